Background: an optimization exercise with open tools, aiming at a short achievable clock period and few clock cycles per item. Do not read the settings as production practice. At most, simulation tests tie the RTL to the original design; equivalence was not proved. Runs are listed by start time; runs that overlapped did not see each other's results, and the first one shown may already differ from the original design. Some runs may be left out. An edit can pass the tests and still lose a function that they never use. Function not checked in runs 1 to 3, 5, 6, 9 to 13, 18 and 20: the RTL went through the layout flow alone.

### design/flow/config.mk
export PLATFORM = sky130hd
export DESIGN_NAME = switch_top
export DESIGN_NICKNAME = switch_top
export VERILOG_FILES = /design/flow/design.v
export SDC_FILE = /design/flow/constraint.sdc
export NUM_CORES = 4
export LEC_CHECK = 0
export CAP_MARGIN = 20
export CORE_MARGIN = 2
export CORE_UTILIZATION = 40
export SLEW_MARGIN = 20
### design/flow/constraint.sdc
create_clock -name core_clock -period 4.5 [get_ports {to}]
set_input_delay 0.9000 -clock core_clock [delete_from_list [all_inputs] [get_ports {to}]]
set_output_delay 0.9000 -clock core_clock [all_outputs]
set_load 0.01 [all_outputs]
### design/flow/design.v
`default_nettype none
package switch_pkg;
	localparam int BYTE_W = 8;
	localparam int NUM_PORTS = 4;
	localparam int PORT_W = $clog2(NUM_PORTS);
	localparam logic [BYTE_W-1:0] DEV_ID_BASE = 8'h40;
	localparam logic [BYTE_W-1:0] NOP_DATA = '0;
	typedef struct packed {
		logic ctl;
		logic [BYTE_W-1:0] data;
	} flit_t;
	typedef logic [NUM_PORTS-1:0] port_sel_t;
	typedef enum logic [2:0] {
		op_none       = 3'b000,
		op_read       = 3'b001,
		op_write      = 3'b010,
		op_read_resp  = 3'b011,
		op_write_resp = 3'b100,
		op_message    = 3'b101
	} noc_op_e;
	typedef enum logic [1:0] {rt_wait_cmd, rt_wait_dest, rt_forward} route_state_e;
	typedef enum logic {fr_idle, fr_store} frame_state_e;
	typedef enum logic {sc_pick, sc_drain} sched_state_e;
	function automatic logic is_cmd(input logic [BYTE_W:0] f);
		is_cmd = f[BYTE_W] && (f[BYTE_W-1:0] != NOP_DATA);
	endfunction
	function automatic logic is_nop(input logic [BYTE_W:0] f);
		is_nop = f[BYTE_W] && (f[BYTE_W-1:0] == NOP_DATA);
	endfunction
endpackage
`default_nettype wire
`timescale 1ns/1ns
`default_nettype none
module flit_fifo #(
	parameter int DEPTH = 16
) (
	input wire logic to,
	input wire logic rst_n,
	input wire logic wr,
	input wire logic [switch_pkg::BYTE_W:0] wdata,
	input wire logic rd,
	output logic [switch_pkg::BYTE_W:0] rdata,
	output logic full,
	output logic empty
);
	localparam int AW = $clog2(DEPTH);
	logic [switch_pkg::BYTE_W:0] mem [DEPTH];
	logic [AW-1:0] wr_ptr;
	logic [AW-1:0] rd_ptr;
	logic [AW:0] count;
	logic do_wr;
	logic do_rd;
	assign do_wr = wr && !full;
	assign do_rd = rd && !empty;
	assign full = (count == (AW+1)'(DEPTH));
	assign empty = (count == '0);
	assign rdata = mem[rd_ptr];
	always_ff @(posedge to) begin
		if (do_wr) mem[wr_ptr] <= wdata;
	end
	always_ff @(posedge to or negedge rst_n) begin
		if (!rst_n) begin
			wr_ptr <= '0;
			rd_ptr <= '0;
			count <= '0;
		end else begin
			if (do_wr) wr_ptr <= wr_ptr + 1'b1;
			if (do_rd) rd_ptr <= rd_ptr + 1'b1;
			if (do_wr && !do_rd) count <= count + 1'b1;
			else if (!do_wr && do_rd) count <= count - 1'b1;
		end
	end
endmodule
`default_nettype wire
`timescale 1ns/1ns
`default_nettype none
module resp_queue #(
	parameter int FIFO_DEPTH = 16
) (
	input wire logic to,
	input wire logic rst_n,
	input wire logic dev_rx_ctl,
	input wire logic [switch_pkg::BYTE_W-1:0] dev_rx_data,
	input wire logic pop,
	output logic [switch_pkg::BYTE_W:0] head,
	output logic pkt_ready,
	output logic pkt_is_read
);
	localparam int CW = $clog2(FIFO_DEPTH) + 1;
	switch_pkg::frame_state_e state;
	logic [switch_pkg::BYTE_W:0] rx_flit;
	logic wr;
	logic full;
	logic empty;
	logic nop_in;
	logic nop_out;
	logic [CW-1:0] pkt_cnt;
	assign rx_flit = {dev_rx_ctl, dev_rx_data};
	always_comb begin
		case (state)
			switch_pkg::fr_idle: wr = switch_pkg::is_cmd(rx_flit);
			switch_pkg::fr_store: wr = 1'b1;
			default: wr = 1'b0;
		endcase
	end
	always_ff @(posedge to or negedge rst_n) begin
		if (!rst_n) begin
			state <= switch_pkg::fr_idle;
		end else begin
			case (state)
				switch_pkg::fr_idle: if (switch_pkg::is_cmd(rx_flit) && !full) state <= switch_pkg::fr_store;
				switch_pkg::fr_store: if (switch_pkg::is_nop(rx_flit)) state <= switch_pkg::fr_idle;
				default: state <= switch_pkg::fr_idle;
			endcase
		end
	end
	flit_fifo #(
		.DEPTH (FIFO_DEPTH)
	) i_flit_fifo (
		.to    (to),
		.rst_n (rst_n),
		.wr    (wr),
		.wdata (rx_flit),
		.rd    (pop),
		.rdata (head),
		.full  (full),
		.empty (empty)
	);
	assign nop_in = wr && !full && switch_pkg::is_nop(rx_flit);
	assign nop_out = pop && !empty && switch_pkg::is_nop(head);
	always_ff @(posedge to or negedge rst_n) begin
		if (!rst_n) begin
			pkt_cnt <= '0;
		end else if (nop_in && !nop_out) begin
			pkt_cnt <= pkt_cnt + 1'b1;
		end else if (!nop_in && nop_out) begin
			pkt_cnt <= pkt_cnt - 1'b1;
		end
	end
	assign pkt_ready = (pkt_cnt != '0);
	assign pkt_is_read = head[switch_pkg::BYTE_W] && (head[2:0] == switch_pkg::op_read_resp);
endmodule
`default_nettype wire
`timescale 1ns/1ns
`default_nettype none
module rr_arbiter (
	input wire logic to,
	input wire logic rst_n,
	input wire switch_pkg::port_sel_t req,
	input wire logic advance,
	output switch_pkg::port_sel_t grant
);
	logic [switch_pkg::PORT_W-1:0] ptr;
	logic [switch_pkg::PORT_W-1:0] idx;
	logic [switch_pkg::PORT_W-1:0] grant_idx;
	logic found;
	always_comb begin
		grant = '0;
		grant_idx = ptr;
		found = 1'b0;
		idx = ptr;
		for (int i = 0; i < switch_pkg::NUM_PORTS; i++) begin
			idx = ptr + switch_pkg::PORT_W'(i);
			if (!found && req[idx]) begin
				grant[idx] = 1'b1;
				grant_idx = idx;
				found = 1'b1;
			end
		end
	end
	always_ff @(posedge to or negedge rst_n) begin
		if (!rst_n) begin
			ptr <= '0;
		end else if (advance && found) begin
			ptr <= grant_idx + 1'b1;
		end
	end
endmodule
`default_nettype wire
`timescale 1ns/1ns
`default_nettype none
module resp_scheduler (
	input wire logic to,
	input wire logic rst_n,
	input wire switch_pkg::port_sel_t pkt_ready,
	input wire switch_pkg::port_sel_t pkt_is_read,
	input wire logic [switch_pkg::NUM_PORTS-1:0][switch_pkg::BYTE_W:0] head,
	output switch_pkg::port_sel_t pop,
	output logic noc_from_dev_ctl,
	output logic [switch_pkg::BYTE_W-1:0] noc_from_dev_data
);
	switch_pkg::sched_state_e state;
	switch_pkg::port_sel_t req_hi;
	switch_pkg::port_sel_t req_lo;
	switch_pkg::port_sel_t grant_hi;
	switch_pkg::port_sel_t grant_lo;
	switch_pkg::port_sel_t grant_q;
	logic adv_hi;
	logic adv_lo;
	logic [switch_pkg::BYTE_W:0] cur;
	assign req_hi = pkt_ready & pkt_is_read;
	assign req_lo = pkt_ready & ~pkt_is_read;
	assign adv_hi = (state == switch_pkg::sc_pick) && (|req_hi);
	assign adv_lo = (state == switch_pkg::sc_pick) && !(|req_hi) && (|req_lo);
	rr_arbiter i_arb_hi (
		.to      (to),
		.rst_n   (rst_n),
		.req     (req_hi),
		.advance (adv_hi),
		.grant   (grant_hi)
	);
	rr_arbiter i_arb_lo (
		.to      (to),
		.rst_n   (rst_n),
		.req     (req_lo),
		.advance (adv_lo),
		.grant   (grant_lo)
	);
	always_comb begin
		cur = {1'b1, switch_pkg::NOP_DATA};
		for (int k = 0; k < switch_pkg::NUM_PORTS; k++) begin
			if (grant_q[k]) cur = head[k];
		end
	end
	assign pop = (state == switch_pkg::sc_drain) ? grant_q : '0;
	always_ff @(posedge to or negedge rst_n) begin
		if (!rst_n) begin
			state <= switch_pkg::sc_pick;
			grant_q <= '0;
			noc_from_dev_ctl <= 1'b1;
			noc_from_dev_data <= switch_pkg::NOP_DATA;
		end else begin
			case (state)
				switch_pkg::sc_pick: begin
					noc_from_dev_ctl <= 1'b1;
					noc_from_dev_data <= switch_pkg::NOP_DATA;
					if (adv_hi) begin
						grant_q <= grant_hi;
						state <= switch_pkg::sc_drain;
					end else if (adv_lo) begin
						grant_q <= grant_lo;
						state <= switch_pkg::sc_drain;
					end
				end
				switch_pkg::sc_drain: begin
					noc_from_dev_ctl <= cur[switch_pkg::BYTE_W];
					noc_from_dev_data <= cur[switch_pkg::BYTE_W-1:0];
					if (switch_pkg::is_nop(cur)) begin
						grant_q <= '0;
						state <= switch_pkg::sc_pick;
					end
				end
				default: state <= switch_pkg::sc_pick;
			endcase
		end
	end
endmodule
`default_nettype wire
`timescale 1ns/1ns
`default_nettype none
module dest_router (
	input wire logic to,
	input wire logic rst_n,
	input wire logic noc_to_dev_ctl,
	input wire logic [switch_pkg::BYTE_W-1:0] noc_to_dev_data,
	output logic [switch_pkg::NUM_PORTS-1:0] dev_tx_ctl,
	output logic [switch_pkg::NUM_PORTS-1:0][switch_pkg::BYTE_W-1:0] dev_tx_data
);
	switch_pkg::route_state_e state;
	switch_pkg::port_sel_t sel;
	switch_pkg::port_sel_t dest_dec;
	logic [switch_pkg::BYTE_W:0] in_flit;
	logic [switch_pkg::BYTE_W:0] dly1;
	logic [switch_pkg::BYTE_W:0] dly2;
	assign in_flit = {noc_to_dev_ctl, noc_to_dev_data};
	always_comb begin
		for (int k = 0; k < switch_pkg::NUM_PORTS; k++) begin
			dest_dec[k] = (noc_to_dev_data == switch_pkg::DEV_ID_BASE + switch_pkg::BYTE_W'(k));
		end
	end
	always_ff @(posedge to or negedge rst_n) begin
		if (!rst_n) begin
			state <= switch_pkg::rt_wait_cmd;
			sel <= '0;
		end else begin
			case (state)
				switch_pkg::rt_wait_cmd: begin
					if (switch_pkg::is_cmd(in_flit)) begin
						sel <= '0;
						state <= switch_pkg::rt_wait_dest;
					end
				end
				switch_pkg::rt_wait_dest: begin
					if (!in_flit[switch_pkg::BYTE_W]) begin
						sel <= dest_dec;
						state <= switch_pkg::rt_forward;
					end else if (switch_pkg::is_nop(in_flit)) begin
						state <= switch_pkg::rt_wait_cmd;
					end
				end
				switch_pkg::rt_forward: begin
					if (switch_pkg::is_cmd(in_flit)) begin
						sel <= '0;
						state <= switch_pkg::rt_wait_dest;
					end else if (switch_pkg::is_nop(in_flit)) begin
						state <= switch_pkg::rt_wait_cmd;
					end
				end
				default: state <= switch_pkg::rt_wait_cmd;
			endcase
		end
	end
	always_ff @(posedge to) begin
		dly1 <= in_flit;
		dly2 <= dly1;
	end
	always_comb begin
		for (int k = 0; k < switch_pkg::NUM_PORTS; k++) begin
			dev_tx_ctl[k] = sel[k] ? dly2[switch_pkg::BYTE_W] : 1'b1;
			dev_tx_data[k] = sel[k] ? dly2[switch_pkg::BYTE_W-1:0] : switch_pkg::NOP_DATA;
		end
	end
endmodule
`default_nettype wire
`timescale 1ns/1ns
`default_nettype none
module switch_top #(
	parameter int FIFO_DEPTH = 16
) (
	input wire logic to,
	input wire logic rst_n,
	input wire logic noc_to_dev_ctl,
	input wire logic [switch_pkg::BYTE_W-1:0] noc_to_dev_data,
	output logic [switch_pkg::NUM_PORTS-1:0] dev_tx_ctl,
	output logic [switch_pkg::NUM_PORTS-1:0][switch_pkg::BYTE_W-1:0] dev_tx_data,
	input wire logic [switch_pkg::NUM_PORTS-1:0] dev_rx_ctl,
	input wire logic [switch_pkg::NUM_PORTS-1:0][switch_pkg::BYTE_W-1:0] dev_rx_data,
	output logic noc_from_dev_ctl,
	output logic [switch_pkg::BYTE_W-1:0] noc_from_dev_data
);
	switch_pkg::port_sel_t pkt_ready;
	switch_pkg::port_sel_t pkt_is_read;
	switch_pkg::port_sel_t pop;
	logic [switch_pkg::NUM_PORTS-1:0][switch_pkg::BYTE_W:0] head;
	dest_router i_dest_router (
		.to              (to),
		.rst_n           (rst_n),
		.noc_to_dev_ctl  (noc_to_dev_ctl),
		.noc_to_dev_data (noc_to_dev_data),
		.dev_tx_ctl      (dev_tx_ctl),
		.dev_tx_data     (dev_tx_data)
	);
	for (genvar k = 0; k < switch_pkg::NUM_PORTS; k++) begin : g_queue
		resp_queue #(
			.FIFO_DEPTH (FIFO_DEPTH)
		) i_resp_queue (
			.to          (to),
			.rst_n       (rst_n),
			.dev_rx_ctl  (dev_rx_ctl[k]),
			.dev_rx_data (dev_rx_data[k]),
			.pop         (pop[k]),
			.head        (head[k]),
			.pkt_ready   (pkt_ready[k]),
			.pkt_is_read (pkt_is_read[k])
		);
	end
	resp_scheduler i_resp_scheduler (
		.to                (to),
		.rst_n             (rst_n),
		.pkt_ready         (pkt_ready),
		.pkt_is_read       (pkt_is_read),
		.head              (head),
		.pop               (pop),
		.noc_from_dev_ctl  (noc_from_dev_ctl),
		.noc_from_dev_data (noc_from_dev_data)
	);
endmodule
`default_nettype wire
### design/flow/run.sh
#!/bin/bash
# synth_recipe.tcl (not shown) runs the flow's synth.tcl, then flattens the netlist and writes it again
# the make line also repeats each setting of config.mk as NAME=value (left out here)
make -C /OpenROAD-flow-scripts/flow DESIGN_CONFIG=/design/flow/config.mk WORK_HOME=/design/flow/orfs CLKGATE_MAP_FILE= SYNTH_SCRIPT=/design/flow/synth_recipe.tcl finish
==> results_dict.tcl, run 1 <==
set metrics [dict create \
    pin_count 92 \
    slowest_delay_ps 540 \
    startpoint_type "flip-flop" \
    crit_top_cell "nand3_1" \
    gp_congestion 0.875 \
    clk_latency_ps 620 \
    design_area_sq_um 34600 \
    die-height_um 277 \
    dr.pass1.iters 8 \
    top_layer "met4" \
    hold_viol 0 \
    post-route-util_pct 46.7 \
    synthMuxAreaShare_pct 13.6 \
    cts_root_buf "clkbuf_16" \
    synth_compound_area_share_pct 3.97 \
    grt_max_degree 52 \
    synth_comb_area_leader "multiplexers" \
    mappedNetlistArea_sq_um 29900 \
    synth_fa_ha_area_share_pct 3.38 \
    ys.flop_type "edfxtp_1" \
    syn_avg_cell_area_sq_um 17.4 \
    hpwl_mm 44.7 \
    cp_data_required_time_ps 5050 \
    wl_met2_mm 32.0 \
    cts_max_level 3 \
    gr-total-overflow 0 \
    cts_tree "done" \
    maxSlewViolCount 0 \
    core_sq_um 74200 \
    synth.distinct_cells 81 \
    worst-path-max-fanout 12 \
    min_period_ps 4070 \
    drtIter0Drc 1624 \
    rsz0062_at_grt "no" \
    grt_pass1_vias 16604 \
    startpoint "g_queue[0].i_resp_queue.i_flit_fifo.rd_ptr[0]" \
    fp-row-count 100 \
    min_path_type "input port to asynchronous set/reset pin" \
    syn_nets 1843 \
    met1_length_mm 29.5 \
    path_class "flip-flop to flip-flop" \
    vias 16077 \
    worst_pin_slew_ps 1160 \
    synth_edf_count 576 \
    final_common_cell "edfxtp_1" \
    port_buffers 91 \
    arrival_ps 4620 \
    fin_crit_sh_pct 90.5 \
    finalWirelength_mm 66.9 \
    place_area_sq_um 32200 \
    ant_nets 0 \
    fin_setup_tns_ps 0 \
    cp_slowest_cell "nand4b_1" \
    ys_seq_elements 694 \
    end_kind "flip-flop" \
    slew_headroom_pct 22.7 \
    crit_chain "buf_4 > mux4_2 > a22oi_1 > nand3_1 > nand4b_1 > o22ai_1 > nor4_1 > a211o_1 > o21a_1 > or4_1 > nand3_1" \
    cts_resized 0 \
    maxCapViolCount 0 \
    cts_setup_buffers 0 \
    synthSimpleGateAreaFrac_pct 7.52 \
    timing.rr.start "g_queue[0].i_resp_queue.i_flit_fifo.rd_ptr[0]" \
    path_clk_slew_ps 60 \
    wl_per_cell_um 22.9 \
    wl_met3_mm 4.16 \
    clock_skew_ps 28.2 \
    synth-async-reset-ratio_pct 14.4 \
    clk_path_buf_depth 3 \
    setup_viol 0 \
    final_nets 2018 \
    clock_sink_count 694 \
    grt_util_all_layers_pct 17.5 \
    layout.cells.most_common_list "edfxtp_1 (576), mux4_2 (129), nand2_1 (115), dfrtp_1 (95), clkdlybuf4s50_1 (90)" \
    die_area_sq_um 76900 \
    crit_buf_inv 1 \
    drive_gt1_share_pct 17.7 \
    cts_buffers 75 \
    antenna_found_initial 1 \
    via_per_inst 5.49 \
    die_w_um 277 \
    synth_xor_area_share_pct 1.96 \
    yosysSeqAreaShare_pct 67.5 \
    fmax_ghz 0.246 \
    holdBufCountCts 0 \
    area_growth_pct 16.0 \
    syn_inst 1720 \
    drc_errors 0 \
    grt_pass1_wl_mm 102 \
    status "complete, no violations" \
    cp_top_family "simple AND/OR/NAND/NOR gates" \
    yosys_warnings 5 \
    start_util_pct 40.3 \
]
kinds of logic (layout without fill, tap and decap cells):
group,after synthesis,in the layout
simple gates,426,426
other cells,0,1
flops,694,694
mux,183,183
compound gates,172,172
buf+inv,102,338
fa+ha+maj,76,76
xor+xnor,67,67
sequential cells by signal (all words and copies together) (netlist names):
register,flops
g_queue.i_resp_queue.pkt_cnt,20
g_queue.i_resp_queue.i_flit_fifo.rd_ptr,16
i_resp_scheduler.grant_q,4
g_queue.i_resp_queue.state,4
i_resp_scheduler.noc_from_dev_ctl,1
g_queue.i_resp_queue.i_flit_fifo.wr_ptr,16
i_dest_router.sel,4
i_dest_router.state,2
i_resp_scheduler.i_arb_lo.ptr,2
i_resp_scheduler.i_arb_hi.ptr,2
i_resp_scheduler.state,1
i_resp_scheduler.noc_from_dev_data,8
g_queue.i_resp_queue.i_flit_fifo.count,20
g_queue.i_resp_queue.i_flit_fifo.mem,576
i_dest_router.dly1,9
i_dest_router.dly2,9
cell type report:
cell class / count / area [sq um]
Timing Repair Buffer: 165 / 1550
Clock buffer: 88 / 1980
Fill cell: 6294 / 39600
Inverter: 35 / 131
Antenna cell: 1 / 2.50
Multi-Input combinational cell: 924 / 9100
Tap cell: 969 / 1210
Clock inverter: 50 / 505
Sequential cell: 694 / 20200
layer usage:
metal	vias up	track usage, %
met5	-	0
met1	8315	24.2
met2	485	28.2
met4	0	5.02
li1	7192	-
met3	85	3.53
cells in the mapped netlist (5+ instances only):
library cell,instances,area (sq um)
buf_1,6,22.5
o211ai_1,11,82.6
mux2_2,10,113
mux2i_1,7,70.1
xnor2_1,49,429
nor3_1,21,105
a31oi_1,6,37.5
dfrtp_1,99,2480
nand2_1,115,432
inv_1,33,124
and2_1,89,557
a21o_1,16,120
fa_1,8,160
and4_1,6,52.6
edfxtp_1,576,17300
buf_2,14,70.1
nor4_1,19,119
nand4_1,13,81.3
a22oi_1,12,90.1
nand2b_1,12,75.1
a21oi_1,37,185
nor2b_1,18,113
and3_1,6,37.5
clkbuf_1,22,82.6
buf_6,11,124
mux4_1,37,972
o31ai_1,5,37.5
mux4_2,129,2910
xor2_1,18,158
ha_1,68,851
a2111oi_0,5,43.8
a221oi_1,6,52.6
nor2_1,58,218
nand3_1,38,190
dfxtp_1,18,360
a222oi_1,8,80.1
o22ai_1,5,31.3
o21ai_0,29,145
final timing paths:
| check | endpoint | slack [ps] | cells past startpoint |
|---|---|---|---|
| worst max-delay path | i_resp_scheduler.i_arb_hi.ptr[1] | 430 | 11 |
| worst min-delay path | g_queue[3].i_resp_queue.i_flit_fifo.wr_ptr[1] | 320 | 1 |
| worst max register to register | i_resp_scheduler.i_arb_hi.ptr[1] | 430 | 11 |
| worst min register to register | i_dest_router.dly2[1] | 330 | 0 |
| max in group asynchronous | g_queue[0].i_resp_queue.i_flit_fifo.wr_ptr[1] | 3230 | 2 |
| min in group core_clock | i_dest_router.dly2[1] | 330 | 0 |
metrics by stage:
step	cells	hold WS, ps	setup WS, ps
finish	2926	322	429
global route	2925	332	206
floorplan	1720	310	782
detailed placement	2787	312	280
global placement	2787	310	309
CTS	2925	327	425
Power of run 1 is not shown: the default activity estimate is doubtful for this run.
==> run 2, diff against run 1 <==
==> design/flow/design.v (replaced) <==
`default_nettype none
package switch_pkg;
	localparam int BYTE_W = 8;
	localparam int NUM_PORTS = 4;
	localparam int PORT_W = $clog2(NUM_PORTS);
	localparam logic [BYTE_W-1:0] DEV_ID_BASE = 8'h40;
	localparam logic [BYTE_W-1:0] NOP_DATA = '0;
	typedef struct packed {
		logic ctl;
		logic [BYTE_W-1:0] data;
	} flit_t;
	typedef logic [NUM_PORTS-1:0] port_sel_t;
	typedef enum logic [2:0] {
		op_none       = 3'b000,
		op_read       = 3'b001,
		op_write      = 3'b010,
		op_read_resp  = 3'b011,
		op_write_resp = 3'b100,
		op_message    = 3'b101
	} noc_op_e;
	typedef enum logic [1:0] {rt_wait_cmd, rt_wait_dest, rt_forward} route_state_e;
	typedef enum logic {fr_idle, fr_store} frame_state_e;
	typedef enum logic {sc_pick, sc_drain} sched_state_e;
	function automatic logic is_cmd(input logic [BYTE_W:0] f);
		is_cmd = f[BYTE_W] && (f[BYTE_W-1:0] != NOP_DATA);
	endfunction
	function automatic logic is_nop(input logic [BYTE_W:0] f);
		is_nop = f[BYTE_W] && (f[BYTE_W-1:0] == NOP_DATA);
	endfunction
endpackage
`default_nettype wire
`timescale 1ns/1ns
`default_nettype none
module flit_fifo #(
	parameter int DEPTH = 17
) (
	input wire logic to,
	input wire logic rst_n,
	input wire logic [switch_pkg::BYTE_W:0] wdata,
	input wire logic wlast,
	input wire logic adv,
	input wire logic rd,
	output logic [DEPTH-1:0][switch_pkg::BYTE_W:0] mem,
	output logic [DEPTH-1:0] last,
	output logic [DEPTH-1:0] rd_ptr,
	output logic [DEPTH-1:0] rd_ptr_nxt
);
	logic [DEPTH-1:0] wr_ptr;
	assign rd_ptr_nxt = rd ? {rd_ptr[DEPTH-2:0], rd_ptr[DEPTH-1]} : rd_ptr;
	always_ff @(posedge to) begin
		for (int i = 0; i < DEPTH; i++) begin
			if (wr_ptr[i]) begin
				mem[i] <= wdata;
				last[i] <= wlast;
			end
		end
	end
	always_ff @(posedge to or negedge rst_n) begin
		if (!rst_n) begin
			wr_ptr <= DEPTH'(1);
			rd_ptr <= DEPTH'(1);
		end else begin
			if (adv) wr_ptr <= {wr_ptr[DEPTH-2:0], wr_ptr[DEPTH-1]};
			rd_ptr <= rd_ptr_nxt;
		end
	end
endmodule
`default_nettype wire
`timescale 1ns/1ns
`default_nettype none
module resp_queue #(
	parameter int FIFO_DEPTH = 17,
	parameter int PKT_DEPTH = 9
) (
	input wire logic to,
	input wire logic rst_n,
	input wire logic dev_rx_ctl,
	input wire logic [switch_pkg::BYTE_W-1:0] dev_rx_data,
	input wire logic rd,
	input wire logic start,
	output logic [FIFO_DEPTH-1:0][switch_pkg::BYTE_W:0] mem,
	output logic [FIFO_DEPTH-1:0] last,
	output logic [FIFO_DEPTH-1:0] rd_ptr,
	output logic [FIFO_DEPTH-1:0] rd_ptr_nxt,
	output logic pkt_avail,
	output logic pkt_is_read
);
	logic in_pkt;
	logic [switch_pkg::BYTE_W:0] rx_flit;
	logic rx_cmd;
	logic rx_nop;
	logic rx_read;
	logic acc;
	logic push;
	logic [PKT_DEPTH-1:0] pv;
	logic [PKT_DEPTH-1:0] pc;
	logic [PKT_DEPTH-1:0] sv;
	logic [PKT_DEPTH-1:0] sc;
	logic [PKT_DEPTH-1:0] wj;
	assign rx_flit = {dev_rx_ctl, dev_rx_data};
	assign rx_cmd = switch_pkg::is_cmd(rx_flit);
	assign rx_nop = switch_pkg::is_nop(rx_flit);
	assign rx_read = (dev_rx_data[2:0] == switch_pkg::op_read_resp);
	assign acc = in_pkt || rx_cmd;
	assign push = !in_pkt && rx_cmd;
	always_ff @(posedge to or negedge rst_n) begin
		if (!rst_n) begin
			in_pkt <= 1'b0;
		end else if (in_pkt) begin
			if (rx_nop) in_pkt <= 1'b0;
		end else if (rx_cmd) begin
			in_pkt <= 1'b1;
		end
	end
	flit_fifo #(
		.DEPTH (FIFO_DEPTH)
	) i_flit_fifo (
		.to         (to),
		.rst_n      (rst_n),
		.wdata      (rx_flit),
		.wlast      (rx_nop),
		.adv        (acc),
		.rd         (rd),
		.mem        (mem),
		.last       (last),
		.rd_ptr     (rd_ptr),
		.rd_ptr_nxt (rd_ptr_nxt)
	);
	always_comb begin
		for (int j = 0; j < PKT_DEPTH; j++) begin
			sv[j] = start ? ((j == PKT_DEPTH-1) ? 1'b0 : pv[(j+1)%PKT_DEPTH]) : pv[j];
			sc[j] = start ? ((j == PKT_DEPTH-1) ? 1'b0 : pc[(j+1)%PKT_DEPTH]) : pc[j];
		end
		for (int j = 0; j < PKT_DEPTH; j++) begin
			wj[j] = push && !sv[j] && ((j == 0) ? 1'b1 : sv[(j+PKT_DEPTH-1)%PKT_DEPTH]);
		end
	end
	always_ff @(posedge to or negedge rst_n) begin
		if (!rst_n) begin
			pv <= '0;
			pc <= '0;
		end else begin
			pv <= sv | wj;
			for (int j = 0; j < PKT_DEPTH; j++) begin
				pc[j] <= wj[j] ? rx_read : sc[j];
			end
		end
	end
	assign pkt_avail = pv[0];
	assign pkt_is_read = pc[0];
endmodule
`default_nettype wire
`timescale 1ns/1ns
`default_nettype none
module rr_arbiter (
	input wire switch_pkg::port_sel_t req,
	input wire switch_pkg::port_sel_t ptr,
	output switch_pkg::port_sel_t grant
);
	for (genvar i = 0; i < 4; i++) begin : g_port
		assign grant[i] = req[i] && (
			ptr[i] ||
			(ptr[(i+3)%4] && !req[(i+3)%4]) ||
			(ptr[(i+2)%4] && !req[(i+2)%4] && !req[(i+3)%4]) ||
			(ptr[(i+1)%4] && !req[(i+1)%4] && !req[(i+2)%4] && !req[(i+3)%4]));
	end
endmodule
`default_nettype wire
`timescale 1ns/1ns
`default_nettype none
module resp_scheduler #(
	parameter int FIFO_DEPTH = 17
) (
	input wire logic to,
	input wire logic rst_n,
	input wire switch_pkg::port_sel_t pkt_avail,
	input wire switch_pkg::port_sel_t pkt_is_read,
	input wire logic [switch_pkg::NUM_PORTS-1:0][FIFO_DEPTH-1:0][switch_pkg::BYTE_W:0] mem,
	input wire logic [switch_pkg::NUM_PORTS-1:0][FIFO_DEPTH-1:0] last,
	input wire logic [switch_pkg::NUM_PORTS-1:0][FIFO_DEPTH-1:0] rd_ptr_nxt,
	output switch_pkg::port_sel_t rd,
	output switch_pkg::port_sel_t start,
	output logic noc_from_dev_ctl,
	output logic [switch_pkg::BYTE_W-1:0] noc_from_dev_data
);
	localparam int NP = switch_pkg::NUM_PORTS;
	switch_pkg::port_sel_t sel;
	switch_pkg::port_sel_t sel_nxt;
	logic idle;
	logic [NP-1:0][FIFO_DEPTH-1:0] rsel;
	switch_pkg::port_sel_t nx;
	logic nx_read;
	switch_pkg::port_sel_t ptr_hi;
	switch_pkg::port_sel_t ptr_lo;
	switch_pkg::port_sel_t req_hi;
	switch_pkg::port_sel_t req_lo;
	switch_pkg::port_sel_t grant_hi;
	switch_pkg::port_sel_t grant_lo;
	switch_pkg::port_sel_t pick;
	logic any_hi;
	logic fin;
	logic [switch_pkg::BYTE_W:0] cur;
	assign req_hi = pkt_avail & pkt_is_read;
	assign req_lo = pkt_avail & ~pkt_is_read;
	assign any_hi = |req_hi;
	rr_arbiter i_arb_hi (
		.req   (req_hi),
		.ptr   (ptr_hi),
		.grant (grant_hi)
	);
	rr_arbiter i_arb_lo (
		.req   (req_lo),
		.ptr   (ptr_lo),
		.grant (grant_lo)
	);
	assign pick = any_hi ? grant_hi : grant_lo;
	always_comb begin
		cur = '0;
		fin = idle;
		for (int k = 0; k < NP; k++) begin
			for (int i = 0; i < FIFO_DEPTH; i++) begin
				cur = cur | (mem[k][i] & {(switch_pkg::BYTE_W+1){rsel[k][i]}});
				fin = fin | (last[k][i] & rsel[k][i]);
			end
		end
	end
	assign rd = sel;
	assign sel_nxt = fin ? nx : sel;
	assign start = fin ? nx : '0;
	always_ff @(posedge to or negedge rst_n) begin
		if (!rst_n) begin
			sel <= '0;
			idle <= 1'b1;
			rsel <= '0;
			nx <= '0;
			nx_read <= 1'b0;
			ptr_hi <= switch_pkg::port_sel_t'(1);
			ptr_lo <= switch_pkg::port_sel_t'(1);
			noc_from_dev_ctl <= 1'b1;
			noc_from_dev_data <= switch_pkg::NOP_DATA;
		end else begin
			nx <= pick;
			nx_read <= any_hi;
			sel <= sel_nxt;
			idle <= !(|sel_nxt);
			for (int k = 0; k < NP; k++) begin
				rsel[k] <= sel_nxt[k] ? rd_ptr_nxt[k] : '0;
			end
			if (fin && (|nx)) begin
				if (nx_read) ptr_hi <= {nx[NP-2:0], nx[NP-1]};
				else ptr_lo <= {nx[NP-2:0], nx[NP-1]};
			end
			noc_from_dev_ctl <= cur[switch_pkg::BYTE_W] | idle;
			noc_from_dev_data <= cur[switch_pkg::BYTE_W-1:0];
		end
	end
endmodule
`default_nettype wire
`timescale 1ns/1ns
`default_nettype none
module dest_router (
	input wire logic to,
	input wire logic rst_n,
	input wire logic noc_to_dev_ctl,
	input wire logic [switch_pkg::BYTE_W-1:0] noc_to_dev_data,
	output logic [switch_pkg::NUM_PORTS-1:0] dev_tx_ctl,
	output logic [switch_pkg::NUM_PORTS-1:0][switch_pkg::BYTE_W-1:0] dev_tx_data
);
	switch_pkg::route_state_e state;
	switch_pkg::port_sel_t sel;
	switch_pkg::port_sel_t dest_dec;
	logic [switch_pkg::BYTE_W:0] in_flit;
	logic [switch_pkg::BYTE_W:0] dly1;
	logic [switch_pkg::BYTE_W:0] dly2;
	assign in_flit = {noc_to_dev_ctl, noc_to_dev_data};
	always_comb begin
		for (int k = 0; k < switch_pkg::NUM_PORTS; k++) begin
			dest_dec[k] = (noc_to_dev_data == switch_pkg::DEV_ID_BASE + switch_pkg::BYTE_W'(k));
		end
	end
	always_ff @(posedge to or negedge rst_n) begin
		if (!rst_n) begin
			state <= switch_pkg::rt_wait_cmd;
			sel <= '0;
		end else begin
			case (state)
				switch_pkg::rt_wait_cmd: begin
					if (switch_pkg::is_cmd(in_flit)) begin
						sel <= '0;
						state <= switch_pkg::rt_wait_dest;
					end
				end
				switch_pkg::rt_wait_dest: begin
					if (!in_flit[switch_pkg::BYTE_W]) begin
						sel <= dest_dec;
						state <= switch_pkg::rt_forward;
					end else if (switch_pkg::is_nop(in_flit)) begin
						state <= switch_pkg::rt_wait_cmd;
					end
				end
				switch_pkg::rt_forward: begin
					if (switch_pkg::is_cmd(in_flit)) begin
						sel <= '0;
						state <= switch_pkg::rt_wait_dest;
					end else if (switch_pkg::is_nop(in_flit)) begin
						state <= switch_pkg::rt_wait_cmd;
					end
				end
				default: state <= switch_pkg::rt_wait_cmd;
			endcase
		end
	end
	always_ff @(posedge to) begin
		dly1 <= in_flit;
		dly2 <= dly1;
	end
	always_comb begin
		for (int k = 0; k < switch_pkg::NUM_PORTS; k++) begin
			dev_tx_ctl[k] = sel[k] ? dly2[switch_pkg::BYTE_W] : 1'b1;
			dev_tx_data[k] = sel[k] ? dly2[switch_pkg::BYTE_W-1:0] : switch_pkg::NOP_DATA;
		end
	end
endmodule
`default_nettype wire
`timescale 1ns/1ns
`default_nettype none
module switch_top #(
	parameter int FIFO_DEPTH = 17
) (
	input wire logic to,
	input wire logic rst_n,
	input wire logic noc_to_dev_ctl,
	input wire logic [switch_pkg::BYTE_W-1:0] noc_to_dev_data,
	output logic [switch_pkg::NUM_PORTS-1:0] dev_tx_ctl,
	output logic [switch_pkg::NUM_PORTS-1:0][switch_pkg::BYTE_W-1:0] dev_tx_data,
	input wire logic [switch_pkg::NUM_PORTS-1:0] dev_rx_ctl,
	input wire logic [switch_pkg::NUM_PORTS-1:0][switch_pkg::BYTE_W-1:0] dev_rx_data,
	output logic noc_from_dev_ctl,
	output logic [switch_pkg::BYTE_W-1:0] noc_from_dev_data
);
	localparam int NP = switch_pkg::NUM_PORTS;
	switch_pkg::port_sel_t pkt_avail;
	switch_pkg::port_sel_t pkt_is_read;
	switch_pkg::port_sel_t rd;
	switch_pkg::port_sel_t start;
	logic [NP-1:0][FIFO_DEPTH-1:0][switch_pkg::BYTE_W:0] mem;
	logic [NP-1:0][FIFO_DEPTH-1:0] last;
	logic [NP-1:0][FIFO_DEPTH-1:0] rd_ptr;
	logic [NP-1:0][FIFO_DEPTH-1:0] rd_ptr_nxt;
	dest_router i_dest_router (
		.to              (to),
		.rst_n           (rst_n),
		.noc_to_dev_ctl  (noc_to_dev_ctl),
		.noc_to_dev_data (noc_to_dev_data),
		.dev_tx_ctl      (dev_tx_ctl),
		.dev_tx_data     (dev_tx_data)
	);
	for (genvar k = 0; k < NP; k++) begin : g_queue
		resp_queue #(
			.FIFO_DEPTH (FIFO_DEPTH)
		) i_resp_queue (
			.to          (to),
			.rst_n       (rst_n),
			.dev_rx_ctl  (dev_rx_ctl[k]),
			.dev_rx_data (dev_rx_data[k]),
			.rd          (rd[k]),
			.start       (start[k]),
			.mem         (mem[k]),
			.last        (last[k]),
			.rd_ptr      (rd_ptr[k]),
			.rd_ptr_nxt  (rd_ptr_nxt[k]),
			.pkt_avail   (pkt_avail[k]),
			.pkt_is_read (pkt_is_read[k])
		);
	end
	resp_scheduler #(
		.FIFO_DEPTH (FIFO_DEPTH)
	) i_resp_scheduler (
		.to                (to),
		.rst_n             (rst_n),
		.pkt_avail         (pkt_avail),
		.pkt_is_read       (pkt_is_read),
		.mem               (mem),
		.last              (last),
		.rd_ptr_nxt        (rd_ptr_nxt),
		.rd                (rd),
		.start             (start),
		.noc_from_dev_ctl  (noc_from_dev_ctl),
		.noc_from_dev_data (noc_from_dev_data)
	);
endmodule
`default_nettype wire
==> results_dict.tcl, run 2 <==
set metrics [dict create \
    status "complete, no violations" \
    post-route-util_pct 47.1 \
    syn_nets 2174 \
    top_register "g_queue.i_resp_queue.i_flit_fifo.mem" \
    wl_per_cell_um 37.3 \
    min_path_type "input port to asynchronous set/reset pin" \
    ant_nets 0 \
    start_util_pct 40.2 \
    min_period_ps 3660 \
    yosysSeqAreaShare_pct 76.6 \
    cts_tree "done" \
    gp_congestion 1.01 \
    clock_skew_ps 101 \
    die-height_um 310 \
    drive_gt1_share_pct 19.0 \
    cp_top_family "compound AO/OA/AOI/OAI gates" \
    grt_pass1_vias 22872 \
    final_nets 2381 \
    layout.cells.most_common_list "edfxtp_1 (680), dfrtp_1 (297), mux2_2 (143), a22o_1 (134), a221oi_1 (130)" \
    holdBufCountCts 0 \
    grt_util_all_layers_pct 28.6 \
    grt_pass1_wl_mm 187 \
    core_sq_um 92900 \
    maxCapViolCount 0 \
    clk_latency_ps 730 \
    worst_pin_slew_ps 1290 \
    synth.distinct_cells 54 \
    path_class "flip-flop to flip-flop" \
    cts_max_level 3 \
    drtIter0Drc 4265 \
    cp_data_required_time_ps 5110 \
    ff2ff_setup_slack_ps 840 \
    hpwl_mm 87.4 \
    synth_edf_count 680 \
    area_growth_pct 17.2 \
    cts_setup_buffers 0 \
    clk_path_buf_depth 3 \
    worst-path-max-fanout 10 \
    arrival_ps 4270 \
    final_common_cell "edfxtp_1" \
    hold_viol 0 \
    gr-total-overflow 0 \
    maxSlewViolCount 0 \
    fmax_ghz 0.273 \
    via_per_inst 6.43 \
    slew_headroom_pct 14.3 \
    crit_chain "buf_4 > a22oi_1 > nand3_1 > or4_1 > o41ai_4 > a21boi_0 > and4_1" \
    cts_root_buf "clkbuf_16" \
    end_kind "flip-flop" \
    vias 23693 \
    die_area_sq_um 95800 \
    clock_sink_count 1011 \
    startpoint_type "flip-flop" \
    drc_errors 0 \
    fin_setup_tns_ps 0 \
    largest_reg_flops 612 \
    mappedNetlistArea_sq_um 37400 \
    synth_common_cells "edfxtp_1 (680), dfrtp_1 (301), mux2_2 (143)" \
    yosys_warnings 4 \
    syn_avg_cell_area_sq_um 17.6 \
    syn_inst 2127 \
    grt_max_degree 97 \
    yosys.area.top_type "edfxtp_1" \
    rsz0062_at_grt "no" \
    synth.most_common_cell "edfxtp_1" \
    cp_slowest_cell "o41ai_4" \
    pin_count 92 \
    cts_resized 0 \
    ys_seq_elements 1011 \
    fin_crit_sh_pct 81.4 \
    finalWirelength_mm 138 \
    antenna_found_initial 9 \
    cts_buffers 100 \
    fp-row-count 112 \
    dr.pass1.iters 6 \
    port_buffers 91 \
    ys.flop_type "edfxtp_1" \
    die_w_um 310 \
    crit_buf_inv 1 \
    setup_viol 0 \
    path_clk_slew_ps 60 \
    synth.area.top_cells "edfxtp_1 (55%), dfrtp_1 (20%), mux2_2 (4.3%), a22o_1 (3.1%), a221oi_1 (3.0%)" \
    synth_top_area_share_pct 54.7 \
    synth-async-reset-ratio_pct 31.0 \
    slowest_delay_ps 840 \
]
==> run 2: cell count changes after synthesis, sizes merged, moves of 68 or more <==
cell,previous run,this run
a221oi,6,134
a22o,1,134
a22oi,12,83
dfrtp,99,301
edfxtp,576,680
ha,68,0
mux2,10,143
mux4,166,0
nand2,115,32
==> run 2: per-stage QoR <==
step	instances	hold slack [ps]	area, sq um	setup slack, ps
after floorplan	2127	310	37400	1720
after global placement	3486	311	40300	551
after detailed placement	3486	312	40300	487
after CTS	3676	268	43700	860
after global routing	3676	290	43700	762
final	3685	213	43800	838
==> run 2: kinds of logic after synthesis <==
family | synth area share [%]
buffers and inverters | 1.47
flip-flops | 76.6
AND/OR/NAND/NOR | 5.04
AO/OA/AOI/OAI | 10.6
multiplexers | 6.21
==> run 2: final timing paths <==
check | startpoint | to | depth (start not counted)
min in group core_clock | i_dest_router.dly1[7] | i_dest_router.dly2[7] | 0
worst max register to register | i_resp_scheduler.rsel[50] | i_resp_scheduler.idle | 7
max in group asynchronous | rst_n | g_queue[0].i_resp_queue.i_flit_fifo.rd_ptr[0] | 2
worst min register to register | i_dest_router.dly1[7] | i_dest_router.dly2[7] | 0
worst min-delay path | rst_n | i_dest_router.state[0] | 1
worst max-delay path | i_resp_scheduler.rsel[50] | i_resp_scheduler.idle | 7
==> run 2: area by class of cell <==
class | count | area [sq um]
diodes | 9 | 22.5
clock buffers | 137 | 2830
clock inverters | 53 | 607
fillers | 7770 | 49200
inverters | 8 | 30.0
multi-input cells | 1002 | 8210
flip-flops and latches | 1011 | 28600
well taps | 1254 | 1570
repair buffers | 211 | 1850
==> run 2: worst reg2reg max path: stages (launching register included) <==
cell,delay [ps]
dfrtp_1,370
buf_4,210
a22oi_1,330
nand3_1,140
or4_1,830
o41ai_4,850
a21boi_0,560
and4_1,290
==> run 2: layer usage <==
layer / wire length, um / global-route usage (%) / up-vias
li1: - / - / 9021
met1: 47600 / 36.6 / 11976
met2: 58400 / 41.9 / 2190
met3: 21800 / 10.9 / 504
met4: 9690 / 16.0 / 2
met5: 14 / 0 / -
Power of run 2 is not shown: the default activity estimate is doubtful for this run.
==> run 3, diff against run 2 <==
--- a/design/flow/config.mk
+++ b/design/flow/config.mk
@@ -6,6 +6,9 @@
 export NUM_CORES = 4
 export LEC_CHECK = 0
+export ABC_CLOCK_PERIOD_IN_PS = 2000
 export CAP_MARGIN = 20
 export CORE_MARGIN = 2
 export CORE_UTILIZATION = 40
+export SETUP_SLACK_MARGIN = 2.4
 export SLEW_MARGIN = 20
+export TNS_END_PERCENT = 100
==> results_dict.tcl, run 3 <==
set metrics [dict create \
    hold_viol 0 \
    gr-total-overflow 0 \
    final_common_cell "edfxtp_1" \
    largest_reg_flops 612 \
    antenna_found_initial 6 \
    fmax_ghz 0.343 \
    die-height_um 310 \
    drc_errors 0 \
    drive_gt1_share_pct 35.3 \
    grt_pass1_vias 23720 \
    ff2ff_path_depth 11 \
    crit_top_cell "buf_6" \
    syn_avg_cell_area_sq_um 17.6 \
    wl_per_cell_um 37.8 \
    final_nets 2524 \
    cp-endpoint "i_resp_scheduler.rsel[67]" \
    r2r_end "i_resp_scheduler.rsel[67]" \
    crit_chain "buf_12 > a22oi_2 > nand2_2 > buf_6 > or4_4 > buf_6 > o41ai_4 > buf_6 > a21boi_4 > buf_6 > nor2b_1" \
    yosysSeqAreaShare_pct 76.6 \
    synth_top_area_share_pct 54.7 \
    worst-path-max-fanout 6 \
    synth-async-reset-ratio_pct 31.0 \
    status "complete, no violations" \
    end_kind "flip-flop" \
    worst_pin_slew_ps 1310 \
    synth.area.top_cells "edfxtp_1 (55%), dfrtp_1 (20%), mux2_2 (4.3%), a22o_1 (3.1%), a221oi_1 (3.0%)" \
    fillCellCount 7408 \
    die_w_um 310 \
    hpwl_mm 87.5 \
    drtIter0Drc 3971 \
    clock_sink_count 1011 \
    yosys_warnings 4 \
    post-route-util_pct 50.8 \
    slew_headroom_pct 12.6 \
    yosys.area.top_type "edfxtp_1" \
    maxSlewViolCount 0 \
    maxCapViolCount 0 \
    min_path_type "input port to asynchronous set/reset pin" \
    grt_pass1_wl_mm 195 \
    cts_max_level 3 \
    syn_nets 2174 \
    layout.cells.most_common_list "edfxtp_1 (680), dfrtp_1 (268), buf_4 (143), a22o_1 (129), clkbuf_16 (108)" \
    timing.rr.start "i_resp_scheduler.rsel[14]" \
    dr.pass1.iters 8 \
    grt_util_all_layers_pct 29.9 \
    antenna_cells_inserted 0 \
    cts_tree "done" \
    path_clk_slew_ps 60 \
    cp_data_required_time_ps 5040 \
    core_sq_um 92900 \
    fin_setup_tns_ps 0 \
    holdBufCountCts 0 \
    rsz0062_at_grt "yes" \
    area_growth_pct 26.4 \
    clk_latency_ps 720 \
    pre_cts_ws_ps 835 \
    arrival_ps 3460 \
    ff2ff_setup_slack_ps 1580 \
    port_buffers 91 \
    path_class "flip-flop to flip-flop" \
    gp_congestion 0.989 \
    startpoint_type "flip-flop" \
    cts_buffers 101 \
    top_register "g_queue.i_resp_queue.i_flit_fifo.mem" \
    clk_path_buf_depth 3 \
    startpoint "i_resp_scheduler.rsel[14]" \
    grt_max_degree 106 \
    vias 24472 \
    setup_viol 0 \
    cts_root_buf "clkbuf_16" \
    syn_inst 2127 \
    synth.most_common_cell "edfxtp_1" \
    via_per_inst 6.41 \
    slowest_delay_ps 580 \
    fp-row-count 112 \
    min_period_ps 2920 \
    finalWirelength_mm 144 \
    die_area_sq_um 95800 \
    fin_crit_sh_pct 64.9 \
    ys.flop_type "edfxtp_1" \
    start_util_pct 40.2 \
    cp_slowest_cell "or4_4" \
    ys_seq_elements 1011 \
    synth_common_cells "edfxtp_1 (680), dfrtp_1 (301), mux2_2 (143)" \
    synth.distinct_cells 54 \
    synth_edf_count 680 \
    ant_nets 0 \
    mappedNetlistArea_sq_um 37400 \
    clock_skew_ps 77.6 \
    fin_ws_ps 1580 \
    pin_count 92 \
]
## run 3: worst max-delay path: cells and delay by family (launching register included)
family / cells / cell delay [ps]
DFF: 1 / 400
and+or+nand+nor: 3 / 740
AOI/OAI and AO/OA: 3 / 800
buffers and inverters: 5 / 810
## run 3: final cells by class
class,instances,area (sq um),share of cell area [%]
Clock buffer,129,2740,5.79
Clock inverter,60,597,1.26
Inverter,8,30.0,0.0636
Multi-Input combinational cell,1012,9960,21.1
Sequential cell,1011,28700,60.8
Tap cell,1254,1570,3.32
Timing Repair Buffer,343,3620,7.66
## run 3: cells by family after synthesis
family                 synth area share [%]
multiplexers                           6.21
AND/OR/NAND/NOR                        5.04
buffers and inverters                  1.47
AO/OA/AOI/OAI                          10.6
flip-flops                             76.6
## run 3: routing by layer
metal,part of all wire (%),vias up,track usage [%]
met2,43,2148,44.7
met5,0.011,-,0
li1,-,9358,-
met3,15,503,10.2
met4,7.5,2,17.3
met1,34,12461,37.8
## run 3: what timing repair did
| item | CTS | global route |
|---|---|---|
| gates resized for setup | 396 | 241 |
| gates cloned | 16 | 5 |
| endpoints found under the setup margin | 313 | 246 |
| setup buffers | 87 | 48 |
| pin swaps | 107 | 76 |
## run 3: through the flow
stage | hold slack, ps | cells | area, sq um
2_1_floorplan | 310 | 2127 | 38100
3_3_place_gp | 313 | 3472 | 40700
3_5_place_dp | 314 | 3472 | 40700
4_1_cts | 296 | 3764 | 46100
5_1_grt | 310 | 3817 | 47200
6_report | 219 | 3817 | 47200
## run 3: worst min-delay path by stage
stage	start	endpoint	slack, ps	cells after the start
final	rst_n	i_dest_router.sel[3]	220	1
after global routing	rst_n	i_dest_router.sel[3]	310	1
after CTS	rst_n	i_dest_router.state[0]	300	1
after detailed placement	i_dest_router.dly1[7]	i_dest_router.dly2[7]	310	0
after global placement	i_dest_router.dly1[5]	i_dest_router.dly2[5]	310	0
after floorplan	i_dest_router.dly1[0]	i_dest_router.dly2[0]	310	0
Power of run 3 is not shown: the default activity estimate is doubtful for this run.
==> run 4, diff against run 3 <==
--- a/design/flow/design.v
+++ b/design/flow/design.v
@@ -41,11 +41,25 @@
 	input wire logic adv,
 	input wire logic rd,
-	output logic [DEPTH-1:0][switch_pkg::BYTE_W:0] mem,
-	output logic [DEPTH-1:0] last,
-	output logic [DEPTH-1:0] rd_ptr,
-	output logic [DEPTH-1:0] rd_ptr_nxt
+	output logic [switch_pkg::BYTE_W:0] head,
+	output logic head_last
 );
+	logic [DEPTH-1:0][switch_pkg::BYTE_W:0] mem;
+	logic [DEPTH-1:0] last;
 	logic [DEPTH-1:0] wr_ptr;
+	logic [DEPTH-1:0] rd_ptr;
+	logic [DEPTH-1:0] rd_ptr_nxt;
+	logic [switch_pkg::BYTE_W:0] mem_out;
+	logic last_out;
+	logic thru;
 	assign rd_ptr_nxt = rd ? {rd_ptr[DEPTH-2:0], rd_ptr[DEPTH-1]} : rd_ptr;
+	assign thru = |(rd_ptr_nxt & wr_ptr);
+	always_comb begin
+		mem_out = '0;
+		last_out = 1'b0;
+		for (int i = 0; i < DEPTH; i++) begin
+			mem_out = mem_out | (mem[i] & {(switch_pkg::BYTE_W+1){rd_ptr_nxt[i]}});
+			last_out = last_out | (last[i] & rd_ptr_nxt[i]);
+		end
+	end
 	always_ff @(posedge to) begin
 		for (int i = 0; i < DEPTH; i++) begin
@@ -55,4 +69,6 @@
 			end
 		end
+		head <= thru ? wdata : mem_out;
+		head_last <= thru ? wlast : last_out;
 	end
 	always_ff @(posedge to or negedge rst_n) begin
@@ -79,8 +95,6 @@
 	input wire logic rd,
 	input wire logic start,
-	output logic [FIFO_DEPTH-1:0][switch_pkg::BYTE_W:0] mem,
-	output logic [FIFO_DEPTH-1:0] last,
-	output logic [FIFO_DEPTH-1:0] rd_ptr,
-	output logic [FIFO_DEPTH-1:0] rd_ptr_nxt,
+	output logic [switch_pkg::BYTE_W:0] head,
+	output logic head_last,
 	output logic pkt_avail,
 	output logic pkt_is_read
@@ -122,8 +136,6 @@
 		.adv        (acc),
 		.rd         (rd),
-		.mem        (mem),
-		.last       (last),
-		.rd_ptr     (rd_ptr),
-		.rd_ptr_nxt (rd_ptr_nxt)
+		.head       (head),
+		.head_last  (head_last)
 	);
 	always_comb begin
@@ -169,14 +181,11 @@
 `timescale 1ns/1ns
 `default_nettype none
-module resp_scheduler #(
-	parameter int FIFO_DEPTH = 17
-) (
+module resp_scheduler (
 	input wire logic to,
 	input wire logic rst_n,
 	input wire switch_pkg::port_sel_t pkt_avail,
 	input wire switch_pkg::port_sel_t pkt_is_read,
-	input wire logic [switch_pkg::NUM_PORTS-1:0][FIFO_DEPTH-1:0][switch_pkg::BYTE_W:0] mem,
-	input wire logic [switch_pkg::NUM_PORTS-1:0][FIFO_DEPTH-1:0] last,
-	input wire logic [switch_pkg::NUM_PORTS-1:0][FIFO_DEPTH-1:0] rd_ptr_nxt,
+	input wire logic [switch_pkg::NUM_PORTS-1:0][switch_pkg::BYTE_W:0] head,
+	input wire switch_pkg::port_sel_t head_last,
 	output switch_pkg::port_sel_t rd,
 	output switch_pkg::port_sel_t start,
@@ -188,5 +197,4 @@
 	switch_pkg::port_sel_t sel_nxt;
 	logic idle;
-	logic [NP-1:0][FIFO_DEPTH-1:0] rsel;
 	switch_pkg::port_sel_t nx;
 	logic nx_read;
@@ -217,12 +225,9 @@
 	always_comb begin
 		cur = '0;
-		fin = idle;
 		for (int k = 0; k < NP; k++) begin
-			for (int i = 0; i < FIFO_DEPTH; i++) begin
-				cur = cur | (mem[k][i] & {(switch_pkg::BYTE_W+1){rsel[k][i]}});
-				fin = fin | (last[k][i] & rsel[k][i]);
-			end
+			cur = cur | (head[k] & {(switch_pkg::BYTE_W+1){sel[k]}});
 		end
 	end
+	assign fin = idle || (|(sel & head_last));
 	assign rd = sel;
 	assign sel_nxt = fin ? nx : sel;
@@ -232,5 +237,4 @@
 			sel <= '0;
 			idle <= 1'b1;
-			rsel <= '0;
 			nx <= '0;
 			nx_read <= 1'b0;
@@ -244,7 +248,4 @@
 			sel <= sel_nxt;
 			idle <= !(|sel_nxt);
-			for (int k = 0; k < NP; k++) begin
-				rsel[k] <= sel_nxt[k] ? rd_ptr_nxt[k] : '0;
-			end
 			if (fin && (|nx)) begin
 				if (nx_read) ptr_hi <= {nx[NP-2:0], nx[NP-1]};
@@ -268,9 +269,10 @@
 );
 	switch_pkg::route_state_e state;
+	switch_pkg::route_state_e state_nxt;
 	switch_pkg::port_sel_t sel;
+	switch_pkg::port_sel_t sel_nxt;
 	switch_pkg::port_sel_t dest_dec;
 	logic [switch_pkg::BYTE_W:0] in_flit;
 	logic [switch_pkg::BYTE_W:0] dly1;
-	logic [switch_pkg::BYTE_W:0] dly2;
 	assign in_flit = {noc_to_dev_ctl, noc_to_dev_data};
 	always_comb begin
@@ -279,4 +281,33 @@
 		end
 	end
+	always_comb begin
+		state_nxt = state;
+		sel_nxt = sel;
+		case (state)
+			switch_pkg::rt_wait_cmd: begin
+				if (switch_pkg::is_cmd(in_flit)) begin
+					sel_nxt = '0;
+					state_nxt = switch_pkg::rt_wait_dest;
+				end
+			end
+			switch_pkg::rt_wait_dest: begin
+				if (!in_flit[switch_pkg::BYTE_W]) begin
+					sel_nxt = dest_dec;
+					state_nxt = switch_pkg::rt_forward;
+				end else if (switch_pkg::is_nop(in_flit)) begin
+					state_nxt = switch_pkg::rt_wait_cmd;
+				end
+			end
+			switch_pkg::rt_forward: begin
+				if (switch_pkg::is_cmd(in_flit)) begin
+					sel_nxt = '0;
+					state_nxt = switch_pkg::rt_wait_dest;
+				end else if (switch_pkg::is_nop(in_flit)) begin
+					state_nxt = switch_pkg::rt_wait_cmd;
+				end
+			end
+			default: state_nxt = switch_pkg::rt_wait_cmd;
+		endcase
+	end
 	always_ff @(posedge to or negedge rst_n) begin
 		if (!rst_n) begin
@@ -284,39 +315,20 @@
 			sel <= '0;
 		end else begin
-			case (state)
-				switch_pkg::rt_wait_cmd: begin
-					if (switch_pkg::is_cmd(in_flit)) begin
-						sel <= '0;
-						state <= switch_pkg::rt_wait_dest;
-					end
-				end
-				switch_pkg::rt_wait_dest: begin
-					if (!in_flit[switch_pkg::BYTE_W]) begin
-						sel <= dest_dec;
-						state <= switch_pkg::rt_forward;
-					end else if (switch_pkg::is_nop(in_flit)) begin
-						state <= switch_pkg::rt_wait_cmd;
-					end
-				end
-				switch_pkg::rt_forward: begin
-					if (switch_pkg::is_cmd(in_flit)) begin
-						sel <= '0;
-						state <= switch_pkg::rt_wait_dest;
-					end else if (switch_pkg::is_nop(in_flit)) begin
-						state <= switch_pkg::rt_wait_cmd;
-					end
-				end
-				default: state <= switch_pkg::rt_wait_cmd;
-			endcase
+			state <= state_nxt;
+			sel <= sel_nxt;
 		end
 	end
 	always_ff @(posedge to) begin
 		dly1 <= in_flit;
-		dly2 <= dly1;
 	end
-	always_comb begin
-		for (int k = 0; k < switch_pkg::NUM_PORTS; k++) begin
-			dev_tx_ctl[k] = sel[k] ? dly2[switch_pkg::BYTE_W] : 1'b1;
-			dev_tx_data[k] = sel[k] ? dly2[switch_pkg::BYTE_W-1:0] : switch_pkg::NOP_DATA;
+	always_ff @(posedge to or negedge rst_n) begin
+		if (!rst_n) begin
+			dev_tx_ctl <= '1;
+			dev_tx_data <= '0;
+		end else begin
+			for (int k = 0; k < switch_pkg::NUM_PORTS; k++) begin
+				dev_tx_ctl[k] <= sel_nxt[k] ? dly1[switch_pkg::BYTE_W] : 1'b1;
+				dev_tx_data[k] <= sel_nxt[k] ? dly1[switch_pkg::BYTE_W-1:0] : switch_pkg::NOP_DATA;
+			end
 		end
 	end
@@ -344,8 +356,6 @@
 	switch_pkg::port_sel_t rd;
 	switch_pkg::port_sel_t start;
-	logic [NP-1:0][FIFO_DEPTH-1:0][switch_pkg::BYTE_W:0] mem;
-	logic [NP-1:0][FIFO_DEPTH-1:0] last;
-	logic [NP-1:0][FIFO_DEPTH-1:0] rd_ptr;
-	logic [NP-1:0][FIFO_DEPTH-1:0] rd_ptr_nxt;
+	logic [NP-1:0][switch_pkg::BYTE_W:0] head;
+	switch_pkg::port_sel_t head_last;
 	dest_router i_dest_router (
 		.to              (to),
@@ -366,22 +376,17 @@
 			.rd          (rd[k]),
 			.start       (start[k]),
-			.mem         (mem[k]),
-			.last        (last[k]),
-			.rd_ptr      (rd_ptr[k]),
-			.rd_ptr_nxt  (rd_ptr_nxt[k]),
+			.head        (head[k]),
+			.head_last   (head_last[k]),
 			.pkt_avail   (pkt_avail[k]),
 			.pkt_is_read (pkt_is_read[k])
 		);
 	end
-	resp_scheduler #(
-		.FIFO_DEPTH (FIFO_DEPTH)
-	) i_resp_scheduler (
+	resp_scheduler i_resp_scheduler (
 		.to                (to),
 		.rst_n             (rst_n),
 		.pkt_avail         (pkt_avail),
 		.pkt_is_read       (pkt_is_read),
-		.mem               (mem),
-		.last              (last),
-		.rd_ptr_nxt        (rd_ptr_nxt),
+		.head              (head),
+		.head_last         (head_last),
 		.rd                (rd),
 		.start             (start),
==> results_dict.tcl, run 4 <==
set metrics [dict create \
    gr-total-overflow 0 \
    final_nets 2845 \
    clk_latency_ps 710 \
    wl_per_cell_um 27.2 \
    cts_root_buf "clkbuf_16" \
    synth_common_cells "edfxtp_1 (680), a22oi_1 (288), dfrtp_1 (265)" \
    setup_viol 0 \
    die_w_um 313 \
    die_area_sq_um 97700 \
    synth.distinct_cells 50 \
    min_path_type "input port to asynchronous set/reset pin" \
    core_sq_um 94700 \
    vias 24616 \
    gp_congestion 0.815 \
    ff2ff_setup_slack_ps 1940 \
    final_common_cell "edfxtp_1" \
    hpwl_mm 59.2 \
    path_clk_slew_ps 60 \
    slowest_delay_ps 570 \
    cp_slowest_cell "dfrtp_4" \
    dr.pass1.iters 7 \
    startpoint_type "flip-flop" \
    yosys.area.top_type "edfxtp_1" \
    ant_nets 0 \
    crit_buf_inv 2 \
    pin_count 92 \
    synth_top_area_share_pct 53.6 \
    area_growth_pct 29.3 \
    grt_max_degree 91 \
    cp_top_family "multiplexers" \
    worst-path-max-fanout 12 \
    worst-path-stages 6 \
    grt_pass1_wl_mm 165 \
    largest_reg_flops 612 \
    ys.flop_type "edfxtp_1" \
    via_per_inst 5.93 \
    antenna_cells_inserted 0 \
    layout.cells.most_common_list "edfxtp_1 (680), dfrtp_1 (250), a22oi_1 (248), buf_4 (187), mux2_4 (135)" \
    crit_top_cell "mux2_4" \
    slew_headroom_pct 32.4 \
    crit_chain "buf_8 > mux2_4 > a221o_1 > nor3_4 > buf_4 > mux2_4" \
    synth_comb_area_leader "compound AO/OA/AOI/OAI gates" \
    synth_xor_area_share_pct 0.0230 \
    synth.area.top_cells "edfxtp_1 (54%), dfrtp_1 (17%), a22oi_1 (5.7%), mux2_2 (5.1%), dfxtp_1 (2.6%)" \
    ys_seq_elements 1010 \
    die-height_um 313 \
    fp-row-count 113 \
    drc_errors 0 \
    top_register "g_queue.i_resp_queue.i_flit_fifo.mem" \
    path_class "flip-flop to flip-flop" \
    finalWirelength_mm 113 \
    status "complete, no violations" \
    grt_pass1_vias 24643 \
    worst_pin_slew_ps 1010 \
    clock_skew_ps 45.8 \
    synth.most_common_cell "edfxtp_1" \
    syn_avg_cell_area_sq_um 16.2 \
    mappedNetlistArea_sq_um 38100 \
    maxSlewViolCount 0 \
    cts_max_level 3 \
    synthSimpleGateAreaFrac_pct 5.50 \
    clk_path_buf_depth 3 \
    cp_data_required_time_ps 5050 \
    hold_viol 0 \
    start_util_pct 40.2 \
    ff2ff_path_depth 6 \
    grt_util_all_layers_pct 22.6 \
    synth_compound_area_share_pct 11.8 \
    yosysSeqAreaShare_pct 74.7 \
    fillCellCount 7652 \
    antenna_found_initial 2 \
    holdBufCountCts 0 \
    drive_gt1_share_pct 34.8 \
    synth_fa_ha_area_share_pct 0 \
    port_buffers 91 \
    fin_crit_sh_pct 56.8 \
    yosys_warnings 4 \
    drtIter0Drc 2984 \
    cts_buffers 103 \
    clock_sink_count 1010 \
    end_kind "flip-flop" \
    syn_nets 2404 \
    fin_setup_tns_ps 0 \
    synth-async-reset-ratio_pct 27.8 \
    synthMuxAreaShare_pct 6.71 \
    syn_inst 2357 \
    fmax_ghz 0.391 \
    rsz0062_at_grt "yes" \
    maxCapViolCount 0 \
    synth_edf_count 680 \
    min_period_ps 2560 \
    arrival_ps 3100 \
    cts_tree "done" \
]
## run 4: cell types whose count changed after synthesis, sizes merged, moves of 31 or more
cell / previous run / this run
dfrtp: 301 / 265
nand2: 32 / 100
o21ai: 11 / 76
nor2b: 38 / 6
a221oi: 134 / 63
dfxtp: 18 / 49
a222oi: 2 / 47
a22o: 134 / 31
a21boi: 38 / 4
mux2: 143 / 174
a22oi: 83 / 288
## run 4: worst paths after layout
path / start / end
worst min register to register: g_queue[1].i_resp_queue.i_flit_fifo.head[7] / i_resp_scheduler.noc_from_dev_data[7]
max in group asynchronous: rst_n / g_queue[2].i_resp_queue.i_flit_fifo.rd_ptr[2]
worst max register to register: i_resp_scheduler.sel[3] / g_queue[3].i_resp_queue.i_flit_fifo.head[3]
worst min-delay path: rst_n / g_queue[3].i_resp_queue.i_flit_fifo.wr_ptr[15]
min in group core_clock: noc_to_dev_data[7] / i_dest_router.dly1[7]
worst max-delay path: i_resp_scheduler.sel[3] / g_queue[3].i_resp_queue.i_flit_fifo.head[3]
## run 4: through the flow
| step | instance area, sq um | hold WS [ps] | std cells | setup WS [ps] | utilization, % |
|---|---|---|---|---|---|
| 6_report | 49200 | 216 | 4150 | 1940 | 52.0 |
| 5_1_grt | 49200 | 271 | 4150 | 1880 | 52.0 |
| 4_1_cts | 47900 | 242 | 4098 | 1950 | 50.6 |
| 3_5_place_dp | 40900 | 444 | 3682 | 834 | 43.2 |
| 3_3_place_gp | 40900 | 446 | 3682 | 933 | 43.2 |
| 2_1_floorplan | 38300 | 418 | 2357 | 1970 | - |
## run 4: cell families (layout without fill, tap and decap cells)
logic type,Yosys count,count (layout)
mux,233,234
flops,1010,1010
compound gates,603,606
simple gates,396,397
buf+inv,114,637
xor+xnor,1,1
## run 4: area by class of cell
cell class / count / area, sq um / share of cell area, %
inverters: 16 / 60.1 / 0.122
clock inverters: 61 / 744 / 1.51
well taps: 1265 / 1580 / 3.22
clock buffers: 131 / 2770 / 5.63
flip-flops and latches: 1010 / 28500 / 57.9
multi-input cells: 1238 / 11000 / 22.4
repair buffers: 429 / 4540 / 9.22
## run 4: repair_timing
| item | 4_1_cts | 5_1_grt |
|---|---|---|
| pin swaps | 104 | 118 |
| setup endpoints to repair | 350 | 263 |
| gates resized for setup | 711 | 228 |
| setup buffers | 198 | 50 |
| hold endpoints to repair | 0 | 0 |
| cloned | 26 | 2 |
## run 4: layer usage
metal / share of wire (%) / global-route usage, % / wire length, um
met3: 9.2 / 3.82 / 10300
met4: 3.4 / 7.75 / 3810
met5: 0 / 0 / 0
met2: 47 / 35.8 / 53100
met1: 40 / 31.7 / 45500
## run 4: worst register-to-register path, stage by stage, from the launching register on
cell and delay (ps):
dfrtp_4 570, buf_8 190, mux2_4 420, a221o_1 370, nor3_4 270, buf_4 240, mux2_4 350
Testbench counts for the RTL of run 4, summed over its fixed seeds: cycles 7,587, items 1,536.
Power of run 4 is not shown: the default activity estimate is doubtful for this run.
==> run 5, diff against run 4 <==
--- a/design/flow/design.v
+++ b/design/flow/design.v
@@ -48,16 +48,13 @@
 	logic [DEPTH-1:0] wr_ptr;
 	logic [DEPTH-1:0] rd_ptr;
-	logic [DEPTH-1:0] rd_ptr_nxt;
-	logic [switch_pkg::BYTE_W:0] mem_out;
-	logic last_out;
-	logic thru;
-	assign rd_ptr_nxt = rd ? {rd_ptr[DEPTH-2:0], rd_ptr[DEPTH-1]} : rd_ptr;
-	assign thru = |(rd_ptr_nxt & wr_ptr);
+	logic [DEPTH:0] occ;
+	logic [switch_pkg::BYTE_W:0] mem_nxt;
+	logic last_nxt;
 	always_comb begin
-		mem_out = '0;
-		last_out = 1'b0;
+		mem_nxt = '0;
+		last_nxt = 1'b0;
 		for (int i = 0; i < DEPTH; i++) begin
-			mem_out = mem_out | (mem[i] & {(switch_pkg::BYTE_W+1){rd_ptr_nxt[i]}});
-			last_out = last_out | (last[i] & rd_ptr_nxt[i]);
+			mem_nxt = mem_nxt | (mem[i] & {(switch_pkg::BYTE_W+1){rd_ptr[(i+DEPTH-1)%DEPTH]}});
+			last_nxt = last_nxt | (last[i] & rd_ptr[(i+DEPTH-1)%DEPTH]);
 		end
 	end
@@ -69,6 +66,11 @@
 			end
 		end
-		head <= thru ? wdata : mem_out;
-		head_last <= thru ? wlast : last_out;
+		if (rd) begin
+			head <= occ[1] ? wdata : mem_nxt;
+			head_last <= occ[1] ? wlast : last_nxt;
+		end else if (occ[0]) begin
+			head <= wdata;
+			head_last <= wlast;
+		end
 	end
 	always_ff @(posedge to or negedge rst_n) begin
@@ -76,7 +78,10 @@
 			wr_ptr <= DEPTH'(1);
 			rd_ptr <= DEPTH'(1);
+			occ <= (DEPTH+1)'(1);
 		end else begin
 			if (adv) wr_ptr <= {wr_ptr[DEPTH-2:0], wr_ptr[DEPTH-1]};
-			rd_ptr <= rd_ptr_nxt;
+			if (rd) rd_ptr <= {rd_ptr[DEPTH-2:0], rd_ptr[DEPTH-1]};
+			if (adv && !rd) occ <= {occ[DEPTH-1:0], 1'b0};
+			else if (!adv && rd) occ <= {1'b0, occ[DEPTH:1]};
 		end
 	end
@@ -101,4 +106,6 @@
 );
 	logic in_pkt;
+	logic rx_ctl_n;
+	logic [switch_pkg::BYTE_W-1:0] rx_data;
 	logic [switch_pkg::BYTE_W:0] rx_flit;
 	logic rx_cmd;
@@ -112,8 +119,17 @@
 	logic [PKT_DEPTH-1:0] sc;
 	logic [PKT_DEPTH-1:0] wj;
-	assign rx_flit = {dev_rx_ctl, dev_rx_data};
+	always_ff @(posedge to or negedge rst_n) begin
+		if (!rst_n) begin
+			rx_ctl_n <= 1'b0;
+			rx_data <= switch_pkg::NOP_DATA;
+		end else begin
+			rx_ctl_n <= !dev_rx_ctl;
+			rx_data <= dev_rx_data;
+		end
+	end
+	assign rx_flit = {!rx_ctl_n, rx_data};
 	assign rx_cmd = switch_pkg::is_cmd(rx_flit);
 	assign rx_nop = switch_pkg::is_nop(rx_flit);
-	assign rx_read = (dev_rx_data[2:0] == switch_pkg::op_read_resp);
+	assign rx_read = (rx_data[2:0] == switch_pkg::op_read_resp);
 	assign acc = in_pkt || rx_cmd;
 	assign push = !in_pkt && rx_cmd;
@@ -209,4 +225,5 @@
 	logic fin;
 	logic [switch_pkg::BYTE_W:0] cur;
+	logic out_ctl_n;
 	assign req_hi = pkt_avail & pkt_is_read;
 	assign req_lo = pkt_avail & ~pkt_is_read;
@@ -241,5 +258,5 @@
 			ptr_hi <= switch_pkg::port_sel_t'(1);
 			ptr_lo <= switch_pkg::port_sel_t'(1);
-			noc_from_dev_ctl <= 1'b1;
+			out_ctl_n <= 1'b0;
 			noc_from_dev_data <= switch_pkg::NOP_DATA;
 		end else begin
@@ -252,8 +269,9 @@
 				else ptr_lo <= {nx[NP-2:0], nx[NP-1]};
 			end
-			noc_from_dev_ctl <= cur[switch_pkg::BYTE_W] | idle;
+			out_ctl_n <= !(cur[switch_pkg::BYTE_W] | idle);
 			noc_from_dev_data <= cur[switch_pkg::BYTE_W-1:0];
 		end
 	end
+	assign noc_from_dev_ctl = !out_ctl_n;
 endmodule
 `default_nettype wire
@@ -275,4 +293,5 @@
 	logic [switch_pkg::BYTE_W:0] in_flit;
 	logic [switch_pkg::BYTE_W:0] dly1;
+	switch_pkg::port_sel_t tx_ctl_n;
 	assign in_flit = {noc_to_dev_ctl, noc_to_dev_data};
 	always_comb begin
@@ -324,13 +343,14 @@
 	always_ff @(posedge to or negedge rst_n) begin
 		if (!rst_n) begin
-			dev_tx_ctl <= '1;
+			tx_ctl_n <= '0;
 			dev_tx_data <= '0;
 		end else begin
 			for (int k = 0; k < switch_pkg::NUM_PORTS; k++) begin
-				dev_tx_ctl[k] <= sel_nxt[k] ? dly1[switch_pkg::BYTE_W] : 1'b1;
+				tx_ctl_n[k] <= sel_nxt[k] && !dly1[switch_pkg::BYTE_W];
 				dev_tx_data[k] <= sel_nxt[k] ? dly1[switch_pkg::BYTE_W-1:0] : switch_pkg::NOP_DATA;
 			end
 		end
 	end
+	assign dev_tx_ctl = ~tx_ctl_n;
 endmodule
 `default_nettype wire
==> results_dict.tcl, run 5 <==
set metrics [dict create \
    fin_setup_tns_ps 0 \
    fmax_ghz 0.420 \
    area_growth_pct 23.1 \
    rsz0062_at_grt "yes" \
    worst_pin_slew_ps 960 \
    holdBufCountCts 0 \
    maxCapViolCount 0 \
    grt_pass1_wl_mm 156 \
    crit_top_cell "nor2_4" \
    antenna_cells_inserted 0 \
    slowest_delay_ps 530 \
    die_area_sq_um 107000 \
    cp_data_required_time_ps 5090 \
    vias 24583 \
    clock_sink_count 1118 \
    min_path_type "input port to asynchronous set/reset pin" \
    grt_max_degree 111 \
    synth_edf_count 720 \
    gp_congestion 0.817 \
    syn_avg_cell_area_sq_um 16.0 \
    status "complete, no violations" \
    via_per_inst 5.63 \
    wl_per_cell_um 24.3 \
    drc_errors 0 \
    slew_headroom_pct 36.0 \
    layout.cells.most_common_list "edfxtp_1 (720), dfrtp_1 (344), a22oi_1 (243), nor2_1 (137), clkbuf_16 (123)" \
    fin_crit_sh_pct 52.9 \
    cts_tree "done" \
    final_cells 4369 \
    clk_latency_ps 720 \
    synth-async-reset-ratio_pct 34.8 \
    syn_inst 2608 \
    fp-row-count 118 \
    synth_common_cells "edfxtp_1 (720), dfrtp_1 (374), a22oi_1 (249)" \
    antenna_found_initial 1 \
    cp_slowest_cell "or4_4" \
    synth.area.top_cells "edfxtp_1 (52%), dfrtp_1 (22%), a22oi_1 (4.5%), mux2_2 (3.4%), mux2i_1 (3.0%)" \
    clock_skew_ps 45.2 \
    yosys_warnings 4 \
    cts_buffers 113 \
    path_clk_slew_ps 60 \
    final_nets 2939 \
    cts_max_level 3 \
    startpoint_type "flip-flop" \
    drtIter0Drc 2464 \
    synth.most_common_cell "edfxtp_1" \
    synth_top_area_share_pct 51.9 \
    hpwl_mm 58.2 \
    yosysSeqAreaShare_pct 75.8 \
    hold_viol 0 \
    mappedNetlistArea_sq_um 41600 \
    dpl.cell_count 3967 \
    ys_seq_elements 1118 \
    ys.flop_type "edfxtp_1" \
    dr.pass1.iters 7 \
    top_register "g_queue.i_resp_queue.i_flit_fifo.mem" \
    clk_path_buf_depth 3 \
    grt_util_all_layers_pct 19.3 \
    syn_nets 2659 \
    min_period_ps 2380 \
    path_class "flip-flop to flip-flop" \
    gr-total-overflow 0 \
    largest_reg_flops 612 \
    crit_buf_inv 5 \
    drive_gt1_share_pct 27.2 \
    pin_count 92 \
    core_sq_um 103000 \
    fillCellCount 8473 \
    final_common_cell "edfxtp_1" \
    worst-path-max-fanout 5 \
    cp_top_family "simple AND/OR/NAND/NOR gates" \
    ant_nets 0 \
    end_kind "flip-flop" \
    start_util_pct 40.3 \
    grt_pass1_vias 24639 \
    synth.distinct_cells 61 \
    setup_viol 0 \
    crit_chain "buf_8 > or4_4 > nor2_4 > nor2_4 > nor2_4 > inv_4 > ha_4 > buf_12 > buf_12 > buf_16 > nand2_4 > o21ai_2" \
    finalWirelength_mm 106 \
    die_w_um 327 \
    cts_root_buf "clkbuf_16" \
    ff2ff_setup_slack_ps 2120 \
    yosys.area.top_type "edfxtp_1" \
    reg_top3 "g_queue.i_resp_queue.i_flit_fifo.mem (612), g_queue.i_resp_queue.i_flit_fifo.occ (72)" \
    maxSlewViolCount 0 \
    port_buffers 91 \
    die-height_um 327 \
    arrival_ps 2970 \
]
[run 5: cell count changes in the layout (fill, tap and decap cells not counted), moves of 58 or more]
cell / before / now
mux2_4: 135 / 17
buf_4: 187 / 100
dfrtp_1: 250 / 344
nor2_1: 40 / 137
buf_6: 122 / 45
mux2_2: 40 / 110
mux2i_1: 57 / 115
[run 5: repair_timing]
action                     CTS  global route
pin swaps                   47            58
setup endpoints to repair  351           294
gates resized for setup    345           181
hold endpoints to repair     0             0
setup buffers              109            49
gates cloned                19             9
[run 5: kinds of logic after synthesis]
family / after synthesis / share of synthesized area (%)
flops: 1118 / 75.8
compound gates: 540 / 9.58
simple gates: 497 / 5.83
mux: 270 / 6.93
buf+inv: 178 / 1.75
fa+ha+maj: 4 / 0.120
xor+xnor: 1 / 0.0210
[run 5: area by class of cell]
| cell class | instances | area (sq um) | share of cell area, % |
|---|---|---|---|
| Timing Repair Buffer | 294 | 3400 | 6.64 |
| Sequential cell | 1118 | 31600 | 61.7 |
| Clock inverter | 60 | 649 | 1.27 |
| Multi-Input combinational cell | 1314 | 10400 | 20.3 |
| Clock buffer | 156 | 3280 | 6.41 |
| Tap cell | 1380 | 1730 | 3.37 |
| Inverter | 47 | 184 | 0.359 |
[run 5: metrics by stage]
stage / util, % / hold WS, ps / setup WS [ps] / area (sq um)
floorplan: - / 435 / 2080 / 42200
global placement: 42.7 / 460 / 1310 / 44200
detailed placement: 42.7 / 465 / 1240 / 44200
CTS: 48.4 / 277 / 2150 / 50000
global route: 49.6 / 324 / 2060 / 51300
finish: 49.6 / 251 / 2120 / 51300
[run 5: final timing paths]
kind,from,end,depth (start not counted)
max,g_queue[1].i_resp_queue.rx_data[6],g_queue[1].i_resp_queue.i_flit_fifo.occ[3],12
min,rst_n,g_queue[3].i_resp_queue.rx_data[5],1
max reg2reg,g_queue[1].i_resp_queue.rx_data[6],g_queue[1].i_resp_queue.i_flit_fifo.occ[3],12
min reg2reg,i_dest_router.dly1[1],i_dest_router.dev_tx_data[1],2
max in group asynchronous,rst_n,g_queue[2].i_resp_queue.rx_data[4],2
min in group core_clock,noc_to_dev_data[2],i_dest_router.dly1[2],1
[run 5: routing by layer]
layer  up-vias  part of all wire (%)  GRT usage (%)
li1      10722                     -              -
met1     12743                    42           27.1
met2       972                    48           31.6
met3       146                   7.4           2.92
met4         0                   2.0           5.04
met5         -                     0              0
Power of run 5 is not shown: the default activity estimate is doubtful for this run.
==> run 6, diff against run 5 <==
--- a/design/flow/config.mk
+++ b/design/flow/config.mk
@@ -9,5 +9,9 @@
 export CAP_MARGIN = 20
 export CORE_MARGIN = 2
-export CORE_UTILIZATION = 40
+export CORE_UTILIZATION = 60
+export CTS_BUF_LIST = sky130_fd_sc_hd__clkbuf_16
+export CTS_CLUSTER_DIAMETER = 100
+export CTS_CLUSTER_SIZE = 30
+export PLACE_DENSITY = 0.7
 export SETUP_SLACK_MARGIN = 2.4
 export SLEW_MARGIN = 20
==> results_dict.tcl, run 6 <==
set metrics [dict create \
    maxSlewViolCount 0 \
    dpl.cell_count 3518 \
    cts_max_level 2 \
    yosys.area.top_type "edfxtp_1" \
    dr.pass1.iters 8 \
    final_nets 2880 \
    grt_util_all_layers_pct 27.9 \
    synth.most_common_cell "edfxtp_1" \
    fin_crit_sh_pct 50.4 \
    min_period_ps 2270 \
    port_buffers 91 \
    vias 24510 \
    maxCapViolCount 0 \
    cts_buffers 43 \
    clock_sink_count 1118 \
    top_register "g_queue.i_resp_queue.i_flit_fifo.mem" \
    crit_chain "or4_4 > nor2_4 > nor2_4 > nor2_8 > inv_4 > ha_4 > buf_12 > buf_12 > nand2_2 > o21ai_1" \
    synth_xor_area_share_pct 0.0210 \
    cp_slowest_cell "or4_4" \
    area_growth_pct 14.7 \
    hpwl_mm 55.7 \
    path_class "flip-flop to flip-flop" \
    design_area_sq_um 47700 \
    fp-row-count 96 \
    worst-path-max-fanout 7 \
    synth.distinct_cells 61 \
    pin_count 92 \
    via_per_inst 6.46 \
    clk_path_buf_depth 3 \
    cts_tree "done" \
    ant_nets 0 \
    synth_comb_area_leader "compound AO/OA/AOI/OAI gates" \
    largest_reg_flops 612 \
    die_w_um 267 \
    antenna_found_initial 0 \
    grt_pass1_wl_mm 148 \
    fmax_ghz 0.441 \
    worst_pin_slew_ps 910 \
    status "complete, no violations" \
    place_area_sq_um 43600 \
    syn_inst 2608 \
    synth_fa_ha_area_share_pct 0.120 \
    synth_compound_area_share_pct 9.58 \
    syn_nets 2659 \
    arrival_ps 2830 \
    final_common_cell "edfxtp_1" \
    clk_latency_ps 640 \
    path_clk_slew_ps 110 \
    drtIter0Drc 2942 \
    yosys_warnings 4 \
    slowest_delay_ps 590 \
    end_kind "flip-flop" \
    core_sq_um 68700 \
    drc_errors 0 \
    finalWirelength_mm 101 \
    ys.flop_type "edfxtp_1" \
    min_path_type "input port to asynchronous set/reset pin" \
    die_area_sq_um 71500 \
    layout.cells.most_common_list "edfxtp_1 (720), dfrtp_1 (341), a22oi_1 (239), nor2_1 (134), nand2_1 (121)" \
    setup_viol 0 \
    mappedNetlistArea_sq_um 41600 \
    antenna_cells_inserted 0 \
    holdBufCountCts 0 \
    startpoint_type "flip-flop" \
    synth.area.top_cells "edfxtp_1 (52%), dfrtp_1 (22%), a22oi_1 (4.5%), mux2_2 (3.4%), mux2i_1 (3.0%)" \
    syn_avg_cell_area_sq_um 16.0 \
    fin_setup_tns_ps 0 \
    ff2ff_path_depth 10 \
    grt_max_degree 89 \
    gr-total-overflow 0 \
    reg_top3 "g_queue.i_resp_queue.i_flit_fifo.mem (612), g_queue.i_resp_queue.i_flit_fifo.occ (72)" \
    cts_root_buf "clkbuf_16" \
    synthMuxAreaShare_pct 6.93 \
    synthSimpleGateAreaFrac_pct 5.83 \
    grt_pass1_vias 23936 \
    wl_per_cell_um 26.7 \
    gp_congestion 0.804 \
    yosysSeqAreaShare_pct 75.8 \
    slew_headroom_pct 39.3 \
    drive_gt1_share_pct 23.1 \
    synth-async-reset-ratio_pct 34.8 \
    start_util_pct 60.6 \
    hold_viol 0 \
    ys_seq_elements 1118 \
    synth_edf_count 720 \
    rsz0062_at_grt "yes" \
    clock_skew_ps 28.9 \
    cp_data_required_time_ps 5060 \
    synth_common_cells "edfxtp_1 (720), dfrtp_1 (374), a22oi_1 (249)" \
    synth_top_area_share_pct 51.9 \
    die-height_um 267 \
    final_cells 3795 \
]
run 6: cell counts after synthesis:
No cell type changed its count.
run 6: kinds of logic after synthesis:
kind of cell | count (synthesis)
XOR/XNOR | 1
AO/OA/AOI/OAI | 540
AND/OR/NAND/NOR | 497
multiplexers | 270
buffers and inverters | 178
adder cells (fa/ha/maj) | 4
flip-flops | 1118
run 6: worst paths after layout:
path	slack, ps	to	startpoint
worst max register to register	2230	g_queue[3].i_resp_queue.i_flit_fifo.occ[8]	g_queue[3].i_resp_queue.rx_data[7]
worst min register to register	480	i_dest_router.dev_tx_data[0]	i_dest_router.dly1[0]
max in group asynchronous	3250	g_queue[1].i_resp_queue.rx_data[6]	rst_n
worst min-delay path	230	g_queue[0].i_resp_queue.rx_data[6]	rst_n
worst max-delay path	2230	g_queue[3].i_resp_queue.i_flit_fifo.occ[8]	g_queue[3].i_resp_queue.rx_data[7]
min in group core_clock	410	i_dest_router.dly1[2]	noc_to_dev_data[2]
run 6: stage by stage:
step                util, %  hold slack [ps]  worst slack, ps
floorplan                 -              435             2080
global placement       63.4              457             1290
detailed placement     63.4              460             1250
CTS                    67.4              238             2300
global route           69.5              251             2180
finish                 69.5              228             2230
run 6: layout make-up:
| cell class | instances | area (sq um) |
|---|---|---|
| clock buffers | 44 | 1100 |
| clock inverters | 36 | 168 |
| repair buffers | 305 | 3320 |
| fillers | 4496 | 21000 |
| well taps | 931 | 1160 |
| flip-flops and latches | 1118 | 31600 |
| multi-input cells | 1314 | 10200 |
| inverters | 47 | 184 |
run 6: layer usage:
layer / GRT usage [%] / up-vias / part of all wire (%)
met5: 0 / - / 0
met4: 8.02 / 0 / 2.8
met3: 3.53 / 170 / 8.0
met2: 45.1 / 1079 / 49
met1: 40.4 / 12741 / 40
li1: - / 10520 / -
run 6: what timing repair did:
item / 4_1_cts / 5_1_grt
gates cloned: 12 / 16
setup buffers: 121 / 48
gates resized for setup: 305 / 171
endpoints found under the setup margin: 360 / 239
pin swaps: 38 / 60
run 6: worst max-delay path: cells and delay by family (launching register included):
kind,cells,cell delay [ps]
AOI/OAI and AO/OA,1,80
adders and majority gates,1,320
buffers and inverters,3,330
DFF,1,460
and+or+nand+nor,5,990
Power of run 6 is not shown: the default activity estimate is doubtful for this run.
==> run 7, diff against run 6 <==
--- a/design/flow/design.v
+++ b/design/flow/design.v
@@ -123,13 +123,16 @@
 			rx_ctl_n <= 1'b0;
 			rx_data <= switch_pkg::NOP_DATA;
+			rx_cmd <= 1'b0;
+			rx_nop <= 1'b1;
+			rx_read <= 1'b0;
 		end else begin
 			rx_ctl_n <= !dev_rx_ctl;
 			rx_data <= dev_rx_data;
+			rx_cmd <= switch_pkg::is_cmd({dev_rx_ctl, dev_rx_data});
+			rx_nop <= switch_pkg::is_nop({dev_rx_ctl, dev_rx_data});
+			rx_read <= (dev_rx_data[2:0] == switch_pkg::op_read_resp);
 		end
 	end
 	assign rx_flit = {!rx_ctl_n, rx_data};
-	assign rx_cmd = switch_pkg::is_cmd(rx_flit);
-	assign rx_nop = switch_pkg::is_nop(rx_flit);
-	assign rx_read = (rx_data[2:0] == switch_pkg::op_read_resp);
 	assign acc = in_pkt || rx_cmd;
 	assign push = !in_pkt && rx_cmd;
@@ -286,6 +289,7 @@
 	output logic [switch_pkg::NUM_PORTS-1:0][switch_pkg::BYTE_W-1:0] dev_tx_data
 );
-	switch_pkg::route_state_e state;
-	switch_pkg::route_state_e state_nxt;
+	logic st_cmd;
+	logic st_dest;
+	logic st_fwd;
 	switch_pkg::port_sel_t sel;
 	switch_pkg::port_sel_t sel_nxt;
@@ -293,6 +297,12 @@
 	logic [switch_pkg::BYTE_W:0] in_flit;
 	logic [switch_pkg::BYTE_W:0] dly1;
+	logic in_cmd;
+	logic in_nop;
+	logic take_dest;
+	logic clear;
 	switch_pkg::port_sel_t tx_ctl_n;
 	assign in_flit = {noc_to_dev_ctl, noc_to_dev_data};
+	assign in_cmd = switch_pkg::is_cmd(in_flit);
+	assign in_nop = switch_pkg::is_nop(in_flit);
 	always_comb begin
 		for (int k = 0; k < switch_pkg::NUM_PORTS; k++) begin
@@ -300,39 +310,17 @@
 		end
 	end
-	always_comb begin
-		state_nxt = state;
-		sel_nxt = sel;
-		case (state)
-			switch_pkg::rt_wait_cmd: begin
-				if (switch_pkg::is_cmd(in_flit)) begin
-					sel_nxt = '0;
-					state_nxt = switch_pkg::rt_wait_dest;
-				end
-			end
-			switch_pkg::rt_wait_dest: begin
-				if (!in_flit[switch_pkg::BYTE_W]) begin
-					sel_nxt = dest_dec;
-					state_nxt = switch_pkg::rt_forward;
-				end else if (switch_pkg::is_nop(in_flit)) begin
-					state_nxt = switch_pkg::rt_wait_cmd;
-				end
-			end
-			switch_pkg::rt_forward: begin
-				if (switch_pkg::is_cmd(in_flit)) begin
-					sel_nxt = '0;
-					state_nxt = switch_pkg::rt_wait_dest;
-				end else if (switch_pkg::is_nop(in_flit)) begin
-					state_nxt = switch_pkg::rt_wait_cmd;
-				end
-			end
-			default: state_nxt = switch_pkg::rt_wait_cmd;
-		endcase
-	end
+	assign take_dest = st_dest && !noc_to_dev_ctl;
+	assign clear = !st_dest && in_cmd;
+	assign sel_nxt = take_dest ? dest_dec : (clear ? '0 : sel);
 	always_ff @(posedge to or negedge rst_n) begin
 		if (!rst_n) begin
-			state <= switch_pkg::rt_wait_cmd;
+			st_cmd <= 1'b1;
+			st_dest <= 1'b0;
+			st_fwd <= 1'b0;
 			sel <= '0;
 		end else begin
-			state <= state_nxt;
+			st_cmd <= (st_cmd && !in_cmd) || ((st_dest || st_fwd) && in_nop);
+			st_dest <= (st_dest && noc_to_dev_ctl && !in_nop) || clear;
+			st_fwd <= take_dest || (st_fwd && !noc_to_dev_ctl);
 			sel <= sel_nxt;
 		end
--- a/design/flow/config.mk
+++ b/design/flow/config.mk
@@ -9,9 +9,5 @@
 export CAP_MARGIN = 20
 export CORE_MARGIN = 2
-export CORE_UTILIZATION = 60
-export CTS_BUF_LIST = sky130_fd_sc_hd__clkbuf_16
-export CTS_CLUSTER_DIAMETER = 100
-export CTS_CLUSTER_SIZE = 30
-export PLACE_DENSITY = 0.7
+export CORE_UTILIZATION = 40
 export SETUP_SLACK_MARGIN = 2.4
 export SLEW_MARGIN = 20
==> results_dict.tcl, run 7 <==
set metrics [dict create \
    finalWirelength_mm 99.5 \
    design_area_sq_um 48800 \
    hpwl_mm 59.3 \
    fin_crit_sh_pct 46.9 \
    mappedNetlistArea_sq_um 42000 \
    cts_max_level 3 \
    maxCapViolCount 0 \
    syn_avg_cell_area_sq_um 15.7 \
    synth-async-reset-ratio_pct 35.4 \
    synth_common_cells "edfxtp_1 (720), dfrtp_1 (381), a22oi_1 (229)" \
    drtIter0Drc 2499 \
    pin_count 92 \
    drc_errors 0 \
    cts_buffers 108 \
    min_period_ps 2110 \
    top_usage_layer "met2" \
    yosys_warnings 4 \
    grt_max_degree 101 \
    cts_tree "done" \
    layout.cells.most_common_list "edfxtp_1 (720), dfrtp_1 (377), a22oi_1 (228), nand2_1 (159), mux2_2 (143)" \
    synth_xor_area_share_pct 0 \
    start_util_pct 40.4 \
    clk_latency_ps 690 \
    syn_inst 2679 \
    vias 24161 \
    area_growth_pct 16.0 \
    maxSlewViolCount 0 \
    worst_pin_slew_ps 949 \
    worst-path-max-fanout 1 \
    path_clk_slew_ps 60 \
    cp_slowest_cell "dfrtp_1" \
    arrival_ps 1210 \
    grt_use_met3_pct 3.70 \
    crit_buf_inv 2 \
    gp_congestion 0.830 \
    timing.rr.start "i_resp_scheduler.sel[0]" \
    hold_viol 0 \
    fp-row-count 118 \
    final_common_cell "edfxtp_1" \
    gr-total-overflow 0 \
    synthSimpleGateAreaFrac_pct 6.55 \
    startpoint_type "flip-flop" \
    slew_headroom_pct 36.1 \
    synth_comb_area_leader "compound AO/OA/AOI/OAI gates" \
    grt_util_all_layers_pct 18.3 \
    crit_chain "inv_2 > buf_6" \
    synth_edf_count 720 \
    drive_gt1_share_pct 17.4 \
    synth_fa_ha_area_share_pct 0.119 \
    reg_top3 "g_queue.i_resp_queue.i_flit_fifo.mem (612), g_queue.i_resp_queue.i_flit_fifo.occ (72)" \
    slowest_delay_ps 390 \
    cp_data_required_time_ps 3600 \
    grt_pass1_vias 24093 \
    antenna_found_initial 4 \
    met2_usage_pct 29.0 \
    yosysSeqAreaShare_pct 75.7 \
    port_buffers 91 \
    ys_seq_elements 1129 \
    setup_viol 0 \
    use_met1_pct 25.7 \
    holdBufCountCts 0 \
    die_w_um 328 \
    yosys.area.top_type "edfxtp_1" \
    via_per_inst 5.66 \
    synth_compound_area_share_pct 10.3 \
    syn_nets 2730 \
    end_kind "output pin" \
    clock_skew_ps 40.6 \
    synth.distinct_cells 54 \
    ys.flop_type "edfxtp_1" \
    ant_nets 0 \
    post-route-util_pct 46.9 \
    clock_sink_count 1129 \
    synth.area.top_cells "edfxtp_1 (51%), dfrtp_1 (23%), a22oi_1 (4.1%), mux2_2 (3.8%), mux2i_1 (1.8%)" \
    final_nets 2848 \
    die-height_um 328 \
    wl_per_cell_um 23.3 \
    dr.pass1.iters 5 \
    synthMuxAreaShare_pct 5.64 \
    place_area_sq_um 44300 \
    min_path_type "input port to asynchronous set/reset pin" \
    core_sq_um 104000 \
    path_class "flip-flop to output pin" \
    clk_path_buf_depth 3 \
    top_register "g_queue.i_resp_queue.i_flit_fifo.mem" \
    cts_root_buf "clkbuf_16" \
    fin_hold_ws_ps 248 \
    status "complete, no violations" \
    largest_reg_flops 612 \
    startpoint "i_dest_router.tx_ctl_n[2]" \
    synth_top_area_share_pct 51.4 \
    fmax_ghz 0.474 \
    die_area_sq_um 108000 \
    rsz0062_at_grt "yes" \
    grt_pass1_wl_mm 150 \
    synth.most_common_cell "edfxtp_1" \
    cp_top_family "flip-flops" \
    fin_setup_tns_ps 0 \
]
run 7: worst register-to-register path: cells and delay by family (launching register included):
kind / cells / cell delay [ps]
muxes: 1 / 280
DFF: 1 / 420
AOI/OAI and AO/OA: 4 / 840
buffers and inverters: 2 / 400
run 7: timing repair:
item,CTS,global route
cloned,5,4
setup endpoints to repair,223,207
setup buffers,11,21
hold endpoints to repair,0,0
pin swaps,4,12
gates resized for setup,224,66
run 7: per-stage QoR:
stage	worst slack (ps)	instances
floorplan	2430	2679
global placement	1640	4026
detailed placement	1500	4026
CTS	2310	4246
global route	2310	4271
finish	2390	4272
run 7: cell families after synthesis:
group / after synthesis
compound gates: 593
fa+ha+maj: 4
buf+inv: 175
flops: 1129
mux: 219
simple gates: 559
run 7: routing by layer:
| layer | vias to the layer above | wire length [um] |
|---|---|---|
| met3 | 165 | 7160 |
| met4 | 4 | 2300 |
| met2 | 837 | 47000 |
| met5 | - | 34 |
| li1 | 10684 | - |
| met1 | 12471 | 43000 |
run 7: final timing paths:
kind	end	slack, ps	cells past startpoint
setup / recovery	dev_tx_ctl[2]	2390	2
hold / removal	i_dest_router.dev_tx_data[14]	250	1
setup reg to reg	g_queue[2].i_resp_queue.pc[0]	2420	7
hold reg to reg	i_resp_scheduler.noc_from_dev_data[5]	470	2
max in group asynchronous	g_queue[1].i_resp_queue.i_flit_fifo.wr_ptr[5]	3140	2
min in group core_clock	i_resp_scheduler.noc_from_dev_data[5]	470	2
run 7: area by class of cell:
cell class                 count  area, sq um
clock inverter                51          709
antenna                        1         2.50
inverter                      33          124
sequential                  1129        31800
multi-input combinational   1379         9860
tap                         1380         1730
timing repair buffer         146         1380
clock buffer                 153         3130
fill                        8796        55200
Testbench counts for the RTL of run 7, summed over its fixed seeds: cycles 7,595, items 1,536.
Power of run 7 is not shown: the default activity estimate is doubtful for this run.
==> run 8, diff against run 7 <==
--- a/design/flow/config.mk
+++ b/design/flow/config.mk
@@ -9,5 +9,9 @@
 export CAP_MARGIN = 20
 export CORE_MARGIN = 2
-export CORE_UTILIZATION = 40
+export CORE_UTILIZATION = 60
+export CTS_BUF_LIST = sky130_fd_sc_hd__clkbuf_16
+export CTS_CLUSTER_DIAMETER = 100
+export CTS_CLUSTER_SIZE = 30
+export PLACE_DENSITY = 0.7
 export SETUP_SLACK_MARGIN = 2.4
 export SLEW_MARGIN = 20
==> results_dict.tcl, run 8 <==
set metrics [dict create \
    cts_tree "done" \
    path_clk_slew_ps 110 \
    min_path_type "input port to asynchronous set/reset pin" \
    die-height_um 269 \
    mappedNetlistArea_sq_um 42000 \
    core_sq_um 69700 \
    reg_top3 "g_queue.i_resp_queue.i_flit_fifo.mem (612), g_queue.i_resp_queue.i_flit_fifo.occ (72)" \
    synthSimpleGateAreaFrac_pct 6.55 \
    synth-async-reset-ratio_pct 35.4 \
    port_buffers 91 \
    yosys.area.top_type "edfxtp_1" \
    maxSlewViolCount 0 \
    gp_congestion 0.841 \
    die_w_um 269 \
    die_area_sq_um 72200 \
    arrival_ps 2690 \
    syn_inst 2679 \
    grt_util_all_layers_pct 25.7 \
    end_kind "flip-flop" \
    yosys_warnings 4 \
    synth.most_common_cell "edfxtp_1" \
    final_common_cell "edfxtp_1" \
    clock_sink_count 1129 \
    clk_path_buf_depth 3 \
    dr.pass1.iters 9 \
    design_area_sq_um 45700 \
    clock_skew_ps 19.6 \
    clk_latency_ps 620 \
    synth.area.top_cells "edfxtp_1 (51%), dfrtp_1 (23%), a22oi_1 (4.1%), mux2_2 (3.8%), mux2i_1 (1.8%)" \
    largest_reg_flops 612 \
    path_class "flip-flop to flip-flop" \
    layout.cells.most_common_list "edfxtp_1 (720), dfrtp_1 (380), a22oi_1 (228), nand2_1 (159), mux2_2 (143)" \
    rsz0062_at_grt "yes" \
    ys.flop_type "edfxtp_1" \
    synth_common_cells "edfxtp_1 (720), dfrtp_1 (381), a22oi_1 (229)" \
    synth_compound_area_share_pct 10.3 \
    synth_fa_ha_area_share_pct 0.119 \
    via_per_inst 6.44 \
    startpoint "i_resp_scheduler.sel[1]" \
    top_register "g_queue.i_resp_queue.i_flit_fifo.mem" \
    drive_gt1_share_pct 13.9 \
    maxCapViolCount 0 \
    cp-endpoint "g_queue[2].i_resp_queue.pc[0]" \
    yosysSeqAreaShare_pct 75.7 \
    synthMuxAreaShare_pct 5.64 \
    place_area_sq_um 43700 \
    r2r_end "g_queue[2].i_resp_queue.pc[0]" \
    fin_crit_sh_pct 48.2 \
    fin_setup_tns_ps 0 \
    ant_nets 0 \
    pin_count 92 \
    finalWirelength_mm 92.7 \
    fmax_ghz 0.461 \
    syn_nets 2730 \
    synth_xor_area_share_pct 0 \
    fp-row-count 97 \
    min_period_ps 2170 \
    final_nets 2793 \
    drtIter0Drc 2840 \
    slew_headroom_pct 40.4 \
    synth_top_area_share_pct 51.4 \
    grt_pass1_vias 23142 \
    area_growth_pct 8.76 \
    wl_per_cell_um 25.0 \
    synth_edf_count 720 \
    cp_data_required_time_ps 5020 \
    hold_viol 0 \
    vias 23930 \
    timing.rr.start "i_resp_scheduler.sel[1]" \
    hpwl_mm 56.5 \
    gr-total-overflow 0 \
    start_util_pct 60.3 \
    cts_buffers 43 \
    grt_max_degree 106 \
    ff2ff_path_depth 9 \
    synth.distinct_cells 54 \
    status "complete, no violations" \
    cts_root_buf "clkbuf_16" \
    grt_pass1_wl_mm 140 \
    ff2ff_setup_slack_ps 2330 \
    worst_pin_slew_ps 894 \
    antenna_cells_inserted 0 \
    worst-path-max-fanout 7 \
    cts_max_level 2 \
    ys_seq_elements 1129 \
    startpoint_type "flip-flop" \
    syn_avg_cell_area_sq_um 15.7 \
    antenna_found_initial 1 \
    fin_hold_ws_ps 294 \
    drc_errors 0 \
    synth_comb_area_leader "compound AO/OA/AOI/OAI gates" \
    setup_viol 0 \
]
==> run 8: changes by cell type in the layout (fill, tap and decap cells not counted), sizes merged, moves of 2 or more <==
cell	previous run	this run
buf	99	106
bufinv	15	0
clkbuf	154	50
clkdlybuf4s50	44	40
clkinv	30	3
clkinvlp	2	0
dlymetal6s2s	1	5
inv	37	64
==> run 8: layout make-up <==
| cell class | count | area, sq um |
|---|---|---|
| Sequential cell | 1129 | 31800 |
| Fill cell | 4875 | 24000 |
| Multi-Input combinational cell | 1379 | 9910 |
| Timing Repair Buffer | 156 | 1410 |
| Tap cell | 940 | 1180 |
| Clock buffer | 45 | 1130 |
| Clock inverter | 34 | 134 |
| Inverter | 33 | 124 |
==> run 8: how the worst min path moves through the flow <==
stage,start,end,slack [ps],cells after the start
after global routing,rst_n,g_queue[1].i_resp_queue.rx_data[4],340,1
after global placement,g_queue[2].i_resp_queue.i_flit_fifo.occ[17],g_queue[2].i_resp_queue.i_flit_fifo.occ[17],460,2
after floorplan,i_dest_router.dly1[8],i_dest_router.tx_ctl_n[1],430,1
final,rst_n,g_queue[1].i_resp_queue.rx_data[4],290,1
after detailed placement,g_queue[1].i_resp_queue.i_flit_fifo.head[5],i_resp_scheduler.noc_from_dev_data[5],480,2
after CTS,rst_n,g_queue[1].i_resp_queue.rx_data[5],350,1
==> run 8: kinds of logic (layout without fill, tap and decap cells) <==
family / Yosys count / count (layout)
simple gates: 559 / 559
fa+ha+maj: 4 / 4
buf+inv: 175 / 268
compound gates: 593 / 597
flops: 1129 / 1129
mux: 219 / 219
==> run 8: repair_timing <==
item                                    in CTS  in global routing
endpoints found under the setup margin     234                183
pin swaps                                    2                 29
hold buffers                                 0                  0
gates resized for setup                    218                 58
gates cloned                                 3                  7
setup buffers                               11                 29
==> run 8: routing by layer <==
metal  share of wire (%)  global-route usage, %  up-vias
met5                   0                      0        -
met4                 2.1                   5.50        0
met3                 8.7                   4.06      126
met2                  49                   41.9     1001
met1                  41                   37.3    12313
li1                    -                      -    10490
==> run 8: critical path, stage by stage (launching register included) <==
cell and delay [ps]:
dfrtp_2 440, buf_12 130, a222oi_1 410, buf_4 240, buf_4 130, a21oi_4 90
buf_8 200, mux2i_4 160, a21oi_2 40, a31o_2 220
==> run 8: metrics by stage <==
| step | setup WS, ps | utilization, % | cells |
|---|---|---|---|
| floorplan | 2430 | - | 2679 |
| global placement | 1660 | 62.8 | 3587 |
| detailed placement | 1580 | 62.8 | 3587 |
| CTS | 2310 | 64.6 | 3680 |
| global route | 2290 | 65.6 | 3716 |
| finish | 2330 | 65.6 | 3716 |
Power of run 8 is not shown: the default activity estimate is doubtful for this run.
==> run 9, diff against run 8 <==
--- a/design/flow/design.v
+++ b/design/flow/design.v
@@ -119,4 +119,8 @@
 	logic [PKT_DEPTH-1:0] sc;
 	logic [PKT_DEPTH-1:0] wj;
+	logic [PKT_DEPTH-1:0] v0;
+	logic [PKT_DEPTH-1:0] c0;
+	logic [PKT_DEPTH-1:0] v1;
+	logic [PKT_DEPTH-1:0] c1;
 	always_ff @(posedge to or negedge rst_n) begin
 		if (!rst_n) begin
@@ -160,9 +164,13 @@
 	always_comb begin
 		for (int j = 0; j < PKT_DEPTH; j++) begin
-			sv[j] = start ? ((j == PKT_DEPTH-1) ? 1'b0 : pv[(j+1)%PKT_DEPTH]) : pv[j];
-			sc[j] = start ? ((j == PKT_DEPTH-1) ? 1'b0 : pc[(j+1)%PKT_DEPTH]) : pc[j];
+			v0[j] = pv[j] || (push && !pv[j] && ((j == 0) ? 1'b1 : pv[(j+PKT_DEPTH-1)%PKT_DEPTH]));
+			c0[j] = (push && !pv[j] && ((j == 0) ? 1'b1 : pv[(j+PKT_DEPTH-1)%PKT_DEPTH])) ? rx_read : pc[j];
+			sv[j] = (j == PKT_DEPTH-1) ? 1'b0 : pv[(j+1)%PKT_DEPTH];
+			sc[j] = (j == PKT_DEPTH-1) ? 1'b0 : pc[(j+1)%PKT_DEPTH];
 		end
 		for (int j = 0; j < PKT_DEPTH; j++) begin
 			wj[j] = push && !sv[j] && ((j == 0) ? 1'b1 : sv[(j+PKT_DEPTH-1)%PKT_DEPTH]);
+			v1[j] = sv[j] || wj[j];
+			c1[j] = wj[j] ? rx_read : sc[j];
 		end
 	end
@@ -172,8 +180,6 @@
 			pc <= '0;
 		end else begin
-			pv <= sv | wj;
-			for (int j = 0; j < PKT_DEPTH; j++) begin
-				pc[j] <= wj[j] ? rx_read : sc[j];
-			end
+			pv <= start ? v1 : v0;
+			pc <= start ? c1 : c0;
 		end
 	end
@@ -335,6 +341,14 @@
 		end else begin
 			for (int k = 0; k < switch_pkg::NUM_PORTS; k++) begin
-				tx_ctl_n[k] <= sel_nxt[k] && !dly1[switch_pkg::BYTE_W];
-				dev_tx_data[k] <= sel_nxt[k] ? dly1[switch_pkg::BYTE_W-1:0] : switch_pkg::NOP_DATA;
+				if (take_dest) begin
+					tx_ctl_n[k] <= dest_dec[k] && !dly1[switch_pkg::BYTE_W];
+					dev_tx_data[k] <= dest_dec[k] ? dly1[switch_pkg::BYTE_W-1:0] : switch_pkg::NOP_DATA;
+				end else if (clear) begin
+					tx_ctl_n[k] <= 1'b0;
+					dev_tx_data[k] <= switch_pkg::NOP_DATA;
+				end else begin
+					tx_ctl_n[k] <= sel[k] && !dly1[switch_pkg::BYTE_W];
+					dev_tx_data[k] <= sel[k] ? dly1[switch_pkg::BYTE_W-1:0] : switch_pkg::NOP_DATA;
+				end
 			end
 		end
--- a/design/flow/config.mk
+++ b/design/flow/config.mk
@@ -9,9 +9,5 @@
 export CAP_MARGIN = 20
 export CORE_MARGIN = 2
-export CORE_UTILIZATION = 60
-export CTS_BUF_LIST = sky130_fd_sc_hd__clkbuf_16
-export CTS_CLUSTER_DIAMETER = 100
-export CTS_CLUSTER_SIZE = 30
-export PLACE_DENSITY = 0.7
+export CORE_UTILIZATION = 40
 export SETUP_SLACK_MARGIN = 2.4
 export SLEW_MARGIN = 20
==> results_dict.tcl, run 9 <==
set metrics [dict create \
    fin_setup_tns_ps 0 \
    gr-total-overflow 0 \
    dr.pass1.iters 6 \
    synth_fa_ha_area_share_pct 0.120 \
    gp_congestion 0.799 \
    cts_max_level 3 \
    clock_sink_count 1129 \
    hold_viol 0 \
    maxSlewViolCount 0 \
    top_register "g_queue.i_resp_queue.i_flit_fifo.mem" \
    reg_top3 "g_queue.i_resp_queue.i_flit_fifo.mem (612), g_queue.i_resp_queue.i_flit_fifo.occ (72)" \
    crit_chain "buf_12 > a222oi_1 > buf_4 > a21oi_4 > o21ai_1 > mux2_4 > mux2_2" \
    syn_nets 2645 \
    cts_tree "done" \
    antenna_cells_inserted 0 \
    area_growth_pct 15.3 \
    layout.cells.most_common_list "edfxtp_1 (720), dfrtp_1 (379), a22oi_1 (246), nand2_1 (168), mux2_2 (142)" \
    status "complete, no violations" \
    synth_compound_area_share_pct 9.63 \
    fin_crit_sh_pct 48.5 \
    synth.distinct_cells 45 \
    grt_max_degree 104 \
    worst-path-max-fanout 6 \
    synthSimpleGateAreaFrac_pct 5.40 \
    path_class "flip-flop to flip-flop" \
    synth_edf_count 720 \
    wl_per_cell_um 23.3 \
    port_buffers 91 \
    clk_path_buf_depth 3 \
    drive_gt1_share_pct 16.3 \
    synthMuxAreaShare_pct 6.83 \
    synth_comb_area_leader "compound AO/OA/AOI/OAI gates" \
    r2r_end "g_queue[1].i_resp_queue.pc[0]" \
    ant_nets 0 \
    arrival_ps 2730 \
    die-height_um 327 \
    setup_viol 0 \
    largest_reg_flops 612 \
    grt_pass1_vias 23391 \
    fmax_ghz 0.458 \
    maxCapViolCount 0 \
    synth-async-reset-ratio_pct 35.4 \
    min_path_type "input port to asynchronous set/reset pin" \
    yosys.area.top_type "edfxtp_1" \
    ff2ff_setup_slack_ps 2320 \
    holdBufCountCts 0 \
    clock_skew_ps 20.9 \
    syn_avg_cell_area_sq_um 16.0 \
    slowest_delay_ps 470 \
    drc_errors 0 \
    path_clk_slew_ps 60 \
    cts_buffers 110 \
    finalWirelength_mm 97.8 \
    cts_root_buf "clkbuf_16" \
    end_kind "flip-flop" \
    timing.rr.start "i_resp_scheduler.sel[2]" \
    final_common_cell "edfxtp_1" \
    synth.area.top_cells "edfxtp_1 (52%), dfrtp_1 (23%), a22oi_1 (4.5%), mux2_2 (3.9%), mux2i_1 (3.0%)" \
    worst_pin_slew_ps 1150 \
    drtIter0Drc 2609 \
    die_area_sq_um 107000 \
    final_nets 2764 \
    synth_top_area_share_pct 52.0 \
    yosys_warnings 4 \
    core_sq_um 103000 \
    hpwl_mm 58.7 \
    vias 23556 \
    slew_headroom_pct 22.7 \
    via_per_inst 5.62 \
    cp_data_required_time_ps 5050 \
    pin_count 92 \
    antenna_found_initial 0 \
    die_w_um 327 \
    startpoint_type "flip-flop" \
    cp_slowest_cell "a222oi_1" \
    fillCellCount 8769 \
    ys.flop_type "edfxtp_1" \
    ff2ff_path_depth 7 \
    syn_inst 2594 \
    yosysSeqAreaShare_pct 76.5 \
    min_period_ps 2180 \
    clk_latency_ps 680 \
    grt_util_all_layers_pct 18.0 \
    rsz0062_at_grt "yes" \
    synth_xor_area_share_pct 0 \
    synth_common_cells "edfxtp_1 (720), dfrtp_1 (381), a22oi_1 (252)" \
    fp-row-count 118 \
    start_util_pct 40.3 \
    mappedNetlistArea_sq_um 41600 \
    ys_seq_elements 1129 \
    grt_pass1_wl_mm 146 \
    synth.most_common_cell "edfxtp_1" \
]
run 9: routing by layer:
layer	GRT usage [%]	share of wire, %	vias up
met5	0	0	-
met3	3.11	6.9	160
met2	28.9	48	893
met1	25.3	43	12171
met4	4.92	2.6	0
li1	-	-	10332
run 9: cell type report:
type	count	area (sq um)	area share [%]
multi-input combinational	1301	9430	19.7
timing repair buffer	136	1280	2.67
inverter	35	131	0.274
sequential	1129	31800	66.4
clock buffer	157	3090	6.45
clock inverter	52	462	0.963
tap	1380	1730	3.60
run 9: cells by family (layout without fill, tap and decap cells):
family | after synthesis | in the layout
adder cells (fa/ha/maj) | 4 | 4
AND/OR/NAND/NOR | 473 | 473
buffers and inverters | 167 | 380
multiplexers | 266 | 266
flip-flops | 1129 | 1129
AO/OA/AOI/OAI | 555 | 558
run 9: stage by stage:
stage / setup slack (ps) / std cells / hold WS (ps) / utilization [%] / instance area, sq um
after detailed placement: 1450 / 3948 / 472 / 42.5 / 43900
after global routing: 2300 / 4190 / 240 / 46.4 / 48000
after global placement: 1510 / 3948 / 462 / 42.5 / 43900
after CTS: 2280 / 4165 / 238 / 46.0 / 47500
after floorplan: 2360 / 2594 / 431 / - / 41600
final: 2320 / 4190 / 182 / 46.4 / 48000
run 9: worst max-delay path by stage:
stage	from	cells past startpoint	to	slack [ps]
2_1_floorplan	noc_to_dev_data[2]	5	i_dest_router.dev_tx_data[0]	2360
3_3_place_gp	noc_to_dev_data[2]	6	i_dest_router.dev_tx_data[7]	1510
3_5_place_dp	noc_to_dev_data[2]	6	i_dest_router.dev_tx_data[3]	1450
4_1_cts	i_dest_router.tx_ctl_n[2]	2	dev_tx_ctl[2]	2280
5_1_grt	i_dest_router.tx_ctl_n[3]	2	dev_tx_ctl[3]	2300
6_report	i_resp_scheduler.sel[2]	7	g_queue[1].i_resp_queue.pc[0]	2320
run 9: worst max-delay path: cells and delay by family, from the launching register on:
kind                   cells  cell delay [ps]
AOI/OAI and AO/OA          3              700
buffers and inverters      2              350
DFF                        1              420
muxes                      2              570
run 9: what timing repair did:
item,4_1_cts,5_1_grt
gates resized for setup,220,40
pin swaps,5,7
hold endpoints to repair,0,0
endpoints found under the setup margin,240,167
gates cloned,2,5
setup buffers,6,20
Power of run 9 is not shown: the default activity estimate is doubtful for this run.
==> run 10, diff against run 9 <==
--- a/design/flow/config.mk
+++ b/design/flow/config.mk
@@ -6,8 +6,9 @@
 export NUM_CORES = 4
 export LEC_CHECK = 0
-export ABC_CLOCK_PERIOD_IN_PS = 2000
+export ABC_CLOCK_PERIOD_IN_PS = 1000
 export CAP_MARGIN = 20
 export CORE_MARGIN = 2
 export CORE_UTILIZATION = 40
+export GPL_TIMING_DRIVEN = 1
 export SETUP_SLACK_MARGIN = 2.4
 export SLEW_MARGIN = 20
==> results_dict.tcl, run 10 <==
set metrics [dict create \
    status "complete, no violations" \
    final_common_cell "edfxtp_1" \
    fin_crit_sh_pct 48.5 \
    clk_latency_ps 680 \
    path_clk_slew_ps 60 \
    start_util_pct 40.3 \
    drive_gt1_share_pct 16.3 \
    via_per_inst 5.62 \
    dr.pass1.iters 6 \
    synth.distinct_cells 45 \
    hold_viol 0 \
    layout.cells.most_common_list "edfxtp_1 (720), dfrtp_1 (379), a22oi_1 (246), nand2_1 (168), mux2_2 (142)" \
    cts_root_buf "clkbuf_16" \
    clk_path_buf_depth 3 \
    synthMuxAreaShare_pct 6.83 \
    synth_top_area_share_pct 52.0 \
    area_growth_pct 15.3 \
    ys_seq_elements 1129 \
    ys.flop_type "edfxtp_1" \
    reg_top3 "g_queue.i_resp_queue.i_flit_fifo.mem (612), g_queue.i_resp_queue.i_flit_fifo.occ (72)" \
    hpwl_mm 58.7 \
    clock_sink_count 1129 \
    synth_compound_area_share_pct 9.63 \
    synth_comb_area_leader "compound AO/OA/AOI/OAI gates" \
    grt_max_degree 104 \
    slowest_delay_ps 470 \
    yosys.area.top_type "edfxtp_1" \
    syn_nets 2645 \
    syn_avg_cell_area_sq_um 16.0 \
    startpoint_type "flip-flop" \
    clock_skew_ps 20.9 \
    fin_hold_ws_ps 182 \
    yosysSeqAreaShare_pct 76.5 \
    synth-async-reset-ratio_pct 35.4 \
    synthSimpleGateAreaFrac_pct 5.40 \
    cts_buffers 110 \
    synth_common_cells "edfxtp_1 (720), dfrtp_1 (381), a22oi_1 (252)" \
    ff2ff_path_depth 7 \
    largest_reg_flops 612 \
    drtIter0Drc 2609 \
    worst-path-max-fanout 6 \
    slew_headroom_pct 22.7 \
    ff2ff_setup_slack_ps 2320 \
    synth.most_common_cell "edfxtp_1" \
    timing.rr.start "i_resp_scheduler.sel[2]" \
    min_period_ps 2180 \
    fmax_ghz 0.458 \
    gr-total-overflow 0 \
    rsz0062_at_grt "yes" \
    holdBufCountCts 0 \
    pin_count 92 \
    yosys_warnings 4 \
    min_path_type "input port to asynchronous set/reset pin" \
    synth.area.top_cells "edfxtp_1 (52%), dfrtp_1 (23%), a22oi_1 (4.5%), mux2_2 (3.9%), mux2i_1 (3.0%)" \
    die_area_sq_um 107000 \
    synth_xor_area_share_pct 0 \
    multiInputGateArea_sq_um 9430 \
    pre_cts_ws_ps 1450 \
    top_register "g_queue.i_resp_queue.i_flit_fifo.mem" \
    crit_chain "buf_12 > a222oi_1 > buf_4 > a21oi_4 > o21ai_1 > mux2_4 > mux2_2" \
    port_buffers 91 \
    cts_tree "done" \
    design_area_sq_um 48000 \
    worst_pin_slew_ps 1150 \
    synth_edf_count 720 \
    drc_errors 0 \
    fp-row-count 118 \
    r2r_end "g_queue[1].i_resp_queue.pc[0]" \
    setup_viol 0 \
    die-height_um 327 \
    maxSlewViolCount 0 \
    syn_inst 2594 \
    maxCapViolCount 0 \
    synth_fa_ha_area_share_pct 0.120 \
    core_sq_um 103000 \
    place_area_sq_um 43900 \
    fin_ws_ps 2320 \
    path_class "flip-flop to flip-flop" \
    grt_pass1_vias 23391 \
    wl_per_cell_um 23.3 \
    cp_slowest_cell "a222oi_1" \
    final_nets 2764 \
    grt_util_all_layers_pct 18.0 \
    antenna_cells_inserted 0 \
    die_w_um 327 \
    gp_congestion 0.799 \
    cts_max_level 3 \
    grt_pass1_wl_mm 146 \
    fin_setup_tns_ps 0 \
    arrival_ps 2730 \
    fillCellCount 8769 \
    register_area_sq_um 31800 \
    cp_data_required_time_ps 5050 \
    vias 23556 \
    ant_nets 0 \
    antenna_found_initial 0 \
    mappedNetlistArea_sq_um 41600 \
    finalWirelength_mm 97.8 \
    end_kind "flip-flop" \
]
-- run 10: cell counts in the layout (fill, tap and decap cells not counted) --
No cell type changed its count.
-- run 10: worst max-delay path: cells and delay by family (launching register included) --
kind | cells | cell delay [ps]
multiplexers | 2 | 570
flip-flops | 1 | 420
buffers and inverters | 2 | 350
AO/OA/AOI/OAI | 3 | 700
-- run 10: worst max-delay path by stage --
| stage | start | endpoint | slack, ps |
|---|---|---|---|
| after floorplan | noc_to_dev_data[2] | i_dest_router.dev_tx_data[0] | 2360 |
| final | i_resp_scheduler.sel[2] | g_queue[1].i_resp_queue.pc[0] | 2320 |
| after global routing | i_dest_router.tx_ctl_n[3] | dev_tx_ctl[3] | 2300 |
| after global placement | noc_to_dev_data[2] | i_dest_router.dev_tx_data[7] | 1510 |
| after detailed placement | noc_to_dev_data[2] | i_dest_router.dev_tx_data[3] | 1450 |
| after CTS | i_dest_router.tx_ctl_n[2] | dev_tx_ctl[2] | 2280 |
-- run 10: final cells by class --
| cell class | instances | area share [%] |
|---|---|---|
| tap | 1380 | 3.60 |
| clock buffer | 157 | 6.45 |
| timing repair buffer | 136 | 2.67 |
| multi-input combinational | 1301 | 19.7 |
| inverter | 35 | 0.274 |
| sequential | 1129 | 66.4 |
| clock inverter | 52 | 0.963 |
-- run 10: repair_timing --
action | in CTS | in global routing
resized for setup | 220 | 40
endpoints found under the setup margin | 240 | 167
gates cloned | 2 | 5
pin swaps | 5 | 7
setup buffers | 6 | 20
-- run 10: kinds of logic after synthesis --
group / after synthesis
buf+inv: 167
fa+ha+maj: 4
mux: 266
compound gates: 555
flops: 1129
simple gates: 473
-- run 10: routing by layer --
metal	GRT usage (%)	vias up	wire [um]
met4	4.92	0	2590
li1	-	10332	-
met5	0	-	0
met1	25.3	12171	41900
met3	3.11	160	6780
met2	28.9	893	46500
-- run 10: stage by stage --
step,cells,utilization [%]
after detailed placement,3948,42.5
final,4190,46.4
after global placement,3948,42.5
after global routing,4190,46.4
after CTS,4165,46.0
after floorplan,2594,-
Power of run 10 is not shown: the default activity estimate is doubtful for this run.
==> run 11, diff against run 10 <==
--- a/design/flow/design.v
+++ b/design/flow/design.v
@@ -42,5 +42,5 @@
 	input wire logic rd,
 	output logic [switch_pkg::BYTE_W:0] head,
-	output logic head_last
+	output logic head_last_nxt
 );
 	logic [DEPTH-1:0][switch_pkg::BYTE_W:0] mem;
@@ -51,4 +51,5 @@
 	logic [switch_pkg::BYTE_W:0] mem_nxt;
 	logic last_nxt;
+	logic head_last;
 	always_comb begin
 		mem_nxt = '0;
@@ -59,4 +60,5 @@
 		end
 	end
+	assign head_last_nxt = rd ? (occ[1] ? wlast : last_nxt) : (occ[0] ? wlast : head_last);
 	always_ff @(posedge to) begin
 		for (int i = 0; i < DEPTH; i++) begin
@@ -66,10 +68,9 @@
 			end
 		end
+		head_last <= head_last_nxt;
 		if (rd) begin
 			head <= occ[1] ? wdata : mem_nxt;
-			head_last <= occ[1] ? wlast : last_nxt;
 		end else if (occ[0]) begin
 			head <= wdata;
-			head_last <= wlast;
 		end
 	end
@@ -101,5 +102,5 @@
 	input wire logic start,
 	output logic [switch_pkg::BYTE_W:0] head,
-	output logic head_last,
+	output logic head_last_nxt,
 	output logic pkt_avail,
 	output logic pkt_is_read
@@ -160,5 +161,5 @@
 		.rd         (rd),
 		.head       (head),
-		.head_last  (head_last)
+		.head_last_nxt (head_last_nxt)
 	);
 	always_comb begin
@@ -212,5 +213,5 @@
 	input wire switch_pkg::port_sel_t pkt_is_read,
 	input wire logic [switch_pkg::NUM_PORTS-1:0][switch_pkg::BYTE_W:0] head,
-	input wire switch_pkg::port_sel_t head_last,
+	input wire switch_pkg::port_sel_t head_last_nxt,
 	output switch_pkg::port_sel_t rd,
 	output switch_pkg::port_sel_t start,
@@ -233,4 +234,5 @@
 	logic any_hi;
 	logic fin;
+	logic fin_nxt;
 	logic [switch_pkg::BYTE_W:0] cur;
 	logic out_ctl_n;
@@ -255,5 +257,5 @@
 		end
 	end
-	assign fin = idle || (|(sel & head_last));
+	assign fin_nxt = fin ? (!(|nx) || (|(nx & head_last_nxt))) : (|(sel & head_last_nxt));
 	assign rd = sel;
 	assign sel_nxt = fin ? nx : sel;
@@ -263,4 +265,5 @@
 			sel <= '0;
 			idle <= 1'b1;
+			fin <= 1'b1;
 			nx <= '0;
 			nx_read <= 1'b0;
@@ -274,4 +277,5 @@
 			sel <= sel_nxt;
 			idle <= !(|sel_nxt);
+			fin <= fin_nxt;
 			if (fin && (|nx)) begin
 				if (nx_read) ptr_hi <= {nx[NP-2:0], nx[NP-1]};
@@ -379,5 +383,5 @@
 	switch_pkg::port_sel_t start;
 	logic [NP-1:0][switch_pkg::BYTE_W:0] head;
-	switch_pkg::port_sel_t head_last;
+	switch_pkg::port_sel_t head_last_nxt;
 	dest_router i_dest_router (
 		.to              (to),
@@ -399,5 +403,5 @@
 			.start       (start[k]),
 			.head        (head[k]),
-			.head_last   (head_last[k]),
+			.head_last_nxt (head_last_nxt[k]),
 			.pkt_avail   (pkt_avail[k]),
 			.pkt_is_read (pkt_is_read[k])
@@ -410,5 +414,5 @@
 		.pkt_is_read       (pkt_is_read),
 		.head              (head),
-		.head_last         (head_last),
+		.head_last_nxt     (head_last_nxt),
 		.rd                (rd),
 		.start             (start),
--- a/design/flow/config.mk
+++ b/design/flow/config.mk
@@ -6,9 +6,8 @@
 export NUM_CORES = 4
 export LEC_CHECK = 0
-export ABC_CLOCK_PERIOD_IN_PS = 1000
+export ABC_CLOCK_PERIOD_IN_PS = 2000
 export CAP_MARGIN = 20
 export CORE_MARGIN = 2
-export CORE_UTILIZATION = 40
-export GPL_TIMING_DRIVEN = 1
+export CORE_UTILIZATION = 50
 export SETUP_SLACK_MARGIN = 2.4
 export SLEW_MARGIN = 20
==> results_dict.tcl, run 11 <==
set metrics [dict create \
    ant_nets 0 \
    ys_seq_elements 1130 \
    syn_avg_cell_area_sq_um 16.1 \
    drc_errors 0 \
    synth.distinct_cells 52 \
    mappedNetlistArea_sq_um 41700 \
    post-route-util_pct 58.0 \
    reg_top3 "g_queue.i_resp_queue.i_flit_fifo.mem (612), g_queue.i_resp_queue.i_flit_fifo.occ (72)" \
    drive_gt1_share_pct 17.3 \
    clock_skew_ps 17.9 \
    setup_viol 0 \
    die-height_um 293 \
    startpoint_type "flip-flop" \
    fin_setup_tns_ps 0 \
    end_kind "output pin" \
    timing.rr.start "i_resp_scheduler.sel[3]" \
    grt_max_degree 89 \
    synthMuxAreaShare_pct 6.90 \
    cts_tree "done" \
    yosys.area.top_type "edfxtp_1" \
    gr-total-overflow 0 \
    port_buffers 91 \
    grt_pass1_vias 23381 \
    gp_congestion 0.821 \
    worst-path-stages 2 \
    clock_sink_count 1130 \
    status "complete, no violations" \
    grt_util_all_layers_pct 22.9 \
    cp_top_family "flip-flops" \
    crit_chain "inv_1 > buf_2" \
    cp_data_required_time_ps 3600 \
    vias 23427 \
    core_sq_um 82200 \
    maxSlewViolCount 0 \
    synth.most_common_cell "edfxtp_1" \
    die_w_um 293 \
    synthSimpleGateAreaFrac_pct 5.14 \
    final_common_cell "edfxtp_1" \
    min_path_type "input port to asynchronous set/reset pin" \
    cts_root_buf "clkbuf_16" \
    syn_nets 2636 \
    ff2ff_path_depth 6 \
    synth.area.top_cells "edfxtp_1 (52%), dfrtp_1 (23%), a22oi_1 (4.3%), mux2_2 (3.9%), mux2i_1 (3.0%)" \
    slowest_delay_ps 370 \
    cts_max_level 3 \
    antenna_cells_inserted 0 \
    fin_crit_sh_pct 47.1 \
    slew_headroom_pct 36.3 \
    synth_comb_area_leader "compound AO/OA/AOI/OAI gates" \
    hpwl_mm 59.5 \
    drtIter0Drc 2625 \
    path_clk_slew_ps 60 \
    synth_compound_area_share_pct 9.74 \
    synth-async-reset-ratio_pct 35.5 \
    dr.pass1.iters 8 \
    holdBufCountCts 0 \
    top_register "g_queue.i_resp_queue.i_flit_fifo.mem" \
    startpoint "i_dest_router.tx_ctl_n[1]" \
    fp-row-count 105 \
    fin_ws_ps 2380 \
    grt_pass1_wl_mm 148 \
    hold_viol 0 \
    arrival_ps 1220 \
    synth_common_cells "edfxtp_1 (716), dfrtp_1 (381), a22oi_1 (237)" \
    crit_buf_inv 2 \
    min_period_ps 2120 \
    ys.flop_type "edfxtp_1" \
    cp_slowest_cell "dfrtp_1" \
    layout.cells.most_common_list "edfxtp_1 (716), dfrtp_1 (360), a22oi_1 (238), mux2_2 (144), nand2_1 (133)" \
    area_growth_pct 14.5 \
    maxCapViolCount 0 \
    fin_hold_ws_ps 272 \
    synth_fa_ha_area_share_pct 0.120 \
    cts_buffers 113 \
    clk_path_buf_depth 3 \
    syn_inst 2585 \
    register_area_sq_um 31800 \
    start_util_pct 50.7 \
    worst-path-max-fanout 1 \
    wl_per_cell_um 25.4 \
    synth_top_area_share_pct 51.6 \
    via_per_inst 6.06 \
    multiInputGateArea_sq_um 9320 \
    synth_xor_area_share_pct 0 \
    clk_latency_ps 660 \
    pre_cts_ws_ps 1680 \
    pin_count 92 \
    largest_reg_flops 612 \
    rsz0062_at_grt "yes" \
    worst_pin_slew_ps 946 \
    synth_edf_count 716 \
    final_nets 2746 \
    antenna_found_initial 1 \
    finalWirelength_mm 97.9 \
    yosys_warnings 4 \
    path_class "flip-flop to output pin" \
    fillCellCount 6229 \
    fmax_ghz 0.472 \
    die_area_sq_um 85700 \
    yosysSeqAreaShare_pct 76.4 \
]
[run 11: area by class of cell]
class	count	area share, %
repair buffers	122	2.32
multi-input cells	1267	19.5
clock inverters	64	1.48
inverters	61	0.480
flip-flops and latches	1130	66.8
clock buffers	149	6.61
well taps	1070	2.81
[run 11: what timing repair did]
item | 4_1_cts | 5_1_grt
setup buffers | 0 | 2
gates cloned | 0 | 1
hold endpoints to repair | 0 | 0
pin swaps | 1 | 6
gates resized for setup | 217 | 41
endpoints found under the setup margin | 152 | 132
[run 11: cell families after synthesis]
kind of cell / Yosys count
AO/OA/AOI/OAI: 552
buffers and inverters: 189
adder cells (fa/ha/maj): 4
flip-flops: 1130
multiplexers: 268
AND/OR/NAND/NOR: 442
[run 11: final timing paths]
check                                                                 to  slack (ps)
min                        g_queue[0].i_resp_queue.i_flit_fifo.rd_ptr[1]         270
max in group asynchronous                 g_queue[2].i_resp_queue.rx_nop        3220
min in group core_clock                            i_dest_router.dly1[4]         380
max reg2reg                  g_queue[3].i_resp_queue.i_flit_fifo.head[8]        2480
min reg2reg                               g_queue[2].i_resp_queue.in_pkt         490
max                                                        dev_tx_ctl[1]        2380
[run 11: metrics by stage]
step,cells,cell area [sq um]
floorplan,2585,41700
global placement,3647,43700
detailed placement,3647,43700
CTS,3860,47500
global route,3863,47700
finish,3863,47700
[run 11: per-layer routing]
metal	wire (um)	part of all wire (%)	GRT usage, %
met5	10	0.010	0
met4	2300	2.4	6.29
met3	6580	6.7	3.77
met2	46700	48	36.6
met1	42300	43	32.9
Power of run 11 is not shown: the default activity estimate is doubtful for this run.
==> run 12, diff against run 11 <==
--- a/design/flow/config.mk
+++ b/design/flow/config.mk
@@ -9,5 +9,5 @@
 export CAP_MARGIN = 20
 export CORE_MARGIN = 2
-export CORE_UTILIZATION = 50
+export CORE_UTILIZATION = 40
 export SETUP_SLACK_MARGIN = 2.4
 export SLEW_MARGIN = 20
==> results_dict.tcl, run 12 <==
set metrics [dict create \
    grt_pass1_wl_mm 152 \
    syn_nets 2636 \
    drc_errors 0 \
    slew_headroom_pct 36.1 \
    drtIter0Drc 2493 \
    antenna_found_initial 1 \
    holdBufCountCts 0 \
    gr-total-overflow 0 \
    synth_edf_count 716 \
    cts_max_level 3 \
    synth-async-reset-ratio_pct 35.5 \
    final_nets 2742 \
    clock_skew_ps 14.0 \
    ant_nets 0 \
    area_growth_pct 15.6 \
    hold_viol 0 \
    maxSlewViolCount 0 \
    die_area_sq_um 107000 \
    vias 23485 \
    dpl.cell_count 3947 \
    rsz0062_at_grt "yes" \
    synth.area.top_cells "edfxtp_1 (52%), dfrtp_1 (23%), a22oi_1 (4.3%), mux2_2 (3.9%), mux2i_1 (3.0%)" \
    cts_tree "done" \
    die-height_um 327 \
    grt_util_all_layers_pct 18.8 \
    wl_per_cell_um 24.0 \
    start_util_pct 40.3 \
    fmax_ghz 0.457 \
    mappedNetlistArea_sq_um 41700 \
    core_sq_um 103000 \
    min_period_ps 2190 \
    cts_buffers 113 \
    maxCapViolCount 0 \
    fin_crit_sh_pct 48.6 \
    hpwl_mm 60.8 \
    pin_count 92 \
    reg_top3 "g_queue.i_resp_queue.i_flit_fifo.mem (612), g_queue.i_resp_queue.i_flit_fifo.occ (72)" \
    yosys.area.top_type "edfxtp_1" \
    final_common_cell "edfxtp_1" \
    synth_top_area_share_pct 51.6 \
    gp_congestion 0.834 \
    worst-path-max-fanout 1 \
    multiInputGateArea_sq_um 9340 \
    arrival_ps 1290 \
    grt_max_degree 103 \
    synth_common_cells "edfxtp_1 (716), dfrtp_1 (381), a22oi_1 (237)" \
    clk_path_buf_depth 3 \
    via_per_inst 5.63 \
    status "complete, no violations" \
    startpoint_type "flip-flop" \
    ys_seq_elements 1130 \
    layout.cells.most_common_list "edfxtp_1 (716), dfrtp_1 (347), a22oi_1 (237), mux2_2 (144), nand2_1 (132)" \
    end_kind "output pin" \
    syn_avg_cell_area_sq_um 16.1 \
    finalWirelength_mm 100 \
    path_clk_slew_ps 60 \
    port_buffers 91 \
    final_cells 4171 \
    fin_ws_ps 2310 \
    yosys_warnings 4 \
    syn_inst 2585 \
    setup_viol 0 \
    synth.most_common_cell "edfxtp_1" \
    top_register "g_queue.i_resp_queue.i_flit_fifo.mem" \
    min_path_type "input port to asynchronous set/reset pin" \
    worst_pin_slew_ps 950 \
    path_class "flip-flop to output pin" \
    cp_data_required_time_ps 3600 \
    drive_gt1_share_pct 17.6 \
    pre_cts_ws_ps 1630 \
    largest_reg_flops 612 \
    cts_root_buf "clkbuf_16" \
    ys.flop_type "edfxtp_1" \
    die_w_um 327 \
    synth.distinct_cells 52 \
    register_area_sq_um 31900 \
    fp-row-count 118 \
    fillCellCount 8879 \
    dr.pass1.iters 9 \
    grt_pass1_vias 23954 \
    clock_sink_count 1130 \
    yosysSeqAreaShare_pct 76.4 \
    clk_latency_ps 690 \
    antenna_cells_inserted 0 \
    fin_setup_tns_ps 0 \
]
-- run 12: cell counts after synthesis --
Identical to the previous run, type by type.
-- run 12: kinds of logic after synthesis --
family                     after synthesis  synth area share [%]
adders and majority gates                4                 0.120
buffers and inverters                  189                  1.73
DFF                                   1130                  76.4
muxes                                  268                  6.90
AOI/OAI and AO/OA                      552                  9.74
and+or+nand+nor                        442                  5.14
-- run 12: timing repair --
| item | CTS | global route |
|---|---|---|
| pin swaps | 4 | 5 |
| setup endpoints to repair | 131 | 113 |
| gates cloned | 1 | 1 |
| setup buffers | 0 | 7 |
| gates resized for setup | 229 | 54 |
| endpoints found under the hold margin | 0 | 0 |
-- run 12: cell type report --
class | count | share of cell area [%]
multi-input cells | 1268 | 19.4
repair buffers | 117 | 2.25
inverters | 61 | 0.475
flip-flops and latches | 1130 | 66.1
clock buffers | 157 | 6.74
well taps | 1380 | 3.58
clock inverters | 58 | 1.42
-- run 12: path summary, 6_finish.rpt --
path / startpoint / end / slack, ps / depth (start not counted)
min: rst_n / g_queue[1].i_resp_queue.i_flit_fifo.wr_ptr[1] / 250 / 1
max: i_resp_scheduler.out_ctl_n / noc_from_dev_ctl / 2310 / 2
min reg2reg: g_queue[0].i_resp_queue.i_flit_fifo.occ[17] / g_queue[0].i_resp_queue.i_flit_fifo.occ[17] / 490 / 2
max in group asynchronous: rst_n / i_dest_router.st_dest / 3130 / 2
min in group core_clock: noc_to_dev_data[7] / i_dest_router.dly1[7] / 460 / 1
max reg2reg: g_queue[2].i_resp_queue.i_flit_fifo.rd_ptr[2] / g_queue[2].i_resp_queue.i_flit_fifo.head[5] / 2470 / 6
-- run 12: critical path: stages (launching register included) --
cell and delay, ps:
dfrtp_2 450, inv_2 70, buf_6 90
-- run 12: layer usage --
layer	track usage (%)	wire length, um	up-vias
met4	4.99	1930	0
met1	26.4	42700	12186
met3	2.74	6760	143
met2	30.6	48700	846
li1	-	-	10310
met5	0	0	-
-- run 12: metrics by stage --
step | area [sq um] | utilization (%) | hold WS, ps
after floorplan | 41700 | - | 434
after global placement | 44000 | 42.6 | 462
after detailed placement | 44000 | 42.6 | 474
after CTS | 47900 | 46.3 | 285
after global routing | 48200 | 46.6 | 324
final | 48200 | 46.6 | 252
Power of run 12 is not shown: the default activity estimate is doubtful for this run.
==> run 13, diff against run 12 <==
==> design/flow/flow/run.sh (new file) <==
#!/bin/bash
# standard layout, with the port input buffers swapped for plain buffers after placement
set -euo pipefail
here=$(pwd)
res=$here/orfs/results/$FLOW_PLATFORM/switch_top/base
bash standard.sh place > std_place.log 2>&1
RES=$res openroad -no_init -exit flow/fix_inputs.tcl > fix_inputs.log 2>&1
bash standard.sh finish > std_finish.log 2>&1
==> design/flow/flow/fix_inputs.tcl (new file) <==
# port input buffers come out of buffer_ports as delay cells, which the later
# repairs leave alone; give them a plain buffer of the same function
read_db $::env(RES)/3_place.odb
set db [ord::get_db]
set block [ord::get_db_block]
set buf [$db findMaster sky130_fd_sc_hd__buf_4]
set n 0
foreach inst [$block getInsts] {
  set m [[$inst getMaster] getName]
  if {[string match "sky130_fd_sc_hd__clkdlybuf4s*" $m] && [string match "input*" [$inst getName]]} {
    $inst swapMaster $buf
    incr n
  }
}
puts "swapped $n input buffers"
detailed_placement
check_placement -verbose
write_db $::env(RES)/3_place.odb
==> design/flow/standard.sh (new file) <==
#!/bin/bash
# synth_recipe.tcl (not shown) runs the flow's synth.tcl, then flattens the netlist and writes it again
# the make line also repeats each setting of config.mk as NAME=value (left out here)
make -C /OpenROAD-flow-scripts/flow DESIGN_CONFIG=/design/flow/config.mk WORK_HOME=/design/flow/orfs CLKGATE_MAP_FILE= SYNTH_SCRIPT=/design/flow/synth_recipe.tcl "${@:-finish}"
removed: design/flow/run.sh
==> results_dict.tcl, run 13 <==
set metrics [dict create \
    grt_max_degree 103 \
    reg_top3 "g_queue.i_resp_queue.i_flit_fifo.mem (612), g_queue.i_resp_queue.i_flit_fifo.occ (72)" \
    synth.most_common_cell "edfxtp_1" \
    syn_nets 2636 \
    cts_max_level 3 \
    hpwl_mm 60.8 \
    syn_inst 2585 \
    start_util_pct 40.3 \
    ys_seq_elements 1130 \
    area_growth_pct 14.4 \
    wl_per_cell_um 23.9 \
    holdBufCountCts 0 \
    path_clk_slew_ps 60 \
    worst-path-max-fanout 1 \
    dr.pass1.iters 7 \
    clock_skew_ps 12.1 \
    rsz0062_at_grt "yes" \
    startpoint_type "flip-flop" \
    fin_crit_sh_pct 48.3 \
    clock_sink_count 1130 \
    clk_latency_ps 670 \
    layout.cells.most_common_list "edfxtp_1 (716), dfrtp_1 (349), a22oi_1 (237), mux2_2 (144), nand2_1 (133)" \
    die_area_sq_um 107000 \
    gr-total-overflow 0 \
    status "complete, no violations" \
    synth.distinct_cells 52 \
    arrival_ps 1270 \
    final_common_cell "edfxtp_1" \
    finalWirelength_mm 99.4 \
    grt_util_all_layers_pct 18.7 \
    synth.area.top_cells "edfxtp_1 (52%), dfrtp_1 (23%), a22oi_1 (4.3%), mux2_2 (3.9%), mux2i_1 (3.0%)" \
    ant_nets 0 \
    min_path_type "input port to asynchronous set/reset pin" \
    cts_tree "done" \
    die_w_um 327 \
    drive_gt1_share_pct 18.7 \
    path_class "flip-flop to output pin" \
    syn_avg_cell_area_sq_um 16.1 \
    worst_pin_slew_ps 944 \
    end_kind "output pin" \
    cp_slowest_cell "dfrtp_2" \
    core_sq_um 103000 \
    pin_count 92 \
    synth-async-reset-ratio_pct 35.5 \
    port_buffers 91 \
    yosys_warnings 4 \
    vias 23462 \
    yosys.area.top_type "edfxtp_1" \
    grt_pass1_vias 23791 \
    crit_chain "inv_2 > buf_6" \
    mappedNetlistArea_sq_um 41700 \
    antenna_cells_inserted 0 \
    final_nets 2735 \
    clk_path_buf_depth 3 \
    yosysSeqAreaShare_pct 76.4 \
    cts_buffers 109 \
    fp-row-count 118 \
    synth_top_area_share_pct 51.6 \
    hold_viol 0 \
    via_per_inst 5.64 \
    cp_data_required_time_ps 3600 \
    gp_congestion 0.834 \
    antenna_found_initial 2 \
    min_period_ps 2170 \
    setup_viol 0 \
    drtIter0Drc 2480 \
    grt_pass1_wl_mm 151 \
    synth_common_cells "edfxtp_1 (716), dfrtp_1 (381), a22oi_1 (237)" \
    synth_edf_count 716 \
    slew_headroom_pct 36.5 \
    fin_setup_tns_ps 0 \
    ys.flop_type "edfxtp_1" \
    cts_root_buf "clkbuf_16" \
    top_register "g_queue.i_resp_queue.i_flit_fifo.mem" \
    drc_errors 0 \
    largest_reg_flops 612 \
    maxCapViolCount 0 \
    slowest_delay_ps 450 \
    maxSlewViolCount 0 \
    fmax_ghz 0.460 \
    die-height_um 327 \
]
-- run 13: critical path: cells and delay by family, from the launching register on --
family,cells,cell delay (ps)
buffers and inverters,2,160
flip-flops,1,450
-- run 13: kinds of logic after synthesis --
logic type / Yosys count / share of synthesized area, %
multiplexers: 268 / 6.90
flip-flops: 1130 / 76.4
AND/OR/NAND/NOR: 442 / 5.14
adder cells (fa/ha/maj): 4 / 0.120
AO/OA/AOI/OAI: 552 / 9.74
buffers and inverters: 189 / 1.73
-- run 13: metrics by stage --
step           setup WS [ps]  area (sq um)  hold slack [ps]  utilization, %  instances
2_1_floorplan           2270         41700              434               -       2585
3_3_place_gp            1720         44000              462            42.6       3947
3_5_place_dp            1630         44000              474            42.6       3947
4_1_cts                 2260         47500              290            45.9       4151
5_1_grt                 2290         47700              306            46.1       4157
6_report                2330         47700              275            46.1       4157
-- run 13: worst paths after layout --
| check | slack (ps) | cells after the start | startpoint | to |
|---|---|---|---|---|
| max in group asynchronous | 3120 | 2 | rst_n | i_dest_router.dev_tx_data[6] |
| min in group core_clock | 340 | 1 | noc_to_dev_data[7] | i_dest_router.dly1[7] |
| worst min-delay path | 280 | 1 | rst_n | g_queue[1].i_resp_queue.i_flit_fifo.wr_ptr[1] |
| worst min register to register | 500 | 2 | g_queue[2].i_resp_queue.i_flit_fifo.occ[0] | g_queue[2].i_resp_queue.i_flit_fifo.occ[0] |
| worst max-delay path | 2330 | 2 | i_resp_scheduler.out_ctl_n | noc_from_dev_ctl |
| worst max register to register | 2460 | 5 | g_queue[1].i_resp_queue.i_flit_fifo.rd_ptr[0] | g_queue[1].i_resp_queue.i_flit_fifo.head[0] |
-- run 13: layout make-up --
cell class	instances	area, sq um
Clock buffer	156	3130
Inverter	61	229
Tap cell	1380	1730
Multi-Input combinational cell	1266	9270
Clock inverter	48	489
Timing Repair Buffer	116	966
Fill cell	8934	55700
Sequential cell	1130	31900
-- run 13: what timing repair did --
item                       CTS  global route
gates resized for setup    228            44
pin swaps                    0             2
setup buffers                0             6
setup endpoints to repair  123            96
-- run 13: metal layers --
layer	share of wire, %	track usage (%)
met5	0.013	0
met4	2.2	5.16
met3	7.5	3.27
met2	48	30.4
met1	42	25.9
Power of run 13 is not shown: the default activity estimate is doubtful for this run.
==> run 14, diff against run 13 <==
--- a/design/flow/design.v
+++ b/design/flow/design.v
@@ -49,4 +49,10 @@
 	logic [DEPTH-1:0] rd_ptr;
 	logic [DEPTH:0] occ;
+	logic [DEPTH-1:0] wr_q;
+	logic [DEPTH-1:0] rd_q;
+	logic [DEPTH:0] occ_q;
+	assign wr_ptr = wr_q ^ DEPTH'(1);
+	assign rd_ptr = rd_q ^ DEPTH'(1);
+	assign occ = occ_q ^ (DEPTH+1)'(1);
 	logic [switch_pkg::BYTE_W:0] mem_nxt;
 	logic last_nxt;
@@ -77,12 +83,12 @@
 	always_ff @(posedge to or negedge rst_n) begin
 		if (!rst_n) begin
-			wr_ptr <= DEPTH'(1);
-			rd_ptr <= DEPTH'(1);
-			occ <= (DEPTH+1)'(1);
+			wr_q <= '0;
+			rd_q <= '0;
+			occ_q <= '0;
 		end else begin
-			if (adv) wr_ptr <= {wr_ptr[DEPTH-2:0], wr_ptr[DEPTH-1]};
-			if (rd) rd_ptr <= {rd_ptr[DEPTH-2:0], rd_ptr[DEPTH-1]};
-			if (adv && !rd) occ <= {occ[DEPTH-1:0], 1'b0};
-			else if (!adv && rd) occ <= {1'b0, occ[DEPTH:1]};
+			if (adv) wr_q <= {wr_ptr[DEPTH-2:0], wr_ptr[DEPTH-1]} ^ DEPTH'(1);
+			if (rd) rd_q <= {rd_ptr[DEPTH-2:0], rd_ptr[DEPTH-1]} ^ DEPTH'(1);
+			if (adv && !rd) occ_q <= {occ[DEPTH-1:0], 1'b0} ^ (DEPTH+1)'(1);
+			else if (!adv && rd) occ_q <= {1'b0, occ[DEPTH:1]} ^ (DEPTH+1)'(1);
 		end
 	end
@@ -112,4 +118,5 @@
 	logic rx_cmd;
 	logic rx_nop;
+	logic rx_nop_n;
 	logic rx_read;
 	logic acc;
@@ -129,5 +136,5 @@
 			rx_data <= switch_pkg::NOP_DATA;
 			rx_cmd <= 1'b0;
-			rx_nop <= 1'b1;
+			rx_nop_n <= 1'b0;
 			rx_read <= 1'b0;
 		end else begin
@@ -135,9 +142,10 @@
 			rx_data <= dev_rx_data;
 			rx_cmd <= switch_pkg::is_cmd({dev_rx_ctl, dev_rx_data});
-			rx_nop <= switch_pkg::is_nop({dev_rx_ctl, dev_rx_data});
+			rx_nop_n <= !switch_pkg::is_nop({dev_rx_ctl, dev_rx_data});
 			rx_read <= (dev_rx_data[2:0] == switch_pkg::op_read_resp);
 		end
 	end
 	assign rx_flit = {!rx_ctl_n, rx_data};
+	assign rx_nop = !rx_nop_n;
 	assign acc = in_pkt || rx_cmd;
 	assign push = !in_pkt && rx_cmd;
@@ -222,9 +230,12 @@
 	switch_pkg::port_sel_t sel;
 	switch_pkg::port_sel_t sel_nxt;
-	logic idle;
+	logic busy;
 	switch_pkg::port_sel_t nx;
 	logic nx_read;
 	switch_pkg::port_sel_t ptr_hi;
 	switch_pkg::port_sel_t ptr_lo;
+	switch_pkg::port_sel_t ptr_hi_q;
+	switch_pkg::port_sel_t ptr_lo_q;
+	logic fin_n;
 	switch_pkg::port_sel_t req_hi;
 	switch_pkg::port_sel_t req_lo;
@@ -257,4 +268,7 @@
 		end
 	end
+	assign ptr_hi = ptr_hi_q ^ switch_pkg::port_sel_t'(1);
+	assign ptr_lo = ptr_lo_q ^ switch_pkg::port_sel_t'(1);
+	assign fin = !fin_n;
 	assign fin_nxt = fin ? (!(|nx) || (|(nx & head_last_nxt))) : (|(sel & head_last_nxt));
 	assign rd = sel;
@@ -264,10 +278,10 @@
 		if (!rst_n) begin
 			sel <= '0;
-			idle <= 1'b1;
-			fin <= 1'b1;
+			busy <= 1'b0;
+			fin_n <= 1'b0;
 			nx <= '0;
 			nx_read <= 1'b0;
-			ptr_hi <= switch_pkg::port_sel_t'(1);
-			ptr_lo <= switch_pkg::port_sel_t'(1);
+			ptr_hi_q <= '0;
+			ptr_lo_q <= '0;
 			out_ctl_n <= 1'b0;
 			noc_from_dev_data <= switch_pkg::NOP_DATA;
@@ -276,11 +290,11 @@
 			nx_read <= any_hi;
 			sel <= sel_nxt;
-			idle <= !(|sel_nxt);
-			fin <= fin_nxt;
+			busy <= |sel_nxt;
+			fin_n <= !fin_nxt;
 			if (fin && (|nx)) begin
-				if (nx_read) ptr_hi <= {nx[NP-2:0], nx[NP-1]};
-				else ptr_lo <= {nx[NP-2:0], nx[NP-1]};
+				if (nx_read) ptr_hi_q <= {nx[NP-2:0], nx[NP-1]} ^ switch_pkg::port_sel_t'(1);
+				else ptr_lo_q <= {nx[NP-2:0], nx[NP-1]} ^ switch_pkg::port_sel_t'(1);
 			end
-			out_ctl_n <= !(cur[switch_pkg::BYTE_W] | idle);
+			out_ctl_n <= busy && !cur[switch_pkg::BYTE_W];
 			noc_from_dev_data <= cur[switch_pkg::BYTE_W-1:0];
 		end
@@ -300,4 +314,5 @@
 );
 	logic st_cmd;
+	logic st_cmd_n;
 	logic st_dest;
 	logic st_fwd;
@@ -313,4 +328,5 @@
 	switch_pkg::port_sel_t tx_ctl_n;
 	assign in_flit = {noc_to_dev_ctl, noc_to_dev_data};
+	assign st_cmd = !st_cmd_n;
 	assign in_cmd = switch_pkg::is_cmd(in_flit);
 	assign in_nop = switch_pkg::is_nop(in_flit);
@@ -325,10 +341,10 @@
 	always_ff @(posedge to or negedge rst_n) begin
 		if (!rst_n) begin
-			st_cmd <= 1'b1;
+			st_cmd_n <= 1'b0;
 			st_dest <= 1'b0;
 			st_fwd <= 1'b0;
 			sel <= '0;
 		end else begin
-			st_cmd <= (st_cmd && !in_cmd) || ((st_dest || st_fwd) && in_nop);
+			st_cmd_n <= !((st_cmd && !in_cmd) || ((st_dest || st_fwd) && in_nop));
 			st_dest <= (st_dest && noc_to_dev_ctl && !in_nop) || clear;
 			st_fwd <= take_dest || (st_fwd && !noc_to_dev_ctl);
--- a/design/flow/config.mk
+++ b/design/flow/config.mk
@@ -10,4 +10,6 @@
 export CORE_MARGIN = 2
 export CORE_UTILIZATION = 40
+export CTS_CLUSTER_DIAMETER = 100
+export CTS_CLUSTER_SIZE = 30
 export SETUP_SLACK_MARGIN = 2.4
 export SLEW_MARGIN = 20
==> results_dict.tcl, run 14 <==
set metrics [dict create \
    maxSlewViolCount 0 \
    grt_max_degree 114 \
    pin_count 92 \
    clock_sink_count 1130 \
    crit_buf_inv 2 \
    crit_chain "inv_1 > buf_2" \
    path_class "flip-flop to output pin" \
    worst-path-max-fanout 1 \
    largest_reg_flops 612 \
    port_buffers 91 \
    ys_seq_elements 1130 \
    clock_skew_ps 43.3 \
    ant_nets 0 \
    layout.cells.most_common_list "edfxtp_1 (716), dfrtp_1 (359), a22oi_1 (220), nand2_1 (141), mux2_2 (132)" \
    worst_pin_slew_ps 914 \
    cts_tree "done" \
    ff2ff_path_depth 6 \
    synth.most_common_cell "edfxtp_1" \
    r2r_end "i_resp_scheduler.fin_n" \
    area_growth_pct 9.21 \
    reg_top3 "g_queue.i_resp_queue.i_flit_fifo.mem (612), g_queue.i_resp_queue.i_flit_fifo.occ_q (72)" \
    clk_path_buf_depth 3 \
    fin_crit_sh_pct 47.0 \
    hpwl_mm 61.4 \
    drtIter0Drc 2639 \
    synth-async-reset-ratio_pct 35.5 \
    fp-row-count 118 \
    startpoint_type "flip-flop" \
    syn_inst 2619 \
    vias 23291 \
    cts_root_buf "clkbuf_16" \
    synth_edf_count 716 \
    fmax_ghz 0.473 \
    min_period_ps 2120 \
    cts_buffers 43 \
    maxCapViolCount 0 \
    top_register "g_queue.i_resp_queue.i_flit_fifo.mem" \
    yosys_warnings 4 \
    drive_gt1_share_pct 15.3 \
    mappedNetlistArea_sq_um 41800 \
    yosysSeqAreaShare_pct 76.1 \
    slowest_delay_ps 400 \
    die-height_um 327 \
    cp_slowest_cell "dfrtp_1" \
    holdBufCountCts 0 \
    end_kind "output pin" \
    fin_setup_tns_ps 0 \
    finalWirelength_mm 100 \
    grt_util_all_layers_pct 18.4 \
    synth_top_area_share_pct 51.4 \
    ff2ff_setup_slack_ps 2460 \
    gr-total-overflow 0 \
    drc_errors 0 \
    min_path_type "input port to asynchronous set/reset pin" \
    antenna_found_initial 1 \
    synth.distinct_cells 57 \
    slew_headroom_pct 39.0 \
    synth.area.top_cells "edfxtp_1 (51%), dfrtp_1 (24%), a22oi_1 (4.0%), mux2_2 (3.6%), mux2i_1 (2.9%)" \
    syn_avg_cell_area_sq_um 16.0 \
    top_usage_layer "met2" \
    die_area_sq_um 107000 \
    setup_viol 0 \
    dr.pass1.iters 6 \
    via_per_inst 5.70 \
    grt_pass1_wl_mm 149 \
    core_sq_um 104000 \
    final_nets 2720 \
    path_clk_slew_ps 110 \
    grt_use_met3_pct 2.25 \
    status "complete, no violations" \
    syn_nets 2670 \
    gp_congestion 0.814 \
    timing.rr.start "g_queue[1].i_resp_queue.i_flit_fifo.rd_q[11]" \
    rsz0062_at_grt "yes" \
    final_common_cell "edfxtp_1" \
    wl_per_cell_um 24.5 \
    clk_latency_ps 660 \
    synth_common_cells "edfxtp_1 (716), dfrtp_1 (401), a22oi_1 (220)" \
    cts_max_level 2 \
    yosys.area.top_type "edfxtp_1" \
    cp_top_family "flip-flops" \
    cp_data_required_time_ps 3600 \
    grt_pass1_vias 22651 \
    die_w_um 327 \
    antenna_cells_inserted 0 \
    ys.flop_type "edfxtp_1" \
    met2_usage_pct 29.5 \
    hold_viol 0 \
    start_util_pct 40.3 \
    arrival_ps 1220 \
    use_met1_pct 27.2 \
]
run 14: worst max path at each step:
stage	endpoint	slack, ps	cells past startpoint	from
after floorplan	i_dest_router.dev_tx_data[16]	2260	6	noc_to_dev_data[2]
after global placement	i_dest_router.dev_tx_data[8]	1730	7	noc_to_dev_data[2]
after detailed placement	i_dest_router.dev_tx_data[8]	1640	7	noc_to_dev_data[5]
after CTS	noc_from_dev_ctl	2190	2	i_resp_scheduler.out_ctl_n
after global routing	noc_from_dev_ctl	2310	2	i_resp_scheduler.out_ctl_n
final	noc_from_dev_ctl	2380	2	i_resp_scheduler.out_ctl_n
run 14: routing by layer:
layer,part of all wire [%],vias to the layer above
li1,-,10183
met1,44,12208
met2,47,820
met3,6.8,80
met4,1.6,0
met5,0,-
run 14: cell families after synthesis:
logic type      share of synthesized area, %
flops                                   76.1
compound gates                          10.0
simple gates                            5.28
mux                                     6.53
buf+inv                                 1.98
fa+ha+maj                              0.120
run 14: worst reg2reg max path, stage by stage, from the launching register on:
cell and delay [ps]:
dfrtp_1 740, a22oi_1 140, nand3_1 150, nor4_4 70, a211oi_2 480, o21ai_0 170, a22o_1 190
run 14: stage by stage:
| step | std cells | instance area (sq um) | hold slack (ps) | util, % | worst slack (ps) |
|---|---|---|---|---|---|
| 2_1_floorplan | 2619 | 41800 | 434 | - | 2260 |
| 3_3_place_gp | 3977 | 44100 | 453 | 42.6 | 1730 |
| 3_5_place_dp | 3977 | 44100 | 464 | 42.6 | 1640 |
| 4_1_cts | 4060 | 45300 | 253 | 43.7 | 2190 |
| 5_1_grt | 4083 | 45600 | 279 | 44.0 | 2310 |
| 6_report | 4083 | 45600 | 254 | 44.0 | 2380 |
run 14: layout make-up:
type / instances / area [sq um]
Sequential cell: 1130 / 31900
Fill cell: 9132 / 58000
Clock inverter: 3 / 41.3
Multi-Input combinational cell: 1275 / 9350
Clock buffer: 76 / 1210
Inverter: 81 / 309
Tap cell: 1380 / 1730
Timing Repair Buffer: 138 / 1140
run 14: timing repair:
action / CTS / global route
pin swaps: 0 / 6
gates cloned: 0 / 2
setup buffers: 4 / 21
gates resized for setup: 234 / 50
setup endpoints to repair: 148 / 114
Testbench counts for the RTL of run 14, summed over its fixed seeds: cycles 7,595, items 1,536.
Power of run 14 is not shown: the default activity estimate is doubtful for this run.
==> run 15, diff against run 14 <==
--- a/design/flow/config.mk
+++ b/design/flow/config.mk
@@ -10,6 +10,4 @@
 export CORE_MARGIN = 2
 export CORE_UTILIZATION = 40
-export CTS_CLUSTER_DIAMETER = 100
-export CTS_CLUSTER_SIZE = 30
 export SETUP_SLACK_MARGIN = 2.4
 export SLEW_MARGIN = 20
==> results_dict.tcl, run 15 <==
set metrics [dict create \
    die_area_sq_um 107000 \
    path_clk_slew_ps 60 \
    grt_util_all_layers_pct 18.8 \
    top_register "g_queue.i_resp_queue.i_flit_fifo.mem" \
    via_per_inst 5.67 \
    final_nets 2784 \
    cts_tree "done" \
    pin_count 92 \
    synth.area.top_cells "edfxtp_1 (51%), dfrtp_1 (24%), a22oi_1 (4.0%), mux2_2 (3.6%), mux2i_1 (2.9%)" \
    worst-path-max-fanout 1 \
    drc_errors 0 \
    antenna_found_initial 0 \
    cts_max_level 3 \
    clock_skew_ps 38.9 \
    final_common_cell "edfxtp_1" \
    slew_headroom_pct 42.0 \
    syn_nets 2670 \
    reg_top3 "g_queue.i_resp_queue.i_flit_fifo.mem (612), g_queue.i_resp_queue.i_flit_fifo.occ_q (72)" \
    synth_edf_count 716 \
    synth.distinct_cells 57 \
    finalWirelength_mm 102 \
    maxCapViolCount 0 \
    grt_pass1_vias 23564 \
    rsz0062_at_grt "yes" \
    end_kind "output pin" \
    ys.flop_type "edfxtp_1" \
    min_period_ps 2280 \
    die-height_um 327 \
    arrival_ps 1380 \
    cp_data_required_time_ps 3600 \
    wl_per_cell_um 24.2 \
    synth_top_area_share_pct 51.4 \
    ant_nets 0 \
    fp-row-count 118 \
    setup_viol 0 \
    clock_sink_count 1130 \
    yosys_warnings 4 \
    gr-total-overflow 0 \
    drive_gt1_share_pct 19.2 \
    vias 23890 \
    gp_congestion 0.814 \
    holdBufCountCts 0 \
    path_class "flip-flop to output pin" \
    fmax_ghz 0.439 \
    timing.rr.start "g_queue[2].i_resp_queue.i_flit_fifo.rd_q[4]" \
    grt_max_degree 114 \
    area_growth_pct 15.0 \
    port_buffers 91 \
    fin_setup_tns_ps 0 \
    core_sq_um 104000 \
    syn_inst 2619 \
    r2r_end "i_resp_scheduler.fin_n" \
    die_w_um 327 \
    synth-async-reset-ratio_pct 35.5 \
    clk_latency_ps 690 \
    synth_common_cells "edfxtp_1 (716), dfrtp_1 (401), a22oi_1 (220)" \
    antenna_cells_inserted 0 \
    fin_crit_sh_pct 50.6 \
    synth.most_common_cell "edfxtp_1" \
    ff2ff_setup_slack_ps 2460 \
    worst_pin_slew_ps 870 \
    pre_cts_ws_ps 1640 \
    cts_buffers 112 \
    status "complete, no violations" \
    hold_viol 0 \
    layout.cells.most_common_list "edfxtp_1 (716), dfrtp_1 (351), a22oi_1 (220), nand2_1 (141), mux2_2 (132)" \
    ys_seq_elements 1130 \
    fin_ws_ps 2220 \
    largest_reg_flops 612 \
    cts_root_buf "clkbuf_16" \
    ff2ff_path_depth 6 \
    hpwl_mm 61.4 \
    maxSlewViolCount 0 \
    startpoint_type "flip-flop" \
    drtIter0Drc 2908 \
    min_path_type "input port to asynchronous set/reset pin" \
    yosys.area.top_type "edfxtp_1" \
    yosysSeqAreaShare_pct 76.1 \
    clk_path_buf_depth 3 \
    syn_avg_cell_area_sq_um 16.0 \
    grt_pass1_wl_mm 152 \
    dr.pass1.iters 8 \
    mappedNetlistArea_sq_um 41800 \
    start_util_pct 40.3 \
]
==> run 15: cell counts after synthesis <==
Identical to the previous run, type by type.
==> run 15: worst max-delay path by stage <==
stage / end / startpoint / depth (start not counted) / slack, ps
after floorplan: i_dest_router.dev_tx_data[16] / noc_to_dev_data[2] / 6 / 2260
after global routing: noc_from_dev_ctl / i_resp_scheduler.out_ctl_n / 2 / 2160
after global placement: i_dest_router.dev_tx_data[8] / noc_to_dev_data[2] / 7 / 1730
after detailed placement: i_dest_router.dev_tx_data[8] / noc_to_dev_data[5] / 7 / 1640
after CTS: noc_from_dev_ctl / i_resp_scheduler.out_ctl_n / 2 / 2150
final: noc_from_dev_ctl / i_resp_scheduler.out_ctl_n / 2 / 2220
==> run 15: worst max-delay path, cell delays in order (launching register included) <==
cell and delay, ps:
dfrtp_1 390, inv_1 60, clkdlybuf4s15_1 230
==> run 15: timing repair <==
action / 4_1_cts / 5_1_grt
setup endpoints to repair: 147 / 119
pin swaps: 2 / 11
setup buffers: 8 / 12
resized for setup: 241 / 49
cloned: 0 / 2
==> run 15: area by class of cell <==
type	count	area (sq um)
clock buffer	163	3240
clock inverter	50	479
fill	8888	55600
inverter	81	308
multi-input combinational	1275	9350
sequential	1130	31900
tap	1380	1730
timing repair buffer	133	1100
==> run 15: cell families after synthesis <==
group                      Yosys count  synth area share, %
buffers and inverters              216                 1.98
muxes                              255                 6.53
DFF                               1130                 76.1
adders and majority gates            4                0.120
and+or+nand+nor                    453                 5.28
AOI/OAI and AO/OA                  561                 10.0
==> run 15: routing by layer <==
| metal | global-route usage (%) | routed length (um) |
|---|---|---|
| met4 | 5.16 | 2230 |
| met3 | 3.78 | 7780 |
| met5 | 0 | 0 |
| met2 | 29.5 | 47800 |
| met1 | 26.9 | 44300 |
==> run 15: metrics by stage <==
step / instance area [sq um] / cells / hold WS [ps] / utilization [%]
final: 48100 / 4212 / 235 / 46.4
after global routing: 48100 / 4212 / 264 / 46.4
after CTS: 47800 / 4198 / 232 / 46.1
after detailed placement: 44100 / 3977 / 464 / 42.6
after global placement: 44100 / 3977 / 453 / 42.6
after floorplan: 41800 / 2619 / 434 / -
Power of run 15 is not shown: the default activity estimate is doubtful for this run.
==> run 16, diff against run 15 <==
==> design/flow/flow/run.sh (replaced) <==
#!/bin/bash
# standard layout with plain buffers on the ports (buffer_ports would pick delay cells,
# which the later repairs leave alone)
set -euo pipefail
here=$(pwd)
res=$here/orfs/results/$FLOW_PLATFORM/switch_top/base
export BUFFER_PORTS_ARGS="-buffer_cell sky130_fd_sc_hd__buf_4"
bash standard.sh place > std_place.log 2>&1
RES=$res openroad -no_init -exit flow/fix_ports.tcl > fix_ports.log 2>&1
bash standard.sh finish > std_finish.log 2>&1
==> design/flow/flow/fix_ports.tcl (new file) <==
# any port buffer still a delay cell gets a plain buffer of the same function
read_db $::env(RES)/3_place.odb
set db [ord::get_db]
set block [ord::get_db_block]
set buf [$db findMaster sky130_fd_sc_hd__buf_4]
set n 0
foreach inst [$block getInsts] {
  set m [[$inst getMaster] getName]
  if {[string match "sky130_fd_sc_hd__clkdlybuf4s*" $m] && ([string match "input*" [$inst getName]] || [string match "output*" [$inst getName]])} {
    $inst swapMaster $buf
    incr n
  }
}
puts "swapped $n port buffers"
detailed_placement
check_placement -verbose
write_db $::env(RES)/3_place.odb
--- a/design/flow/config.mk
+++ b/design/flow/config.mk
@@ -10,4 +10,6 @@
 export CORE_MARGIN = 2
 export CORE_UTILIZATION = 40
+export CTS_CLUSTER_DIAMETER = 80
+export CTS_CLUSTER_SIZE = 22
 export SETUP_SLACK_MARGIN = 2.4
 export SLEW_MARGIN = 20
removed: design/flow/flow/fix_inputs.tcl
==> results_dict.tcl, run 16 <==
set metrics [dict create \
    status "complete, no violations" \
    synth_edf_count 716 \
    layout.cells.most_common_list "edfxtp_1 (716), dfrtp_1 (377), a22oi_1 (220), nand2_1 (141), mux2_2 (132)" \
    path_class "flip-flop to flip-flop" \
    fin_ws_ps 2340 \
    start_util_pct 40.3 \
    vias 23357 \
    syn_avg_cell_area_sq_um 16.0 \
    ant_nets 0 \
    grt_pass1_wl_mm 151 \
    clock_skew_ps 44.6 \
    setup_viol 0 \
    cts_root_buf "clkbuf_16" \
    drive_gt1_share_pct 14.4 \
    min_period_ps 2160 \
    synth-async-reset-ratio_pct 35.5 \
    drc_errors 0 \
    fin_crit_sh_pct 47.9 \
    yosysSeqAreaShare_pct 76.1 \
    arrival_ps 2780 \
    clk_path_buf_depth 3 \
    worst-path-max-fanout 12 \
    fp-row-count 118 \
    yosys_warnings 4 \
    dpl.cell_count 3976 \
    synth_common_cells "edfxtp_1 (716), dfrtp_1 (401), a22oi_1 (220)" \
    final_nets 2710 \
    min_path_type "input port to asynchronous set/reset pin" \
    die-height_um 327 \
    maxCapViolCount 0 \
    largest_reg_flops 612 \
    wl_per_cell_um 24.5 \
    die_area_sq_um 107000 \
    synthSimpleGateAreaFrac_pct 5.28 \
    gp_congestion 0.832 \
    synth.distinct_cells 57 \
    fillCellCount 9085 \
    top_register "g_queue.i_resp_queue.i_flit_fifo.mem" \
    maxSlewViolCount 0 \
    yosys.area.top_type "edfxtp_1" \
    finalWirelength_mm 100 \
    core_sq_um 104000 \
    register_area_sq_um 31800 \
    synth_compound_area_share_pct 10.0 \
    grt_pass1_vias 23475 \
    design_area_sq_um 46000 \
    area_growth_pct 10.1 \
    synth_top_area_share_pct 51.4 \
    multiInputGateArea_sq_um 9310 \
    slew_headroom_pct 24.7 \
    dr.pass1.iters 9 \
    mappedNetlistArea_sq_um 41800 \
    cts_max_level 2 \
    cts_buffers 59 \
    hold_viol 0 \
    worst_pin_slew_ps 1120 \
    fmax_ghz 0.464 \
    syn_nets 2670 \
    pin_count 92 \
    synth.most_common_cell "edfxtp_1" \
    ys.flop_type "edfxtp_1" \
    antenna_found_initial 1 \
    via_per_inst 5.71 \
    ys_seq_elements 1130 \
    timing.rr.start "g_queue[2].i_resp_queue.i_flit_fifo.rd_q[4]" \
    port_buffers 91 \
    final_common_cell "edfxtp_1" \
    syn_inst 2619 \
    pre_cts_ws_ps 1940 \
    startpoint_type "flip-flop" \
    die_w_um 327 \
    place_area_sq_um 43900 \
    clk_latency_ps 680 \
    rsz0062_at_grt "yes" \
    cts_setup_buffers 0 \
    final_cells 4089 \
    hpwl_mm 62.0 \
    cp_data_required_time_ps 5130 \
    synth_xor_area_share_pct 0 \
    fin_setup_tns_ps 0 \
    holdBufCountCts 0 \
    drtIter0Drc 2770 \
    antenna_cells_inserted 0 \
    grt_max_degree 99 \
    gr-total-overflow 0 \
    synth_comb_area_leader "compound AO/OA/AOI/OAI gates" \
    cts_tree "done" \
    synth.area.top_cells "edfxtp_1 (51%), dfrtp_1 (24%), a22oi_1 (4.0%), mux2_2 (3.6%), mux2i_1 (2.9%)" \
    clock_sink_count 1130 \
    synthMuxAreaShare_pct 6.53 \
    grt_util_all_layers_pct 18.5 \
    startpoint "g_queue[2].i_resp_queue.i_flit_fifo.rd_q[4]" \
    path_clk_slew_ps 90 \
    synth_fa_ha_area_share_pct 0.120 \
    end_kind "flip-flop" \
    reg_top3 "g_queue.i_resp_queue.i_flit_fifo.mem (612), g_queue.i_resp_queue.i_flit_fifo.occ_q (72)" \
]
[run 16: cell types whose count changed in the layout (fill, tap and decap cells not counted), moves of 5 or more]
cell and delta:
buf_2 -19, buf_4 -19, buf_6 +20, bufinv_16 -5, clkbuf_1 +15, clkbuf_16 -54, clkbuf_8 -19, clkinv_1 -9
clkinv_2 -19, dfrtp_1 +26, dfrtp_2 -24
[run 16: per-stage QoR]
| step | util [%] | hold slack [ps] |
|---|---|---|
| after floorplan | - | 434 |
| after global placement | 42.4 | 450 |
| after detailed placement | 42.4 | 472 |
| after CTS | 44.3 | 221 |
| after global routing | 44.4 | 212 |
| final | 44.4 | 168 |
[run 16: routing by layer]
| metal | global-route usage [%] | wire [um] | vias to the layer above |
|---|---|---|---|
| li1 | - | - | 10176 |
| met1 | 27.2 | 43900 | 12173 |
| met2 | 29.4 | 47200 | 886 |
| met3 | 2.81 | 7170 | 120 |
| met4 | 3.70 | 1760 | 2 |
| met5 | 0 | 13 | - |
[run 16: kinds of logic (layout without fill, tap and decap cells)]
group | Yosys count | in the layout
AND/OR/NAND/NOR | 453 | 454
flip-flops | 1130 | 1130
adder cells (fa/ha/maj) | 4 | 4
AO/OA/AOI/OAI | 561 | 561
multiplexers | 255 | 255
buffers and inverters | 216 | 305
[run 16: repair_timing]
action / in CTS / in global routing
cloned: 0 / 1
resized for setup: 61 / 30
endpoints found under the setup margin: 139 / 121
[run 16: final cells by class]
type / instances / share of cell area [%]
flip-flops and latches: 1130 / 69.2
clock inverters: 9 / 0.280
clock buffers: 102 / 3.61
repair buffers: 113 / 2.30
multi-input cells: 1274 / 20.2
well taps: 1380 / 3.75
inverters: 81 / 0.669
[run 16: worst paths after layout]
check / slack, ps / to / cells after the start
worst max-delay path: 2340 / i_resp_scheduler.fin_n / 6
max in group asynchronous: 3130 / g_queue[0].i_resp_queue.i_flit_fifo.occ_q[9] / 2
worst max register to register: 2340 / i_resp_scheduler.fin_n / 6
worst min-delay path: 170 / g_queue[2].i_resp_queue.i_flit_fifo.occ_q[10] / 1
min in group core_clock: 330 / g_queue[0].i_resp_queue.rx_data[4] / 1
worst min register to register: 480 / g_queue[0].i_resp_queue.i_flit_fifo.wr_q[1] / 1
[run 16: critical path, cell delays in order (launching register included)]
cell and delay, ps:
dfrtp_2 540, a22o_1 240, a221o_1 300, nor4_4 370
o22ai_1 200, a221oi_2 300, a22o_1 150
Power of run 16 is not shown: the default activity estimate is doubtful for this run.
==> run 17, diff against run 16 <==
--- a/design/flow/config.mk
+++ b/design/flow/config.mk
@@ -10,6 +10,4 @@
 export CORE_MARGIN = 2
 export CORE_UTILIZATION = 40
-export CTS_CLUSTER_DIAMETER = 80
-export CTS_CLUSTER_SIZE = 22
 export SETUP_SLACK_MARGIN = 2.4
 export SLEW_MARGIN = 20
==> results_dict.tcl, run 17 <==
set metrics [dict create \
    grt_pass1_vias 23834 \
    clock_skew_ps 38.6 \
    drc_errors 0 \
    pin_count 92 \
    startpoint "i_resp_scheduler.out_ctl_n" \
    startpoint_type "flip-flop" \
    arrival_ps 1220 \
    holdBufCountCts 0 \
    ff2ff_setup_slack_ps 2450 \
    fmax_ghz 0.472 \
    slew_headroom_pct 30.1 \
    synth_common_cells "edfxtp_1 (716), dfrtp_1 (401), a22oi_1 (220)" \
    timing.rr.start "g_queue[2].i_resp_queue.i_flit_fifo.rd_q[5]" \
    path_class "flip-flop to output pin" \
    cts_max_level 3 \
    finalWirelength_mm 102 \
    syn_avg_cell_area_sq_um 16.0 \
    cp_data_required_time_ps 3600 \
    synth.most_common_cell "edfxtp_1" \
    gp_congestion 0.832 \
    synth_top_area_share_pct 51.4 \
    post-route-util_pct 46.4 \
    yosysSeqAreaShare_pct 76.1 \
    cts_root_buf "clkbuf_16" \
    die_w_um 327 \
    worst_pin_slew_ps 1040 \
    synth.distinct_cells 57 \
    cts_buffers 110 \
    layout.cells.most_common_list "edfxtp_1 (716), dfrtp_1 (357), a22oi_1 (220), nand2_1 (141), mux2_2 (132)" \
    end_kind "output pin" \
    syn_nets 2670 \
    path_clk_slew_ps 60 \
    clk_latency_ps 690 \
    worst-path-max-fanout 1 \
    syn_inst 2619 \
    cts_tree "done" \
    top_register "g_queue.i_resp_queue.i_flit_fifo.mem" \
    ant_nets 0 \
    area_growth_pct 15.0 \
    synth-async-reset-ratio_pct 35.5 \
    reg_top3 "g_queue.i_resp_queue.i_flit_fifo.mem (612), g_queue.i_resp_queue.i_flit_fifo.occ_q (72)" \
    rsz0062_at_grt "yes" \
    maxCapViolCount 0 \
    hpwl_mm 62.0 \
    final_common_cell "edfxtp_1" \
    maxSlewViolCount 0 \
    min_path_type "input port to asynchronous set/reset pin" \
    clock_sink_count 1130 \
    r2r_end "i_resp_scheduler.fin_n" \
    core_sq_um 104000 \
    final_nets 2781 \
    hold_viol 0 \
    vias 23867 \
    port_buffers 91 \
    via_per_inst 5.67 \
    largest_reg_flops 612 \
    fp-row-count 118 \
    fin_crit_sh_pct 47.0 \
    mappedNetlistArea_sq_um 41800 \
    grt_pass1_wl_mm 153 \
    fin_ws_ps 2380 \
    fin_setup_tns_ps 0 \
    min_period_ps 2120 \
    yosys_warnings 4 \
    status "complete, no violations" \
    dr.pass1.iters 7 \
    ff2ff_path_depth 6 \
    yosys.area.top_type "edfxtp_1" \
    grt_util_all_layers_pct 18.8 \
    wl_per_cell_um 24.2 \
    synth_edf_count 716 \
    drtIter0Drc 2587 \
    gr-total-overflow 0 \
    start_util_pct 40.3 \
    synth.area.top_cells "edfxtp_1 (51%), dfrtp_1 (24%), a22oi_1 (4.0%), mux2_2 (3.6%), mux2i_1 (2.9%)" \
    drive_gt1_share_pct 18.6 \
    setup_viol 0 \
    die_area_sq_um 107000 \
    die-height_um 327 \
    antenna_found_initial 1 \
    grt_max_degree 99 \
    ys.flop_type "edfxtp_1" \
    ys_seq_elements 1130 \
    clk_path_buf_depth 3 \
    pre_cts_ws_ps 1940 \
]
-- run 17: changes by cell type in the layout (fill, tap and decap cells not counted), moves of 2 or more --
cell,previous run,this run
dfrtp_4,0,4
clkinvlp_4,2,7
clkinv_2,2,13
dfrtp_2,24,40
clkbuf_1,42,32
clkinv_1,2,16
clkbuf_8,0,15
buf_4,63,83
inv_6,0,3
clkbuf_16,60,110
dfrtp_1,377,357
bufinv_16,1,8
clkinv_4,0,2
-- run 17: kinds of logic after synthesis --
| group | after synthesis | synth area share [%] |
|---|---|---|
| adder cells (fa/ha/maj) | 4 | 0.120 |
| AND/OR/NAND/NOR | 453 | 5.28 |
| flip-flops | 1130 | 76.1 |
| AO/OA/AOI/OAI | 561 | 10.0 |
| buffers and inverters | 216 | 1.98 |
| multiplexers | 255 | 6.53 |
-- run 17: area by class of cell --
class                      count  area, sq um
sequential                  1130        31900
timing repair buffer         133         1210
clock buffer                 157         3080
fill                        8894        55600
inverter                      81          305
clock inverter                51          539
antenna                        1         2.50
tap                         1380         1730
multi-input combinational   1274         9340
-- run 17: how the worst max path moves through the flow --
stage / end / slack [ps] / cells after the start
floorplan: i_dest_router.dev_tx_data[16] / 2260 / 6
global placement: i_dest_router.dev_tx_data[16] / 2060 / 7
detailed placement: i_dest_router.dev_tx_data[23] / 1940 / 7
CTS: noc_from_dev_ctl / 2340 / 2
global route: dev_tx_ctl[2] / 2320 / 2
finish: noc_from_dev_ctl / 2380 / 2
-- run 17: worst max-delay path: stages, from the launching register on --
cell	delay [ps]
dfrtp_1	370
inv_2	60
buf_6	90
-- run 17: stage by stage --
step | instances | hold slack [ps] | area (sq um)
final | 4207 | 181 | 48100
after CTS | 4185 | 228 | 47800
after floorplan | 2619 | 434 | 41800
after global routing | 4206 | 213 | 48100
after detailed placement | 3976 | 472 | 43900
after global placement | 3976 | 450 | 43900
-- run 17: routing by layer --
layer	global-route usage, %	share of wire (%)	wire (um)	vias up
li1	-	-	-	10404
met3	3.34	7.6	7690	167
met4	5.07	2.4	2420	2
met5	0	0.011	11	-
met2	29.5	47	47500	970
met1	27.2	43	44000	12324
-- run 17: what timing repair did --
action / 4_1_cts / 5_1_grt
setup buffers: 1 / 19
pin swaps: 0 / 4
endpoints found under the setup margin: 137 / 120
hold endpoints to repair: 0 / 0
gates resized for setup: 75 / 44
gates cloned: 0 / 1
Power of run 17 is not shown: the default activity estimate is doubtful for this run.
==> run 18, diff against run 17 <==
--- a/design/flow/design.v
+++ b/design/flow/design.v
@@ -46,47 +46,29 @@
 	logic [DEPTH-1:0][switch_pkg::BYTE_W:0] mem;
 	logic [DEPTH-1:0] last;
-	logic [DEPTH-1:0] wr_ptr;
-	logic [DEPTH-1:0] rd_ptr;
 	logic [DEPTH:0] occ;
-	logic [DEPTH-1:0] wr_q;
-	logic [DEPTH-1:0] rd_q;
 	logic [DEPTH:0] occ_q;
-	assign wr_ptr = wr_q ^ DEPTH'(1);
-	assign rd_ptr = rd_q ^ DEPTH'(1);
 	assign occ = occ_q ^ (DEPTH+1)'(1);
-	logic [switch_pkg::BYTE_W:0] mem_nxt;
-	logic last_nxt;
-	logic head_last;
-	always_comb begin
-		mem_nxt = '0;
-		last_nxt = 1'b0;
-		for (int i = 0; i < DEPTH; i++) begin
-			mem_nxt = mem_nxt | (mem[i] & {(switch_pkg::BYTE_W+1){rd_ptr[(i+DEPTH-1)%DEPTH]}});
-			last_nxt = last_nxt | (last[i] & rd_ptr[(i+DEPTH-1)%DEPTH]);
-		end
-	end
-	assign head_last_nxt = rd ? (occ[1] ? wlast : last_nxt) : (occ[0] ? wlast : head_last);
+	assign head = mem[0];
+	assign head_last_nxt = rd ? (occ[1] ? wlast : last[1]) : (occ[0] ? wlast : last[0]);
 	always_ff @(posedge to) begin
 		for (int i = 0; i < DEPTH; i++) begin
-			if (wr_ptr[i]) begin
+			if (rd) begin
+				if (i == DEPTH-1 || occ[(i+1)%(DEPTH+1)]) begin
+					mem[i] <= wdata;
+					last[i] <= wlast;
+				end else begin
+					mem[i] <= mem[(i+1)%DEPTH];
+					last[i] <= last[(i+1)%DEPTH];
+				end
+			end else if (occ[i]) begin
 				mem[i] <= wdata;
 				last[i] <= wlast;
 			end
 		end
-		head_last <= head_last_nxt;
-		if (rd) begin
-			head <= occ[1] ? wdata : mem_nxt;
-		end else if (occ[0]) begin
-			head <= wdata;
-		end
 	end
 	always_ff @(posedge to or negedge rst_n) begin
 		if (!rst_n) begin
-			wr_q <= '0;
-			rd_q <= '0;
 			occ_q <= '0;
 		end else begin
-			if (adv) wr_q <= {wr_ptr[DEPTH-2:0], wr_ptr[DEPTH-1]} ^ DEPTH'(1);
-			if (rd) rd_q <= {rd_ptr[DEPTH-2:0], rd_ptr[DEPTH-1]} ^ DEPTH'(1);
 			if (adv && !rd) occ_q <= {occ[DEPTH-1:0], 1'b0} ^ (DEPTH+1)'(1);
 			else if (!adv && rd) occ_q <= {1'b0, occ[DEPTH:1]} ^ (DEPTH+1)'(1);
==> results_dict.tcl, run 18 <==
set metrics [dict create \
    hold_viol 0 \
    min_period_ps 2170 \
    die_w_um 320 \
    fin_setup_tns_ps 0 \
    clock_skew_ps 22.0 \
    final_cells 4756 \
    min_path_type "input port to asynchronous set/reset pin" \
    worst_pin_slew_ps 1030 \
    design_area_sq_um 44900 \
    synth.distinct_cells 54 \
    place_area_sq_um 41100 \
    startpoint_type "flip-flop" \
    ff2ff_path_depth 6 \
    grt_max_degree 144 \
    cts_max_level 3 \
    die_area_sq_um 102000 \
    area_growth_pct 12.6 \
    arrival_ps 1270 \
    dpl.cell_count 4561 \
    clock_sink_count 954 \
    drtIter0Drc 1035 \
    fp-row-count 115 \
    hpwl_mm 49.1 \
    grt_pass1_vias 24404 \
    synth.most_common_cell "mux2i_1" \
    antenna_cells_inserted 0 \
    syn_inst 3499 \
    cts_root_buf "clkbuf_16" \
    yosys.area.top_type "dfxtp_1" \
    cts_buffers 102 \
    final_nets 3432 \
    drive_gt1_share_pct 12.2 \
    ant_nets 0 \
    clk_path_buf_depth 3 \
    reg_top3 "g_queue.i_resp_queue.i_flit_fifo.mem (612), g_queue.i_resp_queue.i_flit_fifo.occ_q (72), g_queue.i_resp_queue.i_flit_fifo.last (68)" \
    largest_reg_flops 612 \
    grt_util_all_layers_pct 15.0 \
    drc_errors 0 \
    finalWirelength_mm 76.8 \
    ys_seq_elements 954 \
    wl_per_cell_um 16.1 \
    die-height_um 320 \
    synth.area.top_cells "dfxtp_1 (33%), mux2i_1 (28%), dfrtp_1 (17%), mux2_2 (3.1%), edfxtp_1 (2.7%)" \
    fin_crit_sh_pct 48.2 \
    synth-async-reset-ratio_pct 27.8 \
    ys.flop_type "dfxtp_1" \
    slew_headroom_pct 31.1 \
    antenna_found_initial 0 \
    synth_edf_count 36 \
    holdBufCountCts 0 \
    final_common_cell "mux2i_1" \
    gr-total-overflow 0 \
    rsz0062_at_grt "yes" \
    start_util_pct 40.4 \
    pin_count 92 \
    cp_data_required_time_ps 3600 \
    worst-path-max-fanout 1 \
    yosys_warnings 4 \
    gp_congestion 0.790 \
    port_buffers 91 \
    core_sq_um 98600 \
    grt_pass1_wl_mm 129 \
    syn_avg_cell_area_sq_um 11.4 \
    mappedNetlistArea_sq_um 39900 \
    synth_top_area_share_pct 32.8 \
    path_clk_slew_ps 60 \
    yosysSeqAreaShare_pct 52.1 \
    syn_nets 3550 \
    top_register "g_queue.i_resp_queue.i_flit_fifo.mem" \
    cts_tree "done" \
    end_kind "output pin" \
    synth_common_cells "mux2i_1 (1119), dfxtp_1 (653), dfrtp_1 (265)" \
    vias 24199 \
    layout.cells.most_common_list "mux2i_1 (1119), dfxtp_1 (653), dfrtp_1 (257), nand2_1 (179), o21ai_0 (128)" \
    maxCapViolCount 0 \
    path_class "flip-flop to output pin" \
    via_per_inst 5.09 \
    status "complete, no violations" \
    dr.pass1.iters 7 \
    clk_latency_ps 650 \
    maxSlewViolCount 0 \
    fmax_ghz 0.461 \
    setup_viol 0 \
]
-- run 18: what timing repair did --
item                                    in CTS  in global routing
hold endpoints to repair                     0                  0
setup buffers                                0                  2
gates cloned                                 0                  1
endpoints found under the setup margin     155                147
gates resized for setup                     56                 23
pin swaps                                    0                  1
-- run 18: final timing paths --
check                                                              from                                      endpoint  slack (ps)
hold reg to reg            g_queue[3].i_resp_queue.i_flit_fifo.mem[152]  g_queue[3].i_resp_queue.i_flit_fifo.mem[152]         450
hold / removal                                                    rst_n                  i_dest_router.dev_tx_data[1]         210
setup / recovery                             i_resp_scheduler.out_ctl_n                              noc_from_dev_ctl        2330
min in group core_clock                                 dev_rx_data[30]            g_queue[3].i_resp_queue.rx_data[6]         360
max in group asynchronous                                         rst_n                       i_resp_scheduler.sel[1]        3250
setup reg to reg                                i_resp_scheduler.sel[0]                        i_resp_scheduler.fin_n        2510
-- run 18: layout make-up --
cell class	instances	area (sq um)
Fill cell	9069	53700
Sequential cell	954	20800
Multi-Input combinational cell	2151	17600
Clock buffer	139	2830
Tap cell	1287	1610
Timing Repair Buffer	112	1100
Clock inverter	53	671
Inverter	60	231
-- run 18: metal layers --
layer	GRT usage, %	wire (um)	share of wire (%)	up-vias
met5	0	0	0	-
met4	3.55	1250	1.6	0
met3	2.70	2670	3.5	94
met2	24.9	35800	47	261
met1	20.2	37100	48	11717
li1	-	-	-	12127
-- run 18: metrics by stage --
step / setup slack [ps] / util [%] / hold slack (ps)
after global routing: 2300 / 45.5 / 237
after detailed placement: 1870 / 41.7 / 440
after global placement: 1900 / 41.7 / 431
final: 2330 / 45.5 / 210
after floorplan: 2260 / - / 416
after CTS: 2290 / 45.4 / 215
-- run 18: critical path, stage by stage, from the launching register on --
cell	delay, ps
dfrtp_1	440
inv_2	80
buf_6	90
-- run 18: cells by family after synthesis --
group	count (synthesis)	synth area share, %
multiplexers	1228	31.2
flip-flops	954	52.1
AND/OR/NAND/NOR	527	6.41
buffers and inverters	395	3.85
AO/OA/AOI/OAI	391	6.30
adder cells (fa/ha/maj)	4	0.126
Power of run 18 is not shown: the default activity estimate is doubtful for this run.
==> run 19, diff against run 18 <==
--- a/design/flow/design.v
+++ b/design/flow/design.v
@@ -41,6 +41,8 @@
 	input wire logic adv,
 	input wire logic rd,
+	input wire logic shift_n,
 	output logic [switch_pkg::BYTE_W:0] head,
-	output logic head_last_nxt
+	output logic head_last_pop,
+	output logic head_last_hold
 );
 	logic [DEPTH-1:0][switch_pkg::BYTE_W:0] mem;
@@ -50,8 +52,9 @@
 	assign occ = occ_q ^ (DEPTH+1)'(1);
 	assign head = mem[0];
-	assign head_last_nxt = rd ? (occ[1] ? wlast : last[1]) : (occ[0] ? wlast : last[0]);
+	assign head_last_pop = occ[1] ? wlast : last[1];
+	assign head_last_hold = occ[0] ? wlast : last[0];
 	always_ff @(posedge to) begin
 		for (int i = 0; i < DEPTH; i++) begin
-			if (rd) begin
+			if (!shift_n) begin
 				if (i == DEPTH-1 || occ[(i+1)%(DEPTH+1)]) begin
 					mem[i] <= wdata;
@@ -90,5 +93,7 @@
 	input wire logic start,
 	output logic [switch_pkg::BYTE_W:0] head,
-	output logic head_last_nxt,
+	input wire logic shift_n,
+	output logic head_last_pop,
+	output logic head_last_hold,
 	output logic pkt_avail,
 	output logic pkt_is_read
@@ -151,5 +156,7 @@
 		.rd         (rd),
 		.head       (head),
-		.head_last_nxt (head_last_nxt)
+		.shift_n    (shift_n),
+		.head_last_pop  (head_last_pop),
+		.head_last_hold (head_last_hold)
 	);
 	always_comb begin
@@ -203,5 +210,7 @@
 	input wire switch_pkg::port_sel_t pkt_is_read,
 	input wire logic [switch_pkg::NUM_PORTS-1:0][switch_pkg::BYTE_W:0] head,
-	input wire switch_pkg::port_sel_t head_last_nxt,
+	input wire switch_pkg::port_sel_t head_last_pop,
+	input wire switch_pkg::port_sel_t head_last_hold,
+	output switch_pkg::port_sel_t shift_n,
 	output switch_pkg::port_sel_t rd,
 	output switch_pkg::port_sel_t start,
@@ -253,5 +262,5 @@
 	assign ptr_lo = ptr_lo_q ^ switch_pkg::port_sel_t'(1);
 	assign fin = !fin_n;
-	assign fin_nxt = fin ? (!(|nx) || (|(nx & head_last_nxt))) : (|(sel & head_last_nxt));
+	assign fin_nxt = fin ? (!(|nx) || (|(nx & ((sel & head_last_pop) | (~sel & head_last_hold))))) : (|(sel & head_last_pop));
 	assign rd = sel;
 	assign sel_nxt = fin ? nx : sel;
@@ -261,4 +270,5 @@
 			sel <= '0;
 			busy <= 1'b0;
+			shift_n <= '1;
 			fin_n <= 1'b0;
 			nx <= '0;
@@ -273,4 +283,5 @@
 			sel <= sel_nxt;
 			busy <= |sel_nxt;
+			shift_n <= ~sel_nxt;
 			fin_n <= !fin_nxt;
 			if (fin && (|nx)) begin
@@ -381,5 +392,7 @@
 	switch_pkg::port_sel_t start;
 	logic [NP-1:0][switch_pkg::BYTE_W:0] head;
-	switch_pkg::port_sel_t head_last_nxt;
+	switch_pkg::port_sel_t head_last_pop;
+	switch_pkg::port_sel_t head_last_hold;
+	switch_pkg::port_sel_t shift_n;
 	dest_router i_dest_router (
 		.to              (to),
@@ -401,5 +414,7 @@
 			.start       (start[k]),
 			.head        (head[k]),
-			.head_last_nxt (head_last_nxt[k]),
+			.shift_n     (shift_n[k]),
+			.head_last_pop  (head_last_pop[k]),
+			.head_last_hold (head_last_hold[k]),
 			.pkt_avail   (pkt_avail[k]),
 			.pkt_is_read (pkt_is_read[k])
@@ -412,5 +427,7 @@
 		.pkt_is_read       (pkt_is_read),
 		.head              (head),
-		.head_last_nxt     (head_last_nxt),
+		.head_last_pop     (head_last_pop),
+		.head_last_hold    (head_last_hold),
+		.shift_n           (shift_n),
 		.rd                (rd),
 		.start             (start),
==> results_dict.tcl, run 19 <==
set metrics [dict create \
    die-height_um 321 \
    synth_edf_count 36 \
    yosys_warnings 4 \
    slowest_delay_ps 370 \
    drtIter0Drc 1357 \
    gp_congestion 0.759 \
    clock_sink_count 958 \
    yosysSeqAreaShare_pct 51.8 \
    rsz0062_at_grt "yes" \
    synth-async-reset-ratio_pct 28.1 \
    holdBufCountCts 0 \
    fin_setup_tns_ps 0 \
    core_sq_um 100000 \
    place_area_sq_um 41500 \
    final_nets 3467 \
    slew_headroom_pct 38.4 \
    die_w_um 321 \
    clock_skew_ps 24.7 \
    arrival_ps 1180 \
    mappedNetlistArea_sq_um 40300 \
    hpwl_mm 50.0 \
    synth.distinct_cells 53 \
    maxSlewViolCount 0 \
    die_area_sq_um 103000 \
    antenna_cells_inserted 0 \
    post-route-util_pct 45.4 \
    syn_inst 3535 \
    layout.cells.most_common_list "mux2i_1 (1185), dfxtp_1 (653), dfrtp_1 (264), o21ai_0 (172), nand2_1 (161)" \
    wl_per_cell_um 16.6 \
    finalWirelength_mm 79.7 \
    vias 24558 \
    min_path_type "input port to asynchronous set/reset pin" \
    top_register "g_queue.i_resp_queue.i_flit_fifo.mem" \
    cts_max_level 3 \
    drive_gt1_share_pct 12.6 \
    synth_common_cells "mux2i_1 (1185), dfxtp_1 (653), dfrtp_1 (265)" \
    grt_pass1_vias 24120 \
    design_area_sq_um 45400 \
    fp-row-count 116 \
    multiInputGateArea_sq_um 17900 \
    worst_pin_slew_ps 924 \
    gr-total-overflow 0 \
    path_class "flip-flop to output pin" \
    cts_tree "done" \
    final_common_cell "mux2i_1" \
    clk_latency_ps 660 \
    grt_pass1_wl_mm 132 \
    status "complete, no violations" \
    pre_cts_ws_ps 1740 \
    yosys.area.top_type "dfxtp_1" \
    ys.flop_type "dfxtp_1" \
    reg_top3 "g_queue.i_resp_queue.i_flit_fifo.mem (612), g_queue.i_resp_queue.i_flit_fifo.occ_q (72), g_queue.i_resp_queue.i_flit_fifo.last (68)" \
    cts_buffers 102 \
    synth_top_area_share_pct 32.4 \
    ys_seq_elements 958 \
    hold_viol 0 \
    cp_data_required_time_ps 3600 \
    min_period_ps 2080 \
    syn_nets 3586 \
    via_per_inst 5.12 \
    startpoint_type "flip-flop" \
    pin_count 92 \
    syn_avg_cell_area_sq_um 11.4 \
    fin_ws_ps 2420 \
    dr.pass1.iters 7 \
    maxCapViolCount 0 \
    port_buffers 91 \
    synth.area.top_cells "dfxtp_1 (32%), mux2i_1 (29%), dfrtp_1 (16%), mux2_2 (3.0%), edfxtp_1 (2.7%)" \
    clk_path_buf_depth 3 \
    cp_slowest_cell "dfrtp_1" \
    largest_reg_flops 612 \
    setup_viol 0 \
    worst-path-max-fanout 1 \
    grt_util_all_layers_pct 15.4 \
    fillCellCount 9119 \
    area_growth_pct 12.5 \
    path_clk_slew_ps 60 \
    register_area_sq_um 20900 \
    cts_root_buf "clkbuf_16" \
    synth.most_common_cell "mux2i_1" \
    drc_errors 0 \
    end_kind "output pin" \
    grt_max_degree 106 \
    crit_chain "inv_2 > buf_6" \
    start_util_pct 40.3 \
    fin_crit_sh_pct 46.1 \
    fmax_ghz 0.482 \
    ant_nets 0 \
    antenna_found_initial 2 \
]
## run 19: critical path, delay by kind of cell, from the launching register on
| family | cells | cell delay [ps] |
|---|---|---|
| buf+inv | 2 | 150 |
| flops | 1 | 370 |
## run 19: timing repair
action	4_1_cts	5_1_grt
setup endpoints to repair	334	65
cloned	1	0
pin swaps	1	0
setup buffers	3	5
resized for setup	55	19
## run 19: logic make-up after synthesis
family	share of synthesized area, %
multiplexers	32.5
flip-flops	51.8
AND/OR/NAND/NOR	5.46
buffers and inverters	3.98
AO/OA/AOI/OAI	6.15
adder cells (fa/ha/maj)	0.124
## run 19: path summary, 6_finish.rpt
path	startpoint	end	slack, ps	cells after the start
worst max-delay path	i_dest_router.tx_ctl_n[3]	dev_tx_ctl[3]	2420	2
worst min-delay path	rst_n	g_queue[2].i_resp_queue.i_flit_fifo.occ_q[13]	180	1
worst max register to register	i_resp_scheduler.shift_n[0]	g_queue[0].i_resp_queue.i_flit_fifo.mem[124]	2500	4
worst min register to register	g_queue[3].i_resp_queue.i_flit_fifo.last[16]	g_queue[3].i_resp_queue.i_flit_fifo.last[16]	450	2
max in group asynchronous	rst_n	g_queue[0].i_resp_queue.rx_read	3290	2
min in group core_clock	dev_rx_data[3]	g_queue[0].i_resp_queue.rx_data[3]	360	1
## run 19: area by class of cell
| class | instances | area share, % |
|---|---|---|
| tap | 1298 | 3.58 |
| clock buffer | 166 | 7.07 |
| sequential | 958 | 46.1 |
| multi-input combinational | 2164 | 39.4 |
| timing repair buffer | 118 | 2.60 |
| inverter | 72 | 0.646 |
| clock inverter | 25 | 0.577 |
## run 19: stage by stage
step / hold WS (ps) / std cells
global placement: 432 / 4601
finish: 180 / 4801
global route: 229 / 4801
floorplan: 410 / 3535
detailed placement: 441 / 4601
CTS: 208 / 4796
## run 19: metal layers
metal  share of wire [%]  GRT usage [%]  routed length (um)
met1                  49           21.4               39200
met2                  45           24.6               36100
met3                 3.6           2.57                2900
met4                 2.0           4.49                1590
met5                   0              0                   0
Testbench counts for the RTL of run 19, summed over its fixed seeds: cycles 7,595, items 1,536.
Power of run 19 is not shown: the default activity estimate is doubtful for this run.
==> run 20, diff against run 19 <==
--- a/design/flow/design.v
+++ b/design/flow/design.v
@@ -33,5 +33,5 @@
 `default_nettype none
 module flit_fifo #(
-	parameter int DEPTH = 17
+	parameter int DEPTH = 16
 ) (
 	input wire logic to,
@@ -57,5 +57,5 @@
 		for (int i = 0; i < DEPTH; i++) begin
 			if (!shift_n) begin
-				if (i == DEPTH-1 || occ[(i+1)%(DEPTH+1)]) begin
+				if (i == DEPTH-1 || (adv && occ[(i+1)%(DEPTH+1)])) begin
 					mem[i] <= wdata;
 					last[i] <= wlast;
@@ -64,5 +64,5 @@
 					last[i] <= last[(i+1)%DEPTH];
 				end
-			end else if (occ[i]) begin
+			end else if (adv && occ[i]) begin
 				mem[i] <= wdata;
 				last[i] <= wlast;
@@ -83,6 +83,6 @@
 `default_nettype none
 module resp_queue #(
-	parameter int FIFO_DEPTH = 17,
-	parameter int PKT_DEPTH = 9
+	parameter int FIFO_DEPTH = 16,
+	parameter int PKT_DEPTH = 8
 ) (
 	input wire logic to,
@@ -373,5 +373,5 @@
 `default_nettype none
 module switch_top #(
-	parameter int FIFO_DEPTH = 17
+	parameter int FIFO_DEPTH = 16
 ) (
 	input wire logic to,
==> results_dict.tcl, run 20 <==
set metrics [dict create \
    status "complete, no violations" \
    fp-row-count 112 \
    synth_common_cells "mux2i_1 (1072), dfxtp_1 (609), dfrtp_1 (253)" \
    drive_gt1_share_pct 14.0 \
    grt_pass1_wl_mm 121 \
    slew_headroom_pct 31.1 \
    rsz0062_at_grt "yes" \
    clk_latency_ps 660 \
    hpwl_mm 46.4 \
    largest_reg_flops 576 \
    fin_setup_tns_ps 0 \
    fillCellCount 8565 \
    vias 22824 \
    syn_avg_cell_area_sq_um 11.4 \
    timing.rr.start "g_queue[0].i_resp_queue.in_pkt" \
    mappedNetlistArea_sq_um 37600 \
    min_path_type "input port to asynchronous set/reset pin" \
    clock_sink_count 906 \
    antenna_found_initial 2 \
    die-height_um 311 \
    core_sq_um 93200 \
    path_clk_slew_ps 60 \
    pin_count 92 \
    crit_top_cell "mux2i_1" \
    ys_seq_elements 906 \
    finalWirelength_mm 71.8 \
    via_per_inst 5.00 \
    synth.most_common_cell "mux2i_1" \
    die_area_sq_um 96400 \
    fmax_ghz 0.468 \
    clock_skew_ps 31.9 \
    ant_nets 0 \
    final_common_cell "mux2i_1" \
    yosys_warnings 4 \
    setup_viol 0 \
    cts_root_buf "clkbuf_16" \
    end_kind "flip-flop" \
    synth.area.top_cells "dfxtp_1 (32%), mux2i_1 (29%), dfrtp_1 (17%), mux2_2 (3.4%), edfxtp_1 (3.2%)" \
    layout.cells.most_common_list "mux2i_1 (1072), dfxtp_1 (609), dfrtp_1 (253), a21oi_1 (197), nor2_1 (191)" \
    final_nets 3282 \
    slowest_delay_ps 610 \
    cts_buffers 97 \
    yosys.area.top_type "dfxtp_1" \
    synth_edf_count 40 \
    gr-total-overflow 0 \
    cts_max_level 3 \
    synth_top_area_share_pct 32.4 \
    startpoint_type "flip-flop" \
    grt_max_degree 150 \
    maxCapViolCount 0 \
    drtIter0Drc 1304 \
    worst-path-max-fanout 17 \
    ys.flop_type "dfxtp_1" \
    fin_crit_sh_pct 47.4 \
    clk_path_buf_depth 3 \
    hold_viol 0 \
    fin_hold_ws_ps 160 \
    reg_top3 "g_queue.i_resp_queue.i_flit_fifo.mem (576), g_queue.i_resp_queue.i_flit_fifo.occ_q (68), g_queue.i_resp_queue.i_flit_fifo.last (64)" \
    syn_nets 3334 \
    synth.distinct_cells 50 \
    port_buffers 91 \
    grt_util_all_layers_pct 14.8 \
    cp_slowest_cell "nand2_1" \
    gp_congestion 0.791 \
    arrival_ps 2640 \
    grt_pass1_vias 22589 \
    path_class "flip-flop to flip-flop" \
    antenna_cells_inserted 0 \
    worst_pin_slew_ps 1030 \
    holdBufCountCts 0 \
    syn_inst 3283 \
    crit_chain "nor2_1 > clkinv_2 > nand2_1 > mux2i_1 > mux2i_1" \
    top_register "g_queue.i_resp_queue.i_flit_fifo.mem" \
    drc_errors 0 \
    die_w_um 311 \
    synth-async-reset-ratio_pct 28.4 \
    area_growth_pct 13.7 \
    cp_data_required_time_ps 5010 \
    wl_per_cell_um 15.7 \
    min_period_ps 2130 \
    final_cells 4565 \
    maxSlewViolCount 0 \
    dr.pass1.iters 7 \
    yosysSeqAreaShare_pct 52.8 \
    dpl.cell_count 4379 \
    start_util_pct 40.3 \
    cts_tree "done" \
    startpoint "g_queue[0].i_resp_queue.in_pkt" \
]
==> run 20: path summary, 6_finish.rpt <==
| check | to | slack, ps | cells after the start |
|---|---|---|---|
| min reg2reg | i_resp_scheduler.ptr_hi_q[0] | 470 | 1 |
| max reg2reg | g_queue[0].i_resp_queue.i_flit_fifo.mem[87] | 2370 | 5 |
| max | g_queue[0].i_resp_queue.i_flit_fifo.mem[87] | 2370 | 5 |
| max in group asynchronous | i_resp_scheduler.shift_n[2] | 3240 | 3 |
| min in group core_clock | g_queue[1].i_resp_queue.rx_data[0] | 360 | 1 |
| min | i_dest_router.dev_tx_data[22] | 160 | 1 |
==> run 20: area by class of cell <==
cell class / instances / area, sq um / area share, %
clock buffers: 149 / 2960 / 6.92
clock inverters: 30 / 274 / 0.641
inverters: 58 / 225 / 0.527
multi-input cells: 2054 / 16700 / 39.0
flip-flops and latches: 906 / 19800 / 46.4
well taps: 1254 / 1570 / 3.67
repair buffers: 114 / 1190 / 2.79
==> run 20: kinds of logic after synthesis <==
kind of cell / share of synthesized area (%)
adder cells (fa/ha/maj): 0.133
AND/OR/NAND/NOR: 5.89
multiplexers: 31.9
buffers and inverters: 3.49
flip-flops: 52.8
AO/OA/AOI/OAI: 5.79
==> run 20: what timing repair did <==
action,in CTS,in global routing
endpoints found under the setup margin,734,662
gates resized for setup,50,58
setup buffers,1,2
pin swaps,0,1
gates cloned,3,0
==> run 20: critical path, delay by kind of cell, from the launching register on <==
kind,cells,cell delay [ps]
DFF,1,380
muxes,2,490
buffers and inverters,1,300
and+or+nand+nor,2,810
==> run 20: stage by stage <==
step	setup WS (ps)	util, %	area [sq um]
after floorplan	2220	-	37600
after global routing	2180	45.9	42700
after CTS	2350	45.6	42500
final	2370	45.9	42700
after global placement	1950	41.8	39000
after detailed placement	1840	41.8	39000
==> run 20: routing by layer <==
layer | GRT usage (%) | part of all wire [%] | vias to the layer above | wire length, um
li1 | - | - | 11498 | -
met1 | 20.4 | 48 | 10940 | 34800
met2 | 23.3 | 45 | 280 | 32000
met3 | 3.22 | 4.6 | 106 | 3300
met4 | 4.77 | 2.3 | 0 | 1670
met5 | 0 | 0 | - | 0
Power of run 20 is not shown: the default activity estimate is doubtful for this run.
==> run 21, diff against run 20 <==
--- a/design/flow/design.v
+++ b/design/flow/design.v
@@ -33,5 +33,5 @@
 `default_nettype none
 module flit_fifo #(
-	parameter int DEPTH = 16
+	parameter int DEPTH = 17
 ) (
 	input wire logic to,
@@ -57,5 +57,5 @@
 		for (int i = 0; i < DEPTH; i++) begin
 			if (!shift_n) begin
-				if (i == DEPTH-1 || (adv && occ[(i+1)%(DEPTH+1)])) begin
+				if (i == DEPTH-1 || occ[(i+1)%(DEPTH+1)]) begin
 					mem[i] <= wdata;
 					last[i] <= wlast;
@@ -64,5 +64,5 @@
 					last[i] <= last[(i+1)%DEPTH];
 				end
-			end else if (adv && occ[i]) begin
+			end else if (occ[i]) begin
 				mem[i] <= wdata;
 				last[i] <= wlast;
@@ -83,6 +83,6 @@
 `default_nettype none
 module resp_queue #(
-	parameter int FIFO_DEPTH = 16,
-	parameter int PKT_DEPTH = 8
+	parameter int FIFO_DEPTH = 17,
+	parameter int PKT_DEPTH = 9
 ) (
 	input wire logic to,
@@ -373,5 +373,5 @@
 `default_nettype none
 module switch_top #(
-	parameter int FIFO_DEPTH = 16
+	parameter int FIFO_DEPTH = 17
 ) (
 	input wire logic to,
--- a/design/flow/config.mk
+++ b/design/flow/config.mk
@@ -9,5 +9,5 @@
 export CAP_MARGIN = 20
 export CORE_MARGIN = 2
-export CORE_UTILIZATION = 40
+export CORE_UTILIZATION = 60
 export SETUP_SLACK_MARGIN = 2.4
 export SLEW_MARGIN = 20
==> results_dict.tcl, run 21 <==
set metrics [dict create \
    vias 25021 \
    synth.most_common_cell "mux2i_1" \
    synth_top_area_share_pct 32.4 \
    wl_per_cell_um 18.5 \
    cp_data_required_time_ps 3600 \
    slew_headroom_pct 34.0 \
    finalWirelength_mm 80.8 \
    largest_reg_flops 612 \
    syn_nets 3586 \
    path_class "flip-flop to output pin" \
    clock_sink_count 958 \
    rsz0062_at_grt "yes" \
    drive_gt1_share_pct 12.2 \
    cts_buffers 98 \
    hold_viol 0 \
    fin_setup_tns_ps 0 \
    grt_pass1_wl_mm 133 \
    mappedNetlistArea_sq_um 40300 \
    min_period_ps 2080 \
    ys_seq_elements 958 \
    final_common_cell "mux2i_1" \
    drc_errors 0 \
    maxSlewViolCount 0 \
    final_cells 4369 \
    worst_pin_slew_ps 991 \
    start_util_pct 60.4 \
    die-height_um 263 \
    holdBufCountCts 0 \
    fmax_ghz 0.481 \
    synth.distinct_cells 53 \
    grt_pass1_vias 25313 \
    final_nets 3460 \
    grt_util_all_layers_pct 23.2 \
    ys.flop_type "dfxtp_1" \
    fin_crit_sh_pct 46.2 \
    pin_count 92 \
    dpl.cell_count 4175 \
    syn_inst 3535 \
    pre_cts_ws_ps 1720 \
    synth_edf_count 36 \
    die_w_um 263 \
    synth_common_cells "mux2i_1 (1185), dfxtp_1 (653), dfrtp_1 (265)" \
    worst-path-max-fanout 1 \
    gr-total-overflow 0 \
    synth.area.top_cells "dfxtp_1 (32%), mux2i_1 (29%), dfrtp_1 (16%), mux2_2 (3.0%), edfxtp_1 (2.7%)" \
    cts_max_level 3 \
    maxCapViolCount 0 \
    reg_top3 "g_queue.i_resp_queue.i_flit_fifo.mem (612), g_queue.i_resp_queue.i_flit_fifo.occ_q (72), g_queue.i_resp_queue.i_flit_fifo.last (68)" \
    path_clk_slew_ps 60 \
    grt_max_degree 129 \
    clk_latency_ps 640 \
    yosysSeqAreaShare_pct 51.8 \
    place_area_sq_um 40900 \
    cts_tree "done" \
    dr.pass1.iters 10 \
    area_growth_pct 10.6 \
    top_register "g_queue.i_resp_queue.i_flit_fifo.mem" \
    clk_path_buf_depth 3 \
    fp-row-count 95 \
    gp_congestion 0.773 \
    setup_viol 0 \
    crit_chain "inv_2 > buf_6" \
    status "complete, no violations" \
    startpoint_type "flip-flop" \
    die_area_sq_um 69300 \
    core_sq_um 66800 \
    hpwl_mm 51.7 \
    slowest_delay_ps 370 \
    fin_ws_ps 2420 \
    via_per_inst 5.73 \
    cp_slowest_cell "dfrtp_1" \
    syn_avg_cell_area_sq_um 11.4 \
    layout.cells.most_common_list "mux2i_1 (1185), dfxtp_1 (653), dfrtp_1 (265), o21ai_0 (172), nand2_1 (161)" \
    arrival_ps 1180 \
    port_buffers 91 \
    end_kind "output pin" \
    cts_root_buf "clkbuf_16" \
    ant_nets 0 \
    design_area_sq_um 44600 \
    antenna_found_initial 1 \
    yosys_warnings 4 \
    clock_skew_ps 18.5 \
    drtIter0Drc 1589 \
    yosys.area.top_type "dfxtp_1" \
    synth-async-reset-ratio_pct 28.1 \
    min_path_type "input port to asynchronous set/reset pin" \
]
==> run 21: cell count changes in the layout (fill, tap and decap cells not counted), sizes merged, moves of 6 or more <==
cell    delta
a21oi    -126
mux2i    +113
o21ai     +80
nor2      -45
dfxtp     +44
nor3      +37
a211oi    +31
o21a      +25
nand2     -23
inv       +16
dfrtp     +12
a21boi     +6
==> run 21: final timing paths <==
| check | start | end | slack (ps) | cells after the start |
|---|---|---|---|---|
| max in group asynchronous | rst_n | g_queue[2].i_resp_queue.i_flit_fifo.occ_q[3] | 2990 | 2 |
| worst max-delay path | i_resp_scheduler.out_ctl_n | noc_from_dev_ctl | 2420 | 2 |
| worst min register to register | g_queue[1].i_resp_queue.i_flit_fifo.last[16] | g_queue[1].i_resp_queue.i_flit_fifo.last[16] | 450 | 2 |
| worst min-delay path | rst_n | g_queue[0].i_resp_queue.rx_data[7] | 240 | 1 |
| min in group core_clock | dev_rx_data[11] | g_queue[1].i_resp_queue.rx_data[3] | 380 | 1 |
| worst max register to register | i_resp_scheduler.shift_n[1] | g_queue[1].i_resp_queue.i_flit_fifo.mem[4] | 2510 | 3 |
==> run 21: cell families after synthesis <==
| family | count (synthesis) | synth area share [%] |
|---|---|---|
| compound gates | 394 | 6.15 |
| fa+ha+maj | 4 | 0.124 |
| buf+inv | 413 | 3.98 |
| flops | 958 | 51.8 |
| mux | 1294 | 32.5 |
| simple gates | 472 | 5.46 |
==> run 21: stage by stage <==
stage | hold WS (ps) | util [%]
floorplan | 410 | -
global placement | 439 | 61.3
detailed placement | 440 | 61.3
CTS | 290 | 66.5
global route | 317 | 66.7
finish | 242 | 66.7
==> run 21: area by class of cell <==
class	instances	area, sq um
Tap cell	873	1090
Inverter	72	284
Antenna cell	2	5.00
Sequential cell	958	20900
Clock inverter	31	363
Timing Repair Buffer	115	1010
Multi-Input combinational cell	2164	17900
Fill cell	5073	22200
Clock buffer	154	3040
==> run 21: timing repair <==
item                       in CTS  in global routing
pin swaps                       0                  1
setup endpoints to repair     316                135
resized for setup              29                 17
setup buffers                   1                  6
==> run 21: critical path: cells and delay by family, from the launching register on <==
kind	cells	cell delay, ps
buffers and inverters	2	180
flip-flops	1	370
==> run 21: routing by layer <==
| metal | track usage, % | share of wire, % | up-vias | wire [um] |
|---|---|---|---|---|
| met4 | 6.35 | 2.0 | 0 | 1600 |
| met1 | 31.9 | 48 | 12317 | 38500 |
| li1 | - | - | 12230 | - |
| met2 | 38.6 | 47 | 353 | 38200 |
| met5 | 0 | 0 | - | 0 |
| met3 | 3.12 | 3.0 | 121 | 2460 |
Testbench counts for the RTL of run 21, summed over its fixed seeds: cycles 7,595, items 1,536.
Power of run 21 is not shown: the default activity estimate is doubtful for this run.
==> run 22, diff against run 21 <==
--- a/design/flow/config.mk
+++ b/design/flow/config.mk
@@ -9,5 +9,5 @@
 export CAP_MARGIN = 20
 export CORE_MARGIN = 2
-export CORE_UTILIZATION = 60
+export CORE_UTILIZATION = 70
 export SETUP_SLACK_MARGIN = 2.4
 export SLEW_MARGIN = 20
==> results_dict.tcl, run 22 <==
set metrics [dict create \
    area_growth_pct 9.64 \
    ys.flop_type "dfxtp_1" \
    drc_errors 0 \
    antenna_cells_inserted 0 \
    dr.pass1.iters 9 \
    cts_tree "done" \
    maxCapViolCount 0 \
    ys_seq_elements 958 \
    min_period_ps 2130 \
    syn_inst 3535 \
    synth_top_area_share_pct 32.4 \
    clock_sink_count 958 \
    end_kind "output pin" \
    ant_nets 0 \
    grt_max_degree 97 \
    finalWirelength_mm 80.5 \
    via_per_inst 6.01 \
    start_util_pct 71.1 \
    synth.area.top_cells "dfxtp_1 (32%), mux2i_1 (29%), dfrtp_1 (16%), mux2_2 (3.0%), edfxtp_1 (2.7%)" \
    core_sq_um 56700 \
    die_area_sq_um 59500 \
    clk_path_buf_depth 3 \
    synth_edf_count 36 \
    syn_nets 3586 \
    hpwl_mm 50.8 \
    layout.cells.most_common_list "mux2i_1 (1185), dfxtp_1 (653), dfrtp_1 (264), o21ai_0 (172), nand2_1 (161)" \
    grt_pass1_wl_mm 132 \
    pin_count 92 \
    wl_per_cell_um 19.0 \
    arrival_ps 1230 \
    die-height_um 244 \
    hold_viol 0 \
    timing.rr.start "g_queue[2].i_resp_queue.rx_nop_n" \
    synth.most_common_cell "mux2i_1" \
    fp-row-count 87 \
    cts_buffers 92 \
    worst-path-max-fanout 1 \
    synth.distinct_cells 53 \
    synth-async-reset-ratio_pct 28.1 \
    worst_pin_slew_ps 951 \
    min_path_type "input port to asynchronous set/reset pin" \
    clock_skew_ps 17.3 \
    largest_reg_flops 612 \
    yosys_warnings 4 \
    die_w_um 244 \
    gp_congestion 0.803 \
    startpoint_type "flip-flop" \
    r2r_end "i_resp_scheduler.fin_n" \
    rsz0062_at_grt "yes" \
    port_buffers 91 \
    syn_avg_cell_area_sq_um 11.4 \
    cts_max_level 3 \
    grt_pass1_vias 25716 \
    mappedNetlistArea_sq_um 40300 \
    final_common_cell "mux2i_1" \
    path_class "flip-flop to output pin" \
    top_register "g_queue.i_resp_queue.i_flit_fifo.mem" \
    cp_data_required_time_ps 3600 \
    status "complete, no violations" \
    ff2ff_path_depth 5 \
    synth_common_cells "mux2i_1 (1185), dfxtp_1 (653), dfrtp_1 (265)" \
    fin_crit_sh_pct 47.4 \
    final_nets 3455 \
    path_clk_slew_ps 60 \
    vias 25450 \
    gr-total-overflow 0 \
    drtIter0Drc 1481 \
    fin_setup_tns_ps 0 \
    clk_latency_ps 630 \
    antenna_found_initial 0 \
    cts_root_buf "clkbuf_16" \
    reg_top3 "g_queue.i_resp_queue.i_flit_fifo.mem (612), g_queue.i_resp_queue.i_flit_fifo.occ_q (72), g_queue.i_resp_queue.i_flit_fifo.last (68)" \
    yosys.area.top_type "dfxtp_1" \
    grt_util_all_layers_pct 26.9 \
    maxSlewViolCount 0 \
    yosysSeqAreaShare_pct 51.8 \
    ff2ff_setup_slack_ps 2500 \
    slew_headroom_pct 36.0 \
    drive_gt1_share_pct 11.7 \
    fmax_ghz 0.469 \
    setup_viol 0 \
]
[run 22: cell count changes in the layout (fill, tap and decap cells not counted), moves of 3 or more]
| cell | before | now |
|---|---|---|
| buf_12 | 3 | 7 |
| buf_4 | 95 | 90 |
| clkbuf_1 | 24 | 30 |
| clkbuf_16 | 103 | 99 |
| clkbuf_8 | 28 | 16 |
| clkinv_2 | 12 | 15 |
[run 22: layer usage]
layer	global-route usage, %	share of wire (%)
met5	0	0
met4	8.12	2.5
met3	4.47	4.0
met2	45.0	49
met1	36.0	45
[run 22: how the worst max path moves through the flow]
stage                                                to                        from
after detailed placement  i_dest_router.dev_tx_data[18]          noc_to_dev_data[2]
final                                  noc_from_dev_ctl  i_resp_scheduler.out_ctl_n
after global routing                   noc_from_dev_ctl  i_resp_scheduler.out_ctl_n
after floorplan           i_dest_router.dev_tx_data[24]          noc_to_dev_data[2]
after global placement    i_dest_router.dev_tx_data[19]          noc_to_dev_data[2]
after CTS                              noc_from_dev_ctl  i_resp_scheduler.out_ctl_n
[run 22: cells by family (layout without fill, tap and decap cells)]
logic type	count (synthesis)	in the layout	share of synthesized area, %
adders and majority gates	4	4	0.124
DFF	958	958	51.8
AOI/OAI and AO/OA	394	394	6.15
and+or+nand+nor	472	472	5.46
buffers and inverters	413	359	3.98
muxes	1294	1294	32.5
[run 22: metrics by stage]
step / cells / utilization, % / cell area (sq um) / setup WS [ps] / hold WS [ps]
floorplan: 3535 / - / 40300 / 2220 / 410
global placement: 4056 / 72.0 / 40800 / 2000 / 430
detailed placement: 4056 / 72.0 / 40800 / 1870 / 435
CTS: 4230 / 77.7 / 44000 / 2340 / 271
global route: 4237 / 77.9 / 44200 / 2330 / 300
finish: 4237 / 77.9 / 44200 / 2370 / 277
[run 22: cell type report]
cell class                      count  area (sq um)
Multi-Input combinational cell   2164         17900
Clock inverter                     27           290
Sequential cell                   958         20900
Clock buffer                      144          2790
Tap cell                          756           946
Fill cell                        3593         12500
Inverter                           72           284
Timing Repair Buffer              116          1110
[run 22: worst max-delay path: stages (launching register included)]
cell,delay (ps)
dfrtp_1,430
inv_2,80
buf_6,90
[run 22: what timing repair did]
action	CTS	global route
setup endpoints to repair	422	69
setup buffers	3	6
gates cloned	0	1
hold buffers	0	0
resized for setup	30	21
Power of run 22 is not shown: the default activity estimate is doubtful for this run.

[port drivers added, routing unchanged]
The flow's constraints put no driver on any port. The routed layouts listed below were extracted and timed again, unchanged, in two steps.
Step 1 sets driving cells, clkbuf_16 on the clock port and buf_2 on the other inputs (assumed; they add their load-dependent delay and slew).
Step 2 times the ports against the registers' clock, not the clock port: input delays grow and output delays shrink by t, the midpoint of the rising clock arrivals with the driver on.
Three values: ideal ports, drivers, drivers and shift; two values: the first two.
run	t, ns	slack for setup (ns)	hold WS [ns]	worst setup path at the end	cell pins on the clock port's net
run 1	0.673	0.429 / 0.429 / 0.241	0.322 / 0.282 / 0.326	input to register	1
run 2	0.752	0.838 / 0.838 / 0.306	0.213 / 0.196 / 0.325	input to register	1
run 3	0.747	1.581 / 1.581 / 1.265	0.219 / 0.204 / 0.327	input to register	1
run 4	0.749	1.945 / 1.945 / 1.555	0.216 / 0.199 / 0.473	input to register	1
run 5	0.766	2.119 / 2.119 / 1.725	0.251 / 0.251 / 0.470	input to register	1
run 6	0.695	2.233 / 2.233 / 1.759	0.228 / 0.213 / 0.481	input to register	1
run 7	0.734	2.389 / 2.325 / 1.744	0.248 / 0.233 / 0.473	input to register	1
run 8	0.681	2.331 / 2.331 / 1.788	0.294 / 0.279 / 0.477	input to register	1
run 9	0.732	2.319 / 2.285 / 1.768	0.182 / 0.174 / 0.482	input to register	1
run 10	0.732	2.319 / 2.285 / 1.768	0.182 / 0.174 / 0.482	input to register	1
run 11	0.725	2.382 / 2.313 / 1.770	0.272 / 0.255 / 0.487	input to register	1
run 12	0.740	2.311 / 2.248 / 1.737	0.252 / 0.241 / 0.488	input to register	1
run 13	0.727	2.328 / 2.265 / 1.963	0.275 / 0.264 / 0.496	input to register	1
run 14	0.703	2.384 / 2.318 / 1.966	0.254 / 0.250 / 0.475	input to register	1
run 15	0.748	2.223 / 2.150 / 1.956	0.235 / 0.224 / 0.471	input to register	1
run 16	0.728	2.344 / 2.320 / 1.949	0.168 / 0.152 / 0.479	input to register	1
run 17	0.744	2.383 / 2.312 / 1.932	0.181 / 0.162 / 0.475	input to register	1
run 18	0.704	2.333 / 2.268 / 1.977	0.210 / 0.195 / 0.448	input to register	1
run 19	0.711	2.424 / 2.360 / 1.957	0.180 / 0.173 / 0.452	input to register	1
run 20	0.708	2.365 / 2.339 / 1.940	0.160 / 0.144 / 0.474	input to register	1
run 21	0.693	2.419 / 2.355 / 1.943	0.242 / 0.229 / 0.449	input to register	1
run 22	0.685	2.369 / 2.306 / 1.841	0.277 / 0.267 / 0.448	input to register	1
After both steps every run listed still meets setup and hold. The setup slack of run 7, which loses most, moves by -0.064 ns with the drivers and by -0.645 ns with both steps.
